Background: an optimization exercise with open tools, aiming at small area and a short achievable clock period. Do not read the settings as production practice.
Where RTL was checked, it was by simulation tests only, not by an equivalence proof against the original.
Runs are listed by start time; runs that overlapped did not see each other's results, and the first one shown may already differ from the original design.
Some runs may be left out. An edit can pass the tests and still lose a function that they never use.
For runs 1 to 8, 10 and 22, only the layout was checked, not whether the RTL still works.
Power figures rest on the tool's default switching activity, not on a simulated workload.

File: design/flow/config.mk
export PLATFORM = sky130hd
export DESIGN_NAME = fir32_top
export DESIGN_NICKNAME = fir32_top
export VERILOG_FILES = /design/flow/design.v
export SDC_FILE = /design/flow/constraint.sdc
export NUM_CORES = 4
export LEC_CHECK = 0
export CAP_MARGIN = 20
export CORE_MARGIN = 2
export CORE_UTILIZATION = 45
export SLEW_MARGIN = 20
File: design/flow/constraint.sdc
create_clock -name core_clock -period 11.0 [get_ports {clk}]
set_input_delay 2.2000 -clock core_clock [delete_from_list [all_inputs] [get_ports {clk}]]
set_output_delay 2.2000 -clock core_clock [all_outputs]
set_load 0.01 [all_outputs]
File: design/flow/design.v
module fir_ntap_stream #(
    parameter int DATA_W    = 8,
    parameter int COEF_W    = 8,
    parameter int TAPS      = 8,
    parameter int ACC_W     = DATA_W + COEF_W + $clog2(TAPS),
    parameter int OUT_SHIFT = 0,
    parameter int OUT_W     = ACC_W
) (
    input  logic                     clk,
    input  logic                     rst,
    input  logic                     clear,
    input  logic                     in_valid,
    input  logic [DATA_W-1:0]        xin,
    input  logic                     coef_we,
    input  logic [$clog2(TAPS)-1:0]  coef_addr,
    input  logic [COEF_W-1:0]        coef_data,
    output logic                     out_valid,
    output logic [OUT_W-1:0]         y,
    output logic                     sat
);
    localparam int PROD_W = DATA_W + COEF_W;
    localparam int RND_W  = ACC_W + 1;
    localparam int CMP_W  = (OUT_W > RND_W) ? OUT_W : RND_W;
    logic [DATA_W-1:0] x_q [TAPS];
    logic [COEF_W-1:0] c_q [TAPS];
    logic [PROD_W-1:0] p_q [TAPS];
    logic              v0_q;
    logic              v1_q;
    logic [ACC_W-1:0]  acc;
    logic [RND_W-1:0]  rnd;
    logic [OUT_W-1:0]  y_nxt;
    logic              sat_nxt;
    always_ff @(posedge clk or negedge rst) begin
        if (!rst) begin
            for (int k = 0; k < TAPS; k++) x_q[k] <= '0;
        end else if (clear) begin
            for (int k = 0; k < TAPS; k++) x_q[k] <= '0;
        end else if (in_valid) begin
            x_q[0] <= xin;
            for (int k = 1; k < TAPS; k++) x_q[k] <= x_q[k-1];
        end
    end
    always_ff @(posedge clk or negedge rst) begin
        if (!rst) begin
            for (int k = 0; k < TAPS; k++) c_q[k] <= COEF_W'(1);
        end else if (coef_we && (int'(coef_addr) < TAPS)) begin
            c_q[coef_addr] <= coef_data;
        end
    end
    always_ff @(posedge clk or negedge rst) begin
        if (!rst) begin
            v0_q <= 1'b0;
            v1_q <= 1'b0;
            for (int k = 0; k < TAPS; k++) p_q[k] <= '0;
        end else if (clear) begin
            v0_q <= 1'b0;
            v1_q <= 1'b0;
            for (int k = 0; k < TAPS; k++) p_q[k] <= '0;
        end else begin
            v0_q <= in_valid;
            v1_q <= v0_q;
            if (v0_q) begin
                for (int k = 0; k < TAPS; k++)
                    p_q[k] <= PROD_W'(x_q[k]) * PROD_W'(c_q[k]);
            end
        end
    end
    always_comb begin
        acc = '0;
        for (int k = 0; k < TAPS; k++) acc = acc + ACC_W'(p_q[k]);
    end
    if (OUT_SHIFT > 0) begin : g_round
        localparam logic [RND_W-1:0] HALF = RND_W'(1) << (OUT_SHIFT - 1);
        assign rnd = (RND_W'(acc) + HALF) >> OUT_SHIFT;
    end else begin : g_noround
        assign rnd = RND_W'(acc);
    end
    always_comb begin
        sat_nxt = 1'b0;
        y_nxt   = '0;
        if (CMP_W'(rnd) > CMP_W'({OUT_W{1'b1}})) begin
            sat_nxt = 1'b1;
            y_nxt   = '1;
        end else begin
            y_nxt   = OUT_W'(rnd);
        end
    end
    always_ff @(posedge clk or negedge rst) begin
        if (!rst) begin
            out_valid <= 1'b0;
            y         <= '0;
            sat       <= 1'b0;
        end else begin
            out_valid <= v1_q & ~clear;
            if (v1_q && !clear) begin
                y   <= y_nxt;
                sat <= sat_nxt;
            end
        end
    end
endmodule
module fir32_top (
    input  logic        clk,
    input  logic        rst,
    input  logic        clear,
    input  logic        in_valid,
    input  logic [7:0]  xin,
    input  logic        coef_we,
    input  logic [4:0]  coef_addr,
    input  logic [7:0]  coef_data,
    output logic        out_valid,
    output logic [14:0] y,
    output logic        sat
);
    fir_ntap_stream #(
        .DATA_W   (8),
        .COEF_W   (8),
        .TAPS     (32),
        .OUT_SHIFT(5),
        .OUT_W    (15)
    ) u_fir (
        .clk      (clk),
        .rst      (rst),
        .clear    (clear),
        .in_valid (in_valid),
        .xin      (xin),
        .coef_we  (coef_we),
        .coef_addr(coef_addr),
        .coef_data(coef_data),
        .out_valid(out_valid),
        .y        (y),
        .sat      (sat)
    );
endmodule
File: design/flow/run.sh
#!/bin/bash
# synth_recipe.tcl (not shown) runs the flow's synth.tcl, then flattens the netlist and writes it again
# the make line also repeats each setting of config.mk as NAME=value (left out here)
make -C /OpenROAD-flow-scripts/flow DESIGN_CONFIG=/design/flow/config.mk WORK_HOME=/design/flow/orfs CLKGATE_MAP_FILE= SYNTH_SCRIPT=/design/flow/synth_recipe.tcl finish
==> results.sh, run 1 <==
export IMPL_status="complete, no violations"
export IMPL_syn_avg_cell_area_sq_um=9.72
export IMPL_place_inst=15200
export IMPL_ys_seq_area_share_pct=22.1
export IMPL_placed_area_sq_mm=0.121
export IMPL_cp_required_ns=11.67
export IMPL_die_area_sq_mm=0.267
export IMPL_setup_viol=0
export IMPL_io_pins=43
export IMPL_hold_viol=0
export IMPL_cts_sinks=1043
export IMPL_hold_path_class="flip-flop to flip-flop"
export IMPL_wl_per_cell_microns=21.3
export IMPL_crit_fanout=16
export IMPL_insertion_delay_ns=0.84
export IMPL_stdcell_count=15500
export IMPL_ys_seq_elements=1043
export IMPL_cellPowerDensity_mw_per_mm2=87.6
export IMPL_clkTransAtPathRegs_ns=0.06
export IMPL_cpMostUsedCell="fa_1"
export IMPL_hpwl_microns=255000
export IMPL_finClkSkew_ns=0.0606
export IMPL_cts_tree="built"
export IMPL_grt_overflow_total=0
export IMPL_yosys_top_cells_area="fa_1 (27%), dfrtp_1 (21%), ha_1 (13%), inv_1 (7.3%), and2_1 (5.3%)"
export IMPL_fp_dieW_microns=517
export IMPL_cp_arrival_ns=10.46
export IMPL_drt_iter0_markers=5638
export IMPL_post_place_ws_ns=1.28
export IMPL_grt_pass1_wl_microns=524000
export IMPL_slowest_stage="or4b_1"
export IMPL_postCtsResizedCells=0
export IMPL_fin_area_sq_mm=0.127
export IMPL_synthFlopType="dfrtp_1"
export IMPL_synth_top_area_share_pct=27.3
export IMPL_final_layout_size_suffix_gt1_share_pct=5.29
export IMPL_core_area_sq_mm=0.262
export IMPL_maxCapViolations=0
export IMPL_netlist_area_sq_mm=0.118
export IMPL_ctsHtreeMaxLevel=4
export IMPL_vias_per_cell=5.31
export IMPL_post_synth_top_count_cell="inv_1"
export IMPL_antenna_found_initial=22
export IMPL_timing_final_ws_setup_ns=1.21
export IMPL_p_total_mw=11.1
export IMPL_vias=82100
export IMPL_cts_made_buffers=148
export IMPL_worst_pin_slew_ns=1.16
export IMPL_relSlewSlack_pct=22.7
export IMPL_yosys_warnings=4
export IMPL_post_route_min_period_ns=9.79
export IMPL_ys_types=71
export IMPL_irDropWorstVdd_v=0.000128
export IMPL_routed_wirelength_microns=330000
export IMPL_die_h_microns=517
export IMPL_firstDrtPassIters=6
export IMPL_grt_setup_unrepaired="false"
export IMPL_whs_ns=0.496
export IMPL_critPathMaxStageDelay_ns=0.59
export IMPL_post_cts_buffers=0
export IMPL_fmax_mhz=102
export IMPL_synthCells=12200
export IMPL_drv_slew=0
export IMPL_start_util_pct=45.2
export IMPL_cts_buffer_depth=4
export IMPL_post_route_period_util_pct=89.0
export IMPL_cp_start_kind="flip-flop"
export IMPL_numPortBuffers=42
export IMPL_drc=0
export IMPL_ant_nets=0
export IMPL_num_rows=188
export IMPL_final_util_pct=48.3
export IMPL_gp_congestion=0.910
export IMPL_synth_fp_nets=15000
export IMPL_critPathKind="flip-flop to flip-flop"
export IMPL_synth_edf_count=0
export IMPL_synth_top_area_cell="fa_1"
export IMPL_nets=14700
export IMPL_areaGrowthSynthToFinish_pct=6.95
export IMPL_p_leak_nw=65.3
export IMPL_grt_start_max_net_pins=172
export IMPL_fin_tns_setup_ns=0
export IMPL_crit_path_end_kind="flip-flop"
export IMPL_grt_use_total_pct=25.5
export IMPL_clockRootBuffer="clkbuf_16"
export IMPL_async_reset_ff_share_pct=100
export IMPL_grt_pass1_vias=87600
export IMPL_postCtsHoldBufs=0
export IMPL_yosys_top_cells_count="inv_1 (2,296), fa_1 (1,611), ha_1 (1,210)"
==> layer usage <==
metal	vias up	part of all wire (%)	global-route usage, %
li1	37200	-	-
met5	-	0.0039	0
met1	42500	44	35.2
met3	462	5.4	3.89
met2	1969	47	41.2
met4	2	3.3	8.03
==> layout by cell type (no fill, tap or decap), types with 60 or more instances in the layout <==
cell / count
inv_1: 2295
fa_1: 1611
ha_1: 1210
nand2_1: 1189
dfrtp_1: 1010
and2_1: 1002
nor2_1: 722
mux2i_1: 577
a21oi_1: 323
xnor2_1: 280
mux2_2: 256
clkbuf_16: 150
o21bai_1: 129
o21ai_0: 88
xor2_1: 76
a21o_1: 72
nand3_1: 67
a211o_1: 65
o21a_1: 65
a2111oi_0: 63
nor3_1: 60
==> worst paths after layout <==
path / from / slack, ns / cells after the start / end
max: u_fir.p_q[1][0] / 1.21 / 33 / u_fir.y[1]
min: u_fir.p_q[19][15] / 0.50 / 2 / u_fir.p_q[19][15]
max reg2reg: u_fir.p_q[1][0] / 1.21 / 33 / u_fir.y[1]
min reg2reg: u_fir.p_q[19][15] / 0.50 / 2 / u_fir.p_q[19][15]
max in group asynchronous: rst / 7.34 / 3 / u_fir.c_q[19][4]
min in group asynchronous: rst / 1.44 / 1 / u_fir.c_q[0][5]
==> kinds of logic after synthesis <==
kind of cell	count (synthesis)	share of synthesized area (%)
mux	833	7.32
simple gates	3238	13.0
fa+ha+maj	2822	40.1
flops	1043	22.1
compound gates	995	5.72
buf+inv	2881	9.15
xor+xnor	356	2.64
==> cell type report <==
type / count / area, sq um
well taps: 3515 / 4400
diodes: 10 / 25.0
fillers: 24200 / 135000
clock buffers: 200 / 4170
clock inverters: 57 / 871
multi-input cells: 8244 / 81400
flip-flops and latches: 1043 / 26100
inverters: 2297 / 8620
repair buffers: 95 / 906
==> sequential cells by signal, indices dropped and copies added (netlist names) <==
name	count
u_fir.p_q	512
u_fir.c_q	256
u_fir.x_q	256
u_fir.y	15
u_fir.out_valid	1
u_fir.sat	1
u_fir.v0_q	1
u_fir.v1_q	1
==> critical path, delay by kind of cell, from the launching register on <==
family | cells | cell delay [ns]
adder cells (fa/ha/maj) | 11 | 4.82
AND/OR/NAND/NOR | 6 | 1.61
buffers and inverters | 5 | 0.31
XOR/XNOR | 1 | 0.25
AO/OA/AOI/OAI | 10 | 2.31
flip-flops | 1 | 0.36
==> where the power goes <==
part	internal [mW]	switching, mW	total (mW)
logic	0.533	0.828	1.36
registers	4.07	0.546	4.62
clock network	3.15	1.96	5.11
total	7.75	3.33	11.1
--- run 2: outline of the changes from run 1 ---
design/flow/design.v: 134 -> 4202 lines; modules unchanged: 1
  fir_ntap_stream: edited, 101 -> 4141 lines, shown in part
  fir_fa: new, 10 lines
  fir_ha: new, 9 lines
  fir_ha_n: new, 9 lines
==> module fir_ntap_stream, changes in run 2, first 51 of 4186 lines <==
@@ -1,10 +1,10 @@
 module fir_ntap_stream #(
     parameter int DATA_W    = 8,
     parameter int COEF_W    = 8,
-    parameter int TAPS      = 8,
+    parameter int TAPS      = 32,
     parameter int ACC_W     = DATA_W + COEF_W + $clog2(TAPS),
-    parameter int OUT_SHIFT = 0,
-    parameter int OUT_W     = ACC_W
+    parameter int OUT_SHIFT = 5,
+    parameter int OUT_W     = 15
 ) (
     input  logic                     clk,
     input  logic                     rst,
@@ -18,18 +18,11 @@
     output logic [OUT_W-1:0]         y,
     output logic                     sat
 );
-    localparam int PROD_W = DATA_W + COEF_W;
-    localparam int RND_W  = ACC_W + 1;
-    localparam int CMP_W  = (OUT_W > RND_W) ? OUT_W : RND_W;
     logic [DATA_W-1:0] x_q [TAPS];
     logic [COEF_W-1:0] c_q [TAPS];
-    logic [PROD_W-1:0] p_q [TAPS];
     logic              v0_q;
     logic              v1_q;
-    logic [ACC_W-1:0]  acc;
-    logic [RND_W-1:0]  rnd;
-    logic [OUT_W-1:0]  y_nxt;
-    logic              sat_nxt;
+    logic [95:0] m_q;
     always_ff @(posedge clk or negedge rst) begin
         if (!rst) begin
             for (int k = 0; k < TAPS; k++) x_q[k] <= '0;
@@ -43,59 +36,4106 @@
     always_ff @(posedge clk or negedge rst) begin
         if (!rst) begin
             for (int k = 0; k < TAPS; k++) c_q[k] <= COEF_W'(1);
-        end else if (coef_we && (int'(coef_addr) < TAPS)) begin
+        end else if (coef_we) begin
             c_q[coef_addr] <= coef_data;
         end
     end
     always_ff @(posedge clk or negedge rst) begin
         if (!rst) begin
-            v0_q <= 1'b0;
-            v1_q <= 1'b0;
-            for (int k = 0; k < TAPS; k++) p_q[k] <= '0;
-        end else if (clear) begin
-            v0_q <= 1'b0;
-            v1_q <= 1'b0;
==> module fir_fa as of run 2 <==
module fir_fa (
    input  logic a,
    input  logic b,
    input  logic c,
    output logic s,
    output logic co
);
    assign s  = a ^ b ^ c;
    assign co = (a & b) | (a & c) | (b & c);
endmodule
==> module fir_ha as of run 2 <==
module fir_ha (
    input  logic a,
    input  logic b,
    output logic s,
    output logic co
);
    assign s  = a ^ b;
    assign co = a & b;
endmodule
==> module fir_ha_n as of run 2 <==
module fir_ha_n (
    input  logic a,
    input  logic b,
    output logic s,
    output logic co
);
    assign s  = ~(a ^ b);
    assign co = a | b;
endmodule
--- a/design/flow/config.mk
+++ b/design/flow/config.mk
@@ -9,3 +9,4 @@
 export CORE_MARGIN = 2
 export CORE_UTILIZATION = 45
 export SLEW_MARGIN = 20
+export SYNTH_HIERARCHICAL = 1
==> results.sh, run 2 <==
export IMPL_status="complete, no violations"
export IMPL_hold_path_class="flip-flop to flip-flop"
export IMPL_final_layout_size_suffix_gt1_share_pct=8.22
export IMPL_worst_pin_slew_ns=1.22
export IMPL_numPortBuffers=42
export IMPL_synth_top_area_share_pct=54.7
export IMPL_rr_startpoint="u_fir.x_q[1][4]"
export IMPL_startpoint="u_fir.x_q[1][4]"
export IMPL_reg_largest_list="u_fir.c_q (256), u_fir.x_q (256), u_fir.m_q (96)"
export IMPL_fp_dieW_microns=408
export IMPL_synthCells=6329
export IMPL_cts_buffer_depth=3
export IMPL_crit_path_end_kind="flip-flop"
export IMPL_ctsHtreeMaxLevel=3
export IMPL_core_area_sq_mm=0.163
export IMPL_ys_seq_area_share_pct=20.6
export IMPL_fin_tns_setup_ns=0
export IMPL_yosys_warnings=9
export IMPL_netlist_area_sq_mm=0.0736
export IMPL_grt_start_max_net_pins=147
export IMPL_maxCapViolations=0
export IMPL_areaGrowthSynthToFinish_pct=5.12
export IMPL_synthFlopType="dfrtp_1"
export IMPL_cell_internal_pwr_mw=4.55
export IMPL_post_synth_top_count_cell="nand2_1"
export IMPL_finClkSkew_ns=0.0599
export IMPL_start_util_pct=45.3
export IMPL_synth_top_area_cell="fa_1"
export IMPL_r2r_slack_ns=5.15
export IMPL_num_rows=148
export IMPL_clockRootBuffer="clkbuf_16"
export IMPL_p_leak_nw=17.4
export IMPL_gp_congestion=1.10
export IMPL_synth_fp_nets=8392
export IMPL_vias_per_cell=6.21
export IMPL_grt_pass1_wl_microns=471000
export IMPL_firstDrtPassIters=6
export IMPL_post_route_period_util_pct=53.2
export IMPL_wl_per_cell_microns=42.5
export IMPL_cts_sinks=627
export IMPL_min_from="u_fir.v1_q"
export IMPL_grt_use_total_pct=42.3
export IMPL_pwr_share_comb_pct=12.8
export IMPL_post_route_min_period_ns=5.85
export IMPL_final_common_cell="nand2_1"
export IMPL_yosys_top_cells_area="fa_1 (55%), dfrtp_1 (16%), nand2_1 (11%), mux2_2 (3.8%), mux2i_1 (3.5%)"
export IMPL_yosys_top_cells_count="nand2_1 (2,082), fa_1 (2,012), clkbuf_1 (554)"
export IMPL_whs_ns=0.456
export IMPL_irDropWorstVdd_v=0.000139
export IMPL_syn_avg_cell_area_sq_um=11.6
export IMPL_cts_tree="built"
export IMPL_p_switching_mw=2.39
export IMPL_p_total_mw=6.94
export IMPL_post_cts_buffers=0
export IMPL_drc=0
export IMPL_io_pins=43
export IMPL_synth_edf_count=0
export IMPL_drt_iter0_markers=6885
export IMPL_crit_fanout=10
export IMPL_hpwl_microns=287000
export IMPL_postCtsResizedCells=0
export IMPL_final_cell_mix="nand2_1 (2,082), fa_1 (2,012), dfrtp_1 (483)"
export IMPL_insertion_delay_ns=0.77
export IMPL_async_reset_ff_share_pct=82.1
export IMPL_ys_seq_elements=627
export IMPL_cp_arrival_ns=6.48
export IMPL_drv_slew=0
export IMPL_sw_frac_of_total_pct=34.4
export IMPL_critPathKind="flip-flop to flip-flop"
export IMPL_cts_made_buffers=80
export IMPL_clkTransAtPathRegs_ns=0.07
export IMPL_grt_overflow_total=0
export IMPL_vias=50300
export IMPL_ys_types=56
export IMPL_cellPowerDensity_mw_per_mm2=89.8
export IMPL_grt_setup_unrepaired="false"
export IMPL_routed_wirelength_microns=345000
export IMPL_power_frac_seq_pct=46.6
export IMPL_p_clk_share_pct=40.6
export IMPL_fmax_mhz=171
export IMPL_grt_pass1_vias=52700
export IMPL_cp_required_ns=11.64
export IMPL_relSlewSlack_pct=18.5
export IMPL_nets=7926
export IMPL_ant_nets=0
export IMPL_setup_viol=0
export IMPL_hold_viol=0
export IMPL_die_h_microns=408
export IMPL_die_area_sq_mm=0.167
export IMPL_antenna_found_initial=11
export IMPL_postCtsHoldBufs=0
export IMPL_cp_start_kind="flip-flop"
[run 2: cell types whose count changed after synthesis, moves of 127 or more]
cell and change:
o21bai_1 -127, xnor2_1 -274, and2_1 -1000, nand2_1 +892
fa_1 +401, inv_1 -2220, nor2_1 -453, ha_1 -1185
dfrtp_1 -528, a21oi_1 -315, mux2i_1 -319
[run 2: cells by family after synthesis]
group           Yosys count  synth area share (%)
flops                   627                  20.6
buf+inv                 691                  3.60
fa+ha+maj              2037                  55.2
xor+xnor                 12                 0.143
compound gates           39                 0.439
mux                     515                  7.49
simple gates           2408                  12.6
[run 2: layout make-up]
| type | instances | area (sq um) |
|---|---|---|
| clock buffer | 111 | 2420 |
| inverter | 76 | 285 |
| clock inverter | 33 | 318 |
| timing repair buffer | 67 | 633 |
| fill | 14900 | 85200 |
| antenna | 9 | 22.5 |
| tap | 2175 | 2720 |
| sequential | 627 | 15200 |
| multi-input combinational | 5011 | 55800 |
[run 2: Yosys stat by module, one instance, submodules excluded, excerpt]
module,times used,cells
fir_ha_n,9,5
fir_fa,2012,1
[run 2: stage by stage]
| stage | setup slack [ns] | cell area (sq um) | util [%] | std cells |
|---|---|---|---|---|
| floorplan | 6.13 | 73600 | - | 6329 |
| global placement | 4.70 | 74600 | 45.9 | 7956 |
| detailed placement | 5.12 | 74600 | 45.9 | 7956 |
| CTS | 5.33 | 77300 | 47.6 | 8100 |
| global route | 5.26 | 77300 | 47.6 | 8100 |
| finish | 5.15 | 77400 | 47.6 | 8109 |
[run 2: path summary, 6_finish.rpt]
path	to	cells after the start
min in group asynchronous	u_fir.c_q[2][4]	1
setup / recovery	u_fir.m_q[20]	9
setup reg to reg	u_fir.m_q[20]	9
hold / removal	u_fir.out_valid	1
max in group asynchronous	u_fir.x_q[14][4]	3
hold reg to reg	u_fir.out_valid	1
[run 2: layer usage]
layer,global-route usage [%],vias up,routed length [microns]
met5,0,-,83
met4,25.1,12,26400
met3,12.1,687,39600
met2,58.9,3540,144000
met1,59.1,27900,135000
li1,-,18200,-
[run 2: worst max-delay path, stage by stage, from the launching register on]
cell and delay, ns:
dfrtp_1 1.10, nand2_1 0.19, fa_1 0.57, fa_1 0.52, fa_1 0.65, fa_1 0.55
fa_1 0.55, fa_1 0.54, fa_1 0.59, fa_1 0.43
[run 2: power groups by stage]
stage	Combinational (mW)	Sequential [mW]	Clock, mW
final	0.892	3.23	2.82
after global routing	0.947	3.26	2.94
after CTS	0.878	3.21	2.86
after detailed placement	0.875	3.25	0
after global placement	0.863	3.25	0
after floorplan	0.911	2.64	0
## Run 3: large edit since run 2, in outline
design/flow/design.v: 4202 -> 4202 lines; modules unchanged: 4
  fir_ntap_stream: edited, 4141 -> 4141 lines, shown in part
==> module fir_ntap_stream as of run 3, first 50 of 4141 lines <==
module fir_ntap_stream #(
    parameter int DATA_W    = 8,
    parameter int COEF_W    = 8,
    parameter int TAPS      = 32,
    parameter int ACC_W     = DATA_W + COEF_W + $clog2(TAPS),
    parameter int OUT_SHIFT = 5,
    parameter int OUT_W     = 15
) (
    input  logic                     clk,
    input  logic                     rst,
    input  logic                     clear,
    input  logic                     in_valid,
    input  logic [DATA_W-1:0]        xin,
    input  logic                     coef_we,
    input  logic [$clog2(TAPS)-1:0]  coef_addr,
    input  logic [COEF_W-1:0]        coef_data,
    output logic                     out_valid,
    output logic [OUT_W-1:0]         y,
    output logic                     sat
);
    logic [DATA_W-1:0] x_q [TAPS];
    logic [COEF_W-1:0] c_q [TAPS];
    logic              v0_q;
    logic              v1_q;
    logic [53:0] m_q;
    always_ff @(posedge clk or negedge rst) begin
        if (!rst) begin
            for (int k = 0; k < TAPS; k++) x_q[k] <= '0;
        end else if (clear) begin
            for (int k = 0; k < TAPS; k++) x_q[k] <= '0;
        end else if (in_valid) begin
            x_q[0] <= xin;
            for (int k = 1; k < TAPS; k++) x_q[k] <= x_q[k-1];
        end
    end
    always_ff @(posedge clk or negedge rst) begin
        if (!rst) begin
            for (int k = 0; k < TAPS; k++) c_q[k] <= COEF_W'(1);
        end else if (coef_we) begin
            c_q[coef_addr] <= coef_data;
        end
    end
    always_ff @(posedge clk or negedge rst) begin
        if (!rst) begin
            v0_q      <= 1'b0;
            v1_q      <= 1'b0;
            out_valid <= 1'b0;
        end else begin
            v0_q      <= in_valid & ~clear;
            v1_q      <= v0_q & ~clear;
==> results.sh, run 3 <==
export IMPL_post_route_period_util_pct=62.0
export IMPL_place_inst=7869
export IMPL_num_rows=147
export IMPL_path_cells="nand2_1, fa_1, fa_1, fa_1, fa_1, fa_1, fa_1, fa_1, fa_1, fa_1, fa_1"
export IMPL_clkTransAtPathRegs_ns=0.06
export IMPL_synth_edf_count=0
export IMPL_r2r_slack_ns=4.18
export IMPL_irDropWorstVdd_v=0.000122
export IMPL_areaGrowthSynthToFinish_pct=5.10
export IMPL_grt_overflow_total=0
export IMPL_die_area_sq_mm=0.165
export IMPL_hold_viol=0
export IMPL_startpoint="u_fir.x_q[1][7]"
export IMPL_wl_per_cell_microns=45.0
export IMPL_ys_seq_area_share_pct=19.7
export IMPL_io_pins=43
export IMPL_cts_sinks=585
export IMPL_insertion_delay_ns=0.76
export IMPL_yosys_top_cells_count="nand2_1 (2,070), fa_1 (2,014), clkbuf_1 (556)"
export IMPL_firstDrtPassIters=6
export IMPL_numPortBuffers=42
export IMPL_p_leak_nw=16.7
export IMPL_crit_fanout=10
export IMPL_critPathMaxStageDelay_ns=1.06
export IMPL_cts_tree="built"
export IMPL_reg_largest_list="u_fir.c_q (256), u_fir.x_q (256), u_fir.m_q (54)"
export IMPL_fin_area_sq_mm=0.0763
export IMPL_synth_top_area_cell="fa_1"
export IMPL_drt_iter0_markers=7055
export IMPL_final_cell_mix="nand2_1 (2,070), fa_1 (2,014), dfrtp_1 (483)"
export IMPL_netlist_area_sq_mm=0.0726
export IMPL_stdcell_count=8016
export IMPL_crit_cells=11
export IMPL_synthCells=6265
export IMPL_routed_wirelength_microns=361000
export IMPL_synth_fp_nets=8326
export IMPL_grt_use_total_pct=45.3
export IMPL_post_synth_top_count_cell="nand2_1"
export IMPL_finClkSkew_ns=0.0530
export IMPL_cpMostUsedCell="fa_1"
export IMPL_cellPowerDensity_mw_per_mm2=88.7
export IMPL_placed_area_sq_mm=0.0736
export IMPL_slowest_stage="dfrtp_1"
export IMPL_p_total_mw=6.77
export IMPL_worst_pin_slew_ns=1.15
export IMPL_postCtsHoldBufs=0
export IMPL_setup_viol=0
export IMPL_yosys_top_cells_area="fa_1 (56%), dfrtp_1 (17%), nand2_1 (11%), mux2_2 (4.0%), mux2i_1 (3.5%)"
export IMPL_antenna_found_initial=14
export IMPL_critPathTopFamily="adder cells"
export IMPL_clockRootBuffer="clkbuf_16"
export IMPL_cp_num_buf_inv=0
export IMPL_final_common_cell="nand2_1"
export IMPL_fp_dieW_microns=406
export IMPL_start_util_pct=45.3
export IMPL_status="complete, no violations"
export IMPL_final_layout_size_suffix_gt1_share_pct=8.08
export IMPL_worstSetupEndpoint="u_fir.m_q[31]"
export IMPL_fillers=14600
export IMPL_cp_arrival_ns=7.42
export IMPL_cp_start_kind="flip-flop"
export IMPL_ctsHtreeMaxLevel=3
export IMPL_maxCapViolations=0
export IMPL_worstReg2RegEnd="u_fir.m_q[31]"
export IMPL_hold_path_class="flip-flop to flip-flop"
export IMPL_die_h_microns=406
export IMPL_ys_types=60
export IMPL_async_reset_ff_share_pct=88.0
export IMPL_cp_required_ns=11.60
export IMPL_postCtsResizedCells=0
export IMPL_ys_seq_elements=585
export IMPL_drv_slew=0
export IMPL_core_area_sq_mm=0.160
export IMPL_grt_start_max_net_pins=137
export IMPL_yosys_warnings=9
export IMPL_vias_per_cell=6.21
export IMPL_cts_made_buffers=80
export IMPL_gp_congestion=1.11
export IMPL_syn_avg_cell_area_sq_um=11.6
export IMPL_rr_startpoint="u_fir.x_q[1][7]"
export IMPL_ff2ff_path_depth=11
export IMPL_cts_buffer_depth=3
export IMPL_post_route_min_period_ns=6.82
export IMPL_ant_nets=0
export IMPL_fmax_mhz=147
export IMPL_crit_path_end_kind="flip-flop"
export IMPL_grt_pass1_vias=52700
export IMPL_fin_tns_setup_ns=0
export IMPL_hpwl_microns=303000
export IMPL_grt_setup_unrepaired="false"
export IMPL_nets=7852
export IMPL_synthFlopType="dfrtp_1"
export IMPL_drc=0
export IMPL_relSlewSlack_pct=22.7
export IMPL_grt_pass1_wl_microns=486000
export IMPL_vias=49800
export IMPL_critPathKind="flip-flop to flip-flop"
export IMPL_post_cts_buffers=0
export IMPL_synth_top_area_share_pct=55.5
==> run 3: cell count changes in the layout (fill, tap and decap cells not counted), moves of 6 or more <==
cell      change
dfxtp_1      -42
nand2_1      -12
o211ai_1      +6
mux2_2        +8
inv_1        -14
buf_2         -8
mux2_4        -9
diode_2       -8
==> run 3: area by class of cell <==
| type | count | area, sq um | share of cell area (%) |
|---|---|---|---|
| repair buffers | 60 | 612 | 0.802 |
| multi-input cells | 5002 | 55700 | 73.0 |
| inverters | 62 | 233 | 0.305 |
| clock buffers | 105 | 2240 | 2.93 |
| flip-flops and latches | 585 | 14300 | 18.8 |
| well taps | 2160 | 2700 | 3.54 |
| diodes | 1 | 2.50 | 0.00328 |
| clock inverters | 41 | 473 | 0.620 |
==> run 3: layer usage <==
layer | wire (microns) | track usage, % | up-vias
li1 | - | - | 18000
met1 | 144000 | 63.0 | 27800
met2 | 155000 | 65.0 | 3280
met4 | 26500 | 25.7 | 14
met5 | 104 | 0 | -
met3 | 35500 | 11.1 | 654
==> run 3: worst min-delay path by stage <==
stage,cells after the start,slack [ns],from,end
after global placement,1,0.45,u_fir.v0_q,u_fir.v1_q
after CTS,1,0.48,u_fir.v1_q,u_fir.out_valid
after global routing,1,0.50,u_fir.v0_q,u_fir.v1_q
final,1,0.48,u_fir.v1_q,u_fir.out_valid
after detailed placement,1,0.46,u_fir.v1_q,u_fir.out_valid
after floorplan,1,0.44,u_fir.v1_q,u_fir.out_valid
==> run 3: kinds of logic (layout without fill, tap and decap cells) <==
logic type	count (synthesis)	count (layout)	share of synthesized area, %
AND/OR/NAND/NOR	2394	2394	12.7
adder cells (fa/ha/maj)	2035	2035	55.9
buffers and inverters	678	268	3.54
flip-flops	585	585	19.7
multiplexers	513	513	7.51
AO/OA/AOI/OAI	53	53	0.593
XOR/XNOR	7	7	0.0844
other	0	1	0
==> run 3: modules after synthesis (local to each module, per instance), excerpt <==
module	cells inside	flip-flops and latches	copies in the design
fir_fa	1	0	2014
fir_ha_n	5	0	7
==> run 3: metrics by stage <==
stage / setup WS (ns) / utilization, % / hold slack, ns
after floorplan: 5.26 / - / 0.439
after global placement: 4.36 / 45.9 / 0.447
after detailed placement: 4.39 / 45.9 / 0.464
after CTS: 4.37 / 47.6 / 0.484
after global routing: 4.22 / 47.6 / 0.498
final: 4.18 / 47.6 / 0.476
==> run 3: power by group <==
part | internal (mW) | total (mW) | switching (mW) | leakage [nW]
sequential | 2.39 | 3.08 | 0.690 | 7.38
combinational | 0.386 | 0.929 | 0.543 | 8.04
clock | 1.63 | 2.77 | 1.14 | 1.31
total | 4.40 | 6.77 | 2.37 | 16.7
==> run 3: worst register-to-register path: cells and delay by family, from the launching register on <==
kind | cells | cell delay [ns]
fa+ha+maj | 10 | 5.41
flops | 1 | 1.06
simple gates | 1 | 0.23
==> run 4: changes to the inputs <==
==> design/flow/design.v: back to that of run 2 <==
--- a/design/flow/config.mk
+++ b/design/flow/config.mk
@@ -8,5 +8,5 @@
 export CAP_MARGIN = 20
 export CORE_MARGIN = 2
 export CORE_UTILIZATION = 45
-export SLEW_MARGIN = 20
+export SLEW_MARGIN = 70
 export SYNTH_HIERARCHICAL = 1
==> results.sh, run 4 <==
export IMPL_ys_types=56
export IMPL_cp_required_ns=11.61
export IMPL_final_layout_size_suffix_gt1_share_pct=14.3
export IMPL_hold_viol=0
export IMPL_cell_internal_pwr_mw=4.64
export IMPL_cts_sinks=627
export IMPL_synthCells=6329
export IMPL_cpMostUsedCell="fa_1"
export IMPL_path_cells="nand2_1, fa_1, fa_1, fa_1, fa_1, fa_1, fa_1, fa_1, fa_1"
export IMPL_fp_dieW_microns=408
export IMPL_wl_per_cell_microns=42.3
export IMPL_setup_viol=0
export IMPL_worst_pin_slew_ns=0.495
export IMPL_p_clk_share_pct=40.6
export IMPL_grt_busiest_layer="met2"
export IMPL_post_route_period_util_pct=48.8
export IMPL_drv_slew=0
export IMPL_reg_largest_list="u_fir.c_q (256), u_fir.x_q (256), u_fir.m_q (96)"
export IMPL_cts_buffer_depth=3
export IMPL_maxCapViolations=0
export IMPL_nets=7982
export IMPL_gr_usage_met1_pct=58.9
export IMPL_clkTransAtPathRegs_ns=0.06
export IMPL_synth_fp_nets=8392
export IMPL_post_synth_top_count_cell="nand2_1"
export IMPL_antenna_found_initial=9
export IMPL_postCtsResizedCells=0
export IMPL_grt_use_total_pct=42.4
export IMPL_yosys_warnings=9
export IMPL_grtUsageMet3_pct=12.0
export IMPL_final_common_cell="nand2_1"
export IMPL_core_area_sq_mm=0.163
export IMPL_ant_nets=0
export IMPL_power_frac_seq_pct=46.2
export IMPL_cts_made_buffers=80
export IMPL_vias_per_cell=6.16
export IMPL_cellPowerDensity_mw_per_mm2=89.0
export IMPL_status="complete, no violations"
export IMPL_netlist_area_sq_mm=0.0736
export IMPL_post_cts_buffers=0
export IMPL_hold_path_class="flip-flop to flip-flop"
export IMPL_grt_overflow_total=0
export IMPL_cts_tree="built"
export IMPL_start_util_pct=45.3
export IMPL_whs_ns=0.458
export IMPL_grt_pass1_wl_microns=471000
export IMPL_grtUsageMet2_pct=59.6
export IMPL_critPathMaxStageDelay_ns=0.81
export IMPL_synth_edf_count=0
export IMPL_yosys_top_cells_count="nand2_1 (2,082), fa_1 (2,012), clkbuf_1 (554)"
export IMPL_post_place_ws_ns=5.67
export IMPL_critPathKind="flip-flop to flip-flop"
export IMPL_cp_start_kind="flip-flop"
export IMPL_sw_frac_of_total_pct=33.9
export IMPL_cp_arrival_ns=5.98
export IMPL_insertion_delay_ns=0.75
export IMPL_synthFlopType="dfrtp_1"
export IMPL_relSlewSlack_pct=67.0
export IMPL_fin_tns_setup_ns=0
export IMPL_syn_avg_cell_area_sq_um=11.6
export IMPL_crit_path_end_kind="flip-flop"
export IMPL_p_switching_mw=2.38
export IMPL_numPortBuffers=42
export IMPL_timing_final_ws_setup_ns=5.63
export IMPL_num_rows=148
export IMPL_final_cell_mix="nand2_1 (2,071), fa_1 (1,950), nor2_1 (262)"
export IMPL_drt_iter0_markers=6827
export IMPL_gp_congestion=1.10
export IMPL_slowest_stage="fa_1"
export IMPL_post_route_min_period_ns=5.37
export IMPL_postCtsHoldBufs=0
export IMPL_grt_start_max_net_pins=61
export IMPL_grt_setup_unrepaired="false"
export IMPL_crit_fanout=10
export IMPL_ys_seq_area_share_pct=20.6
export IMPL_fin_area_sq_mm=0.0789
export IMPL_die_h_microns=408
export IMPL_grt_pass1_vias=53000
export IMPL_fmax_mhz=186
export IMPL_finClkSkew_ns=0.0452
export IMPL_ys_seq_elements=627
export IMPL_hpwl_microns=294000
export IMPL_yosys_top_cells_area="fa_1 (55%), dfrtp_1 (16%), nand2_1 (11%), mux2_2 (3.8%), mux2i_1 (3.5%)"
export IMPL_ctsHtreeMaxLevel=3
export IMPL_vias=50300
export IMPL_irDropWorstVdd_v=0.000136
export IMPL_die_area_sq_mm=0.167
export IMPL_p_leak_nw=17.6
export IMPL_async_reset_ff_share_pct=82.1
export IMPL_clockRootBuffer="clkbuf_16"
export IMPL_areaGrowthSynthToFinish_pct=7.28
export IMPL_routed_wirelength_microns=345000
export IMPL_drc=0
export IMPL_pwr_share_comb_pct=13.3
export IMPL_placed_area_sq_mm=0.0760
export IMPL_io_pins=43
export IMPL_synth_top_area_share_pct=54.7
export IMPL_firstDrtPassIters=7
export IMPL_synth_top_area_cell="fa_1"
export IMPL_p_total_mw=7.03
[run 4: changes by cell type in the layout (fill, tap and decap cells not counted), moves of 20 or more]
cell and delta:
dfrtp_1 -231, dfrtp_2 +228, fa_1 -64, fa_2 +62, dfxtp_1 +42, buf_2 +28, buf_12 +20
[run 4: metrics by stage]
stage          util, %  instances
2_1_floorplan        -       6329
3_3_place_gp      45.9       7956
3_5_place_dp      46.8       8011
4_1_cts           48.5       8160
5_1_grt           48.5       8161
6_report          48.6       8164
[run 4: critical path, delay by kind of cell (launching register included)]
kind	cells	cell delay [ns]
fa+ha+maj	8	4.48
flops	1	0.62
simple gates	1	0.15
[run 4: Yosys stat by module (local to each module, per instance), excerpt]
| module | cells inside | times used | cell area, sq um |
|---|---|---|---|
| fir_fa | 1 | 2012 | 20.0 |
| fir_ha_n | 5 | 9 | 27.5 |
[run 4: final timing paths]
| path | cells after the start | slack (ns) | end | startpoint |
|---|---|---|---|---|
| max in group asynchronous | 8 | 7.39 | u_fir.c_q[12][0] | rst |
| max reg2reg | 9 | 5.63 | u_fir.m_q[64] | u_fir.x_q[13][5] |
| min reg2reg | 1 | 0.46 | u_fir.out_valid | u_fir.v1_q |
| max | 9 | 5.63 | u_fir.m_q[64] | u_fir.x_q[13][5] |
| min in group asynchronous | 1 | 1.29 | u_fir.c_q[30][7] | rst |
| min | 1 | 0.46 | u_fir.out_valid | u_fir.v1_q |
[run 4: cell families (layout without fill, tap and decap cells)]
| group | count (synthesis) | after routing | synth area share (%) |
|---|---|---|---|
| compound gates | 39 | 39 | 0.439 |
| simple gates | 2408 | 2408 | 12.6 |
| fa+ha+maj | 2037 | 2037 | 55.2 |
| flops | 627 | 627 | 20.6 |
| buf+inv | 691 | 348 | 3.60 |
| xor+xnor | 12 | 12 | 0.143 |
| mux | 515 | 515 | 7.49 |
| other cells | 0 | 3 | 0 |
[run 4: cell type report]
class                           instances  area, sq um
Tap cell                             2175         2720
Clock buffer                          122         2410
Clock inverter                         27          362
Antenna cell                            3         7.51
Multi-Input combinational cell       5011        56100
Inverter                               76          285
Fill cell                           14600        83600
Timing Repair Buffer                  123         1540
Sequential cell                       627        15500
[run 4: power groups by stage]
| stage | clock [mW] | sequential [mW] | combinational (mW) |
|---|---|---|---|
| after global routing | 2.97 | 3.26 | 0.992 |
| final | 2.85 | 3.24 | 0.934 |
| after global placement | 0 | 3.25 | 0.863 |
| after detailed placement | 0 | 3.25 | 0.916 |
| after CTS | 2.89 | 3.21 | 0.919 |
| after floorplan | 0 | 2.64 | 0.911 |
[run 4: per-layer routing]
metal,up-vias,share of wire (%)
li1,18300,-
met1,27800,39
met2,3553,42
met3,628,12
met4,2,7.3
met5,-,0.022
==> run 5: changes to the inputs <==
--- a/design/flow/config.mk
+++ b/design/flow/config.mk
@@ -8,5 +8,5 @@
 export CAP_MARGIN = 20
 export CORE_MARGIN = 2
 export CORE_UTILIZATION = 45
-export SLEW_MARGIN = 70
+export SLEW_MARGIN = 85
 export SYNTH_HIERARCHICAL = 1
==> results.sh, run 5 <==
export IMPL_num_rows=148
export IMPL_ctsHtreeMaxLevel=3
export IMPL_min_from="u_fir.v1_q"
export IMPL_fmax_mhz=178
export IMPL_cts_made_buffers=81
export IMPL_hpwl_microns=299000
export IMPL_die_area_sq_mm=0.167
export IMPL_ant_nets=0
export IMPL_post_synth_top_count_cell="nand2_1"
export IMPL_async_reset_ff_share_pct=82.1
export IMPL_status="complete, no violations"
export IMPL_post_route_min_period_ns=5.61
export IMPL_yosys_top_cells_count="nand2_1 (2,082), fa_1 (2,012), clkbuf_1 (554)"
export IMPL_crit_path_end_kind="flip-flop"
export IMPL_placed_area_sq_mm=0.0803
export IMPL_vias=51300
export IMPL_cp_num_buf_inv=1
export IMPL_fp_dieW_microns=408
export IMPL_gp_congestion=1.10
export IMPL_reg_largest_list="u_fir.c_q (256), u_fir.x_q (256), u_fir.m_q (96)"
export IMPL_slowest_stage="fa_4"
export IMPL_hold_path_class="flip-flop to flip-flop"
export IMPL_path_cells="buf_6, nand2_1, fa_4, fa_4, fa_4, fa_1, fa_1, fa_1, fa_1, fa_1"
export IMPL_critPathMaxStageDelay_ns=0.84
export IMPL_firstDrtPassIters=6
export IMPL_r2r_slack_ns=5.39
export IMPL_antenna_found_initial=20
export IMPL_crit_fanout=8
export IMPL_startpoint="u_fir.x_q[2][1]"
export IMPL_synth_top_area_share_pct=54.7
export IMPL_grt_start_max_net_pins=34
export IMPL_insertion_delay_ns=0.75
export IMPL_yosys_top_cells_area="fa_1 (55%), dfrtp_1 (16%), nand2_1 (11%), mux2_2 (3.8%), mux2i_1 (3.5%)"
export IMPL_areaGrowthSynthToFinish_pct=13.8
export IMPL_die_h_microns=408
export IMPL_core_area_sq_mm=0.163
export IMPL_ys_types=56
export IMPL_final_layout_size_suffix_gt1_share_pct=27.4
export IMPL_synthFlopType="dfrtp_1"
export IMPL_relSlewSlack_pct=81.8
export IMPL_grt_use_total_pct=42.7
export IMPL_drc=0
export IMPL_clockRootBuffer="clkbuf_16"
export IMPL_grt_pass1_wl_microns=477000
export IMPL_vias_per_cell=6.17
export IMPL_worst_pin_slew_ns=0.273
export IMPL_hold_viol=0
export IMPL_nets=8134
export IMPL_netlist_area_sq_mm=0.0736
export IMPL_cp_start_kind="flip-flop"
export IMPL_fin_tns_setup_ns=0
export IMPL_cpMostUsedCell="fa_1"
export IMPL_start_util_pct=45.3
export IMPL_clkTransAtPathRegs_ns=0.06
export IMPL_final_common_cell="nand2_1"
export IMPL_postCtsResizedCells=0
export IMPL_ys_seq_elements=627
export IMPL_drv_slew=0
export IMPL_timing_final_ws_setup_ns=5.39
export IMPL_yosys_warnings=9
export IMPL_post_route_period_util_pct=51.0
export IMPL_io_pins=43
export IMPL_cp_arrival_ns=6.23
export IMPL_cts_tree="built"
export IMPL_drt_iter0_markers=6719
export IMPL_cts_sinks=627
export IMPL_cts_buffer_depth=3
export IMPL_grt_overflow_total=0
export IMPL_syn_avg_cell_area_sq_um=11.6
export IMPL_irDropWorstVdd_v=0.000125
export IMPL_wl_per_cell_microns=41.9
export IMPL_final_cell_mix="nand2_1 (2,066), fa_1 (1,539), dfrtp_4 (370)"
export IMPL_rr_startpoint="u_fir.x_q[2][1]"
export IMPL_finClkSkew_ns=0.0404
export IMPL_maxCapViolations=0
export IMPL_grt_pass1_vias=54100
export IMPL_cp_required_ns=11.62
export IMPL_ys_seq_area_share_pct=20.6
export IMPL_critPathTopFamily="adder cells"
export IMPL_post_place_ws_ns=5.40
export IMPL_synth_fp_nets=8392
export IMPL_synth_top_area_cell="fa_1"
export IMPL_critPathKind="flip-flop to flip-flop"
export IMPL_fin_area_sq_mm=0.0838
export IMPL_numPortBuffers=42
export IMPL_p_leak_nw=18.9
export IMPL_post_cts_buffers=0
export IMPL_synth_edf_count=0
export IMPL_synthCells=6329
export IMPL_postCtsHoldBufs=0
export IMPL_grt_setup_unrepaired="false"
export IMPL_routed_wirelength_microns=349000
export IMPL_cellPowerDensity_mw_per_mm2=86.6
export IMPL_setup_viol=0
run 5: cell counts after synthesis:
No cell type changed its count.
run 5: per-stage QoR:
stage	util, %	power [mW]	instances	hold slack (ns)
after floorplan	-	3.55	6329	0.439
after global placement	45.9	4.11	7956	0.445
after detailed placement	49.4	4.33	8151	0.452
after CTS	51.1	7.20	8302	0.465
after global routing	51.5	7.45	8314	0.515
final	51.5	7.25	8316	0.461
run 5: cell families after synthesis:
family                     Yosys count  synth area share [%]
buffers and inverters              691                  3.60
DFF                                627                  20.6
AOI/OAI and AO/OA                   39                 0.439
and+or+nand+nor                   2408                  12.6
adders and majority gates         2037                  55.2
xor gates and xnor gates            12                 0.143
muxes                              515                  7.49
run 5: Yosys stat by module (local to each module, per instance), a selection:
module    copies in the design  area (sq um)  cells inside  flip-flops and latches
fir_ha_n                     9          27.5             5                       0
fir_fa                    2012          20.0             1                       0
run 5: final cells by class:
class / count / area, sq um
Fill cell: 14100 / 78800
Tap cell: 2175 / 2720
Clock inverter: 42 / 483
Sequential cell: 627 / 16800
Antenna cell: 2 / 5.00
Inverter: 76 / 285
Timing Repair Buffer: 274 / 2940
Multi-Input combinational cell: 5011 / 58200
Clock buffer: 109 / 2320
run 5: layer usage:
metal / wire (microns) / GRT usage, % / vias to the layer above / part of all wire, %
met1: 137000 / 59.9 / 28500 / 39
met4: 24000 / 22.2 / 20 / 6.9
met3: 38200 / 11.1 / 660 / 11
met2: 149000 / 61.4 / 3601 / 43
met5: 138 / 0 / - / 0.040
li1: - / - / 18600 / -
run 5: path summary, 6_finish.rpt:
path / to / cells after the start
worst min register to register: u_fir.out_valid / 1
min in group asynchronous: u_fir.c_q[2][4] / 1
worst max-delay path: u_fir.m_q[20] / 10
worst max register to register: u_fir.m_q[20] / 10
worst min-delay path: u_fir.out_valid / 1
max in group asynchronous: u_fir.c_q[13][0] / 13
run 5: power breakdown:
part	leakage (nW)	switching, mW	internal [mW]
combinational	10.6	0.570	0.483
clock	1.37	1.21	1.66
sequential	6.93	0.688	2.64
run 5: worst register-to-register path: stages, from the launching register on:
cell     delay, ns
dfrtp_4       0.55
buf_6         0.18
nand2_1       0.09
fa_4          0.63
fa_4          0.84
fa_4          0.72
fa_1          0.49
fa_1          0.45
fa_1          0.52
fa_1          0.59
fa_1          0.42
## Run 6: large edit since run 5, in outline
design/flow/design.v: 4202 -> 4325 lines; modules unchanged: 3
  fir_ntap_stream: edited, 4141 -> 4257 lines, shown in part
  fir_xor3: new, 8 lines
  fir_maj3: new, 8 lines
  removed: fir_ha
==> module fir_ntap_stream as of run 6, first 50 of 4257 lines <==
module fir_ntap_stream #(
    parameter int DATA_W    = 8,
    parameter int COEF_W    = 8,
    parameter int TAPS      = 32,
    parameter int ACC_W     = DATA_W + COEF_W + $clog2(TAPS),
    parameter int OUT_SHIFT = 5,
    parameter int OUT_W     = 15
) (
    input  logic                     clk,
    input  logic                     rst,
    input  logic                     clear,
    input  logic                     in_valid,
    input  logic [DATA_W-1:0]        xin,
    input  logic                     coef_we,
    input  logic [$clog2(TAPS)-1:0]  coef_addr,
    input  logic [COEF_W-1:0]        coef_data,
    output logic                     out_valid,
    output logic [OUT_W-1:0]         y,
    output logic                     sat
);
    logic [DATA_W-1:0] x_q [TAPS];
    logic [COEF_W-1:0] c_q [TAPS];
    logic              v0_q;
    logic              v1_q;
    logic [135:0] m_q;
    logic [OUT_W:0]    r_q;
    always_ff @(posedge clk or negedge rst) begin
        if (!rst) begin
            for (int k = 0; k < TAPS; k++) x_q[k] <= '0;
        end else if (clear) begin
            for (int k = 0; k < TAPS; k++) x_q[k] <= '0;
        end else if (in_valid) begin
            x_q[0] <= xin;
            for (int k = 1; k < TAPS; k++) x_q[k] <= x_q[k-1];
        end
    end
    always_ff @(posedge clk or negedge rst) begin
        if (!rst) begin
            for (int k = 0; k < TAPS; k++) c_q[k] <= COEF_W'(1);
        end else if (coef_we) begin
            c_q[coef_addr] <= coef_data;
        end
    end
    always_ff @(posedge clk or negedge rst) begin
        if (!rst) begin
            v0_q      <= 1'b0;
            v1_q      <= 1'b0;
            out_valid <= 1'b0;
        end else begin
            v0_q      <= in_valid & ~clear;
==> module fir_xor3 as of run 6 <==
module fir_xor3 (
    input  logic a,
    input  logic b,
    input  logic c,
    output logic s
);
    assign s = a ^ b ^ c;
endmodule
==> module fir_maj3 as of run 6 <==
module fir_maj3 (
    input  logic a,
    input  logic b,
    input  logic c,
    output logic co
);
    assign co = (a & b) | (a & c) | (b & c);
endmodule
--- a/design/flow/config.mk
+++ b/design/flow/config.mk
@@ -8,5 +8,5 @@
 export CAP_MARGIN = 20
 export CORE_MARGIN = 2
 export CORE_UTILIZATION = 45
-export SLEW_MARGIN = 85
+export SLEW_MARGIN = 20
 export SYNTH_HIERARCHICAL = 1
==> results.sh, run 6 <==
export IMPL_grt_pass1_wl_microns=489000
export IMPL_areaGrowthSynthToFinish_pct=5.10
export IMPL_ys_seq_area_share_pct=21.0
export IMPL_cp_required_ns=11.62
export IMPL_routed_wirelength_microns=360000
export IMPL_wl_per_cell_microns=43.3
export IMPL_crit_path_end_kind="flip-flop"
export IMPL_drc=0
export IMPL_grt_overflow_total=0
export IMPL_post_route_period_util_pct=47.2
export IMPL_grt_setup_unrepaired="false"
export IMPL_drt_iter0_markers=7522
export IMPL_synth_top_area_cell="fa_1"
export IMPL_ys_types=52
export IMPL_fillers=15100
export IMPL_cell_internal_pwr_mw=4.76
export IMPL_die_area_sq_mm=0.172
export IMPL_grt_pass1_vias=54400
export IMPL_cts_tree="built"
export IMPL_yosys_top_cells_area="fa_1 (50%), dfrtp_1 (16%), nand2_1 (10%), dfxtp_1 (4.0%), mux2_2 (3.8%)"
export IMPL_firstDrtPassIters=9
export IMPL_start_util_pct=45.4
export IMPL_clkTransAtPathRegs_ns=0.06
export IMPL_post_cts_buffers=0
export IMPL_postCtsResizedCells=0
export IMPL_power_frac_seq_pct=46.9
export IMPL_fp_dieW_microns=415
export IMPL_p_switching_mw=2.45
export IMPL_relSlewSlack_pct=24.9
export IMPL_post_route_min_period_ns=5.19
export IMPL_finClkSkew_ns=0.0505
export IMPL_insertion_delay_ns=0.76
export IMPL_cts_sinks=667
export IMPL_ctsHtreeMaxLevel=3
export IMPL_cp_start_kind="flip-flop"
export IMPL_hpwl_microns=300000
export IMPL_synth_top_area_share_pct=49.9
export IMPL_cp_arrival_ns=5.81
export IMPL_gp_congestion=1.12
export IMPL_clockRootBuffer="clkbuf_16"
export IMPL_setup_viol=0
export IMPL_cellPowerDensity_mw_per_mm2=90.3
export IMPL_async_reset_ff_share_pct=77.2
export IMPL_vias_per_cell=6.27
export IMPL_synth_fp_nets=8450
export IMPL_antenna_found_initial=12
export IMPL_irDropWorstVdd_v=0.000140
export IMPL_post_place_ws_ns=5.60
export IMPL_sw_frac_of_total_pct=34.0
export IMPL_fin_tns_setup_ns=0
export IMPL_hold_viol=0
export IMPL_vias=52100
export IMPL_p_leak_nw=19.8
export IMPL_timing_final_ws_setup_ns=5.81
export IMPL_syn_avg_cell_area_sq_um=11.7
export IMPL_critPathKind="flip-flop to flip-flop"
export IMPL_final_common_cell="nand2_1"
export IMPL_yosys_top_cells_count="nand2_1 (2,074), fa_1 (1,895), clkbuf_1 (581)"
export IMPL_cts_buffer_depth=3
export IMPL_final_cell_mix="nand2_1 (2,074), fa_1 (1,895), dfrtp_1 (483)"
export IMPL_synthCells=6500
export IMPL_maxCapViolations=0
export IMPL_fmax_mhz=193
export IMPL_yosys_warnings=9
export IMPL_numPortBuffers=42
export IMPL_synth_edf_count=0
export IMPL_worst_pin_slew_ns=1.13
export IMPL_num_rows=150
export IMPL_ant_nets=0
export IMPL_netlist_area_sq_mm=0.0761
export IMPL_r2r_slack_ns=5.81
export IMPL_nets=7988
export IMPL_synthFlopType="dfrtp_1"
export IMPL_final_layout_size_suffix_gt1_share_pct=9.83
export IMPL_grt_start_max_net_pins=148
export IMPL_die_h_microns=415
export IMPL_p_clk_share_pct=39.4
export IMPL_ys_seq_elements=667
export IMPL_pwr_share_comb_pct=13.7
export IMPL_reg_largest_list="u_fir.c_q (256), u_fir.x_q (256), u_fir.m_q (136)"
export IMPL_post_synth_top_count_cell="nand2_1"
export IMPL_core_area_sq_mm=0.168
export IMPL_crit_fanout=10
export IMPL_status="complete, no violations"
export IMPL_drv_slew=0
export IMPL_postCtsHoldBufs=0
export IMPL_grt_use_total_pct=42.6
export IMPL_io_pins=43
export IMPL_cts_made_buffers=82
export IMPL_hold_path_class="flip-flop to flip-flop"
==> run 6: logic make-up after synthesis <==
kind of cell    count (synthesis)  synth area share [%]
buf+inv                       698                  3.45
compound gates                 47                 0.413
fa+ha+maj                    2040                  52.1
flops                         667                  21.0
xor+xnor                      129                  3.77
mux                           512                  7.16
simple gates                 2407                  12.1
==> run 6: area by class of cell <==
type,count,area (sq um),share of cell area (%)
Tap cell,2204,2760,3.45
Sequential cell,667,16000,20.0
Timing Repair Buffer,64,653,0.817
Inverter,88,330,0.413
Multi-Input combinational cell,5135,57500,71.9
Clock buffer,115,2330,2.91
Antenna cell,4,10.0,0.0125
Clock inverter,36,377,0.471
==> run 6: worst max-delay path, cell delays in order, from the launching register on <==
cell	delay (ns)
dfrtp_1	0.91
nand2_1	0.18
fa_1	0.50
fa_1	0.56
fa_1	0.94
fa_1	0.57
fa_1	0.45
fa_1	0.54
fa_1	0.42
==> run 6: power by group through the flow <==
stage | clock [mW] | combinational (mW) | sequential, mW
finish | 2.84 | 0.991 | 3.39
global placement | 0 | 0.960 | 3.40
global route | 2.97 | 1.04 | 3.41
CTS | 2.89 | 0.977 | 3.36
detailed placement | 0 | 0.969 | 3.40
floorplan | 0 | 0.999 | 2.78
==> run 6: metrics by stage <==
step | utilization, % | power, mW | cells | instance area [sq um] | hold WS, ns
after global placement | 46.0 | 4.36 | 8154 | 77200 | 0.468
after detailed placement | 46.1 | 4.37 | 8157 | 77200 | 0.455
final | 47.7 | 7.22 | 8313 | 80000 | 0.474
after global routing | 47.7 | 7.42 | 8309 | 79900 | 0.531
after CTS | 47.7 | 7.23 | 8308 | 79900 | 0.484
after floorplan | - | 3.77 | 6500 | 76100 | 0.439
==> run 6: per-layer routing <==
| metal | global-route usage [%] | routed length (microns) |
|---|---|---|
| met2 | 60.6 | 152000 |
| met3 | 11.2 | 37800 |
| met5 | 0 | 52 |
| met4 | 24.3 | 26800 |
| met1 | 59.2 | 143000 |
==> run 6: modules after synthesis, one instance, submodules excluded, excerpt <==
module / cells inside / copies in the design
fir_fa: 1 / 1895
fir_ha_n: 5 / 12
fir_maj3: 1 / 116
fir_xor3: 1 / 116
==> run 6: final timing paths <==
check / from / cells past startpoint / to
worst min-delay path: u_fir.v0_q / 1 / u_fir.v1_q
worst min register to register: u_fir.v0_q / 1 / u_fir.v1_q
worst max-delay path: u_fir.x_q[0][6] / 8 / u_fir.m_q[124]
max in group asynchronous: rst / 3 / u_fir.c_q[22][3]
min in group asynchronous: rst / 1 / u_fir.c_q[6][2]
worst max register to register: u_fir.x_q[0][6] / 8 / u_fir.m_q[124]
==> run 7: changes to the inputs <==
--- a/design/flow/config.mk
+++ b/design/flow/config.mk
@@ -8,5 +8,5 @@
 export CAP_MARGIN = 20
 export CORE_MARGIN = 2
 export CORE_UTILIZATION = 45
-export SLEW_MARGIN = 20
+export SLEW_MARGIN = 70
 export SYNTH_HIERARCHICAL = 1
==> results.sh, run 7 <==
export IMPL_syn_avg_cell_area_sq_um=11.7
export IMPL_ctsHtreeMaxLevel=3
export IMPL_placed_area_sq_mm=0.0786
export IMPL_hold_end="u_fir.out_valid"
export IMPL_post_route_period_util_pct=45.1
export IMPL_final_util_pct=48.7
export IMPL_slowest_stage="fa_1"
export IMPL_yosys_warnings=9
export IMPL_async_reset_ff_share_pct=77.2
export IMPL_post_synth_top_count_cell="nand2_1"
export IMPL_wl_per_cell_microns=42.9
export IMPL_yosys_top_cells_area="fa_1 (50%), dfrtp_1 (16%), nand2_1 (10%), dfxtp_1 (4.0%), mux2_2 (3.8%)"
export IMPL_synth_edf_count=0
export IMPL_final_common_cell="nand2_1"
export IMPL_die_h_microns=415
export IMPL_r2r_slack_ns=6.04
export IMPL_routed_wirelength_microns=360000
export IMPL_synth_top_area_share_pct=49.9
export IMPL_finClkSkew_ns=0.0496
export IMPL_nets=8049
export IMPL_critPathMaxStageDelay_ns=0.88
export IMPL_relSlewSlack_pct=65.5
export IMPL_cts_tree="built"
export IMPL_drc=0
export IMPL_areaGrowthSynthToFinish_pct=7.38
export IMPL_grt_setup_unrepaired="false"
export IMPL_cp_arrival_ns=5.60
export IMPL_path_cells="nand2_1, fa_1, fa_1, fa_1, fa_1, fa_1, fa_1, xor3_1"
export IMPL_hold_depth=1
export IMPL_gp_congestion=1.12
export IMPL_postCtsHoldBufs=0
export IMPL_ant_nets=0
export IMPL_crit_path_end_kind="flip-flop"
export IMPL_netlist_area_sq_mm=0.0761
export IMPL_core_area_sq_mm=0.168
export IMPL_io_pins=43
export IMPL_ff2ff_path_depth=8
export IMPL_final_cell_mix="nand2_1 (2,064), fa_1 (1,843), nor2_1 (260)"
export IMPL_ys_types=52
export IMPL_ys_seq_elements=667
export IMPL_yosys_top_cells_count="nand2_1 (2,074), fa_1 (1,895), clkbuf_1 (581)"
export IMPL_worst_pin_slew_ns=0.516
export IMPL_grt_pass1_wl_microns=488000
export IMPL_synth_fp_nets=8450
export IMPL_fillers=15000
export IMPL_firstDrtPassIters=6
export IMPL_antenna_found_initial=12
export IMPL_synthFlopType="dfrtp_1"
export IMPL_fmax_mhz=202
export IMPL_fin_tns_setup_ns=0
export IMPL_vias=52400
export IMPL_grt_use_total_pct=42.6
export IMPL_grt_start_max_net_pins=69
export IMPL_numPortBuffers=42
export IMPL_hpwl_microns=305000
export IMPL_critPathKind="flip-flop to flip-flop"
export IMPL_crit_fanout=10
export IMPL_fin_area_sq_mm=0.0817
export IMPL_final_layout_size_suffix_gt1_share_pct=16.1
export IMPL_die_area_sq_mm=0.172
export IMPL_start_util_pct=45.4
export IMPL_status="complete, no violations"
export IMPL_irDropWorstVdd_v=0.000157
export IMPL_insertion_delay_ns=0.77
export IMPL_ys_seq_area_share_pct=21.0
export IMPL_critPathTopFamily="adder cells"
export IMPL_synthCells=6500
export IMPL_clockRootBuffer="clkbuf_16"
export IMPL_regArea_sq_mm=0.0163
export IMPL_grt_overflow_total=0
export IMPL_min_from="u_fir.v1_q"
export IMPL_p_leak_nw=20.0
export IMPL_post_route_min_period_ns=4.96
export IMPL_multi_input_area_sq_mm=0.0578
export IMPL_worstReg2RegEnd="u_fir.m_q[57]"
export IMPL_rr_startpoint="u_fir.x_q[14][5]"
export IMPL_cts_sinks=667
export IMPL_num_rows=150
export IMPL_cp_required_ns=11.65
export IMPL_cpMostUsedCell="fa_1"
export IMPL_drv_slew=0
export IMPL_cts_buffer_depth=3
export IMPL_post_cts_buffers=0
export IMPL_maxCapViolations=0
export IMPL_cellPowerDensity_mw_per_mm2=90.3
export IMPL_fp_dieW_microns=415
export IMPL_vias_per_cell=6.24
export IMPL_cp_num_buf_inv=0
export IMPL_whs_ns=0.485
export IMPL_clkTransAtPathRegs_ns=0.06
export IMPL_cts_made_buffers=85
export IMPL_cp_start_kind="flip-flop"
export IMPL_drt_iter0_markers=7489
export IMPL_synth_top_area_cell="fa_1"
export IMPL_grt_pass1_vias=54600
export IMPL_p_total_mw=7.37
export IMPL_reg_largest_list="u_fir.c_q (256), u_fir.x_q (256), u_fir.m_q (136)"
export IMPL_setup_viol=0
export IMPL_hold_viol=0
export IMPL_postCtsResizedCells=0
export IMPL_hold_path_class="flip-flop to flip-flop"
-- run 7: per-layer routing --
layer / GRT usage, % / wire [microns]
met2: 60.5 / 152000
met3: 11.3 / 38100
met1: 59.3 / 143000
met5: 0 / 29
met4: 24.4 / 26100
-- run 7: worst max-delay path by stage --
stage / from / end / cells past startpoint
3_5_place_dp: u_fir.x_q[4][2] / u_fir.m_q[123] / 10
3_3_place_gp: coef_addr[3] / u_fir.c_q[14][2] / 4
4_1_cts: u_fir.x_q[14][5] / u_fir.m_q[57] / 8
5_1_grt: u_fir.x_q[14][5] / u_fir.m_q[57] / 8
6_report: u_fir.x_q[14][5] / u_fir.m_q[57] / 8
2_1_floorplan: u_fir.c_q[19][0] / u_fir.m_q[95] / 10
-- run 7: per-module statistics from Yosys, one instance, submodules excluded, a selection --
module	times used	cell area (sq um)
fir_ha_n	12	27.5
fir_fa	1895	20.0
fir_maj3	116	11.3
fir_xor3	116	23.8
-- run 7: worst reg2reg max path, cell delays in order, from the launching register on --
cell     delay [ns]
dfrtp_1        0.60
nand2_1        0.15
fa_1           0.55
fa_1           0.56
fa_1           0.88
fa_1           0.63
fa_1           0.44
fa_1           0.60
xor3_1         0.42
-- run 7: through the flow --
stage	worst slack, ns	cells
6_report	6.04	8393
5_1_grt	6.01	8377
4_1_cts	6.13	8373
3_5_place_dp	6.11	8214
3_3_place_gp	5.43	8154
2_1_floorplan	6.61	6500
-- run 7: final cells by class --
cell class	count	share of cell area [%]
Multi-Input combinational cell	5135	70.8
Tap cell	2204	3.38
Clock inverter	42	0.585
Inverter	88	0.404
Timing Repair Buffer	122	1.93
Sequential cell	667	19.9
Antenna cell	18	0.0551
Clock buffer	117	2.90
-- run 7: logic make-up after synthesis --
family	count (synthesis)	synth area share (%)
muxes	512	7.16
xor gates and xnor gates	129	3.77
AOI/OAI and AO/OA	47	0.413
DFF	667	21.0
and+or+nand+nor	2407	12.1
adders and majority gates	2040	52.1
buffers and inverters	698	3.45
-- run 7: power breakdown --
group	internal (mW)	switching, mW	total, mW	leakage (nW)
registers	2.69	0.700	3.39	7.66
clock network	1.70	1.24	2.95	1.37
logic	0.490	0.544	1.03	11.0
==> run 8: too many edits to list; what changed since run 7 <==
design/flow/design.v: 4325 -> 4756 lines; modules unchanged: 5
  fir_ntap_stream: edited, 4257 -> 4688 lines, shown in part
==> module fir_ntap_stream as of run 8, first 50 of 4688 lines <==
module fir_ntap_stream #(
    parameter int DATA_W    = 8,
    parameter int COEF_W    = 8,
    parameter int TAPS      = 32,
    parameter int ACC_W     = DATA_W + COEF_W + $clog2(TAPS),
    parameter int OUT_SHIFT = 5,
    parameter int OUT_W     = 15
) (
    input  logic                     clk,
    input  logic                     rst,
    input  logic                     clear,
    input  logic                     in_valid,
    input  logic [DATA_W-1:0]        xin,
    input  logic                     coef_we,
    input  logic [$clog2(TAPS)-1:0]  coef_addr,
    input  logic [COEF_W-1:0]        coef_data,
    output logic                     out_valid,
    output logic [OUT_W-1:0]         y,
    output logic                     sat
);
    logic [DATA_W-1:0] x_q [TAPS];
    logic [COEF_W-1:0] c_q [TAPS];
    logic              v0_q;
    logic              v1_q;
    logic [162:0] m_q;
    logic [OUT_W:0]    r_q;
    always_ff @(posedge clk or negedge rst) begin
        if (!rst) begin
            for (int k = 0; k < TAPS; k++) x_q[k] <= '0;
        end else if (clear) begin
            for (int k = 0; k < TAPS; k++) x_q[k] <= '0;
        end else if (in_valid) begin
            x_q[0] <= xin;
            for (int k = 1; k < TAPS; k++) x_q[k] <= x_q[k-1];
        end
    end
    always_ff @(posedge clk or negedge rst) begin
        if (!rst) begin
            for (int k = 0; k < TAPS; k++) c_q[k] <= COEF_W'(1);
        end else if (coef_we) begin
            c_q[coef_addr] <= coef_data;
        end
    end
    always_ff @(posedge clk or negedge rst) begin
        if (!rst) begin
            v0_q      <= 1'b0;
            v1_q      <= 1'b0;
            out_valid <= 1'b0;
        end else begin
            v0_q      <= in_valid & ~clear;
==> results.sh, run 8 <==
export IMPL_place_inst=8917
export IMPL_crit_path_end_kind="flip-flop"
export IMPL_worst_pin_slew_ns=0.547
export IMPL_firstDrtPassIters=5
export IMPL_status="complete, no violations"
export IMPL_cp_required_ns=11.56
export IMPL_postCtsResizedCells=0
export IMPL_wl_per_cell_microns=41.3
export IMPL_hold_path_class="flip-flop to flip-flop"
export IMPL_final_layout_size_suffix_gt1_share_pct=22.1
export IMPL_irDropWorstVdd_v=0.000108
export IMPL_grt_start_max_net_pins=57
export IMPL_routed_wirelength_microns=376000
export IMPL_critPathKind="flip-flop to flip-flop"
export IMPL_cts_sinks=694
export IMPL_ys_seq_elements=694
export IMPL_finClkSkew_ns=0.0469
export IMPL_synthCells=6952
export IMPL_clockRootBuffer="clkbuf_16"
export IMPL_hpwl_microns=317000
export IMPL_synth_fp_nets=8469
export IMPL_gp_congestion=1.08
export IMPL_postCtsHoldBufs=0
export IMPL_clkTransAtPathRegs_ns=0.06
export IMPL_post_synth_top_count_cell="nand2_1"
export IMPL_fmax_mhz=218
export IMPL_ctsHtreeMaxLevel=3
export IMPL_synth_top_area_cell="fa_1"
export IMPL_antenna_found_initial=28
export IMPL_cellPowerDensity_mw_per_mm2=87.8
export IMPL_synth_edf_count=0
export IMPL_p_switching_mw=2.55
export IMPL_insertion_delay_ns=0.77
export IMPL_stdcell_count=9099
export IMPL_ys_seq_area_share_pct=19.9
export IMPL_async_reset_ff_share_pct=74.2
export IMPL_die_h_microns=434
export IMPL_sw_frac_of_total_pct=32.6
export IMPL_post_route_period_util_pct=41.7
export IMPL_start_util_pct=45.4
export IMPL_grt_pass1_wl_microns=509000
export IMPL_hold_viol=0
export IMPL_netlist_area_sq_mm=0.0832
export IMPL_maxCapViolations=0
export IMPL_final_common_cell="nand2_1"
export IMPL_yosys_warnings=9
export IMPL_syn_avg_cell_area_sq_um=12.0
export IMPL_crit_fanout=9
export IMPL_p_total_mw=7.84
export IMPL_synth_top_area_share_pct=35.2
export IMPL_pwr_share_comb_pct=14.4
export IMPL_num_rows=157
export IMPL_drc=0
export IMPL_reg_largest_list="u_fir.c_q (256), u_fir.x_q (256), u_fir.m_q (163)"
export IMPL_yosys_top_cells_count="nand2_1 (2,068), fa_1 (1,463), maj3_2 (548), xor3_1 (548), clkbuf_1 (528)"
export IMPL_core_area_sq_mm=0.183
export IMPL_p_leak_nw=28.1
export IMPL_cts_buffer_depth=3
export IMPL_numPortBuffers=42
export IMPL_cts_tree="built"
export IMPL_grt_pass1_vias=57700
export IMPL_die_area_sq_mm=0.188
export IMPL_synthFlopType="dfrtp_1"
export IMPL_ys_types=54
export IMPL_cell_internal_pwr_mw=5.28
export IMPL_power_frac_seq_pct=44.8
export IMPL_cp_start_kind="flip-flop"
export IMPL_vias_per_cell=6.28
export IMPL_drt_iter0_markers=7952
export IMPL_grt_setup_unrepaired="false"
export IMPL_setup_viol=0
export IMPL_yosys_top_cells_area="fa_1 (35%), xor3_1 (16%), dfrtp_1 (15%), nand2_1 (9.3%), maj3_2 (7.4%)"
export IMPL_final_cell_mix="nand2_1 (2,058), fa_1 (1,413), maj3_2 (548)"
export IMPL_cp_arrival_ns=5.15
export IMPL_io_pins=43
export IMPL_nets=8062
export IMPL_final_util_pct=48.7
export IMPL_fin_tns_setup_ns=0
export IMPL_relSlewSlack_pct=63.5
export IMPL_post_route_min_period_ns=4.59
export IMPL_grt_use_total_pct=40.8
export IMPL_fp_dieW_microns=434
export IMPL_grt_overflow_total=0
export IMPL_areaGrowthSynthToFinish_pct=7.38
export IMPL_p_clk_share_pct=40.8
export IMPL_cts_made_buffers=88
export IMPL_ant_nets=0
export IMPL_vias=57200
export IMPL_post_cts_buffers=0
export IMPL_drv_slew=0
## run 8: cell count changes after synthesis, sizes merged, moves of 4 or more
cell / previous run / this run
fa: 1895 / 1463
maj3: 116 / 548
xor3: 116 / 548
buf: 29 / 83
clkbuf: 581 / 528
dfxtp: 152 / 179
nand2: 2074 / 2068
nand3: 0 / 6
o21ai: 9 / 3
a21o: 0 / 5
and3: 5 / 0
nor2: 273 / 278
nand2b: 3 / 7
nand4: 4 / 8
## run 8: cell type report
cell class	count	area (sq um)
multi-input cells	5560	64300
repair buffers	114	1560
flip-flops and latches	694	16900
clock inverters	45	651
inverters	87	327
well taps	2464	3080
clock buffers	118	2480
diodes	17	42.5
fillers	16300	94000
## run 8: cell families after synthesis
kind of cell	synth area share, %
and+or+nand+nor	11.1
buffers and inverters	3.22
muxes	6.58
DFF	19.9
xor gates and xnor gates	15.8
AOI/OAI and AO/OA	0.369
adders and majority gates	43.1
## run 8: final timing paths
| check | endpoint | depth (start not counted) | slack (ns) | from |
|---|---|---|---|---|
| max | u_fir.m_q[91] | 8 | 6.41 | u_fir.c_q[3][0] |
| min | u_fir.out_valid | 1 | 0.46 | u_fir.v1_q |
| max reg2reg | u_fir.m_q[91] | 8 | 6.41 | u_fir.c_q[3][0] |
| min reg2reg | u_fir.out_valid | 1 | 0.46 | u_fir.v1_q |
| max in group asynchronous | u_fir.c_q[30][0] | 7 | 7.93 | rst |
| min in group asynchronous | u_fir.c_q[16][4] | 1 | 1.25 | rst |
## run 8: layer usage
layer	part of all wire [%]	track usage, %
met5	0.013	0
met4	8.0	25.4
met3	12	12.0
met2	42	57.6
met1	38	55.3
## run 8: stage by stage
stage	cell area [sq um]	hold WS, ns	setup slack [ns]
2_1_floorplan	83200	0.439	6.95
4_1_cts	89000	0.466	6.51
6_report	89300	0.457	6.41
3_5_place_dp	85900	0.453	6.46
5_1_grt	89300	0.475	6.39
3_3_place_gp	84500	0.441	5.63
## run 8: power by group through the flow
stage / clock network, mW / registers, mW / logic (mW)
2_1_floorplan: 0 / 2.88 / 1.11
3_3_place_gp: 0 / 3.52 / 1.06
3_5_place_dp: 0 / 3.52 / 1.11
4_1_cts: 3.26 / 3.47 / 1.12
5_1_grt: 3.35 / 3.53 / 1.19
6_report: 3.20 / 3.51 / 1.13
## run 8: critical path: stages, from the launching register on
cell	delay [ns]
dfstp_2	0.66
nand2_1	0.11
fa_1	0.61
fa_1	0.76
fa_1	0.64
maj3_2	0.42
maj3_2	0.33
maj3_2	0.32
xor3_1	0.52
## run 8: per-module statistics from Yosys, one instance, submodules excluded, excerpt
module,cell area (sq um),flip-flops and latches
fir_ha_n,27.5,0
fir_fa,20.0,0
fir_xor3,23.8,0
fir_maj3,11.3,0
==> run 9: too many edits to list; what changed since run 8 <==
design/flow/design.v: 4756 -> 4586 lines; modules unchanged: 5
  fir_ntap_stream: edited, 4688 -> 4518 lines, shown in part
==> module fir_ntap_stream as of run 9, first 50 of 4518 lines <==
module fir_ntap_stream #(
    parameter int DATA_W    = 8,
    parameter int COEF_W    = 8,
    parameter int TAPS      = 32,
    parameter int ACC_W     = DATA_W + COEF_W + $clog2(TAPS),
    parameter int OUT_SHIFT = 5,
    parameter int OUT_W     = 15
) (
    input  logic                     clk,
    input  logic                     rst,
    input  logic                     clear,
    input  logic                     in_valid,
    input  logic [DATA_W-1:0]        xin,
    input  logic                     coef_we,
    input  logic [$clog2(TAPS)-1:0]  coef_addr,
    input  logic [COEF_W-1:0]        coef_data,
    output logic                     out_valid,
    output logic [OUT_W-1:0]         y,
    output logic                     sat
);
    logic [DATA_W-1:0] x_q [TAPS];
    logic [COEF_W-1:0] c_q [TAPS];
    logic              v0_q;
    logic              v1_q;
    logic [154:0] m_q;
    logic [OUT_W:0]    r_q;
    always_ff @(posedge clk or negedge rst) begin
        if (!rst) begin
            for (int k = 0; k < TAPS; k++) x_q[k] <= '0;
        end else if (clear) begin
            for (int k = 0; k < TAPS; k++) x_q[k] <= '0;
        end else if (in_valid) begin
            x_q[0] <= xin;
            for (int k = 1; k < TAPS; k++) x_q[k] <= x_q[k-1];
        end
    end
    always_ff @(posedge clk or negedge rst) begin
        if (!rst) begin
            for (int k = 0; k < TAPS; k++) c_q[k] <= COEF_W'(1);
        end else if (coef_we) begin
            c_q[coef_addr] <= coef_data;
        end
    end
    always_ff @(posedge clk or negedge rst) begin
        if (!rst) begin
            v0_q      <= 1'b0;
            v1_q      <= 1'b0;
            out_valid <= 1'b0;
        end else begin
            v0_q      <= in_valid & ~clear;
--- a/design/flow/config.mk
+++ b/design/flow/config.mk
@@ -7,6 +7,6 @@
 export LEC_CHECK = 0
 export CAP_MARGIN = 20
 export CORE_MARGIN = 2
-export CORE_UTILIZATION = 45
+export CORE_UTILIZATION = 65
 export SLEW_MARGIN = 70
 export SYNTH_HIERARCHICAL = 1
==> results.sh, run 9 <==
export IMPL_critPathKind="flip-flop to flip-flop"
export IMPL_hold_path_class="flip-flop to flip-flop"
export IMPL_cellPowerDensity_mw_per_mm2=88.4
export IMPL_ctsHtreeMaxLevel=3
export IMPL_die_h_microns=356
export IMPL_vias=57000
export IMPL_p_total_mw=7.53
export IMPL_netlist_area_sq_mm=0.0804
export IMPL_irDropWorstVdd_v=0.000165
export IMPL_critPathTopFamily="adder cells"
export IMPL_p_leak_nw=24.8
export IMPL_synth_top_area_share_pct=40.7
export IMPL_synth_edf_count=0
export IMPL_cp_required_ns=11.59
export IMPL_slowest_stage="clkdlybuf4s50_1"
export IMPL_antenna_found_initial=34
export IMPL_ys_seq_elements=686
export IMPL_postCtsHoldBufs=0
export IMPL_p_clk_share_pct=38.4
export IMPL_syn_avg_cell_area_sq_um=11.9
export IMPL_numPortBuffers=42
export IMPL_crit_path_end_kind="flip-flop"
export IMPL_fillers=8834
export IMPL_clkTransAtPathRegs_ns=0.06
export IMPL_pwr_share_comb_pct=15.1
export IMPL_sw_frac_of_total_pct=34.0
export IMPL_final_cell_mix="nand2_1 (2,070), fa_1 (1,551), maj3_2 (377)"
export IMPL_areaGrowthSynthToFinish_pct=6.03
export IMPL_path_cells="xor3_1, maj3_2, xor3_1, maj3_2, xor3_1, maj3_2, inv_1, ha_1, and3_1, and2_1, a221oi_1, clkdlybuf4s50_1, nand2_1, a311o_1"
export IMPL_synthCells=6780
export IMPL_grtUsageMet3_pct=32.7
export IMPL_fp_dieW_microns=356
export IMPL_hold_viol=0
export IMPL_postCtsResizedCells=0
export IMPL_cts_tree="built"
export IMPL_cell_internal_pwr_mw=4.98
export IMPL_drv_slew=0
export IMPL_ys_seq_area_share_pct=20.3
export IMPL_r2r_slack_ns=6.05
export IMPL_gr_usage_met1_pct=66.9
export IMPL_grt_pass1_wl_microns=473000
export IMPL_grt_setup_unrepaired="false"
export IMPL_final_common_cell="nand2_1"
export IMPL_nets=8063
export IMPL_yosys_top_cells_area="fa_1 (41%), dfrtp_1 (15%), xor3_1 (11%), nand2_1 (9.7%), maj3_2 (5.3%)"
export IMPL_grt_pass1_vias=58700
export IMPL_cts_made_buffers=81
export IMPL_power_frac_seq_pct=46.5
export IMPL_cts_buffer_depth=3
export IMPL_grt_overflow_total=0
export IMPL_p_switching_mw=2.56
export IMPL_cp_start_kind="flip-flop"
export IMPL_fmax_mhz=202
export IMPL_clockRootBuffer="clkbuf_16"
export IMPL_io_pins=43
export IMPL_num_rows=129
export IMPL_whs_ns=0.472
export IMPL_ant_nets=0
export IMPL_post_route_period_util_pct=45.0
export IMPL_final_layout_size_suffix_gt1_share_pct=20.4
export IMPL_synth_top_area_cell="fa_1"
export IMPL_firstDrtPassIters=9
export IMPL_cp_arrival_ns=5.54
export IMPL_grt_busiest_layer="met2"
export IMPL_relSlewSlack_pct=63.6
export IMPL_post_route_min_period_ns=4.95
export IMPL_critPathMaxStageDelay_ns=0.60
export IMPL_synthFlopType="dfrtp_1"
export IMPL_async_reset_ff_share_pct=75.1
export IMPL_grt_start_max_net_pins=57
export IMPL_core_area_sq_mm=0.123
export IMPL_cts_sinks=686
export IMPL_maxCapViolations=0
export IMPL_synth_fp_nets=8469
export IMPL_post_synth_top_count_cell="nand2_1"
export IMPL_wl_per_cell_microns=42.3
export IMPL_die_area_sq_mm=0.126
export IMPL_yosys_warnings=9
export IMPL_drt_iter0_markers=8599
export IMPL_drc=0
export IMPL_cp_num_buf_inv=2
export IMPL_start_util_pct=65.3
export IMPL_reg_largest_list="u_fir.c_q (256), u_fir.x_q (256), u_fir.m_q (155)"
export IMPL_hpwl_microns=285000
export IMPL_grtUsageMet2_pct=73.5
export IMPL_post_cts_buffers=0
export IMPL_insertion_delay_ns=0.72
export IMPL_yosys_top_cells_count="nand2_1 (2,074), fa_1 (1,634), clkbuf_1 (557)"
export IMPL_crit_fanout=6
export IMPL_grt_use_total_pct=56.1
export IMPL_fin_tns_setup_ns=0
export IMPL_ys_types=52
export IMPL_routed_wirelength_microns=342000
export IMPL_status="complete, no violations"
export IMPL_finClkSkew_ns=0.0340
export IMPL_vias_per_cell=7.05
export IMPL_gp_congestion=1.16
export IMPL_worst_pin_slew_ns=0.544
export IMPL_setup_viol=0
run 9: cell count changes in the layout (fill, tap and decap cells not counted), moves of 12 or more:
cell      change
buf_2        +16
clkbuf_1     -12
dfrtp_1      +14
dfrtp_2      -18
fa_1        +138
fa_2         +33
maj3_2      -171
nand2_1      +12
xor3_1      -169
run 9: routing by layer:
layer | part of all wire (%) | vias up | wire length, microns
met5 | 0.13 | - | 452
met2 | 39 | 5450 | 134000
met3 | 18 | 1470 | 61700
li1 | - | 20500 | -
met1 | 32 | 29600 | 109000
met4 | 11 | 30 | 37800
run 9: stage by stage:
stage | util, % | setup WS (ns) | cell area (sq um) | std cells
floorplan | - | 6.84 | 80400 | 6780
global placement | 65.5 | 6.01 | 80700 | 7875
detailed placement | 66.7 | 6.29 | 82100 | 7925
CTS | 68.9 | 6.46 | 84900 | 8073
global route | 69.2 | 5.86 | 85200 | 8080
finish | 69.2 | 6.05 | 85200 | 8097
run 9: path summary, 6_finish.rpt:
kind	start	end	cells after the start
worst min-delay path	u_fir.v0_q	u_fir.v1_q	1
worst max register to register	u_fir.m_q[101]	u_fir.r_q[15]	14
worst max-delay path	u_fir.m_q[101]	u_fir.r_q[15]	14
worst min register to register	u_fir.v0_q	u_fir.v1_q	1
min in group asynchronous	rst	u_fir.out_valid	1
max in group asynchronous	rst	u_fir.c_q[2][0]	8
run 9: layout make-up:
type                       count  area [sq um]  area share [%]
antenna                       21          52.6          0.0617
clock buffer                 100          2250            2.64
clock inverter                48           518           0.608
inverter                      88           330           0.388
multi-input combinational   5396         61900            72.6
sequential                   686         16700            19.6
tap                         1637          2050            2.40
timing repair buffer         121          1460            1.71
run 9: worst reg2reg max path: stages (launching register included):
cell and delay (ns):
dfxtp_1 0.34, xor3_1 0.47, maj3_2 0.36, xor3_1 0.40, maj3_2 0.36, xor3_1 0.41
maj3_2 0.32, inv_1 0.07, ha_1 0.31, and3_1 0.25, and2_1 0.15, a221oi_1 0.34
clkdlybuf4s50_1 0.60, nand2_1 0.13, a311o_1 0.33
run 9: cells by family (layout without fill, tap and decap cells):
kind of cell | after synthesis | count (layout) | share of synthesized area (%)
DFF | 686 | 686 | 20.3
xor gates and xnor gates | 390 | 390 | 11.3
adders and majority gates | 2040 | 2040 | 46.4
muxes | 512 | 512 | 6.78
other | 0 | 21 | 0
AOI/OAI and AO/OA | 47 | 47 | 0.391
and+or+nand+nor | 2407 | 2407 | 11.5
buffers and inverters | 698 | 357 | 3.27
run 9: Yosys stat by module (local to each module, per instance), a selection:
module,cell area [sq um],flops+latches,cells
fir_ha_n,27.5,0,5
fir_maj3,11.3,0,1
fir_fa,20.0,0,1
fir_xor3,23.8,0,1
run 9: power groups by stage:
stage                     registers, mW  clock network [mW]  logic [mW]
after floorplan                    2.85                   0        1.07
after global placement             3.47                   0        1.01
after detailed placement           3.48                   0        1.09
after CTS                          3.43                2.91        1.10
after global routing               3.50                2.99        1.17
final                              3.51                2.89        1.14
--- run 10: outline of the changes from run 9 ---
design/flow/design.v: 4586 -> 5311 lines; modules unchanged: 5
  fir_ntap_stream: edited, 4518 -> 5236 lines, shown in part
  fir_xor2: new, 7 lines
==> module fir_ntap_stream as of run 10, first 50 of 5236 lines <==
module fir_ntap_stream #(
    parameter int DATA_W    = 8,
    parameter int COEF_W    = 8,
    parameter int TAPS      = 32,
    parameter int ACC_W     = DATA_W + COEF_W + $clog2(TAPS),
    parameter int OUT_SHIFT = 5,
    parameter int OUT_W     = 15
) (
    input  logic                     clk,
    input  logic                     rst,
    input  logic                     clear,
    input  logic                     in_valid,
    input  logic [DATA_W-1:0]        xin,
    input  logic                     coef_we,
    input  logic [$clog2(TAPS)-1:0]  coef_addr,
    input  logic [COEF_W-1:0]        coef_data,
    output logic                     out_valid,
    output logic [OUT_W-1:0]         y,
    output logic                     sat
);
    logic [DATA_W-1:0] x_q [TAPS];
    logic [COEF_W-1:0] c_q [TAPS];
    logic              v0_q;
    logic              v1_q;
    logic [135:0] m_q;
    logic [OUT_W:0]    r_q;
    always_ff @(posedge clk or negedge rst) begin
        if (!rst) begin
            for (int k = 0; k < TAPS; k++) x_q[k] <= '0;
        end else if (clear) begin
            for (int k = 0; k < TAPS; k++) x_q[k] <= '0;
        end else if (in_valid) begin
            x_q[0] <= xin;
            for (int k = 1; k < TAPS; k++) x_q[k] <= x_q[k-1];
        end
    end
    always_ff @(posedge clk or negedge rst) begin
        if (!rst) begin
            for (int k = 0; k < TAPS; k++) c_q[k] <= COEF_W'(1);
        end else if (coef_we) begin
            c_q[coef_addr] <= coef_data;
        end
    end
    always_ff @(posedge clk or negedge rst) begin
        if (!rst) begin
            v0_q      <= 1'b0;
            v1_q      <= 1'b0;
            out_valid <= 1'b0;
        end else begin
            v0_q      <= in_valid & ~clear;
==> module fir_xor2 as of run 10 <==
module fir_xor2 (
    input  logic a,
    input  logic b,
    output logic s
);
    assign s = a ^ b;
endmodule
==> results.sh, run 10 <==
export IMPL_status="complete, no violations"
export IMPL_final_cell_mix="nand2_1 (2,063), fa_1 (1,406), xor2_1 (1,030)"
export IMPL_wl_per_cell_microns=39.1
export IMPL_cts_sinks=667
export IMPL_ys_seq_area_share_pct=20.2
export IMPL_relSlewSlack_pct=63.1
export IMPL_grt_pass1_wl_microns=473000
export IMPL_cp_required_ns=11.58
export IMPL_firstDrtPassIters=7
export IMPL_synth_top_area_share_pct=37.0
export IMPL_crit_path_end_kind="flip-flop"
export IMPL_finClkSkew_ns=0.0331
export IMPL_drt_iter0_markers=9317
export IMPL_synthFlopType="dfrtp_1"
export IMPL_numPortBuffers=42
export IMPL_drc=0
export IMPL_hold_viol=0
export IMPL_cp_start_kind="flip-flop"
export IMPL_post_route_period_util_pct=44.5
export IMPL_die_area_sq_mm=0.125
export IMPL_yosys_top_cells_area="fa_1 (37%), dfrtp_1 (15%), xor2_1 (12%), nand2_1 (9.8%), maj3_2 (7.8%)"
export IMPL_nets=8599
export IMPL_timing_final_ws_setup_ns=6.11
export IMPL_yosys_top_cells_count="nand2_1 (2,074), fa_1 (1,463), xor2_1 (1,102)"
export IMPL_ctsHtreeMaxLevel=3
export IMPL_ys_types=51
export IMPL_final_common_cell="nand2_1"
export IMPL_hold_path_class="flip-flop to flip-flop"
export IMPL_synth_edf_count=0
export IMPL_post_cts_buffers=0
export IMPL_areaGrowthSynthToFinish_pct=6.70
export IMPL_synth_top_area_cell="fa_1"
export IMPL_vias=60200
export IMPL_ant_nets=0
export IMPL_hpwl_microns=284000
export IMPL_fp_dieW_microns=353
export IMPL_antenna_found_initial=11
export IMPL_reg_largest_list="u_fir.c_q (256), u_fir.x_q (256), u_fir.m_q (136)"
export IMPL_post_place_ws_ns=6.22
export IMPL_grt_overflow_total=0
export IMPL_drv_slew=0
export IMPL_cts_buffer_depth=3
export IMPL_gp_congestion=1.11
export IMPL_crit_fanout=10
export IMPL_p_leak_nw=20.1
export IMPL_clkTransAtPathRegs_ns=0.06
export IMPL_post_route_min_period_ns=4.89
export IMPL_netlist_area_sq_mm=0.0791
export IMPL_routed_wirelength_microns=343000
export IMPL_ys_seq_elements=667
export IMPL_critPathKind="flip-flop to flip-flop"
export IMPL_p_total_mw=7.29
export IMPL_fin_area_sq_mm=0.0844
export IMPL_slowest_stage="fa_1"
export IMPL_io_pins=43
export IMPL_placed_area_sq_mm=0.0812
export IMPL_grt_start_max_net_pins=70
export IMPL_irDropWorstVdd_v=0.000206
export IMPL_core_area_sq_mm=0.120
export IMPL_cts_made_buffers=81
export IMPL_worst_pin_slew_ns=0.553
export IMPL_async_reset_ff_share_pct=77.2
export IMPL_start_util_pct=65.8
export IMPL_cellPowerDensity_mw_per_mm2=86.4
export IMPL_insertion_delay_ns=0.72
export IMPL_grt_pass1_vias=61000
export IMPL_num_rows=127
export IMPL_synthCells=7475
export IMPL_synth_fp_nets=8992
export IMPL_vias_per_cell=6.86
export IMPL_postCtsHoldBufs=0
export IMPL_critPathMaxStageDelay_ns=0.66
export IMPL_fin_tns_setup_ns=0
export IMPL_cts_tree="built"
export IMPL_cp_arrival_ns=5.47
export IMPL_post_synth_top_count_cell="nand2_1"
export IMPL_grt_setup_unrepaired="false"
export IMPL_path_cells="nand2_1, fa_1, fa_1, fa_1, xor2_1, xor2_1, xor2_1, xor2_1, xor2_1, xor2_1, xor2_1, xor2_1"
export IMPL_final_layout_size_suffix_gt1_share_pct=20.1
export IMPL_grt_use_total_pct=55.7
export IMPL_cpMostUsedCell="xor2_1"
export IMPL_setup_viol=0
export IMPL_die_h_microns=353
export IMPL_postCtsResizedCells=0
export IMPL_clockRootBuffer="clkbuf_16"
export IMPL_yosys_warnings=9
export IMPL_fmax_mhz=204
export IMPL_syn_avg_cell_area_sq_um=10.6
export IMPL_maxCapViolations=0
run 10: logic make-up (layout without fill, tap and decap cells):
family / Yosys count / count (layout) / share of synthesized area [%]
AOI/OAI and AO/OA: 47 / 47 / 0.397
xor gates and xnor gates: 1109 / 1109 / 12.3
buffers and inverters: 694 / 369 / 3.30
adders and majority gates: 2039 / 2039 / 45.3
DFF: 667 / 667 / 20.2
and+or+nand+nor: 2407 / 2407 / 11.7
other: 0 / 7 / 0
muxes: 512 / 512 / 6.88
run 10: critical path, delay by kind of cell (launching register included):
family	cells	cell delay (ns)
xor+xnor	8	2.08
fa+ha+maj	3	1.89
flops	1	0.65
simple gates	1	0.14
run 10: stage by stage:
step / utilization, % / hold slack, ns / std cells
floorplan: - / 0.439 / 7475
global placement: 66.0 / 0.460 / 8542
detailed placement: 67.5 / 0.503 / 8604
CTS: 69.8 / 0.515 / 8755
global route: 70.2 / 0.531 / 8764
finish: 70.2 / 0.499 / 8769
run 10: worst paths after layout:
path | startpoint | endpoint | slack, ns | cells past startpoint
min reg2reg | u_fir.v0_q | u_fir.v1_q | 0.50 | 1
max reg2reg | u_fir.x_q[24][1] | u_fir.m_q[10] | 6.11 | 12
min | u_fir.v0_q | u_fir.v1_q | 0.50 | 1
max | u_fir.x_q[24][1] | u_fir.m_q[10] | 6.11 | 12
min in group asynchronous | rst | u_fir.x_q[8][2] | 1.32 | 1
max in group asynchronous | rst | u_fir.c_q[21][0] | 7.74 | 7
run 10: area by class of cell:
type / instances / area (sq um)
flip-flops and latches: 667 / 16200
diodes: 7 / 17.5
clock inverters: 39 / 453
well taps: 1612 / 2020
inverters: 84 / 315
fillers: 8793 / 35900
repair buffers: 134 / 1590
multi-input cells: 6114 / 61600
clock buffers: 112 / 2260
run 10: where the power goes:
group	internal, mW	switching, mW
sequential	2.69	0.681
clock	1.62	1.24
combinational	0.430	0.633
run 10: metal layers:
layer  up-vias  global-route usage [%]  part of all wire, %  routed length [microns]
met2      5578                    75.2                   40                   136000
met1     30800                    69.8                   33                   114000
met4         4                    44.0                   11                    37200
met3      1455                    24.4                   16                    55700
li1      22400                       -                    -                        -
met5         -                       0               0.0085                       29
run 10: modules after synthesis (local to each module, per instance), excerpt:
| module | area (sq um) | times used |
|---|---|---|
| fir_xor2 | 8.76 | 1096 |
| fir_ha_n | 27.5 | 11 |
| fir_maj3 | 11.3 | 548 |
| fir_fa | 20.0 | 1463 |
==> run 11: changes to the inputs <==
==> design/flow/design.v: back to that of run 9 <==
--- a/design/flow/config.mk
+++ b/design/flow/config.mk
@@ -7,6 +7,6 @@
 export LEC_CHECK = 0
 export CAP_MARGIN = 20
 export CORE_MARGIN = 2
-export CORE_UTILIZATION = 65
+export CORE_UTILIZATION = 45
 export SLEW_MARGIN = 70
 export SYNTH_HIERARCHICAL = 1
==> results.sh, run 11 <==
export IMPL_grt_use_total_pct=38.6
export IMPL_irDropWorstVdd_v=0.000112
export IMPL_num_rows=155
export IMPL_syn_avg_cell_area_sq_um=11.9
export IMPL_io_pins=43
export IMPL_drt_iter0_markers=7337
export IMPL_synth_fp_nets=8469
export IMPL_synth_top_area_cell="fa_1"
export IMPL_timing_final_ws_setup_ns=6.36
export IMPL_post_cts_buffers=0
export IMPL_drc=0
export IMPL_final_layout_size_suffix_gt1_share_pct=19.9
export IMPL_worst_pin_slew_ns=0.491
export IMPL_final_cell_mix="nand2_1 (2,067), fa_1 (1,568), maj3_2 (377)"
export IMPL_numPortBuffers=42
export IMPL_setup_viol=0
export IMPL_netlist_area_sq_mm=0.0804
export IMPL_relSlewSlack_pct=66.3
export IMPL_final_util_pct=48.4
export IMPL_wl_per_cell_microns=38.7
export IMPL_hold_path_class="flip-flop to flip-flop"
export IMPL_post_route_min_period_ns=4.64
export IMPL_core_area_sq_mm=0.178
export IMPL_post_synth_top_count_cell="nand2_1"
export IMPL_hold_viol=0
export IMPL_reg_largest_list="u_fir.c_q (256), u_fir.x_q (256), u_fir.m_q (155)"
export IMPL_areaGrowthSynthToFinish_pct=7.32
export IMPL_crit_fanout=9
export IMPL_fillers=15900
export IMPL_cts_sinks=686
export IMPL_ant_nets=0
export IMPL_status="complete, no violations"
export IMPL_cts_buffer_depth=3
export IMPL_grt_pass1_wl_microns=475000
export IMPL_cts_tree="built"
export IMPL_nets=8065
export IMPL_post_place_ws_ns=6.40
export IMPL_ys_types=52
export IMPL_cp_required_ns=11.58
export IMPL_synthCells=6780
export IMPL_clockRootBuffer="clkbuf_16"
export IMPL_yosys_top_cells_count="nand2_1 (2,074), fa_1 (1,634), clkbuf_1 (557)"
export IMPL_grt_pass1_vias=57300
export IMPL_gp_congestion=1.15
export IMPL_critPathKind="flip-flop to flip-flop"
export IMPL_maxCapViolations=0
export IMPL_yosys_top_cells_area="fa_1 (41%), dfrtp_1 (15%), xor3_1 (11%), nand2_1 (9.7%), maj3_2 (5.3%)"
export IMPL_routed_wirelength_microns=342000
export IMPL_async_reset_ff_share_pct=75.1
export IMPL_insertion_delay_ns=0.76
export IMPL_synth_top_area_share_pct=40.7
export IMPL_worstReg2RegEnd="u_fir.m_q[53]"
export IMPL_final_common_cell="nand2_1"
export IMPL_cp_arrival_ns=5.22
export IMPL_ys_seq_area_share_pct=20.3
export IMPL_finClkSkew_ns=0.0389
export IMPL_post_route_period_util_pct=42.2
export IMPL_grt_setup_unrepaired="false"
export IMPL_cellPowerDensity_mw_per_mm2=88.9
export IMPL_vias_per_cell=6.24
export IMPL_yosys_warnings=9
export IMPL_synth_edf_count=0
export IMPL_grt_start_max_net_pins=52
export IMPL_postCtsResizedCells=0
export IMPL_vias=55100
export IMPL_rr_startpoint="u_fir.c_q[10][0]"
export IMPL_fin_tns_setup_ns=0
export IMPL_synthFlopType="dfrtp_1"
export IMPL_cts_made_buffers=87
export IMPL_crit_path_end_kind="flip-flop"
export IMPL_drv_slew=0
export IMPL_antenna_found_initial=25
export IMPL_fp_dieW_microns=427
export IMPL_cp_start_kind="flip-flop"
export IMPL_clkTransAtPathRegs_ns=0.06
export IMPL_ys_seq_elements=686
export IMPL_stdcell_count=8827
export IMPL_ff2ff_path_depth=8
export IMPL_postCtsHoldBufs=0
export IMPL_hpwl_microns=288000
export IMPL_place_inst=8637
export IMPL_grt_overflow_total=0
export IMPL_worstSetupEndpoint="u_fir.m_q[53]"
export IMPL_fmax_mhz=215
export IMPL_p_leak_nw=24.8
export IMPL_firstDrtPassIters=6
export IMPL_die_h_microns=427
export IMPL_r2r_slack_ns=6.36
export IMPL_die_area_sq_mm=0.182
export IMPL_start_util_pct=45.1
export IMPL_startpoint="u_fir.c_q[10][0]"
export IMPL_ctsHtreeMaxLevel=3
[run 11: changes by cell type in the layout (fill, tap and decap cells not counted), moves of 8 or more]
cell       delta
xor3_1      +375
xor2_2       -67
dfrtp_1      -94
fa_1        +162
xor2_1     -1024
dfrtp_2      +95
fa_2          +9
maj3_2      -171
dfxtp_1      +19
buf_4         -8
diode_2      +15
clkbuf_16     +9
[run 11: routing by layer]
metal / routed length (microns) / track usage (%) / share of wire, % / vias up
met5: 109 / 0 / 0.032 / -
met4: 31600 / 27.6 / 9.3 / 16
met3: 50700 / 17.6 / 15 / 964
met2: 139000 / 52.8 / 41 / 4119
met1: 120000 / 48.3 / 35 / 29500
li1: - / - / - / 20500
[run 11: critical path, stage by stage, from the launching register on]
cell and delay [ns]:
dfstp_2 0.68, nand2_1 0.12, fa_1 0.50, fa_1 0.48, fa_1 0.49, fa_1 0.74
xor3_1 0.56, xor3_1 0.52, xor3_1 0.36
[run 11: layout make-up]
class | instances | area (sq um) | share of cell area [%]
Timing Repair Buffer | 117 | 1420 | 1.64
Inverter | 88 | 330 | 0.383
Sequential cell | 686 | 16700 | 19.3
Antenna cell | 22 | 55.1 | 0.0638
Clock inverter | 40 | 492 | 0.570
Multi-Input combinational cell | 5396 | 61800 | 71.7
Tap cell | 2355 | 2950 | 3.42
Clock buffer | 123 | 2530 | 2.93
[run 11: metrics by stage]
step	area, sq um	hold slack [ns]	power (mW)
3_3_place_gp	81600	0.445	4.48
5_1_grt	86200	0.493	7.87
6_report	86300	0.466	7.67
3_5_place_dp	83000	0.451	4.55
2_1_floorplan	80400	0.439	3.92
4_1_cts	86000	0.470	7.65
[run 11: cells by family (layout without fill, tap and decap cells)]
group	count (synthesis)	count (layout)	share of synthesized area [%]
AO/OA/AOI/OAI	47	47	0.391
XOR/XNOR	390	390	11.3
adder cells (fa/ha/maj)	2040	2040	46.4
buffers and inverters	698	368	3.27
flip-flops	686	686	20.3
multiplexers	512	512	6.78
other	0	22	0
AND/OR/NAND/NOR	2407	2407	11.5
[run 11: modules after synthesis, one instance, submodules excluded, excerpt]
module | area, sq um | flops+latches | times used
fir_ha_n | 27.5 | 0 | 12
fir_fa | 20.0 | 0 | 1634
fir_xor3 | 23.8 | 0 | 377
fir_maj3 | 11.3 | 0 | 377
[run 11: worst min path at each step]
stage | from | endpoint | slack, ns | cells past startpoint
6_report | u_fir.v0_q | u_fir.v1_q | 0.47 | 1
5_1_grt | u_fir.v1_q | u_fir.out_valid | 0.49 | 1
4_1_cts | u_fir.v0_q | u_fir.v1_q | 0.47 | 1
3_5_place_dp | u_fir.v1_q | u_fir.out_valid | 0.45 | 1
3_3_place_gp | u_fir.v0_q | u_fir.v1_q | 0.45 | 1
2_1_floorplan | u_fir.v1_q | u_fir.out_valid | 0.44 | 1
[run 11: power by group]
group / internal (mW) / total, mW / switching (mW)
clock network: 1.79 / 3.10 / 1.31
registers: 2.76 / 3.47 / 0.711
logic: 0.547 / 1.10 / 0.548
==> run 12: changes to the inputs <==
==> design/flow/flow/run.sh (new file) <==
#!/bin/bash
set -o pipefail
bash standard.sh SETUP_SLACK_MARGIN=7 finish > standard.log 2>&1
==> design/flow/standard.sh (new file) <==
#!/bin/bash
# synth_recipe.tcl (not shown) runs the flow's synth.tcl, then flattens the netlist and writes it again
# the make line also repeats each setting of config.mk as NAME=value (left out here)
make -C /OpenROAD-flow-scripts/flow DESIGN_CONFIG=/design/flow/config.mk WORK_HOME=/design/flow/orfs CLKGATE_MAP_FILE= SYNTH_SCRIPT=/design/flow/synth_recipe.tcl "${@:-finish}"
removed: design/flow/run.sh
==> results.sh, run 12 <==
export IMPL_cts_made_buffers=87
export IMPL_synth_top_area_share_pct=40.7
export IMPL_drc=0
export IMPL_drv_slew=0
export IMPL_vias_per_cell=6.14
export IMPL_status="complete, no violations"
export IMPL_antenna_found_initial=23
export IMPL_slowest_stage="xor3_1"
export IMPL_cp_arrival_ns=4.95
export IMPL_grt_overflow_total=0
export IMPL_netlist_area_sq_mm=0.0804
export IMPL_core_area_sq_mm=0.178
export IMPL_firstDrtPassIters=6
export IMPL_final_cell_mix="nand2_1 (1,971), fa_2 (972), fa_1 (661)"
export IMPL_fp_dieW_microns=427
export IMPL_final_layout_size_suffix_gt1_share_pct=47.4
export IMPL_numPortBuffers=42
export IMPL_synth_fp_nets=8469
export IMPL_clockRootBuffer="clkbuf_16"
export IMPL_hold_path_class="flip-flop to flip-flop"
export IMPL_p_leak_nw=31.1
export IMPL_wl_per_cell_microns=41.8
export IMPL_nets=8896
export IMPL_ys_seq_area_share_pct=20.3
export IMPL_cp_start_kind="flip-flop"
export IMPL_ctsHtreeMaxLevel=3
export IMPL_maxCapViolations=0
export IMPL_postCtsHoldBufs=0
export IMPL_critPathMaxStageDelay_ns=0.42
export IMPL_yosys_top_cells_count="nand2_1 (2,074), fa_1 (1,634), clkbuf_1 (557)"
export IMPL_post_route_period_util_pct=39.1
export IMPL_synthFlopType="dfrtp_1"
export IMPL_syn_avg_cell_area_sq_um=11.9
export IMPL_yosys_top_cells_area="fa_1 (41%), dfrtp_1 (15%), xor3_1 (11%), nand2_1 (9.7%), maj3_2 (5.3%)"
export IMPL_fmax_mhz=233
export IMPL_cts_buffer_depth=3
export IMPL_final_common_cell="nand2_1"
export IMPL_cp_required_ns=11.66
export IMPL_yosys_warnings=9
export IMPL_vias=59300
export IMPL_grt_pass1_vias=59600
export IMPL_post_route_min_period_ns=4.30
export IMPL_io_pins=43
export IMPL_fin_tns_setup_ns=0
export IMPL_crit_fanout=6
export IMPL_grt_use_total_pct=44.5
export IMPL_gp_congestion=1.10
export IMPL_cell_internal_pwr_mw=5.58
export IMPL_clkTransAtPathRegs_ns=0.06
export IMPL_post_synth_top_count_cell="nand2_1"
export IMPL_start_util_pct=45.1
export IMPL_synthCells=6780
export IMPL_relSlewSlack_pct=67.2
export IMPL_worst_pin_slew_ns=0.492
export IMPL_synth_top_area_cell="fa_1"
export IMPL_placed_area_sq_mm=0.0832
export IMPL_p_switching_mw=2.79
export IMPL_async_reset_ff_share_pct=75.1
export IMPL_irDropWorstVdd_v=0.000114
export IMPL_die_h_microns=427
export IMPL_grt_pass1_wl_microns=535000
export IMPL_grt_start_max_net_pins=65
export IMPL_critPathKind="flip-flop to flip-flop"
export IMPL_ys_seq_elements=686
export IMPL_fin_area_sq_mm=0.0977
export IMPL_hpwl_microns=326000
export IMPL_synth_edf_count=0
export IMPL_ant_nets=0
export IMPL_areaGrowthSynthToFinish_pct=21.5
export IMPL_hold_viol=0
export IMPL_num_rows=155
export IMPL_cts_sinks=686
export IMPL_cellPowerDensity_mw_per_mm2=85.7
export IMPL_whs_ns=0.464
export IMPL_power_frac_seq_pct=40.8
export IMPL_p_clk_share_pct=38.8
export IMPL_pwr_share_comb_pct=20.4
export IMPL_setup_viol=0
export IMPL_finClkSkew_ns=0.0640
export IMPL_routed_wirelength_microns=403000
export IMPL_grt_setup_unrepaired="true"
export IMPL_drt_iter0_markers=7560
export IMPL_cts_tree="built"
export IMPL_crit_path_end_kind="flip-flop"
export IMPL_path_cells="maj3_2, xor3_1, maj3_2, xor3_1, buf_4, maj3_2, xor3_1, inv_1, ha_4, and3_4, and2_4, or3b_4, a31o_1, a221oi_2"
export IMPL_fillers=15100
export IMPL_sw_frac_of_total_pct=33.3
export IMPL_insertion_delay_ns=0.80
export IMPL_die_area_sq_mm=0.182
export IMPL_ys_types=52
export IMPL_reg_largest_list="u_fir.c_q (256), u_fir.x_q (256), u_fir.m_q (155)"
run 12: changes by cell type in the layout (fill, tap and decap cells not counted), sizes merged, moves of 4 or more:
| cell | delta |
|---|---|
| clkdlybuf4s50 | -8 |
| diode | -12 |
| inv | -7 |
| bufinv | +6 |
| buf | +814 |
| clkbuf | +9 |
| dlymetal6s2s | +4 |
| clkinv | +8 |
run 12: critical path, delay by kind of cell (launching register included):
kind | cells | cell delay, ns
xor gates and xnor gates | 3 | 1.09
DFF | 1 | 0.33
AOI/OAI and AO/OA | 2 | 0.44
buffers and inverters | 2 | 0.24
and+or+nand+nor | 3 | 0.73
adders and majority gates | 4 | 1.35
run 12: cell families (layout without fill, tap and decap cells):
kind of cell	count (synthesis)	after routing	synth area share, %
XOR/XNOR	390	390	11.3
flip-flops	686	686	20.3
buffers and inverters	698	1199	3.27
other	0	10	0
adder cells (fa/ha/maj)	2040	2040	46.4
multiplexers	512	512	6.78
AO/OA/AOI/OAI	47	47	0.391
AND/OR/NAND/NOR	2407	2407	11.5
run 12: cell type report:
type / count / area, sq um / area share [%]
multi-input combinational: 5396 / 64800 / 66.3
sequential: 686 / 17000 / 17.4
timing repair buffer: 948 / 9470 / 9.70
tap: 2355 / 2950 / 3.02
clock buffer: 113 / 2480 / 2.54
clock inverter: 50 / 651 / 0.666
inverter: 88 / 330 / 0.338
antenna: 10 / 25.0 / 0.0256
run 12: path summary, 6_finish.rpt:
check                           depth (start not counted)           start          endpoint  slack (ns)
worst max-delay path                                   14  u_fir.m_q[105]     u_fir.r_q[13]        6.70
worst min-delay path                                    1      u_fir.v0_q        u_fir.v1_q        0.46
worst max register to register                         14  u_fir.m_q[105]     u_fir.r_q[13]        6.70
worst min register to register                          1      u_fir.v0_q        u_fir.v1_q        0.46
max in group asynchronous                               7             rst  u_fir.c_q[31][0]        7.63
min in group asynchronous                               1             rst  u_fir.x_q[17][7]        1.29
run 12: metal layers:
| layer | vias to the layer above | part of all wire (%) | global-route usage [%] |
|---|---|---|---|
| li1 | 22200 | - | - |
| met3 | 1029 | 12 | 13.9 |
| met1 | 31900 | 37 | 58.5 |
| met5 | - | 0.080 | 0 |
| met2 | 4127 | 42 | 64.2 |
| met4 | 14 | 8.7 | 27.8 |
run 12: timing repair:
| item | 4_1_cts | 5_1_grt |
|---|---|---|
| resized for setup | 1133 | 492 |
| setup buffers | 495 | 338 |
| pin swaps | 408 | 583 |
| gates cloned | 0 | 0 |
| endpoints found under the setup margin | 169 | 141 |
run 12: metrics by stage:
step / utilization (%) / power [mW] / setup WS, ns / cells
after floorplan: - / 3.92 / 6.98 / 6780
after global placement: 45.9 / 4.53 / 5.69 / 8590
after detailed placement: 46.7 / 4.59 / 6.36 / 8637
after CTS: 52.4 / 8.13 / 6.72 / 9295
after global routing: 54.8 / 8.57 / 6.60 / 9636
final: 54.9 / 8.37 / 6.70 / 9646
run 12: power groups by stage:
stage | Sequential [mW] | Clock, mW | Combinational, mW
after detailed placement | 3.51 | 0 | 1.09
after floorplan | 2.85 | 0 | 1.08
after global routing | 3.42 | 3.38 | 1.77
final | 3.41 | 3.25 | 1.71
after global placement | 3.50 | 0 | 1.03
after CTS | 3.41 | 3.28 | 1.45
run 12: Yosys stat by module (local to each module, per instance), a selection:
| module | flops+latches | cells |
|---|---|---|
| fir_fa | 0 | 1 |
| fir_ha_n | 0 | 5 |
| fir_xor3 | 0 | 1 |
| fir_maj3 | 0 | 1 |
==> run 13: changes to the inputs <==
==> design/flow/run.sh (new file) <==
#!/bin/bash
# synth_recipe.tcl (not shown) runs the flow's synth.tcl, then flattens the netlist and writes it again
# the make line also repeats each setting of config.mk as NAME=value (left out here)
make -C /OpenROAD-flow-scripts/flow DESIGN_CONFIG=/design/flow/config.mk WORK_HOME=/design/flow/orfs CLKGATE_MAP_FILE= SYNTH_SCRIPT=/design/flow/synth_recipe.tcl finish
--- a/design/flow/config.mk
+++ b/design/flow/config.mk
@@ -8,5 +8,6 @@
 export CAP_MARGIN = 20
 export CORE_MARGIN = 2
 export CORE_UTILIZATION = 45
+export CTS_BUF_LIST = sky130_fd_sc_hd__clkbuf_4 sky130_fd_sc_hd__clkbuf_8
 export SLEW_MARGIN = 70
 export SYNTH_HIERARCHICAL = 1
removed: design/flow/flow/run.sh
removed: design/flow/standard.sh
==> results.sh, run 13 <==
export IMPL_status="complete, no violations"
export IMPL_wl_per_cell_microns=38.5
export IMPL_grt_pass1_vias=57800
export IMPL_io_pins=43
export IMPL_firstDrtPassIters=6
export IMPL_ff2ff_path_depth=8
export IMPL_grt_pass1_wl_microns=476000
export IMPL_maxCapViolations=0
export IMPL_antenna_found_initial=30
export IMPL_syn_avg_cell_area_sq_um=11.9
export IMPL_synth_fp_nets=8469
export IMPL_fin_area_sq_mm=0.0863
export IMPL_slowest_stage="fa_1"
export IMPL_cts_tree="built"
export IMPL_cts_buffer_depth=3
export IMPL_vias=55400
export IMPL_die_area_sq_mm=0.182
export IMPL_post_cts_buffers=0
export IMPL_yosys_top_cells_area="fa_1 (41%), dfrtp_1 (15%), xor3_1 (11%), nand2_1 (9.7%), maj3_2 (5.3%)"
export IMPL_stdcell_count=8909
export IMPL_place_inst=8637
export IMPL_num_rows=155
export IMPL_areaGrowthSynthToFinish_pct=7.42
export IMPL_placed_area_sq_mm=0.0830
export IMPL_fin_tns_setup_ns=0
export IMPL_core_area_sq_mm=0.178
export IMPL_clockRootBuffer="clkbuf_8"
export IMPL_cts_sinks=686
export IMPL_netlist_area_sq_mm=0.0804
export IMPL_reg_largest_list="u_fir.c_q (256), u_fir.x_q (256), u_fir.m_q (155)"
export IMPL_final_common_cell="nand2_1"
export IMPL_postCtsHoldBufs=0
export IMPL_fp_dieW_microns=427
export IMPL_vias_per_cell=6.22
export IMPL_startpoint="u_fir.x_q[16][6]"
export IMPL_ys_types=52
export IMPL_cp_arrival_ns=5.41
export IMPL_die_h_microns=427
export IMPL_postCtsResizedCells=0
export IMPL_final_layout_size_suffix_gt1_share_pct=21.3
export IMPL_hold_path_class="flip-flop to flip-flop"
export IMPL_insertion_delay_ns=0.97
export IMPL_yosys_top_cells_count="nand2_1 (2,074), fa_1 (1,634), clkbuf_1 (557)"
export IMPL_cellPowerDensity_mw_per_mm2=88.1
export IMPL_worstSetupEndpoint="u_fir.m_q[100]"
export IMPL_p_leak_nw=25.0
export IMPL_critPathKind="flip-flop to flip-flop"
export IMPL_fmax_mhz=215
export IMPL_ctsHtreeMaxLevel=4
export IMPL_drt_iter0_markers=7155
export IMPL_gp_congestion=1.15
export IMPL_path_cells="nand2_1, fa_1, fa_1, fa_1, fa_1, xor3_1, maj3_2, xor3_1"
export IMPL_final_util_pct=48.5
export IMPL_synthCells=6780
export IMPL_cp_start_kind="flip-flop"
export IMPL_fillers=16000
export IMPL_synth_top_area_share_pct=40.7
export IMPL_cts_made_buffers=137
export IMPL_timing_final_ws_setup_ns=6.36
export IMPL_post_route_period_util_pct=42.2
export IMPL_rr_startpoint="u_fir.x_q[16][6]"
export IMPL_grt_overflow_total=0
export IMPL_ant_nets=0
export IMPL_synth_edf_count=0
export IMPL_cp_required_ns=11.77
export IMPL_hold_viol=0
export IMPL_grt_start_max_net_pins=52
export IMPL_setup_viol=0
export IMPL_routed_wirelength_microns=343000
export IMPL_relSlewSlack_pct=64.3
export IMPL_whs_ns=0.464
export IMPL_crit_path_end_kind="flip-flop"
export IMPL_numPortBuffers=42
export IMPL_cpMostUsedCell="fa_1"
export IMPL_ys_seq_elements=686
export IMPL_worstReg2RegEnd="u_fir.m_q[100]"
export IMPL_r2r_slack_ns=6.36
export IMPL_clkTransAtPathRegs_ns=0.06
export IMPL_grt_setup_unrepaired="false"
export IMPL_finClkSkew_ns=0.0954
export IMPL_worst_pin_slew_ns=0.536
export IMPL_final_cell_mix="nand2_1 (2,066), fa_1 (1,566), maj3_2 (377)"
export IMPL_post_route_min_period_ns=4.64
export IMPL_synth_top_area_cell="fa_1"
export IMPL_drc=0
export IMPL_crit_fanout=10
export IMPL_hpwl_microns=288000
export IMPL_critPathMaxStageDelay_ns=0.68
export IMPL_ys_seq_area_share_pct=20.3
export IMPL_grt_use_total_pct=38.8
export IMPL_post_synth_top_count_cell="nand2_1"
export IMPL_yosys_warnings=9
export IMPL_post_place_ws_ns=6.40
export IMPL_nets=8115
export IMPL_async_reset_ff_share_pct=75.1
export IMPL_start_util_pct=45.1
export IMPL_p_total_mw=7.61
export IMPL_synthFlopType="dfrtp_1"
export IMPL_irDropWorstVdd_v=0.0000696
export IMPL_drv_slew=0
[run 13: final cells by class]
cell class | instances | area, sq um | share of cell area, %
timing repair buffer | 117 | 1430 | 1.66
multi-input combinational | 5396 | 61800 | 71.6
antenna | 18 | 45.0 | 0.0522
tap | 2355 | 2950 | 3.41
clock buffer | 207 | 2610 | 3.02
sequential | 686 | 16700 | 19.3
inverter | 88 | 330 | 0.383
clock inverter | 42 | 487 | 0.564
[run 13: cell families (layout without fill, tap and decap cells)]
| group | after synthesis | after routing | synth area share, % |
|---|---|---|---|
| AO/OA/AOI/OAI | 47 | 47 | 0.391 |
| XOR/XNOR | 390 | 390 | 11.3 |
| adder cells (fa/ha/maj) | 2040 | 2040 | 46.4 |
| buffers and inverters | 698 | 454 | 3.27 |
| flip-flops | 686 | 686 | 20.3 |
| multiplexers | 512 | 512 | 6.78 |
| other | 0 | 18 | 0 |
| AND/OR/NAND/NOR | 2407 | 2407 | 11.5 |
[run 13: worst max-delay path, delay by kind of cell, from the launching register on]
family / cells / cell delay [ns]
adder cells (fa/ha/maj): 5 / 2.82
XOR/XNOR: 2 / 0.92
flip-flops: 1 / 0.61
AND/OR/NAND/NOR: 1 / 0.14
[run 13: per-module statistics from Yosys (local to each module, per instance), excerpt]
| module | flops+latches | copies in the design | cells | cell area, sq um |
|---|---|---|---|---|
| fir_maj3 | 0 | 377 | 1 | 11.3 |
| fir_fa | 0 | 1634 | 1 | 20.0 |
| fir_ha_n | 0 | 12 | 5 | 27.5 |
| fir_xor3 | 0 | 377 | 1 | 23.8 |
[run 13: metal layers]
layer	GRT usage [%]	vias to the layer above	wire length [microns]	share of wire, %
met2	52.9	4231	138000	40
li1	-	20700	-	-
met1	48.4	29500	120000	35
met4	28.3	24	32500	9.5
met5	0	-	165	0.048
met3	17.6	1032	51900	15
[run 13: power by group]
group / internal, mW / switching (mW) / leakage (nW)
Sequential: 2.76 / 0.715 / 7.79
Combinational: 0.547 / 0.547 / 15.6
Clock: 1.72 / 1.32 / 1.62
[run 13: how the worst min path moves through the flow]
stage / from / endpoint / slack [ns] / depth (start not counted)
3_5_place_dp: u_fir.v1_q / u_fir.out_valid / 0.45 / 1
6_report: u_fir.v0_q / u_fir.v1_q / 0.46 / 1
3_3_place_gp: u_fir.v0_q / u_fir.v1_q / 0.45 / 1
4_1_cts: u_fir.v0_q / u_fir.v1_q / 0.47 / 1
2_1_floorplan: u_fir.v1_q / u_fir.out_valid / 0.44 / 1
5_1_grt: u_fir.v1_q / u_fir.out_valid / 0.49 / 1
==> run 14: changes to the inputs <==
--- a/design/flow/config.mk
+++ b/design/flow/config.mk
@@ -8,6 +8,6 @@
 export CAP_MARGIN = 20
 export CORE_MARGIN = 2
 export CORE_UTILIZATION = 45
-export CTS_BUF_LIST = sky130_fd_sc_hd__clkbuf_4 sky130_fd_sc_hd__clkbuf_8
+export PLACE_DENSITY = 0.45
 export SLEW_MARGIN = 70
 export SYNTH_HIERARCHICAL = 1
==> results.sh, run 14 <==
export IMPL_status="complete, no violations"
export IMPL_io_pins=43
export IMPL_grt_start_max_net_pins=68
export IMPL_maxCapViolations=0
export IMPL_firstDrtPassIters=6
export IMPL_clkTransAtPathRegs_ns=0.05
export IMPL_synth_compound_area_share_pct=0.391
export IMPL_final_util_pct=48.8
export IMPL_wl_per_cell_microns=42.6
export IMPL_ctsHtreeMaxLevel=3
export IMPL_cts_tree="built"
export IMPL_irDropWorstVdd_v=0.000116
export IMPL_core_area_sq_mm=0.178
export IMPL_postCtsResizedCells=0
export IMPL_postCtsHoldBufs=0
export IMPL_die_h_microns=427
export IMPL_yosys_top_cells_area="fa_1 (41%), dfrtp_1 (15%), xor3_1 (11%), nand2_1 (9.7%), maj3_2 (5.3%)"
export IMPL_crit_path_end_kind="flip-flop"
export IMPL_final_common_cell="nand2_1"
export IMPL_grt_setup_unrepaired="false"
export IMPL_numPortBuffers=42
export IMPL_synthMuxAreaShare_pct=6.78
export IMPL_worst_pin_slew_ns=0.528
export IMPL_cp_required_ns=11.54
export IMPL_cts_sinks=686
export IMPL_synth_comb_area_leader="adder cells"
export IMPL_ant_nets=0
export IMPL_ys_types=52
export IMPL_synth_edf_count=0
export IMPL_ys_seq_area_share_pct=20.3
export IMPL_drc=0
export IMPL_synthAdderAreaFrac_pct=46.4
export IMPL_netlist_area_sq_mm=0.0804
export IMPL_post_route_min_period_ns=4.75
export IMPL_fmax_mhz=210
export IMPL_cts_made_buffers=91
export IMPL_synthFlopType="dfrtp_1"
export IMPL_async_reset_ff_share_pct=75.1
export IMPL_nets=8079
export IMPL_ys_seq_elements=686
export IMPL_syn_avg_cell_area_sq_um=11.9
export IMPL_post_synth_top_count_cell="nand2_1"
export IMPL_synth_top_area_cell="fa_1"
export IMPL_grt_use_total_pct=42.7
export IMPL_drv_slew=0
export IMPL_yosys_top_cells_count="nand2_1 (2,074), fa_1 (1,634), clkbuf_1 (557)"
export IMPL_grt_pass1_vias=56600
export IMPL_relSlewSlack_pct=64.7
export IMPL_insertion_delay_ns=0.78
export IMPL_cp_arrival_ns=5.30
export IMPL_r2r_slack_ns=6.25
export IMPL_setup_viol=0
export IMPL_synth_fp_nets=8469
export IMPL_drt_iter0_markers=6812
export IMPL_critPathKind="flip-flop to flip-flop"
export IMPL_regArea_sq_mm=0.0167
export IMPL_num_rows=155
export IMPL_start_util_pct=45.1
export IMPL_gp_congestion=1.08
export IMPL_fin_tns_setup_ns=0
export IMPL_final_layout_size_suffix_gt1_share_pct=21.3
export IMPL_antenna_found_initial=42
export IMPL_yosys_warnings=9
export IMPL_fp_dieW_microns=427
export IMPL_vias_per_cell=6.16
export IMPL_areaGrowthSynthToFinish_pct=8.09
export IMPL_post_route_period_util_pct=43.2
export IMPL_clockRootBuffer="clkbuf_16"
export IMPL_grt_overflow_total=0
export IMPL_post_cts_buffers=0
export IMPL_multi_input_area_sq_mm=0.0619
export IMPL_synth_simple_area_share_pct=11.5
export IMPL_finClkSkew_ns=0.0506
export IMPL_final_cell_mix="nand2_1 (2,064), fa_1 (1,543), maj3_2 (377)"
export IMPL_crit_fanout=9
export IMPL_routed_wirelength_microns=377000
export IMPL_hpwl_microns=321000
export IMPL_synth_xor_area_share_pct=11.3
export IMPL_die_area_sq_mm=0.182
export IMPL_cellPowerDensity_mw_per_mm2=91.0
export IMPL_reg_largest_list="u_fir.c_q (256), u_fir.x_q (256), u_fir.m_q (155)"
export IMPL_grt_pass1_wl_microns=512000
export IMPL_fillers=16100
export IMPL_vias=54500
export IMPL_p_leak_nw=25.0
export IMPL_hold_viol=0
export IMPL_hold_path_class="flip-flop to flip-flop"
export IMPL_synthCells=6780
export IMPL_synth_top_area_share_pct=40.7
export IMPL_cts_buffer_depth=3
export IMPL_cp_start_kind="flip-flop"
[run 14: changes by cell type in the layout (fill, tap and decap cells not counted), sizes merged]
| cell | previous run | this run |
|---|---|---|
| clkdlybuf4s25 | 0 | 1 |
| clkbuf | 209 | 128 |
| clkinvlp | 8 | 6 |
| buf | 87 | 98 |
| inv | 95 | 98 |
| diode | 18 | 24 |
| clkinv | 19 | 16 |
| bufinv | 8 | 11 |
| clkdlybuf4s15 | 1 | 0 |
[run 14: Yosys stat by module (local to each module, per instance), excerpt]
module	times used	cells	cell area, sq um	flops+latches
fir_ha_n	12	5	27.5	0
fir_xor3	377	1	23.8	0
fir_fa	1634	1	20.0	0
fir_maj3	377	1	11.3	0
[run 14: per-stage QoR]
stage	instance area [sq um]	setup slack, ns	hold slack, ns	total power [mW]	std cells
after CTS	86600	6.31	0.486	7.91	8817
after global routing	86800	6.19	0.509	8.12	8834
after detailed placement	83500	6.33	0.454	4.65	8647
after global placement	81600	5.52	0.447	4.56	8583
after floorplan	80400	6.84	0.439	3.92	6780
final	86900	6.25	0.478	7.90	8846
[run 14: power breakdown]
group	switching [mW]	internal, mW
Clock	1.34	1.90
Sequential	0.734	2.77
Combinational	0.594	0.566
Total	2.67	5.23
[run 14: path summary, 6_finish.rpt]
path                             startpoint          endpoint  depth (start not counted)
max                        u_fir.c_q[24][0]     u_fir.m_q[84]                          8
min                              u_fir.v0_q        u_fir.v1_q                          1
max reg2reg                u_fir.c_q[24][0]     u_fir.m_q[84]                          8
min reg2reg                      u_fir.v0_q        u_fir.v1_q                          1
max in group asynchronous               rst   u_fir.c_q[4][0]                          6
min in group asynchronous               rst  u_fir.x_q[17][1]                          1
[run 14: cell type report]
| type | instances | share of cell area (%) |
|---|---|---|
| clock buffers | 127 | 2.96 |
| inverters | 88 | 0.380 |
| flip-flops and latches | 686 | 19.3 |
| multi-input cells | 5396 | 71.3 |
| clock inverters | 43 | 0.670 |
| repair buffers | 127 | 1.99 |
| well taps | 2355 | 3.39 |
| diodes | 24 | 0.0691 |
[run 14: cells by family after synthesis]
kind of cell,count (synthesis)
compound gates,47
xor+xnor,390
fa+ha+maj,2040
buf+inv,698
flops,686
mux,512
simple gates,2407
[run 14: worst max-delay path, stage by stage (launching register included)]
cell,delay [ns]
dfstp_2,0.69
nand2_1,0.12
fa_1,0.43
fa_1,0.48
fa_1,0.63
fa_1,0.77
xor3_1,0.52
maj3_2,0.36
xor3_1,0.55
[run 14: layer usage]
metal / share of wire (%) / up-vias / track usage, %
met2: 41 / 3249 / 59.1
met5: 0.12 / - / 1.11
li1: - / 20600 / -
met4: 8.2 / 20 / 27.8
met3: 12 / 699 / 14.1
met1: 39 / 29900 / 57.1
==> run 15: changes to the inputs <==
--- a/design/flow/config.mk
+++ b/design/flow/config.mk
@@ -8,6 +8,6 @@
 export CAP_MARGIN = 20
 export CORE_MARGIN = 2
 export CORE_UTILIZATION = 45
-export PLACE_DENSITY = 0.45
+export PLACE_DENSITY = 0.75
 export SLEW_MARGIN = 70
 export SYNTH_HIERARCHICAL = 1
==> results.sh, run 15 <==
export IMPL_cts_tree="built"
export IMPL_wl_met3_microns=43200
export IMPL_critPathMaxStageDelay_ns=0.48
export IMPL_routed_wirelength_microns=381000
export IMPL_post_route_period_util_pct=44.0
export IMPL_finClkSkew_ns=0.0385
export IMPL_pwr_share_comb_pct=14.6
export IMPL_place_inst=8646
export IMPL_grt_setup_unrepaired="false"
export IMPL_final_cell_mix="nand2_1 (2,065), fa_1 (1,556), maj3_2 (377), xor3_1 (377), dfrtp_1 (278)"
export IMPL_grt_pass1_vias=56700
export IMPL_grt_overflow_total=0
export IMPL_ctsHtreeMaxLevel=3
export IMPL_async_reset_ff_share_pct=75.1
export IMPL_grt_start_max_net_pins=75
export IMPL_syn_avg_cell_area_sq_um=11.9
export IMPL_final_layout_size_suffix_gt1_share_pct=19.5
export IMPL_synth_top_area_share_pct=40.7
export IMPL_gp_congestion=1.08
export IMPL_cts_made_buffers=92
export IMPL_reg_largest_list="u_fir.c_q (256), u_fir.x_q (256), u_fir.m_q (155)"
export IMPL_p_clk_share_pct=42.0
export IMPL_areaGrowthSynthToFinish_pct=7.78
export IMPL_drt_met1_wl_microns=147000
export IMPL_synthFlopType="dfrtp_1"
export IMPL_crit_path_end_kind="flip-flop"
export IMPL_fmax_mhz=207
export IMPL_sw_frac_of_total_pct=33.7
export IMPL_post_synth_top_count_cell="nand2_1"
export IMPL_slowest_stage="xor3_1"
export IMPL_stdcell_count=8830
export IMPL_met2_length_microns=163000
export IMPL_worst_pin_slew_ns=0.526
export IMPL_drt_iter0_markers=7373
export IMPL_ys_seq_area_share_pct=20.3
export IMPL_cts_buffer_depth=3
export IMPL_ant_nets=0
export IMPL_synthCells=6780
export IMPL_nets=8077
export IMPL_post_cts_buffers=0
export IMPL_fin_area_sq_mm=0.0866
export IMPL_insertion_delay_ns=0.78
export IMPL_status="complete, no violations"
export IMPL_maxCapViolations=0
export IMPL_numPortBuffers=42
export IMPL_setup_viol=0
export IMPL_fin_tns_setup_ns=0
export IMPL_clockRootBuffer="clkbuf_16"
export IMPL_clkTransAtPathRegs_ns=0.06
export IMPL_synth_edf_count=0
export IMPL_final_util_pct=48.7
export IMPL_hpwl_microns=321000
export IMPL_power_frac_seq_pct=43.4
export IMPL_ys_seq_elements=686
export IMPL_synth_top_area_cell="fa_1"
export IMPL_final_common_cell="nand2_1"
export IMPL_core_area_sq_mm=0.178
export IMPL_p_switching_mw=2.68
export IMPL_io_pins=43
export IMPL_irDropWorstVdd_v=0.000128
export IMPL_hold_viol=0
export IMPL_drv_slew=0
export IMPL_postCtsResizedCells=0
export IMPL_start_util_pct=45.1
export IMPL_vias=55300
export IMPL_critPathKind="flip-flop to flip-flop"
export IMPL_hold_path_class="flip-flop to flip-flop"
export IMPL_die_h_microns=427
export IMPL_post_route_min_period_ns=4.83
export IMPL_p_leak_nw=25.1
export IMPL_highest_layer="met5"
export IMPL_die_area_sq_mm=0.182
export IMPL_netlist_area_sq_mm=0.0804
export IMPL_critPathTopFamily="adder cells"
export IMPL_path_cells="maj3_2, inv_1, ha_1, inv_1, xor3_1, maj3_2, xor3_1, xor3_1, inv_1, ha_1, and3_1, and2_1, a221oi_1, nand2_1, a311o_1"
export IMPL_cp_start_kind="flip-flop"
export IMPL_yosys_top_cells_count="nand2_1 (2,074), fa_1 (1,634), clkbuf_1 (557)"
export IMPL_antenna_found_initial=20
export IMPL_grt_use_total_pct=42.7
export IMPL_relSlewSlack_pct=64.9
export IMPL_rr_startpoint="u_fir.m_q[40]"
export IMPL_p_total_mw=7.95
export IMPL_num_rows=155
export IMPL_startpoint="u_fir.m_q[40]"
export IMPL_postCtsHoldBufs=0
export IMPL_vias_per_cell=6.27
export IMPL_yosys_top_cells_area="fa_1 (41%), dfrtp_1 (15%), xor3_1 (11%), nand2_1 (9.7%), maj3_2 (5.3%)"
export IMPL_cellPowerDensity_mw_per_mm2=91.8
export IMPL_drc=0
export IMPL_synth_fp_nets=8469
export IMPL_yosys_warnings=9
export IMPL_cp_num_buf_inv=3
export IMPL_firstDrtPassIters=6
export IMPL_grt_pass1_wl_microns=512000
export IMPL_cts_sinks=686
export IMPL_ys_types=52
export IMPL_cp_arrival_ns=5.47
export IMPL_placed_area_sq_mm=0.0832
export IMPL_cp_required_ns=11.63
export IMPL_cell_internal_pwr_mw=5.27
export IMPL_min_from="u_fir.v1_q"
export IMPL_crit_fanout=7
export IMPL_fp_dieW_microns=427
export IMPL_wl_per_cell_microns=43.2
run 15: stage by stage:
stage	setup WS [ns]	hold WS (ns)
6_report	6.17	0.477
5_1_grt	6.07	0.504
4_1_cts	6.23	0.480
3_5_place_dp	6.29	0.467
3_3_place_gp	5.62	0.447
2_1_floorplan	6.84	0.439
run 15: worst register-to-register path: stages (launching register included):
cell      delay (ns)
dfxtp_1         0.33
maj3_2          0.35
inv_1           0.08
ha_1            0.33
inv_1           0.14
xor3_1          0.44
maj3_2          0.37
xor3_1          0.48
xor3_1          0.30
inv_1           0.07
ha_1            0.40
and3_1          0.26
and2_1          0.18
a221oi_1        0.39
nand2_1         0.22
a311o_1         0.36
run 15: final cells by class:
cell class | count | area (sq um)
Tap cell | 2355 | 2950
Sequential cell | 686 | 16600
Inverter | 88 | 330
Multi-Input combinational cell | 5396 | 61900
Clock inverter | 42 | 547
Clock buffer | 132 | 2680
Fill cell | 15900 | 91400
Antenna cell | 7 | 17.5
Timing Repair Buffer | 124 | 1630
run 15: per-layer routing:
metal	global-route usage, %	up-vias
met5	0	-
met4	23.4	8
met3	11.9	746
met2	62.0	3603
met1	58.0	30400
li1	-	20500
run 15: path summary, 6_finish.rpt:
check | to | slack, ns | cells after the start
max | u_fir.r_q[15] | 6.17 | 15
max in group asynchronous | u_fir.c_q[3][0] | 8.13 | 6
max reg2reg | u_fir.r_q[15] | 6.17 | 15
min in group asynchronous | u_fir.c_q[17][2] | 1.25 | 1
min reg2reg | u_fir.out_valid | 0.48 | 1
min | u_fir.out_valid | 0.48 | 1
run 15: logic make-up after synthesis:
kind of cell    after synthesis  synth area share [%]
mux                         512                  6.78
flops                       686                  20.3
compound gates               47                 0.391
fa+ha+maj                  2040                  46.4
xor+xnor                    390                  11.3
simple gates               2407                  11.5
buf+inv                     698                  3.27
run 15: Yosys stat by module, one instance, submodules excluded, excerpt:
module | flip-flops and latches | cell area (sq um) | copies in the design
fir_ha_n | 0 | 27.5 | 12
fir_xor3 | 0 | 23.8 | 377
fir_fa | 0 | 20.0 | 1634
fir_maj3 | 0 | 11.3 | 377
run 15: power groups by stage:
stage          logic (mW)  clock network (mW)  registers, mW
3_5_place_dp         1.14                   0           3.47
2_1_floorplan        1.07                   0           2.85
3_3_place_gp         1.08                   0           3.46
5_1_grt              1.20                3.45           3.47
4_1_cts              1.14                3.37           3.42
6_report             1.16                3.34           3.45
## Run 16: large edit since run 15, in outline
design/flow/design.v: 4586 -> 4424 lines; modules unchanged: 5
  fir_ntap_stream: edited, 4518 -> 4349 lines, shown in part
  fir_xor2: new, 7 lines
==> module fir_ntap_stream as of run 16, first 50 of 4349 lines <==
module fir_ntap_stream #(
    parameter int DATA_W    = 8,
    parameter int COEF_W    = 8,
    parameter int TAPS      = 32,
    parameter int ACC_W     = DATA_W + COEF_W + $clog2(TAPS),
    parameter int OUT_SHIFT = 5,
    parameter int OUT_W     = 15
) (
    input  logic                     clk,
    input  logic                     rst,
    input  logic                     clear,
    input  logic                     in_valid,
    input  logic [DATA_W-1:0]        xin,
    input  logic                     coef_we,
    input  logic [$clog2(TAPS)-1:0]  coef_addr,
    input  logic [COEF_W-1:0]        coef_data,
    output logic                     out_valid,
    output logic [OUT_W-1:0]         y,
    output logic                     sat
);
    logic [DATA_W-1:0] x_q [TAPS];
    logic [COEF_W-1:0] c_q [TAPS];
    logic              v0_q;
    logic              v1_q;
    logic [194:0] m_q;
    logic [OUT_W:0]    r_q;
    always_ff @(posedge clk or negedge rst) begin
        if (!rst) begin
            for (int k = 0; k < TAPS; k++) x_q[k] <= '0;
        end else if (clear) begin
            for (int k = 0; k < TAPS; k++) x_q[k] <= '0;
        end else if (in_valid) begin
            x_q[0] <= xin;
            for (int k = 1; k < TAPS; k++) x_q[k] <= x_q[k-1];
        end
    end
    always_ff @(posedge clk or negedge rst) begin
        if (!rst) begin
            for (int k = 0; k < TAPS; k++) c_q[k] <= COEF_W'(1);
        end else if (coef_we) begin
            c_q[coef_addr] <= coef_data;
        end
    end
    always_ff @(posedge clk or negedge rst) begin
        if (!rst) begin
            v0_q      <= 1'b0;
            v1_q      <= 1'b0;
            out_valid <= 1'b0;
        end else begin
            v0_q      <= in_valid & ~clear;
==> module fir_xor2 as of run 16 <==
module fir_xor2 (
    input  logic a,
    input  logic b,
    output logic s
);
    assign s = a ^ b;
endmodule
--- a/design/flow/config.mk
+++ b/design/flow/config.mk
@@ -7,7 +7,6 @@
 export LEC_CHECK = 0
 export CAP_MARGIN = 20
 export CORE_MARGIN = 2
-export CORE_UTILIZATION = 45
-export PLACE_DENSITY = 0.75
+export CORE_UTILIZATION = 38
 export SLEW_MARGIN = 70
 export SYNTH_HIERARCHICAL = 1
==> results.sh, run 16 <==
export IMPL_slowest_stage="xor3_1"
export IMPL_firstDrtPassIters=6
export IMPL_nets=8115
export IMPL_cp_num_buf_inv=1
export IMPL_stdcell_count=9050
export IMPL_async_reset_ff_share_pct=70.9
export IMPL_die_area_sq_mm=0.211
export IMPL_cp_required_ns=11.68
export IMPL_place_inst=8866
export IMPL_io_pins=43
export IMPL_synth_top_area_cell="fa_1"
export IMPL_ctsHtreeMaxLevel=3
export IMPL_netlist_area_sq_mm=0.0787
export IMPL_cp_start_kind="flip-flop"
export IMPL_insertion_delay_ns=0.79
export IMPL_setup_viol=0
export IMPL_ant_nets=0
export IMPL_syn_avg_cell_area_sq_um=11.8
export IMPL_worstReg2RegEnd="u_fir.r_q[14]"
export IMPL_vias=53900
export IMPL_status="complete, no violations"
export IMPL_yosys_warnings=9
export IMPL_r2r_slack_ns=6.38
export IMPL_fin_tns_setup_ns=0
export IMPL_fp_dieW_microns=459
export IMPL_cts_buffer_depth=3
export IMPL_clockRootBuffer="clkbuf_16"
export IMPL_drc=0
export IMPL_postCtsHoldBufs=0
export IMPL_grt_setup_unrepaired="false"
export IMPL_maxCapViolations=0
export IMPL_critPathMaxStageDelay_ns=0.61
export IMPL_reg_largest_list="u_fir.c_q (256), u_fir.x_q (256), u_fir.m_q (195)"
export IMPL_pwr_share_comb_pct=13.5
export IMPL_antenna_found_initial=27
export IMPL_min_from="u_fir.v1_q"
export IMPL_path_cells="maj3_2, xor3_1, xor3_1, maj3_2, maj3_2, maj3_2, inv_1, ha_1, a21o_1, a31oi_1, a21oi_1, a211oi_1, xnor2_1"
export IMPL_yosys_top_cells_area="fa_1 (46%), dfrtp_1 (15%), nand2_1 (9.8%), xor3_1 (6.3%), dfxtp_1 (5.4%)"
export IMPL_p_clk_share_pct=41.3
export IMPL_post_cts_buffers=0
export IMPL_synthCells=6646
export IMPL_grt_use_total_pct=35.9
export IMPL_post_synth_top_count_cell="nand2_1"
export IMPL_hold_end="u_fir.out_valid"
export IMPL_gp_congestion=1.08
export IMPL_critPathKind="flip-flop to flip-flop"
export IMPL_grt_pass1_vias=56000
export IMPL_drt_iter0_markers=7328
export IMPL_cts_sinks=726
export IMPL_crit_fanout=7
export IMPL_hold_depth=1
export IMPL_hold_path_class="flip-flop to flip-flop"
export IMPL_irDropWorstVdd_v=0.000128
export IMPL_rr_startpoint="u_fir.m_q[92]"
export IMPL_post_route_period_util_pct=42.0
export IMPL_num_rows=167
export IMPL_p_leak_nw=22.4
export IMPL_cellPowerDensity_mw_per_mm2=94.4
export IMPL_numPortBuffers=42
export IMPL_cts_made_buffers=93
export IMPL_worst_pin_slew_ns=0.537
export IMPL_ff2ff_path_depth=13
export IMPL_post_route_min_period_ns=4.62
export IMPL_power_frac_seq_pct=45.2
export IMPL_ys_seq_elements=726
export IMPL_final_layout_size_suffix_gt1_share_pct=17.6
export IMPL_core_area_sq_mm=0.206
export IMPL_relSlewSlack_pct=64.1
export IMPL_ys_seq_area_share_pct=21.8
export IMPL_start_util_pct=38.1
export IMPL_final_cell_mix="nand2_1 (2,059), fa_1 (1,758), dfrtp_2 (263)"
export IMPL_sw_frac_of_total_pct=33.0
export IMPL_synth_top_area_share_pct=45.8
export IMPL_hold_viol=0
export IMPL_hpwl_microns=318000
export IMPL_grt_pass1_wl_microns=503000
export IMPL_crit_path_end_kind="flip-flop"
export IMPL_drv_slew=0
export IMPL_cts_tree="built"
export IMPL_grt_start_max_net_pins=60
export IMPL_clkTransAtPathRegs_ns=0.06
export IMPL_synthFlopType="dfrtp_1"
export IMPL_vias_per_cell=5.95
export IMPL_final_common_cell="nand2_1"
export IMPL_routed_wirelength_microns=373000
export IMPL_cp_arrival_ns=5.30
export IMPL_yosys_top_cells_count="nand2_1 (2,065), fa_1 (1,801), clkbuf_1 (552)"
export IMPL_die_h_microns=459
export IMPL_cell_internal_pwr_mw=5.40
export IMPL_grt_overflow_total=0
export IMPL_finClkSkew_ns=0.0621
export IMPL_synth_fp_nets=8503
export IMPL_postCtsResizedCells=0
export IMPL_critPathTopFamily="adder cells"
export IMPL_wl_per_cell_microns=41.2
export IMPL_areaGrowthSynthToFinish_pct=8.44
export IMPL_ys_types=53
export IMPL_fmax_mhz=216
export IMPL_synth_edf_count=0
export IMPL_cpMostUsedCell="maj3_2"
export IMPL_startpoint="u_fir.m_q[92]"
export IMPL_p_switching_mw=2.66
run 16: cell types whose count changed in the layout (fill, tap and decap cells not counted), sizes merged, moves of 4 or more:
| cell | change |
|---|---|
| and3 | -4 |
| maj3 | -168 |
| xor3 | -168 |
| fa | +167 |
| nand2 | -5 |
| clkdlybuf4s18 | +4 |
| a21o | +7 |
| dfxtp | +40 |
run 16: logic make-up (layout without fill, tap and decap cells):
group | count (synthesis) | count (layout) | synth area share [%]
xor gates and xnor gates | 223 | 223 | 6.47
DFF | 726 | 726 | 21.8
and+or+nand+nor | 2395 | 2395 | 11.7
buffers and inverters | 698 | 389 | 3.39
adders and majority gates | 2040 | 2040 | 49.3
AOI/OAI and AO/OA | 52 | 52 | 0.434
other | 0 | 9 | 0
muxes | 512 | 512 | 6.92
run 16: per-stage QoR:
step / hold WS [ns] / utilization [%] / power (mW) / cell area, sq um / setup slack [ns]
floorplan: 0.439 / - / 4.04 / 78700 / 7.07
global placement: 0.456 / 38.9 / 4.65 / 80300 / 5.59
detailed placement: 0.453 / 39.7 / 4.72 / 81900 / 6.07
CTS: 0.467 / 41.3 / 8.07 / 85200 / 6.38
global route: 0.503 / 41.3 / 8.29 / 85300 / 6.16
finish: 0.462 / 41.3 / 8.06 / 85400 / 6.38
run 16: final cells by class:
class | count | area [sq um]
antenna | 9 | 22.5
clock buffer | 132 | 2720
clock inverter | 42 | 546
fill | 19400 | 121000
inverter | 89 | 334
multi-input combinational | 5222 | 59200
sequential | 726 | 17500
tap | 2704 | 3380
timing repair buffer | 126 | 1640
run 16: layer usage:
layer / vias to the layer above / global-route usage [%] / part of all wire, %
met5: - / 0 / 0.017
met1: 29600 / 48.2 / 39
met2: 3693 / 52.2 / 43
met3: 745 / 9.06 / 11
li1: 19800 / - / -
met4: 8 / 22.1 / 7.7
run 16: worst register-to-register path, delay by kind of cell, from the launching register on:
family                     cells  cell delay [ns]
xor gates and xnor gates       3             1.41
AOI/OAI and AO/OA              4             0.98
DFF                            1             0.33
adders and majority gates      5             1.78
buffers and inverters          1             0.06
run 16: worst max path at each step:
stage                           end  cells past startpoint
finish                u_fir.r_q[14]                     13
global route          u_fir.r_q[10]                     13
CTS                   u_fir.r_q[14]                     13
detailed placement  u_fir.c_q[3][3]                      9
global placement    u_fir.c_q[2][5]                      5
floorplan             u_fir.r_q[10]                     14
run 16: Yosys stat by module (local to each module, per instance), excerpt:
| module | cell area [sq um] | times used | cells |
|---|---|---|---|
| fir_ha_n | 27.5 | 12 | 5 |
| fir_fa | 20.0 | 1801 | 1 |
| fir_xor3 | 23.8 | 209 | 1 |
| fir_maj3 | 11.3 | 209 | 1 |
run 16: power groups by stage:
stage          logic [mW]  registers, mW  clock network (mW)
2_1_floorplan        1.05           3.00                   0
3_3_place_gp         1.01           3.64                   0
3_5_place_dp         1.08           3.65                   0
4_1_cts              1.08           3.60                3.39
5_1_grt              1.15           3.65                3.49
6_report             1.09           3.64                3.33
==> run 17: changes to the inputs <==
--- a/design/flow/config.mk
+++ b/design/flow/config.mk
@@ -7,6 +7,8 @@
 export LEC_CHECK = 0
 export CAP_MARGIN = 20
 export CORE_MARGIN = 2
-export CORE_UTILIZATION = 38
+export CORE_UTILIZATION = 45
+export CTS_CLUSTER_DIAMETER = 100
+export CTS_CLUSTER_SIZE = 30
 export SLEW_MARGIN = 70
 export SYNTH_HIERARCHICAL = 1
==> results.sh, run 17 <==
export IMPL_ff2ff_path_depth=7
export IMPL_vias_per_cell=6.26
export IMPL_irDropWorstVdd_v=0.000141
export IMPL_status="complete, no violations"
export IMPL_cts_tree="built"
export IMPL_routed_wirelength_microns=378000
export IMPL_relSlewSlack_pct=64.0
export IMPL_ys_types=53
export IMPL_synth_top_area_share_pct=45.8
export IMPL_synthCells=6646
export IMPL_fin_tns_setup_ns=0
export IMPL_placed_area_sq_mm=0.0814
export IMPL_grt_start_max_net_pins=59
export IMPL_core_area_sq_mm=0.174
export IMPL_cts_sinks=726
export IMPL_cellPowerDensity_mw_per_mm2=81.2
export IMPL_crit_path_end_kind="flip-flop"
export IMPL_clockRootBuffer="clkbuf_16"
export IMPL_critPathKind="flip-flop to flip-flop"
export IMPL_yosys_top_cells_count="nand2_1 (2,065), fa_1 (1,801), clkbuf_1 (552)"
export IMPL_synth_top_area_cell="fa_1"
export IMPL_hold_path_class="flip-flop to flip-flop"
export IMPL_drt_iter0_markers=7347
export IMPL_finClkSkew_ns=0.0504
export IMPL_fp_dieW_microns=422
export IMPL_ant_nets=0
export IMPL_grt_use_total_pct=43.0
export IMPL_drc=0
export IMPL_grt_pass1_wl_microns=508000
export IMPL_synthFlopType="dfrtp_1"
export IMPL_fmax_mhz=221
export IMPL_postCtsResizedCells=0
export IMPL_yosys_warnings=9
export IMPL_start_util_pct=45.3
export IMPL_ys_seq_elements=726
export IMPL_post_route_min_period_ns=4.53
export IMPL_place_inst=8477
export IMPL_cp_required_ns=11.51
export IMPL_post_synth_top_count_cell="nand2_1"
export IMPL_ctsHtreeMaxLevel=2
export IMPL_hold_viol=0
export IMPL_worst_pin_slew_ns=0.540
export IMPL_yosys_top_cells_area="fa_1 (46%), dfrtp_1 (15%), nand2_1 (9.8%), xor3_1 (6.3%), dfxtp_1 (5.4%)"
export IMPL_final_layout_size_suffix_gt1_share_pct=17.2
export IMPL_async_reset_ff_share_pct=70.9
export IMPL_synth_fp_nets=8503
export IMPL_io_pins=43
export IMPL_gp_congestion=1.12
export IMPL_cp_start_kind="flip-flop"
export IMPL_nets=8057
export IMPL_reg_largest_list="u_fir.c_q (256), u_fir.x_q (256), u_fir.m_q (195)"
export IMPL_p_leak_nw=21.5
export IMPL_postCtsHoldBufs=0
export IMPL_ys_seq_area_share_pct=21.8
export IMPL_netlist_area_sq_mm=0.0787
export IMPL_crit_fanout=10
export IMPL_cts_buffer_depth=3
export IMPL_numPortBuffers=42
export IMPL_final_common_cell="nand2_1"
export IMPL_wl_per_cell_microns=44.1
export IMPL_clkTransAtPathRegs_ns=0.11
export IMPL_fin_area_sq_mm=0.0832
export IMPL_post_cts_buffers=0
export IMPL_die_area_sq_mm=0.178
export IMPL_areaGrowthSynthToFinish_pct=5.74
export IMPL_hpwl_microns=319000
export IMPL_hold_depth=1
export IMPL_setup_viol=0
export IMPL_grt_setup_unrepaired="false"
export IMPL_cts_made_buffers=42
export IMPL_grt_pass1_vias=55700
export IMPL_firstDrtPassIters=7
export IMPL_grt_overflow_total=0
export IMPL_insertion_delay_ns=0.71
export IMPL_antenna_found_initial=22
export IMPL_r2r_slack_ns=6.47
export IMPL_die_h_microns=422
export IMPL_stdcell_count=8572
export IMPL_maxCapViolations=0
export IMPL_syn_avg_cell_area_sq_um=11.8
export IMPL_final_cell_mix="nand2_1 (2,064), fa_1 (1,736), dfrtp_2 (296)"
export IMPL_post_route_period_util_pct=41.1
export IMPL_synth_edf_count=0
export IMPL_num_rows=153
export IMPL_vias=53600
export IMPL_drv_slew=0
export IMPL_cp_arrival_ns=5.04
export IMPL_whs_ns=0.475
[run 17: cell types whose count changed in the layout (fill, tap and decap cells not counted), moves of 14 or more]
cell,previous run,this run
clkbuf_16,97,43
clkbuf_8,17,1
clkinv_2,14,0
dfrtp_1,218,187
dfrtp_2,263,296
fa_1,1758,1736
fa_2,43,65
[run 17: path summary, 6_finish.rpt]
| check | from | end |
|---|---|---|
| max | u_fir.x_q[26][5] | u_fir.m_q[170] |
| min | u_fir.v1_q | u_fir.out_valid |
| max reg2reg | u_fir.x_q[26][5] | u_fir.m_q[170] |
| min reg2reg | u_fir.v1_q | u_fir.out_valid |
| max in group asynchronous | rst | u_fir.c_q[3][0] |
| min in group asynchronous | rst | u_fir.x_q[17][7] |
[run 17: kinds of logic (layout without fill, tap and decap cells)]
| logic type | count (synthesis) | after routing | share of synthesized area (%) |
|---|---|---|---|
| fa+ha+maj | 2040 | 2040 | 49.3 |
| flops | 726 | 726 | 21.8 |
| xor+xnor | 223 | 223 | 6.47 |
| buf+inv | 698 | 285 | 3.39 |
| compound gates | 52 | 52 | 0.434 |
| simple gates | 2395 | 2395 | 11.7 |
| mux | 512 | 512 | 6.92 |
| other cells | 0 | 14 | 0 |
[run 17: worst max-delay path, cell delays in order, from the launching register on]
cell and delay (ns):
dfrtp_1 0.63, nand2_1 0.15, fa_1 0.55, fa_1 0.55, fa_1 0.89, fa_1 0.53
fa_1 0.45, xor3_1 0.56
[run 17: Yosys stat by module (local to each module, per instance), excerpt]
module,copies in the design,flip-flops and latches
fir_maj3,209,0
fir_xor3,209,0
fir_ha_n,12,0
fir_fa,1801,0
[run 17: layer usage]
metal	share of wire (%)	wire length [microns]	GRT usage [%]	up-vias
li1	-	-	-	19600
met1	38	145000	57.6	29600
met2	43	162000	62.7	3649
met3	9.9	37400	9.78	796
met4	8.6	32600	29.0	12
met5	0.015	56	0	-
[run 17: power by group]
part           switching (mW)  internal [mW]  leakage [nW]
combinational           0.562          0.526          12.7
sequential              0.741           2.90          8.05
clock                    1.19          0.836         0.747
total                    2.49           4.27          21.5
[run 17: stage by stage]
step | total power [mW] | util [%] | setup slack, ns
finish | 6.75 | 47.9 | 6.47
global route | 6.94 | 47.9 | 6.36
CTS | 6.75 | 47.7 | 6.52
detailed placement | 4.73 | 46.8 | 6.57
global placement | 4.66 | 46.0 | 5.81
floorplan | 4.04 | - | 7.07
[run 17: final cells by class]
type                    count  area (sq um)
diodes                     14          35.0
clock buffers              51          1110
clock inverters            26           475
fillers                 15800         90600
inverters                  89           334
multi-input cells        5222         59200
flip-flops and latches    726         17500
well taps                2325          2910
repair buffers            119          1620
==> run 18: changes to the inputs <==
==> design/flow/config.mk (replaced) <==
export PLATFORM = sky130hd
export DESIGN_NAME = fir32_top
export DESIGN_NICKNAME = fir32_top
export VERILOG_FILES = /design/flow/design.v
export SDC_FILE = /design/flow/constraint.sdc
export NUM_CORES = 4
export LEC_CHECK = 0
export ABC_CLOCK_PERIOD_IN_PS = 4500
export CAP_MARGIN = 20
export CORE_MARGIN = 2
export CORE_UTILIZATION = 45
export SLEW_MARGIN = 70
export SYNTH_HIERARCHICAL = 1
==> results.sh, run 18 <==
export IMPL_gp_congestion=1.12
export IMPL_areaGrowthSynthToFinish_pct=7.60
export IMPL_worstReg2RegEnd="u_fir.m_q[183]"
export IMPL_hpwl_microns=319000
export IMPL_io_pins=43
export IMPL_synth_fp_nets=8503
export IMPL_post_cts_buffers=0
export IMPL_synth_top_area_cell="fa_1"
export IMPL_synth_top_area_share_pct=45.8
export IMPL_stdcell_count=8656
export IMPL_status="complete, no violations"
export IMPL_post_route_min_period_ns=4.55
export IMPL_clockRootBuffer="clkbuf_16"
export IMPL_cp_start_kind="flip-flop"
export IMPL_rr_startpoint="u_fir.x_q[26][5]"
export IMPL_yosys_warnings=9
export IMPL_final_cell_mix="nand2_1 (2,064), fa_1 (1,733), dfrtp_2 (290)"
export IMPL_ctsHtreeMaxLevel=3
export IMPL_firstDrtPassIters=6
export IMPL_ff2ff_path_depth=7
export IMPL_grt_setup_unrepaired="false"
export IMPL_finClkSkew_ns=0.0361
export IMPL_insertion_delay_ns=0.77
export IMPL_async_reset_ff_share_pct=70.9
export IMPL_cellPowerDensity_mw_per_mm2=93.0
export IMPL_grt_pass1_wl_microns=510000
export IMPL_regArea_sq_mm=0.0175
export IMPL_crit_cells=7
export IMPL_worst_pin_slew_ns=0.553
export IMPL_vias=53900
export IMPL_numPortBuffers=42
export IMPL_syn_avg_cell_area_sq_um=11.8
export IMPL_routed_wirelength_microns=379000
export IMPL_final_layout_size_suffix_gt1_share_pct=18.0
export IMPL_grt_start_max_net_pins=59
export IMPL_postCtsHoldBufs=0
export IMPL_synthFlopType="dfrtp_1"
export IMPL_p_leak_nw=22.3
export IMPL_relSlewSlack_pct=63.1
export IMPL_critPathKind="flip-flop to flip-flop"
export IMPL_maxCapViolations=0
export IMPL_cpMostUsedCell="fa_1"
export IMPL_path_cells="nand2_1, fa_1, fa_1, fa_1, fa_1, fa_1, fa_1"
export IMPL_cts_sinks=726
export IMPL_critPathTopFamily="adder cells"
export IMPL_crit_fanout=10
export IMPL_setup_viol=0
export IMPL_hold_path_class="flip-flop to flip-flop"
export IMPL_fin_tns_setup_ns=0
export IMPL_r2r_slack_ns=6.45
export IMPL_worstSetupEndpoint="u_fir.m_q[183]"
export IMPL_post_route_period_util_pct=41.4
export IMPL_cts_tree="built"
export IMPL_hold_viol=0
export IMPL_ys_seq_area_share_pct=21.8
export IMPL_cp_num_buf_inv=0
export IMPL_synthCells=6646
export IMPL_crit_path_end_kind="flip-flop"
export IMPL_drv_slew=0
export IMPL_grt_pass1_vias=56100
export IMPL_multi_input_area_sq_mm=0.0592
export IMPL_postCtsResizedCells=0
export IMPL_grt_overflow_total=0
export IMPL_ant_nets=0
export IMPL_timing_final_ws_setup_ns=6.45
export IMPL_fp_dieW_microns=422
export IMPL_irDropWorstVdd_v=0.000131
export IMPL_netlist_area_sq_mm=0.0787
export IMPL_whs_ns=0.456
export IMPL_reg_largest_list="u_fir.c_q (256), u_fir.x_q (256), u_fir.m_q (195)"
export IMPL_num_rows=153
export IMPL_wl_per_cell_microns=43.8
export IMPL_post_synth_top_count_cell="nand2_1"
export IMPL_clkTransAtPathRegs_ns=0.06
export IMPL_yosys_top_cells_area="fa_1 (46%), dfrtp_1 (15%), nand2_1 (9.8%), xor3_1 (6.3%), dfxtp_1 (5.4%)"
export IMPL_cp_required_ns=11.59
export IMPL_startpoint="u_fir.x_q[26][5]"
export IMPL_nets=8105
export IMPL_ys_seq_elements=726
export IMPL_core_area_sq_mm=0.174
export IMPL_cts_made_buffers=88
export IMPL_fillers=15700
export IMPL_grt_use_total_pct=43.2
export IMPL_fmax_mhz=220
export IMPL_final_common_cell="nand2_1"
export IMPL_cp_arrival_ns=5.14
export IMPL_start_util_pct=45.3
export IMPL_cts_buffer_depth=3
export IMPL_vias_per_cell=6.22
export IMPL_ys_types=53
export IMPL_drt_iter0_markers=7377
export IMPL_die_area_sq_mm=0.178
export IMPL_antenna_found_initial=24
export IMPL_yosys_top_cells_count="nand2_1 (2,065), fa_1 (1,801), clkbuf_1 (552)"
export IMPL_post_place_ws_ns=6.57
export IMPL_slowest_stage="fa_1"
export IMPL_synth_edf_count=0
export IMPL_place_inst=8477
export IMPL_p_total_mw=7.87
export IMPL_die_h_microns=422
export IMPL_drc=0
export IMPL_critPathMaxStageDelay_ns=0.80
run 18: cell counts after synthesis:
Identical to the previous run, type by type.
run 18: power by group:
| group | internal, mW | total (mW) | switching [mW] | leakage [nW] |
|---|---|---|---|---|
| sequential | 2.91 | 3.65 | 0.739 | 8.06 |
| clock | 1.83 | 3.13 | 1.31 | 1.49 |
| combinational | 0.526 | 1.09 | 0.566 | 12.7 |
| total | 5.26 | 7.87 | 2.61 | 22.3 |
run 18: logic make-up (layout without fill, tap and decap cells):
group	Yosys count	after routing	share of synthesized area (%)
muxes	512	512	6.92
buffers and inverters	698	375	3.39
and+or+nand+nor	2395	2395	11.7
xor gates and xnor gates	223	223	6.47
DFF	726	726	21.8
AOI/OAI and AO/OA	52	52	0.434
other	0	8	0
adders and majority gates	2040	2040	49.3
run 18: worst register-to-register path: stages (launching register included):
cell	delay, ns
dfrtp_1	0.61
nand2_1	0.16
fa_1	0.55
fa_1	0.57
fa_1	0.74
fa_1	0.49
fa_1	0.47
fa_1	0.80
run 18: stage by stage:
step	utilization, %	cell area [sq um]
final	48.7	84700
after detailed placement	46.8	81400
after floorplan	-	78700
after CTS	48.6	84400
after global routing	48.7	84700
after global placement	46.0	79900
run 18: cell type report:
| type | count | share of cell area [%] |
|---|---|---|
| Multi-Input combinational cell | 5222 | 69.9 |
| Sequential cell | 726 | 20.7 |
| Tap cell | 2325 | 3.43 |
| Clock buffer | 126 | 2.99 |
| Timing Repair Buffer | 121 | 1.93 |
| Clock inverter | 39 | 0.619 |
| Inverter | 89 | 0.394 |
| Antenna cell | 8 | 0.0236 |
run 18: worst min path at each step:
stage | slack [ns] | startpoint | cells after the start | endpoint
global route | 0.49 | u_fir.v1_q | 1 | u_fir.out_valid
detailed placement | 0.45 | u_fir.v0_q | 1 | u_fir.v1_q
finish | 0.46 | u_fir.v1_q | 1 | u_fir.out_valid
CTS | 0.46 | u_fir.v1_q | 1 | u_fir.out_valid
floorplan | 0.44 | u_fir.v1_q | 1 | u_fir.out_valid
global placement | 0.45 | u_fir.v0_q | 1 | u_fir.v1_q
run 18: per-layer routing:
| metal | global-route usage, % | part of all wire, % | vias to the layer above |
|---|---|---|---|
| met5 | 0 | 0.020 | - |
| met4 | 28.4 | 8.5 | 12 |
| met3 | 11.1 | 11 | 857 |
| met2 | 63.2 | 43 | 3735 |
| met1 | 57.2 | 38 | 29500 |
| li1 | - | - | 19800 |
run 18: per-module statistics from Yosys, one instance, submodules excluded, a selection:
module    cells inside  flip-flops and latches  area, sq um
fir_fa               1                       0         20.0
fir_maj3             1                       0         11.3
fir_ha_n             5                       0         27.5
fir_xor3             1                       0         23.8
==> run 19: changes to the inputs <==
--- a/design/flow/config.mk
+++ b/design/flow/config.mk
@@ -5,7 +5,6 @@
 export SDC_FILE = /design/flow/constraint.sdc
 export NUM_CORES = 4
 export LEC_CHECK = 0
-export ABC_CLOCK_PERIOD_IN_PS = 4500
 export CAP_MARGIN = 20
 export CORE_MARGIN = 2
 export CORE_UTILIZATION = 45
==> results.sh, run 19 <==
export IMPL_status="complete, no violations"
export IMPL_relSlewSlack_pct=63.1
export IMPL_p_total_mw=7.87
export IMPL_startpoint="u_fir.x_q[26][5]"
export IMPL_clkTransAtPathRegs_ns=0.06
export IMPL_fin_area_sq_mm=0.0847
export IMPL_grt_start_max_net_pins=59
export IMPL_ys_types=53
export IMPL_gp_congestion=1.12
export IMPL_drc=0
export IMPL_firstDrtPassIters=6
export IMPL_wl_per_cell_microns=43.8
export IMPL_pwr_share_comb_pct=13.9
export IMPL_min_from="u_fir.v1_q"
export IMPL_grt_pass1_wl_microns=510000
export IMPL_stdcell_count=8656
export IMPL_start_util_pct=45.3
export IMPL_grt_pass1_vias=56100
export IMPL_grt_setup_unrepaired="false"
export IMPL_p_switching_mw=2.61
export IMPL_io_pins=43
export IMPL_yosys_warnings=9
export IMPL_synth_edf_count=0
export IMPL_die_h_microns=422
export IMPL_cts_buffer_depth=3
export IMPL_areaGrowthSynthToFinish_pct=7.60
export IMPL_placed_area_sq_mm=0.0814
export IMPL_reg_largest_list="u_fir.c_q (256), u_fir.x_q (256), u_fir.m_q (195)"
export IMPL_clockRootBuffer="clkbuf_16"
export IMPL_postCtsResizedCells=0
export IMPL_cp_start_kind="flip-flop"
export IMPL_cts_made_buffers=88
export IMPL_cp_arrival_ns=5.14
export IMPL_fp_dieW_microns=422
export IMPL_ctsHtreeMaxLevel=3
export IMPL_synthCells=6646
export IMPL_p_leak_nw=22.3
export IMPL_cp_required_ns=11.59
export IMPL_whs_ns=0.456
export IMPL_cts_tree="built"
export IMPL_antenna_found_initial=24
export IMPL_rr_startpoint="u_fir.x_q[26][5]"
export IMPL_post_route_min_period_ns=4.55
export IMPL_final_layout_size_suffix_gt1_share_pct=18.0
export IMPL_yosys_top_cells_count="nand2_1 (2,065), fa_1 (1,801), clkbuf_1 (552)"
export IMPL_post_place_ws_ns=6.57
export IMPL_routed_wirelength_microns=379000
export IMPL_final_common_cell="nand2_1"
export IMPL_synthFlopType="dfrtp_1"
export IMPL_place_inst=8477
export IMPL_post_route_period_util_pct=41.4
export IMPL_crit_path_end_kind="flip-flop"
export IMPL_fillers=15700
export IMPL_hold_path_class="flip-flop to flip-flop"
export IMPL_cell_internal_pwr_mw=5.26
export IMPL_final_cell_mix="nand2_1 (2,064), fa_1 (1,733), dfrtp_2 (290)"
export IMPL_post_synth_top_count_cell="nand2_1"
export IMPL_insertion_delay_ns=0.77
export IMPL_synth_top_area_cell="fa_1"
export IMPL_post_cts_buffers=0
export IMPL_synth_top_area_share_pct=45.8
export IMPL_power_frac_seq_pct=46.3
export IMPL_drv_slew=0
export IMPL_irDropWorstVdd_v=0.000131
export IMPL_async_reset_ff_share_pct=70.9
export IMPL_slowest_stage="fa_1"
export IMPL_hold_viol=0
export IMPL_finClkSkew_ns=0.0361
export IMPL_nets=8105
export IMPL_grt_use_total_pct=43.2
export IMPL_fmax_mhz=220
export IMPL_maxCapViolations=0
export IMPL_cts_sinks=726
export IMPL_vias_per_cell=6.22
export IMPL_timing_final_ws_setup_ns=6.45
export IMPL_drt_iter0_markers=7377
export IMPL_worst_pin_slew_ns=0.553
export IMPL_cpMostUsedCell="fa_1"
export IMPL_vias=53900
export IMPL_netlist_area_sq_mm=0.0787
export IMPL_num_rows=153
export IMPL_ys_seq_elements=726
export IMPL_core_area_sq_mm=0.174
export IMPL_ant_nets=0
export IMPL_path_cells="nand2_1, fa_1, fa_1, fa_1, fa_1, fa_1, fa_1"
export IMPL_sw_frac_of_total_pct=33.2
export IMPL_hpwl_microns=319000
export IMPL_final_util_pct=48.7
export IMPL_cellPowerDensity_mw_per_mm2=93.0
export IMPL_setup_viol=0
export IMPL_p_clk_share_pct=39.8
export IMPL_postCtsHoldBufs=0
export IMPL_critPathKind="flip-flop to flip-flop"
export IMPL_ys_seq_area_share_pct=21.8
export IMPL_crit_fanout=10
export IMPL_numPortBuffers=42
export IMPL_grt_overflow_total=0
export IMPL_syn_avg_cell_area_sq_um=11.8
export IMPL_critPathMaxStageDelay_ns=0.80
export IMPL_yosys_top_cells_area="fa_1 (46%), dfrtp_1 (15%), nand2_1 (9.8%), xor3_1 (6.3%), dfxtp_1 (5.4%)"
export IMPL_fin_tns_setup_ns=0
export IMPL_synth_fp_nets=8503
export IMPL_die_area_sq_mm=0.178
-- run 19: area by class of cell --
class | instances | area [sq um] | share of cell area, %
multi-input cells | 5222 | 59200 | 69.9
flip-flops and latches | 726 | 17500 | 20.7
diodes | 8 | 20.0 | 0.0236
clock buffers | 126 | 2530 | 2.99
well taps | 2325 | 2910 | 3.43
clock inverters | 39 | 524 | 0.619
repair buffers | 121 | 1630 | 1.93
inverters | 89 | 334 | 0.394
-- run 19: worst paths after layout --
check | end | slack, ns | depth (start not counted)
min | u_fir.out_valid | 0.46 | 1
max reg2reg | u_fir.m_q[183] | 6.45 | 7
min reg2reg | u_fir.out_valid | 0.46 | 1
max | u_fir.m_q[183] | 6.45 | 7
min in group asynchronous | u_fir.x_q[17][4] | 1.32 | 1
max in group asynchronous | u_fir.c_q[31][0] | 7.66 | 7
-- run 19: modules after synthesis (local to each module, per instance), a selection --
| module | flip-flops and latches | area, sq um |
|---|---|---|
| fir_ha_n | 0 | 27.5 |
| fir_fa | 0 | 20.0 |
| fir_xor3 | 0 | 23.8 |
| fir_maj3 | 0 | 11.3 |
-- run 19: routing by layer --
metal  vias up  GRT usage (%)  wire [microns]
met5         -              0              76
met4        12           28.4           32300
met3       857           11.1           40400
met2      3735           63.2          163000
met1     29500           57.2          143000
li1      19800              -               -
-- run 19: power by group through the flow --
stage	sequential [mW]	clock [mW]	combinational, mW
3_3_place_gp	3.66	0	1.00
2_1_floorplan	3.00	0	1.05
4_1_cts	3.61	3.18	1.07
5_1_grt	3.66	3.28	1.14
6_report	3.65	3.13	1.09
3_5_place_dp	3.66	0	1.06
-- run 19: kinds of logic (layout without fill, tap and decap cells) --
| kind of cell | after synthesis | after routing | share of synthesized area, % |
|---|---|---|---|
| xor gates and xnor gates | 223 | 223 | 6.47 |
| DFF | 726 | 726 | 21.8 |
| buffers and inverters | 698 | 375 | 3.39 |
| and+or+nand+nor | 2395 | 2395 | 11.7 |
| muxes | 512 | 512 | 6.92 |
| AOI/OAI and AO/OA | 52 | 52 | 0.434 |
| adders and majority gates | 2040 | 2040 | 49.3 |
| other | 0 | 8 | 0 |
-- run 19: worst max-delay path, delay by kind of cell, from the launching register on --
family / cells / cell delay (ns)
adder cells (fa/ha/maj): 6 / 3.61
AND/OR/NAND/NOR: 1 / 0.15
flip-flops: 1 / 0.61
==> run 20: changes to the inputs <==
--- a/design/flow/config.mk
+++ b/design/flow/config.mk
@@ -8,5 +8,7 @@
 export CAP_MARGIN = 20
 export CORE_MARGIN = 2
 export CORE_UTILIZATION = 45
-export SLEW_MARGIN = 70
+export CTS_CLUSTER_DIAMETER = 80
+export CTS_CLUSTER_SIZE = 24
+export SLEW_MARGIN = 50
 export SYNTH_HIERARCHICAL = 1
==> results.sh, run 20 <==
export IMPL_insertion_delay_ns=0.78
export IMPL_worstReg2RegEnd="u_fir.m_q[69]"
export IMPL_reg_largest_list="u_fir.c_q (256), u_fir.x_q (256), u_fir.m_q (195)"
export IMPL_cts_tree="built"
export IMPL_synth_edf_count=0
export IMPL_hold_depth=1
export IMPL_vias_per_cell=6.26
export IMPL_multi_input_area_sq_mm=0.0589
export IMPL_highest_layer="met5"
export IMPL_numPortBuffers=42
export IMPL_stdcell_count=8563
export IMPL_synth_top_area_cell="fa_1"
export IMPL_grt_overflow_total=0
export IMPL_synth_top_area_share_pct=45.8
export IMPL_finClkSkew_ns=0.0399
export IMPL_rr_startpoint="u_fir.x_q[1][2]"
export IMPL_io_pins=43
export IMPL_met2_length_microns=160000
export IMPL_post_route_min_period_ns=4.69
export IMPL_drc=0
export IMPL_fp_dieW_microns=422
export IMPL_gp_congestion=1.12
export IMPL_placed_area_sq_mm=0.0802
export IMPL_ant_nets=0
export IMPL_hpwl_microns=315000
export IMPL_cp_required_ns=11.66
export IMPL_post_cts_buffers=0
export IMPL_vias=53600
export IMPL_cellPowerDensity_mw_per_mm2=86.9
export IMPL_relSlewSlack_pct=44.5
export IMPL_drt_iter0_markers=7063
export IMPL_die_h_microns=422
export IMPL_ys_seq_elements=726
export IMPL_clockRootBuffer="clkbuf_16"
export IMPL_drt_met1_wl_microns=142000
export IMPL_core_area_sq_mm=0.174
export IMPL_nets=8027
export IMPL_grt_pass1_vias=55600
export IMPL_whs_ns=0.468
export IMPL_final_cell_mix="nand2_1 (2,065), fa_1 (1,799), dfrtp_1 (474)"
export IMPL_maxCapViolations=0
export IMPL_cp_arrival_ns=5.34
export IMPL_postCtsHoldBufs=0
export IMPL_cts_made_buffers=58
export IMPL_ff2ff_path_depth=7
export IMPL_post_route_period_util_pct=42.6
export IMPL_grt_start_max_net_pins=93
export IMPL_die_area_sq_mm=0.178
export IMPL_status="complete, no violations"
export IMPL_synthFlopType="dfrtp_1"
export IMPL_cts_buffer_depth=3
export IMPL_ctsHtreeMaxLevel=2
export IMPL_async_reset_ff_share_pct=70.9
export IMPL_critPathKind="flip-flop to flip-flop"
export IMPL_start_util_pct=45.3
export IMPL_setup_viol=0
export IMPL_fin_tns_setup_ns=0
export IMPL_areaGrowthSynthToFinish_pct=4.82
export IMPL_wl_met3_microns=40600
export IMPL_clkTransAtPathRegs_ns=0.09
export IMPL_grt_pass1_wl_microns=508000
export IMPL_min_from="u_fir.v1_q"
export IMPL_worst_pin_slew_ns=0.832
export IMPL_final_layout_size_suffix_gt1_share_pct=11.2
export IMPL_ys_seq_area_share_pct=21.8
export IMPL_synthCells=6646
export IMPL_irDropWorstVdd_v=0.000156
export IMPL_firstDrtPassIters=6
export IMPL_yosys_top_cells_count="nand2_1 (2,065), fa_1 (1,801), clkbuf_1 (552)"
export IMPL_hold_end="u_fir.out_valid"
export IMPL_wl_per_cell_microns=44.1
export IMPL_post_synth_top_count_cell="nand2_1"
export IMPL_grt_use_total_pct=43.1
export IMPL_hold_path_class="flip-flop to flip-flop"
export IMPL_cts_sinks=726
export IMPL_antenna_found_initial=29
export IMPL_fillers=15900
export IMPL_regArea_sq_mm=0.0172
export IMPL_yosys_warnings=9
export IMPL_drv_slew=0
export IMPL_fin_area_sq_mm=0.0825
export IMPL_p_total_mw=7.17
export IMPL_syn_avg_cell_area_sq_um=11.8
export IMPL_r2r_slack_ns=6.31
export IMPL_final_common_cell="nand2_1"
export IMPL_routed_wirelength_microns=378000
export IMPL_fmax_mhz=213
export IMPL_crit_fanout=10
export IMPL_ys_types=53
export IMPL_num_rows=153
export IMPL_grt_setup_unrepaired="false"
export IMPL_cp_start_kind="flip-flop"
export IMPL_hold_viol=0
export IMPL_place_inst=8433
export IMPL_postCtsResizedCells=0
export IMPL_yosys_top_cells_area="fa_1 (46%), dfrtp_1 (15%), nand2_1 (9.8%), xor3_1 (6.3%), dfxtp_1 (5.4%)"
export IMPL_p_leak_nw=21.8
export IMPL_netlist_area_sq_mm=0.0787
export IMPL_synth_fp_nets=8503
export IMPL_crit_path_end_kind="flip-flop"
## run 20: how the worst max path moves through the flow
stage                          from          endpoint  slack (ns)  depth (start not counted)
finish              u_fir.x_q[1][2]     u_fir.m_q[69]        6.31                          7
global route         u_fir.m_q[106]      u_fir.r_q[9]        6.40                         13
CTS                 u_fir.x_q[1][1]     u_fir.m_q[69]        6.44                          7
detailed placement     coef_addr[2]  u_fir.c_q[11][3]        6.01                          5
global placement       coef_addr[3]  u_fir.c_q[12][2]        5.81                          5
floorplan            u_fir.m_q[100]     u_fir.r_q[10]        7.07                         14
## run 20: area by class of cell
| type | instances | area share (%) |
|---|---|---|
| Clock inverter | 46 | 0.851 |
| Inverter | 89 | 0.405 |
| Tap cell | 2325 | 3.53 |
| Multi-Input combinational cell | 5222 | 71.4 |
| Clock buffer | 64 | 1.81 |
| Sequential cell | 726 | 20.8 |
| Timing Repair Buffer | 73 | 1.11 |
| Antenna cell | 18 | 0.0546 |
## run 20: routing by layer
layer,global-route usage (%),vias to the layer above
met1,56.6,29400
met2,62.1,3610
met4,30.9,22
met5,0,-
li1,-,19600
met3,11.3,924
## run 20: per-stage QoR
| stage | worst slack [ns] | util, % |
|---|---|---|
| after floorplan | 7.07 | - |
| after global placement | 5.81 | 46.0 |
| after detailed placement | 6.01 | 46.1 |
| after CTS | 6.44 | 47.4 |
| after global routing | 6.40 | 47.4 |
| final | 6.31 | 47.5 |
## run 20: logic make-up (layout without fill, tap and decap cells)
group | count (synthesis) | after routing | synth area share [%]
DFF | 726 | 726 | 21.8
and+or+nand+nor | 2395 | 2395 | 11.7
AOI/OAI and AO/OA | 52 | 52 | 0.434
other | 0 | 18 | 0
xor gates and xnor gates | 223 | 223 | 6.47
adders and majority gates | 2040 | 2040 | 49.3
muxes | 512 | 512 | 6.92
buffers and inverters | 698 | 272 | 3.39
## run 20: modules after synthesis, one instance, submodules excluded, a selection
module / cell area [sq um] / flops+latches / cells
fir_fa: 20.0 / 0 / 1
fir_ha_n: 27.5 / 0 / 5
fir_maj3: 11.3 / 0 / 1
fir_xor3: 23.8 / 0 / 1
## run 20: power breakdown
part	switching, mW	internal (mW)	leakage [nW]
clock network	1.35	1.13	1.05
logic	0.552	0.499	12.2
registers	0.742	2.89	8.51
## run 20: worst max-delay path, stage by stage, from the launching register on
cell,delay [ns]
dfrtp_1,0.89
nand2_1,0.18
fa_1,0.59
fa_1,0.62
fa_1,0.54
fa_1,0.70
fa_1,0.63
xor3_1,0.41
==> run 21: changes to the inputs <==
--- a/design/flow/config.mk
+++ b/design/flow/config.mk
@@ -7,8 +7,8 @@
 export LEC_CHECK = 0
 export CAP_MARGIN = 20
 export CORE_MARGIN = 2
-export CORE_UTILIZATION = 45
+export CORE_UTILIZATION = 50
 export CTS_CLUSTER_DIAMETER = 80
 export CTS_CLUSTER_SIZE = 24
-export SLEW_MARGIN = 50
+export SLEW_MARGIN = 70
 export SYNTH_HIERARCHICAL = 1
==> results.sh, run 21 <==
export IMPL_cp_start_kind="flip-flop"
export IMPL_synth_fp_nets=8503
export IMPL_cellPowerDensity_mw_per_mm2=88.6
export IMPL_relSlewSlack_pct=63.1
export IMPL_final_cell_mix="nand2_1 (2,059), fa_1 (1,727), dfrtp_2 (274)"
export IMPL_firstDrtPassIters=8
export IMPL_cts_sinks=726
export IMPL_core_area_sq_mm=0.156
export IMPL_hold_end="u_fir.out_valid"
export IMPL_clkTransAtPathRegs_ns=0.09
export IMPL_final_common_cell="nand2_1"
export IMPL_drt_iter0_markers=7378
export IMPL_pwr_share_comb_pct=14.4
export IMPL_gp_congestion=1.12
export IMPL_synth_top_area_share_pct=45.8
export IMPL_maxCapViolations=0
export IMPL_r2r_slack_ns=6.40
export IMPL_power_frac_seq_pct=48.9
export IMPL_numPortBuffers=42
export IMPL_synth_edf_count=0
export IMPL_critPathKind="flip-flop to flip-flop"
export IMPL_placed_area_sq_mm=0.0811
export IMPL_startpoint="u_fir.c_q[13][0]"
export IMPL_routed_wirelength_microns=371000
export IMPL_fp_dieW_microns=401
export IMPL_grt_start_max_net_pins=51
export IMPL_io_pins=43
export IMPL_syn_avg_cell_area_sq_um=11.8
export IMPL_whs_ns=0.474
export IMPL_fin_tns_setup_ns=0
export IMPL_grt_use_total_pct=47.3
export IMPL_async_reset_ff_share_pct=70.9
export IMPL_yosys_warnings=9
export IMPL_min_from="u_fir.v1_q"
export IMPL_vias=54000
export IMPL_post_cts_buffers=0
export IMPL_crit_fanout=9
export IMPL_p_leak_nw=22.0
export IMPL_final_util_pct=53.6
export IMPL_postCtsResizedCells=0
export IMPL_final_layout_size_suffix_gt1_share_pct=17.7
export IMPL_setup_viol=0
export IMPL_wl_per_cell_microns=44.6
export IMPL_netlist_area_sq_mm=0.0787
export IMPL_worstReg2RegEnd="u_fir.m_q[86]"
export IMPL_yosys_top_cells_count="nand2_1 (2,065), fa_1 (1,801), clkbuf_1 (552)"
export IMPL_finClkSkew_ns=0.0507
export IMPL_reg_largest_list="u_fir.c_q (256), u_fir.x_q (256), u_fir.m_q (195)"
export IMPL_cts_buffer_depth=3
export IMPL_hold_depth=1
export IMPL_start_util_pct=50.4
export IMPL_synthFlopType="dfrtp_1"
export IMPL_post_route_period_util_pct=41.9
export IMPL_ff2ff_path_depth=7
export IMPL_post_route_min_period_ns=4.60
export IMPL_grt_setup_unrepaired="false"
export IMPL_yosys_top_cells_area="fa_1 (46%), dfrtp_1 (15%), nand2_1 (9.8%), xor3_1 (6.3%), dfxtp_1 (5.4%)"
export IMPL_cp_required_ns=11.57
export IMPL_hold_path_class="flip-flop to flip-flop"
export IMPL_ant_nets=0
export IMPL_cell_internal_pwr_mw=4.75
export IMPL_grt_pass1_vias=56000
export IMPL_ys_types=53
export IMPL_cts_made_buffers=66
export IMPL_grt_overflow_total=0
export IMPL_sw_frac_of_total_pct=36.0
export IMPL_p_total_mw=7.42
export IMPL_antenna_found_initial=35
export IMPL_areaGrowthSynthToFinish_pct=6.45
export IMPL_irDropWorstVdd_v=0.000171
export IMPL_postCtsHoldBufs=0
export IMPL_synth_top_area_cell="fa_1"
export IMPL_fmax_mhz=217
export IMPL_p_switching_mw=2.67
export IMPL_ctsHtreeMaxLevel=3
export IMPL_drv_slew=0
export IMPL_worst_pin_slew_ns=0.553
export IMPL_num_rows=145
export IMPL_fin_area_sq_mm=0.0838
export IMPL_nets=8074
export IMPL_status="complete, no violations"
export IMPL_cp_arrival_ns=5.17
export IMPL_p_clk_share_pct=36.7
export IMPL_drc=0
export IMPL_ys_seq_area_share_pct=21.8
export IMPL_synthCells=6646
export IMPL_hold_viol=0
export IMPL_vias_per_cell=6.48
export IMPL_crit_path_end_kind="flip-flop"
export IMPL_hpwl_microns=315000
export IMPL_rr_startpoint="u_fir.c_q[13][0]"
export IMPL_post_synth_top_count_cell="nand2_1"
export IMPL_die_area_sq_mm=0.161
export IMPL_grt_pass1_wl_microns=504000
export IMPL_clockRootBuffer="clkbuf_16"
export IMPL_insertion_delay_ns=0.72
export IMPL_die_h_microns=401
export IMPL_cts_tree="built"
export IMPL_ys_seq_elements=726
run 21: cell counts after synthesis:
Identical to the previous run, type by type.
run 21: worst max-delay path by stage:
stage                       end  slack [ns]  depth (start not counted)
4_1_cts           u_fir.m_q[86]        6.45                          7
3_5_place_dp    u_fir.c_q[3][5]        6.40                          7
3_3_place_gp   u_fir.c_q[31][3]        5.88                          4
2_1_floorplan     u_fir.r_q[10]        7.07                         14
6_report          u_fir.m_q[86]        6.40                          7
5_1_grt           u_fir.m_q[86]        6.43                          7
run 21: area by class of cell:
class | count | area (sq um)
flip-flops and latches | 726 | 17500
diodes | 9 | 22.5
multi-input cells | 5222 | 59300
well taps | 2058 | 2570
clock inverters | 46 | 727
repair buffers | 112 | 1610
inverters | 89 | 334
clock buffers | 74 | 1760
fillers | 13600 | 72400
run 21: per-stage QoR:
step                worst slack, ns  cells
floorplan                      7.07   6646
global placement               5.88   8149
detailed placement             6.40   8202
CTS                            6.45   8322
global route                   6.43   8327
finish                         6.40   8336
run 21: cells by family (layout without fill, tap and decap cells):
family | Yosys count | count (layout) | share of synthesized area (%)
fa+ha+maj | 2040 | 2040 | 49.3
other cells | 0 | 9 | 0
buf+inv | 698 | 321 | 3.39
flops | 726 | 726 | 21.8
xor+xnor | 223 | 223 | 6.47
mux | 512 | 512 | 6.92
compound gates | 52 | 52 | 0.434
simple gates | 2395 | 2395 | 11.7
run 21: routing by layer:
layer	vias up	track usage, %	part of all wire, %	wire length (microns)
li1	19700	-	-	-
met1	29300	61.9	36	135000
met2	4090	64.5	40	149000
met3	947	16.2	13	48200
met4	30	37.0	10	38100
met5	-	0	0.048	178
run 21: per-module statistics from Yosys (local to each module, per instance), a selection:
| module | cells | cell area (sq um) | copies in the design |
|---|---|---|---|
| fir_maj3 | 1 | 11.3 | 209 |
| fir_xor3 | 1 | 23.8 | 209 |
| fir_ha_n | 5 | 27.5 | 12 |
| fir_fa | 1 | 20.0 | 1801 |
run 21: critical path, stage by stage (launching register included):
cell	delay, ns
dfstp_2	0.67
nand2_1	0.11
fa_1	0.46
fa_1	0.56
fa_1	0.61
fa_1	0.89
fa_1	0.51
xor3_1	0.65
run 21: power groups by stage:
stage	Sequential, mW	Clock [mW]	Combinational [mW]
finish	3.63	2.72	1.07
global route	3.64	2.85	1.13
CTS	3.58	2.77	1.05
detailed placement	3.64	0	1.04
global placement	3.64	0	0.977
floorplan	3.00	0	1.05
==> run 22: too many edits to list; what changed since run 21 <==
design/flow/design.v: 4424 -> 4442 lines; modules unchanged: 6
  fir_ntap_stream: edited, 4349 -> 4367 lines, shown in part
==> module fir_ntap_stream, changes in run 22, first 33 of 2943 lines <==
@@ -22,7 +22,7 @@
     logic [COEF_W-1:0] c_q [TAPS];
     logic              v0_q;
     logic              v1_q;
-    logic [194:0] m_q;
+    logic [199:0] m_q;
     logic [OUT_W:0]    r_q;
     always_ff @(posedge clk or negedge rst) begin
         if (!rst) begin
@@ -2595,7 +2595,8 @@
     fir_fa u_a486 (.a(c329), .b(s473), .c(s474), .s(s486), .co(c486));
     fir_fa u_a487 (.a(s475), .b(s476), .c(s477), .s(s487), .co(c487));
     fir_fa u_a488 (.a(s478), .b(s479), .c(c330), .s(s488), .co(c488));
-    fir_fa u_a489 (.a(s480), .b(c331), .c(s481), .s(s489), .co(c489));
+    fir_xor3 u_x489 (.a(c331), .b(s480), .c(s481), .s(s489));
+    fir_maj3 u_m489 (.a(s480), .b(c331), .c(s481), .co(c489));
     fir_xor3 u_x490 (.a(c333), .b(c332), .c(s482), .s(s490));
     fir_maj3 u_m490 (.a(c332), .b(c333), .c(s482), .co(c490));
     fir_xor3 u_x491 (.a(c335), .b(c334), .c(s483), .s(s491));
@@ -2780,1390 +2781,1407 @@
     fir_fa u_a668 (.a(s653), .b(s654), .c(s655), .s(s668), .co(c668));
     fir_fa u_a669 (.a(s656), .b(s657), .c(s658), .s(s669), .co(c669));
     fir_fa u_a670 (.a(c480), .b(s659), .c(c481), .s(s670), .co(c670));
-    fir_fa u_a671 (.a(c482), .b(s660), .c(c483), .s(s671), .co(c671));
+    fir_xor3 u_x671 (.a(s660), .b(c482), .c(c483), .s(s671));
+    fir_maj3 u_m671 (.a(c482), .b(s660), .c(c483), .co(c671));
     fir_xor3 u_x672 (.a(s661), .b(c484), .c(c485), .s(s672));
     fir_maj3 u_m672 (.a(c484), .b(s661), .c(c485), .co(c672));
     fir_xor3 u_x673 (.a(c486), .b(s662), .c(c487), .s(s673));
     fir_maj3 u_m673 (.a(s662), .b(c486), .c(c487), .co(c673));
     fir_xor3 u_x674 (.a(s664), .b(s663), .c(s665), .s(s674));
     fir_maj3 u_m674 (.a(s663), .b(s664), .c(s665), .co(c674));
-    fir_xor3 u_x675 (.a(s667), .b(s666), .c(s668), .s(s675));
--- a/design/flow/config.mk
+++ b/design/flow/config.mk
@@ -7,7 +7,7 @@
 export LEC_CHECK = 0
 export CAP_MARGIN = 20
 export CORE_MARGIN = 2
-export CORE_UTILIZATION = 50
+export CORE_UTILIZATION = 45
 export CTS_CLUSTER_DIAMETER = 80
 export CTS_CLUSTER_SIZE = 24
 export SLEW_MARGIN = 70
==> results.sh, run 22 <==
export IMPL_status="complete, no violations"
export IMPL_hpwl_microns=304000
export IMPL_fp_dieW_microns=423
export IMPL_cts_tree="built"
export IMPL_critPathKind="flip-flop to flip-flop"
export IMPL_synth_edf_count=0
export IMPL_min_from="u_fir.v1_q"
export IMPL_ys_seq_elements=731
export IMPL_worst_pin_slew_ns=0.574
export IMPL_final_common_cell="nand2_1"
export IMPL_post_place_ws_ns=6.52
export IMPL_post_route_period_util_pct=41.7
export IMPL_relSlewSlack_pct=61.7
export IMPL_die_area_sq_mm=0.179
export IMPL_irDropWorstVdd_v=0.000111
export IMPL_worstReg2RegEnd="u_fir.r_q[10]"
export IMPL_yosys_warnings=9
export IMPL_cellPowerDensity_mw_per_mm2=88.9
export IMPL_final_layout_size_suffix_gt1_share_pct=17.7
export IMPL_reg_largest_list="u_fir.c_q (256), u_fir.x_q (256), u_fir.m_q (200)"
export IMPL_timing_final_ws_setup_ns=6.41
export IMPL_fin_area_sq_mm=0.0847
export IMPL_hold_viol=0
export IMPL_cp_arrival_ns=5.20
export IMPL_io_pins=43
export IMPL_hold_end="u_fir.out_valid"
export IMPL_synthCells=6669
export IMPL_synth_fp_nets=8508
export IMPL_wl_per_cell_microns=41.2
export IMPL_vias_per_cell=6.22
export IMPL_setup_viol=0
export IMPL_p_total_mw=7.53
export IMPL_final_cell_mix="nand2_1 (2,058), fa_1 (1,734), dfrtp_2 (262)"
export IMPL_whs_ns=0.444
export IMPL_post_cts_buffers=0
export IMPL_postCtsHoldBufs=0
export IMPL_rr_startpoint="u_fir.m_q[100]"
export IMPL_firstDrtPassIters=7
export IMPL_p_leak_nw=22.5
export IMPL_final_util_pct=48.6
export IMPL_die_h_microns=423
export IMPL_drv_slew=0
export IMPL_grt_pass1_vias=55700
export IMPL_grt_start_max_net_pins=59
export IMPL_place_inst=8517
export IMPL_routed_wirelength_microns=357000
export IMPL_async_reset_ff_share_pct=70.5
export IMPL_synthFlopType="dfrtp_1"
export IMPL_grt_use_total_pct=40.7
export IMPL_core_area_sq_mm=0.174
export IMPL_synth_top_area_cell="fa_1"
export IMPL_crit_path_end_kind="flip-flop"
export IMPL_nets=8103
export IMPL_maxCapViolations=0
export IMPL_hold_path_class="flip-flop to flip-flop"
export IMPL_yosys_top_cells_area="fa_1 (45%), dfrtp_1 (15%), nand2_1 (9.8%), xor3_1 (6.8%), dfxtp_1 (5.5%)"
export IMPL_ys_seq_area_share_pct=21.8
export IMPL_num_rows=153
export IMPL_drt_iter0_markers=7522
export IMPL_placed_area_sq_mm=0.0819
export IMPL_ant_nets=0
export IMPL_fmax_mhz=218
export IMPL_post_synth_top_count_cell="nand2_1"
export IMPL_fin_tns_setup_ns=0
export IMPL_post_route_min_period_ns=4.59
export IMPL_insertion_delay_ns=0.77
export IMPL_clockRootBuffer="clkbuf_16"
export IMPL_yosys_top_cells_count="nand2_1 (2,065), fa_1 (1,783), clkbuf_1 (552)"
export IMPL_stdcell_count=8658
export IMPL_areaGrowthSynthToFinish_pct=7.09
export IMPL_synth_top_area_share_pct=45.1
export IMPL_finClkSkew_ns=0.0462
export IMPL_vias=53900
export IMPL_ff2ff_path_depth=13
export IMPL_cp_start_kind="flip-flop"
export IMPL_hold_depth=1
export IMPL_grt_setup_unrepaired="false"
export IMPL_r2r_slack_ns=6.41
export IMPL_antenna_found_initial=17
export IMPL_cts_buffer_depth=3
export IMPL_ys_types=53
export IMPL_ctsHtreeMaxLevel=3
export IMPL_gp_congestion=1.11
export IMPL_numPortBuffers=42
export IMPL_grt_overflow_total=0
export IMPL_clkTransAtPathRegs_ns=0.08
export IMPL_cts_made_buffers=68
export IMPL_start_util_pct=45.4
export IMPL_syn_avg_cell_area_sq_um=11.9
export IMPL_netlist_area_sq_mm=0.0791
export IMPL_drc=0
export IMPL_postCtsResizedCells=0
export IMPL_crit_fanout=7
export IMPL_grt_pass1_wl_microns=487000
export IMPL_cts_sinks=731
export IMPL_cp_required_ns=11.61
run 22: cell count changes after synthesis:
cell	change
maj3_2	+18
fa_1	-18
dfxtp_1	+5
xor3_1	+18
run 22: power by group:
group          total, mW  leakage [nW]  internal, mW  switching, mW
logic               1.08          13.1         0.521          0.557
registers           3.64          8.14          2.92          0.715
clock network       2.82          1.26          1.40           1.41
run 22: critical path: stages (launching register included):
cell and delay [ns]:
dfxtp_1 0.36, xor3_1 0.54, xor3_1 0.44, xor3_1 0.46, maj3_2 0.36, maj3_2 0.34
xor3_1 0.37, inv_1 0.07, ha_1 0.32, and2_0 0.28, o211a_1 0.26, nand2b_1 0.16
and4_1 0.21, nor3_1 0.28
run 22: per-layer routing:
layer	GRT usage, %	routed length [microns]
met5	0	49
met4	29.6	33900
met3	13.2	45000
met2	55.8	145000
met1	54.1	133000
run 22: logic make-up (layout without fill, tap and decap cells):
group | Yosys count | after routing | synth area share (%)
other | 0 | 13 | 0
AND/OR/NAND/NOR | 2395 | 2395 | 11.7
multiplexers | 512 | 512 | 6.89
flip-flops | 731 | 731 | 21.8
adder cells (fa/ha/maj) | 2040 | 2040 | 48.8
AO/OA/AOI/OAI | 52 | 52 | 0.432
XOR/XNOR | 241 | 241 | 6.98
buffers and inverters | 698 | 349 | 3.38
run 22: worst max-delay path by stage:
stage | start | end | slack, ns
finish | u_fir.m_q[100] | u_fir.r_q[10] | 6.41
detailed placement | u_fir.m_q[100] | u_fir.r_q[10] | 6.52
CTS | u_fir.m_q[100] | u_fir.r_q[10] | 6.45
floorplan | u_fir.m_q[100] | u_fir.r_q[10] | 7.07
global route | u_fir.m_q[100] | u_fir.r_q[10] | 6.20
global placement | coef_addr[4] | u_fir.c_q[28][7] | 5.45
run 22: layout make-up:
type,instances,area [sq um]
clock inverter,52,787
sequential,731,17600
inverter,89,334
tap,2325,2910
antenna,13,32.5
multi-input combinational,5240,59500
fill,15600,89500
timing repair buffer,134,1750
clock buffer,74,1810
run 22: Yosys stat by module, one instance, submodules excluded, a selection:
module,cells,flip-flops and latches,area [sq um],copies in the design
fir_xor3,1,0,23.8,227
fir_fa,1,0,20.0,1783
fir_maj3,1,0,11.3,227
fir_ha_n,5,0,27.5,12
==> run 23: changes to the inputs <==
==> design/flow/design.v: back to that of run 16 <==
==> results.sh, run 23 <==
export IMPL_status="complete, no violations"
export IMPL_drc=0
export IMPL_p_leak_nw=21.8
export IMPL_synthMuxAreaShare_pct=6.92
export IMPL_ff2ff_path_depth=7
export IMPL_worst_pin_slew_ns=0.536
export IMPL_reg_largest_list="u_fir.c_q (256), u_fir.x_q (256), u_fir.m_q (195)"
export IMPL_clkTransAtPathRegs_ns=0.10
export IMPL_ant_nets=0
export IMPL_die_area_sq_mm=0.178
export IMPL_grt_overflow_total=0
export IMPL_synth_xor_area_share_pct=6.47
export IMPL_firstDrtPassIters=5
export IMPL_gp_congestion=1.12
export IMPL_r2r_slack_ns=6.47
export IMPL_grt_pass1_vias=55800
export IMPL_antenna_found_initial=32
export IMPL_final_layout_size_suffix_gt1_share_pct=17.6
export IMPL_drv_slew=0
export IMPL_synth_compound_area_share_pct=0.434
export IMPL_maxCapViolations=0
export IMPL_synth_top_area_cell="fa_1"
export IMPL_numPortBuffers=42
export IMPL_ys_seq_area_share_pct=21.8
export IMPL_worstSetupEndpoint="u_fir.m_q[15]"
export IMPL_slowest_stage="fa_1"
export IMPL_grt_pass1_wl_microns=509000
export IMPL_place_inst=8477
export IMPL_start_util_pct=45.3
export IMPL_crit_path_end_kind="flip-flop"
export IMPL_final_cell_mix="nand2_1 (2,064), fa_1 (1,730), dfrtp_2 (293)"
export IMPL_synth_comb_area_leader="adder cells"
export IMPL_cts_tree="built"
export IMPL_post_route_period_util_pct=41.1
export IMPL_synthAdderAreaFrac_pct=49.3
export IMPL_fillers=15800
export IMPL_ys_seq_elements=726
export IMPL_relSlewSlack_pct=64.2
export IMPL_stdcell_count=8602
export IMPL_cp_required_ns=11.60
export IMPL_cp_start_kind="flip-flop"
export IMPL_post_route_min_period_ns=4.53
export IMPL_post_cts_buffers=0
export IMPL_placed_area_sq_mm=0.0814
export IMPL_path_cells="nand2_1, fa_1, fa_1, fa_1, fa_1, fa_1, xor3_1"
export IMPL_ctsHtreeMaxLevel=2
export IMPL_worstReg2RegEnd="u_fir.m_q[15]"
export IMPL_syn_avg_cell_area_sq_um=11.8
export IMPL_synthFlopType="dfrtp_1"
export IMPL_irDropWorstVdd_v=0.000144
export IMPL_cp_arrival_ns=5.12
export IMPL_startpoint="u_fir.c_q[10][0]"
export IMPL_cts_sinks=726
export IMPL_synth_edf_count=0
export IMPL_async_reset_ff_share_pct=70.9
export IMPL_cpMostUsedCell="fa_1"
export IMPL_die_h_microns=422
export IMPL_ys_types=53
export IMPL_critPathKind="flip-flop to flip-flop"
export IMPL_regArea_sq_mm=0.0175
export IMPL_fin_tns_setup_ns=0
export IMPL_vias_per_cell=6.23
export IMPL_synthCells=6646
export IMPL_setup_viol=0
export IMPL_drt_iter0_markers=7331
export IMPL_yosys_top_cells_area="fa_1 (46%), dfrtp_1 (15%), nand2_1 (9.8%), xor3_1 (6.3%), dfxtp_1 (5.4%)"
export IMPL_wl_per_cell_microns=43.9
export IMPL_vias=53600
export IMPL_hold_path_class="flip-flop to flip-flop"
export IMPL_crit_fanout=9
export IMPL_final_common_cell="nand2_1"
export IMPL_io_pins=43
export IMPL_grt_start_max_net_pins=59
export IMPL_cts_buffer_depth=3
export IMPL_clockRootBuffer="clkbuf_16"
export IMPL_cts_made_buffers=56
export IMPL_synth_top_area_share_pct=45.8
export IMPL_hpwl_microns=319000
export IMPL_routed_wirelength_microns=378000
export IMPL_rr_startpoint="u_fir.c_q[10][0]"
export IMPL_hold_depth=1
export IMPL_postCtsHoldBufs=0
export IMPL_nets=8071
export IMPL_post_synth_top_count_cell="nand2_1"
export IMPL_multi_input_area_sq_mm=0.0592
export IMPL_fmax_mhz=221
export IMPL_hold_viol=0
export IMPL_insertion_delay_ns=0.77
export IMPL_finClkSkew_ns=0.0468
export IMPL_areaGrowthSynthToFinish_pct=6.43
export IMPL_fp_dieW_microns=422
export IMPL_core_area_sq_mm=0.174
export IMPL_grt_use_total_pct=43.1
export IMPL_postCtsResizedCells=0
export IMPL_final_util_pct=48.2
export IMPL_synth_fp_nets=8503
export IMPL_yosys_warnings=9
export IMPL_synth_simple_area_share_pct=11.7
export IMPL_fin_area_sq_mm=0.0838
export IMPL_critPathMaxStageDelay_ns=0.73
export IMPL_num_rows=153
export IMPL_netlist_area_sq_mm=0.0787
export IMPL_yosys_top_cells_count="nand2_1 (2,065), fa_1 (1,801), clkbuf_1 (552)"
export IMPL_grt_setup_unrepaired="false"
export IMPL_cellPowerDensity_mw_per_mm2=85.3
[run 23: changes by cell type after synthesis, sizes merged]
cell,change
xor3,-18
maj3,-18
dfxtp,-5
fa,+18
[run 23: layout make-up]
type / instances / area share [%]
timing repair buffer: 119 / 1.92
antenna: 15 / 0.0448
clock inverter: 42 / 0.766
clock buffer: 64 / 1.77
tap: 2325 / 3.47
sequential: 726 / 20.9
multi-input combinational: 5222 / 70.7
inverter: 89 / 0.399
[run 23: Yosys stat by module (local to each module, per instance), excerpt]
module    flops+latches  times used  area [sq um]  cells inside
fir_xor3              0         209          23.8             1
fir_fa                0        1801          20.0             1
fir_maj3              0         209          11.3             1
fir_ha_n              0          12          27.5             5
[run 23: worst min path at each step]
stage | start | end | slack, ns
floorplan | u_fir.v1_q | u_fir.out_valid | 0.44
global placement | u_fir.v0_q | u_fir.v1_q | 0.45
detailed placement | u_fir.v0_q | u_fir.v1_q | 0.45
CTS | u_fir.v0_q | u_fir.v1_q | 0.48
global route | u_fir.v1_q | u_fir.out_valid | 0.51
finish | u_fir.v1_q | u_fir.out_valid | 0.47
[run 23: layer usage]
metal	up-vias	track usage, %	part of all wire (%)
met5	-	0	0.022
met4	12	28.6	8.6
met2	3750	63.0	43
met3	807	9.77	11
li1	19700	-	-
met1	29400	57.6	38
[run 23: cell families (layout without fill, tap and decap cells)]
kind of cell | Yosys count | after routing
AOI/OAI and AO/OA | 52 | 52
xor gates and xnor gates | 223 | 223
adders and majority gates | 2040 | 2040
buffers and inverters | 698 | 314
DFF | 726 | 726
muxes | 512 | 512
other | 0 | 15
and+or+nand+nor | 2395 | 2395
[run 23: report_power, final]
part	total (mW)	internal [mW]	leakage, nW	switching (mW)
combinational	1.09	0.525	12.7	0.561
sequential	3.64	2.90	8.06	0.740
clock	2.42	1.10	1.02	1.31
[run 23: worst max-delay path: cells and delay by family, from the launching register on]
family / cells / cell delay [ns]
XOR/XNOR: 1 / 0.73
flip-flops: 1 / 0.72
AND/OR/NAND/NOR: 1 / 0.12
adder cells (fa/ha/maj): 5 / 2.78
[run 23: per-stage QoR]
step	hold slack, ns	setup WS, ns	power [mW]
after floorplan	0.439	7.07	4.04
after global placement	0.452	5.81	4.66
after detailed placement	0.453	6.57	4.73
after CTS	0.476	6.57	7.15
after global routing	0.512	6.40	7.35
final	0.471	6.47	7.15
==> run 24: changes to the inputs <==
--- a/design/flow/config.mk
+++ b/design/flow/config.mk
@@ -10,5 +10,6 @@
 export CORE_UTILIZATION = 45
 export CTS_CLUSTER_DIAMETER = 80
 export CTS_CLUSTER_SIZE = 24
+export GPL_ROUTABILITY_DRIVEN = 0
 export SLEW_MARGIN = 70
 export SYNTH_HIERARCHICAL = 1
==> results.sh, run 24 <==
export IMPL_num_rows=153
export IMPL_grt_pass1_vias=55600
export IMPL_placed_area_sq_mm=0.0811
export IMPL_cts_made_buffers=54
export IMPL_fin_area_sq_mm=0.0834
export IMPL_worst_pin_slew_ns=0.544
export IMPL_crit_path_end_kind="flip-flop"
export IMPL_ys_seq_elements=726
export IMPL_drv_slew=0
export IMPL_whs_ns=0.474
export IMPL_synthFlopType="dfrtp_1"
export IMPL_crit_fanout=9
export IMPL_final_layout_size_suffix_gt1_share_pct=16.9
export IMPL_ctsHtreeMaxLevel=2
export IMPL_maxCapViolations=0
export IMPL_final_common_cell="nand2_1"
export IMPL_ant_nets=0
export IMPL_drt_iter0_markers=8467
export IMPL_io_pins=43
export IMPL_fp_dieW_microns=422
export IMPL_areaGrowthSynthToFinish_pct=5.93
export IMPL_routed_wirelength_microns=331000
export IMPL_synth_comb_area_leader="adder cells"
export IMPL_fillers=15700
export IMPL_postCtsResizedCells=0
export IMPL_post_cts_buffers=0
export IMPL_vias_per_cell=6.31
export IMPL_nets=8060
export IMPL_grt_overflow_total=0
export IMPL_clockRootBuffer="clkbuf_16"
export IMPL_cts_sinks=726
export IMPL_synthCells=6646
export IMPL_ys_types=53
export IMPL_die_area_sq_mm=0.178
export IMPL_p_leak_nw=21.7
export IMPL_yosys_warnings=9
export IMPL_ys_seq_area_share_pct=21.8
export IMPL_core_area_sq_mm=0.174
export IMPL_status="complete, no violations"
export IMPL_cp_arrival_ns=5.19
export IMPL_grt_use_total_pct=37.7
export IMPL_synth_xor_area_share_pct=6.47
export IMPL_cts_buffer_depth=3
export IMPL_cellPowerDensity_mw_per_mm2=83.7
export IMPL_fin_tns_setup_ns=0
export IMPL_synthMuxAreaShare_pct=6.92
export IMPL_synth_edf_count=0
export IMPL_r2r_slack_ns=6.43
export IMPL_firstDrtPassIters=9
export IMPL_hold_path_class="flip-flop to flip-flop"
export IMPL_antenna_found_initial=26
export IMPL_irDropWorstVdd_v=0.000106
export IMPL_reg_largest_list="u_fir.c_q (256), u_fir.x_q (256), u_fir.m_q (195)"
export IMPL_synth_top_area_cell="fa_1"
export IMPL_ff2ff_path_depth=7
export IMPL_netlist_area_sq_mm=0.0787
export IMPL_postCtsHoldBufs=0
export IMPL_wl_per_cell_microns=38.6
export IMPL_synth_fp_nets=8503
export IMPL_hpwl_microns=273000
export IMPL_hold_depth=1
export IMPL_synth_top_area_share_pct=45.8
export IMPL_start_util_pct=45.3
export IMPL_fmax_mhz=219
export IMPL_yosys_top_cells_count="nand2_1 (2,065), fa_1 (1,801), clkbuf_1 (552)"
export IMPL_setup_viol=0
export IMPL_cp_required_ns=11.62
export IMPL_die_h_microns=422
export IMPL_clkTransAtPathRegs_ns=0.09
export IMPL_post_route_min_period_ns=4.57
export IMPL_relSlewSlack_pct=63.6
export IMPL_async_reset_ff_share_pct=70.9
export IMPL_numPortBuffers=42
export IMPL_vias=54100
export IMPL_synthAdderAreaFrac_pct=49.3
export IMPL_yosys_top_cells_area="fa_1 (46%), dfrtp_1 (15%), nand2_1 (9.8%), xor3_1 (6.3%), dfxtp_1 (5.4%)"
export IMPL_post_route_period_util_pct=41.5
export IMPL_syn_avg_cell_area_sq_um=11.8
export IMPL_insertion_delay_ns=0.74
export IMPL_finClkSkew_ns=0.0618
export IMPL_hold_viol=0
export IMPL_drc=0
export IMPL_final_cell_mix="nand2_1 (2,063), fa_1 (1,728), nor2_1 (260)"
export IMPL_final_util_pct=48.0
export IMPL_critPathKind="flip-flop to flip-flop"
export IMPL_cts_tree="built"
export IMPL_grt_start_max_net_pins=68
export IMPL_grt_setup_unrepaired="false"
export IMPL_cp_start_kind="flip-flop"
export IMPL_synth_compound_area_share_pct=0.434
export IMPL_grt_pass1_wl_microns=458000
export IMPL_post_synth_top_count_cell="nand2_1"
export IMPL_synth_simple_area_share_pct=11.7
==> run 24: kinds of logic after synthesis <==
logic type / Yosys count
and+or+nand+nor: 2395
AOI/OAI and AO/OA: 52
adders and majority gates: 2040
muxes: 512
buffers and inverters: 698
DFF: 726
xor gates and xnor gates: 223
==> run 24: modules after synthesis (local to each module, per instance), a selection <==
module | cell area [sq um] | cells inside
fir_ha_n | 27.5 | 5
fir_maj3 | 11.3 | 1
fir_xor3 | 23.8 | 1
fir_fa | 20.0 | 1
==> run 24: path summary, 6_finish.rpt <==
check                                 start                to
setup reg to reg           u_fir.c_q[14][7]    u_fir.m_q[104]
min in group asynchronous               rst  u_fir.c_q[18][1]
hold / removal                   u_fir.v1_q   u_fir.out_valid
max in group asynchronous               rst  u_fir.x_q[27][4]
hold reg to reg                  u_fir.v1_q   u_fir.out_valid
setup / recovery           u_fir.c_q[14][7]    u_fir.m_q[104]
==> run 24: stage by stage <==
| step | setup slack (ns) | power [mW] | std cells |
|---|---|---|---|
| after global placement | 5.86 | 4.58 | 8423 |
| after CTS | 6.56 | 6.93 | 8570 |
| after detailed placement | 6.48 | 4.63 | 8468 |
| after floorplan | 7.07 | 4.04 | 6646 |
| after global routing | 6.39 | 7.16 | 8576 |
| final | 6.43 | 6.98 | 8586 |
==> run 24: layout make-up <==
cell class | count | area (sq um) | share of cell area (%)
Sequential cell | 726 | 17500 | 21.0
Antenna cell | 12 | 30.0 | 0.0360
Clock inverter | 41 | 618 | 0.741
Timing Repair Buffer | 110 | 1410 | 1.69
Clock buffer | 61 | 1380 | 1.65
Tap cell | 2325 | 2910 | 3.49
Inverter | 89 | 334 | 0.401
Multi-Input combinational cell | 5222 | 59200 | 71.0
==> run 24: worst max-delay path: stages (launching register included) <==
cell,delay (ns)
dfrtp_1,0.59
nand2_1,0.14
fa_1,0.56
fa_1,0.57
fa_1,0.70
fa_4,1.08
fa_1,0.50
maj3_2,0.32
==> run 24: metal layers <==
layer	global-route usage (%)	wire [microns]	vias up
li1	-	-	19700
met1	44.6	110000	28500
met2	50.1	128000	4831
met3	21.2	57500	1179
met4	29.0	35200	28
met5	1.34	799	-
==> run 24: where the power goes <==
part	leakage (nW)	internal (mW)	total [mW]	switching, mW
logic	12.6	0.520	1.06	0.542
clock network	0.951	1.03	2.31	1.28
registers	8.11	2.90	3.61	0.712
total	21.7	4.45	6.98	2.53
==> run 25: changes to the inputs <==
==> design/flow/config.mk (replaced) <==
export PLATFORM = sky130hd
export DESIGN_NAME = fir32_top
export DESIGN_NICKNAME = fir32_top
export VERILOG_FILES = /design/flow/design.v
export SDC_FILE = /design/flow/constraint.sdc
export NUM_CORES = 4
export LEC_CHECK = 0
export CAP_MARGIN = 75
export CORE_MARGIN = 2
export CORE_UTILIZATION = 45
export CTS_CLUSTER_DIAMETER = 80
export CTS_CLUSTER_SIZE = 24
export SLEW_MARGIN = 70
export SYNTH_HIERARCHICAL = 1
==> results.sh, run 25 <==
export IMPL_ctsHtreeMaxLevel=2
export IMPL_synthCells=6646
export IMPL_synth_fp_nets=8503
export IMPL_stdcell_count=8966
export IMPL_post_synth_top_count_cell="nand2_1"
export IMPL_synth_edf_count=0
export IMPL_post_cts_buffers=0
export IMPL_start_util_pct=45.3
export IMPL_fin_tns_setup_ns=0
export IMPL_syn_avg_cell_area_sq_um=11.8
export IMPL_synth_top_area_share_pct=45.8
export IMPL_status="complete, no violations"
export IMPL_relSlewSlack_pct=70.1
export IMPL_yosys_warnings=9
export IMPL_cp_arrival_ns=5.12
export IMPL_reg_largest_list="u_fir.c_q (256), u_fir.x_q (256), u_fir.m_q (195)"
export IMPL_drv_slew=0
export IMPL_die_h_microns=422
export IMPL_grt_pass1_vias=57200
export IMPL_fmax_mhz=222
export IMPL_finClkSkew_ns=0.0535
export IMPL_wl_per_cell_microns=42.4
export IMPL_insertion_delay_ns=0.80
export IMPL_grt_setup_unrepaired="false"
export IMPL_cts_tree="built"
export IMPL_areaGrowthSynthToFinish_pct=9.55
export IMPL_cts_sinks=726
export IMPL_fp_dieW_microns=422
export IMPL_final_common_cell="nand2_1"
export IMPL_ys_seq_area_share_pct=21.8
export IMPL_power_frac_seq_pct=45.7
export IMPL_grt_start_max_net_pins=59
export IMPL_p_switching_mw=2.68
export IMPL_grt_pass1_wl_microns=513000
export IMPL_drt_iter0_markers=7876
export IMPL_hold_path_class="flip-flop to flip-flop"
export IMPL_async_reset_ff_share_pct=70.9
export IMPL_clockRootBuffer="clkbuf_16"
export IMPL_ant_nets=0
export IMPL_maxCapViolations=0
export IMPL_irDropWorstVdd_v=0.000131
export IMPL_synthFlopType="dfrtp_1"
export IMPL_cts_buffer_depth=3
export IMPL_ys_seq_elements=726
export IMPL_vias=55200
export IMPL_num_rows=153
export IMPL_p_leak_nw=23.7
export IMPL_ff2ff_path_depth=8
export IMPL_sw_frac_of_total_pct=36.5
export IMPL_synth_top_area_cell="fa_1"
export IMPL_yosys_top_cells_count="nand2_1 (2,065), fa_1 (1,801), clkbuf_1 (552)"
export IMPL_clkTransAtPathRegs_ns=0.10
export IMPL_core_area_sq_mm=0.174
export IMPL_final_cell_mix="nand2_1 (2,064), fa_1 (1,744), dfrtp_1 (263)"
export IMPL_nets=8443
export IMPL_gp_congestion=1.12
export IMPL_antenna_found_initial=27
export IMPL_firstDrtPassIters=6
export IMPL_die_area_sq_mm=0.178
export IMPL_drc=0
export IMPL_crit_path_end_kind="flip-flop"
export IMPL_postCtsResizedCells=0
export IMPL_routed_wirelength_microns=380000
export IMPL_grt_use_total_pct=43.3
export IMPL_hpwl_microns=324000
export IMPL_p_clk_share_pct=33.7
export IMPL_cts_made_buffers=57
export IMPL_critPathKind="flip-flop to flip-flop"
export IMPL_cp_start_kind="flip-flop"
export IMPL_p_total_mw=7.35
export IMPL_crit_fanout=7
export IMPL_hold_depth=1
export IMPL_cell_internal_pwr_mw=4.67
export IMPL_post_route_period_util_pct=41.0
export IMPL_post_route_min_period_ns=4.51
export IMPL_postCtsHoldBufs=0
export IMPL_vias_per_cell=6.16
export IMPL_io_pins=43
export IMPL_setup_viol=0
export IMPL_final_layout_size_suffix_gt1_share_pct=21.0
export IMPL_yosys_top_cells_area="fa_1 (46%), dfrtp_1 (15%), nand2_1 (9.8%), xor3_1 (6.3%), dfxtp_1 (5.4%)"
export IMPL_cellPowerDensity_mw_per_mm2=85.3
export IMPL_pwr_share_comb_pct=20.6
export IMPL_hold_viol=0
export IMPL_grt_overflow_total=0
export IMPL_numPortBuffers=42
export IMPL_place_inst=8749
export IMPL_worst_pin_slew_ns=0.448
export IMPL_cp_required_ns=11.62
export IMPL_ys_types=53
export IMPL_netlist_area_sq_mm=0.0787
[run 25: cell counts after synthesis]
Identical to the previous run, type by type.
[run 25: cell type report]
type                            instances  area (sq um)
Fill cell                           15700         87600
Multi-Input combinational cell       5222         59200
Sequential cell                       726         17400
Timing Repair Buffer                  490          4190
Tap cell                             2325          2910
Clock buffer                           60          1460
Clock inverter                         48           714
Inverter                               89           334
Antenna cell                            6          15.0
[run 25: power groups by stage]
| stage | Clock, mW | Combinational [mW] | Sequential [mW] |
|---|---|---|---|
| after detailed placement | 0 | 1.33 | 3.49 |
| after global placement | 0 | 1.00 | 3.66 |
| after CTS | 2.53 | 1.34 | 3.43 |
| after global routing | 2.61 | 1.58 | 3.37 |
| after floorplan | 0 | 1.05 | 3.00 |
| final | 2.48 | 1.51 | 3.36 |
[run 25: per-module statistics from Yosys, one instance, submodules excluded, a selection]
| module | flip-flops and latches | copies in the design | cells inside |
|---|---|---|---|
| fir_ha_n | 0 | 12 | 5 |
| fir_xor3 | 0 | 209 | 1 |
| fir_fa | 0 | 1801 | 1 |
| fir_maj3 | 0 | 209 | 1 |
[run 25: kinds of logic (layout without fill, tap and decap cells)]
family | Yosys count | after routing | synth area share, %
simple gates | 2395 | 2395 | 11.7
flops | 726 | 726 | 21.8
buf+inv | 698 | 687 | 3.39
fa+ha+maj | 2040 | 2040 | 49.3
other cells | 0 | 6 | 0
mux | 512 | 512 | 6.92
compound gates | 52 | 52 | 0.434
xor+xnor | 223 | 223 | 6.47
[run 25: path summary, 6_finish.rpt]
check,from,end,slack [ns]
max,u_fir.x_q[17][4],u_fir.m_q[127],6.49
min,u_fir.v1_q,u_fir.out_valid,0.47
max reg2reg,u_fir.x_q[17][4],u_fir.m_q[127],6.49
min reg2reg,u_fir.v1_q,u_fir.out_valid,0.47
max in group asynchronous,rst,u_fir.c_q[3][0],7.67
min in group asynchronous,rst,u_fir.x_q[17][4],1.28
[run 25: worst max-delay path: stages (launching register included)]
cell	delay, ns
dfrtp_1	0.54
buf_2	0.23
nand2_1	0.08
fa_1	0.50
fa_1	0.70
fa_1	0.60
fa_1	0.55
fa_1	0.61
xor3_1	0.55
[run 25: metrics by stage]
stage                     instance area, sq um  worst slack [ns]  utilization, %  hold slack (ns)
after global placement                   79900              5.81            46.0            0.452
after CTS                                85400              6.58            49.2            0.477
after detailed placement                 83300              6.43            47.9            0.453
after global routing                     86200              6.43            49.6            0.512
final                                    86200              6.49            49.6            0.471
after floorplan                          78700              7.07               -            0.439
[run 25: metal layers]
layer	part of all wire, %	GRT usage, %	wire [microns]
met1	38	57.4	145000
met2	43	63.2	164000
met3	10	10.4	38800
met4	8.5	29.4	32400
met5	0.033	0	127
==> run 26: changes to the inputs <==
--- a/design/flow/config.mk
+++ b/design/flow/config.mk
@@ -5,7 +5,7 @@
 export SDC_FILE = /design/flow/constraint.sdc
 export NUM_CORES = 4
 export LEC_CHECK = 0
-export CAP_MARGIN = 75
+export CAP_MARGIN = 60
 export CORE_MARGIN = 2
 export CORE_UTILIZATION = 45
 export CTS_CLUSTER_DIAMETER = 80
==> results.sh, run 26 <==
export IMPL_cts_sinks=726
export IMPL_post_route_period_util_pct=41.3
export IMPL_netlist_area_sq_mm=0.0787
export IMPL_grt_start_max_net_pins=59
export IMPL_die_h_microns=422
export IMPL_worst_pin_slew_ns=0.567
export IMPL_cts_buffer_depth=3
export IMPL_worstReg2RegEnd="u_fir.m_q[170]"
export IMPL_p_clk_share_pct=34.0
export IMPL_power_frac_seq_pct=50.8
export IMPL_ctsHtreeMaxLevel=2
export IMPL_grt_use_total_pct=43.1
export IMPL_crit_fanout=10
export IMPL_grt_overflow_total=0
export IMPL_cell_internal_pwr_mw=4.53
export IMPL_synth_comb_area_leader="adder cells"
export IMPL_reg_largest_list="u_fir.c_q (256), u_fir.x_q (256), u_fir.m_q (195)"
export IMPL_vias=54200
export IMPL_crit_cells=7
export IMPL_place_inst=8476
export IMPL_fin_tns_setup_ns=0
export IMPL_drv_slew=0
export IMPL_cts_made_buffers=57
export IMPL_startpoint="u_fir.x_q[26][5]"
export IMPL_yosys_warnings=9
export IMPL_p_leak_nw=21.8
export IMPL_async_reset_ff_share_pct=70.9
export IMPL_path_cells="nand2_1, fa_1, fa_1, fa_1, fa_1, fa_1, xor3_1"
export IMPL_synth_compound_area_share_pct=0.434
export IMPL_synth_fp_nets=8503
export IMPL_post_route_min_period_ns=4.54
export IMPL_clockRootBuffer="clkbuf_16"
export IMPL_hold_viol=0
export IMPL_clkTransAtPathRegs_ns=0.10
export IMPL_routed_wirelength_microns=379000
export IMPL_synth_top_area_share_pct=45.8
export IMPL_cp_required_ns=11.57
export IMPL_hold_path_class="flip-flop to flip-flop"
export IMPL_wl_per_cell_microns=44.0
export IMPL_grt_pass1_wl_microns=508000
export IMPL_grt_pass1_vias=55800
export IMPL_finClkSkew_ns=0.0412
export IMPL_synthAdderAreaFrac_pct=49.3
export IMPL_setup_viol=0
export IMPL_areaGrowthSynthToFinish_pct=6.46
export IMPL_syn_avg_cell_area_sq_um=11.8
export IMPL_rr_startpoint="u_fir.x_q[26][5]"
export IMPL_synth_edf_count=0
export IMPL_postCtsResizedCells=0
export IMPL_fmax_mhz=220
export IMPL_cts_tree="built"
export IMPL_r2r_slack_ns=6.46
export IMPL_synth_top_area_cell="fa_1"
export IMPL_relSlewSlack_pct=62.1
export IMPL_post_synth_top_count_cell="nand2_1"
export IMPL_synth_simple_area_share_pct=11.7
export IMPL_ys_seq_elements=726
export IMPL_yosys_top_cells_area="fa_1 (46%), dfrtp_1 (15%), nand2_1 (9.8%), xor3_1 (6.3%), dfxtp_1 (5.4%)"
export IMPL_crit_path_end_kind="flip-flop"
export IMPL_sw_frac_of_total_pct=36.8
export IMPL_cp_num_buf_inv=0
export IMPL_grt_setup_unrepaired="false"
export IMPL_nets=8071
export IMPL_die_area_sq_mm=0.178
export IMPL_firstDrtPassIters=6
export IMPL_synthMuxAreaShare_pct=6.92
export IMPL_final_layout_size_suffix_gt1_share_pct=17.5
export IMPL_ys_types=53
export IMPL_antenna_found_initial=30
export IMPL_io_pins=43
export IMPL_postCtsHoldBufs=0
export IMPL_slowest_stage="fa_1"
export IMPL_synthCells=6646
export IMPL_worstSetupEndpoint="u_fir.m_q[170]"
export IMPL_critPathTopFamily="adder cells"
export IMPL_cp_arrival_ns=5.11
export IMPL_drc=0
export IMPL_critPathKind="flip-flop to flip-flop"
export IMPL_p_total_mw=7.17
export IMPL_maxCapViolations=0
export IMPL_numPortBuffers=42
export IMPL_synth_xor_area_share_pct=6.47
export IMPL_fillers=15800
export IMPL_vias_per_cell=6.30
export IMPL_final_cell_mix="nand2_1 (2,064), fa_1 (1,731), dfrtp_2 (283)"
export IMPL_yosys_top_cells_count="nand2_1 (2,065), fa_1 (1,801), clkbuf_1 (552)"
export IMPL_post_cts_buffers=0
export IMPL_pwr_share_comb_pct=15.2
export IMPL_insertion_delay_ns=0.78
export IMPL_hpwl_microns=319000
export IMPL_drt_iter0_markers=7246
export IMPL_start_util_pct=45.3
export IMPL_p_switching_mw=2.64
export IMPL_num_rows=153
export IMPL_critPathMaxStageDelay_ns=0.89
export IMPL_irDropWorstVdd_v=0.000151
export IMPL_synthFlopType="dfrtp_1"
export IMPL_stdcell_count=8605
export IMPL_ff2ff_path_depth=7
export IMPL_fp_dieW_microns=422
export IMPL_final_common_cell="nand2_1"
export IMPL_cpMostUsedCell="fa_1"
export IMPL_cellPowerDensity_mw_per_mm2=85.6
export IMPL_cp_start_kind="flip-flop"
export IMPL_ant_nets=0
export IMPL_ys_seq_area_share_pct=21.8
export IMPL_core_area_sq_mm=0.174
export IMPL_gp_congestion=1.12
export IMPL_status="complete, no violations"
-- run 26: power groups by stage --
stage | clock network, mW | registers [mW] | logic [mW]
after CTS | 2.49 | 3.61 | 1.07
after detailed placement | 0 | 3.66 | 1.06
after global routing | 2.57 | 3.66 | 1.14
after global placement | 0 | 3.66 | 1.00
after floorplan | 0 | 3.00 | 1.05
final | 2.44 | 3.65 | 1.09
-- run 26: per-module statistics from Yosys, one instance, submodules excluded, a selection --
module | flops+latches | times used
fir_fa | 0 | 1801
fir_ha_n | 0 | 12
fir_maj3 | 0 | 209
fir_xor3 | 0 | 209
-- run 26: cells by family after synthesis --
family                     after synthesis
and+or+nand+nor                       2395
adders and majority gates             2040
DFF                                    726
buffers and inverters                  698
muxes                                  512
xor gates and xnor gates               223
AOI/OAI and AO/OA                       52
-- run 26: worst min-delay path by stage --
| stage | from | to | slack, ns | depth (start not counted) |
|---|---|---|---|---|
| final | u_fir.v1_q | u_fir.out_valid | 0.47 | 1 |
| after global placement | u_fir.v0_q | u_fir.v1_q | 0.45 | 1 |
| after floorplan | u_fir.v1_q | u_fir.out_valid | 0.44 | 1 |
| after global routing | u_fir.v1_q | u_fir.out_valid | 0.51 | 1 |
| after CTS | u_fir.v1_q | u_fir.out_valid | 0.48 | 1 |
| after detailed placement | u_fir.v1_q | u_fir.out_valid | 0.45 | 1 |
-- run 26: worst reg2reg max path, cell delays in order (launching register included) --
cell     delay [ns]
dfrtp_1        0.62
nand2_1        0.17
fa_1           0.56
fa_1           0.56
fa_1           0.89
fa_1           0.54
fa_1           0.45
xor3_1         0.54
-- run 26: stage by stage --
stage               setup slack (ns)  utilization [%]  instance area [sq um]  hold WS [ns]
floorplan                       7.07                -                  78700         0.439
global placement                5.81             46.0                  79900         0.452
detailed placement              6.57             46.8                  81400         0.454
CTS                             6.56             48.1                  83600         0.477
global route                    6.40             48.2                  83800         0.511
finish                          6.46             48.2                  83800         0.471
-- run 26: cell type report --
type / instances / area [sq um] / share of cell area (%)
clock buffers: 62 / 1470 / 1.75
repair buffers: 118 / 1600 / 1.91
diodes: 17 / 42.5 / 0.0508
clock inverters: 46 / 704 / 0.841
well taps: 2325 / 2910 / 3.47
multi-input cells: 5222 / 59200 / 70.7
flip-flops and latches: 726 / 17500 / 20.9
inverters: 89 / 334 / 0.399
-- run 26: metal layers --
metal  vias to the layer above  global-route usage [%]  wire length (microns)
met3                       904                    10.5                  40000
met5                         -                       0                     90
li1                      19700                       -                      -
met4                        14                    29.7                  33500
met2                      3883                    62.6                 162000
met1                     29800                    57.2                 143000
==> run 27: changes to the inputs <==
--- a/design/flow/config.mk
+++ b/design/flow/config.mk
@@ -10,5 +10,6 @@
 export CORE_UTILIZATION = 45
 export CTS_CLUSTER_DIAMETER = 80
 export CTS_CLUSTER_SIZE = 24
+export GPL_ROUTABILITY_DRIVEN = 0
 export SLEW_MARGIN = 70
 export SYNTH_HIERARCHICAL = 1
==> results.sh, run 27 <==
export IMPL_hold_path_class="flip-flop to flip-flop"
export IMPL_cellPowerDensity_mw_per_mm2=83.1
export IMPL_p_total_mw=6.93
export IMPL_vias_per_cell=6.29
export IMPL_grt_start_max_net_pins=68
export IMPL_fillers=15600
export IMPL_drv_slew=0
export IMPL_post_synth_top_count_cell="nand2_1"
export IMPL_path_cells="nand2_1, fa_1, fa_1, fa_1, fa_1, fa_1, xor3_1"
export IMPL_grt_pass1_wl_microns=458000
export IMPL_ant_nets=0
export IMPL_maxCapViolations=0
export IMPL_nets=8061
export IMPL_irDropWorstVdd_v=0.000113
export IMPL_synth_fp_nets=8503
export IMPL_insertion_delay_ns=0.74
export IMPL_netlist_area_sq_mm=0.0787
export IMPL_clockRootBuffer="clkbuf_16"
export IMPL_worst_pin_slew_ns=0.550
export IMPL_p_leak_nw=21.7
export IMPL_grt_overflow_total=0
export IMPL_cts_tree="built"
export IMPL_synth_top_area_cell="fa_1"
export IMPL_crit_path_end_kind="flip-flop"
export IMPL_finClkSkew_ns=0.0495
export IMPL_die_area_sq_mm=0.178
export IMPL_cp_arrival_ns=5.10
export IMPL_critPathKind="flip-flop to flip-flop"
export IMPL_hpwl_microns=273000
export IMPL_post_route_period_util_pct=41.0
export IMPL_start_util_pct=45.3
export IMPL_fin_tns_setup_ns=0
export IMPL_areaGrowthSynthToFinish_pct=5.87
export IMPL_async_reset_ff_share_pct=70.9
export IMPL_antenna_found_initial=23
export IMPL_synthCells=6646
export IMPL_cpMostUsedCell="fa_1"
export IMPL_routed_wirelength_microns=331000
export IMPL_grt_setup_unrepaired="false"
export IMPL_yosys_warnings=9
export IMPL_final_cell_mix="nand2_1 (2,062), fa_1 (1,722), dfrtp_2 (261)"
export IMPL_syn_avg_cell_area_sq_um=11.8
export IMPL_vias=54000
export IMPL_postCtsResizedCells=0
export IMPL_post_route_min_period_ns=4.51
export IMPL_ys_seq_elements=726
export IMPL_critPathMaxStageDelay_ns=0.85
export IMPL_yosys_top_cells_area="fa_1 (46%), dfrtp_1 (15%), nand2_1 (9.8%), xor3_1 (6.3%), dfxtp_1 (5.4%)"
export IMPL_drt_iter0_markers=8326
export IMPL_slowest_stage="fa_1"
export IMPL_ys_types=53
export IMPL_grt_use_total_pct=37.6
export IMPL_reg_largest_list="u_fir.c_q (256), u_fir.x_q (256), u_fir.m_q (195)"
export IMPL_r2r_slack_ns=6.49
export IMPL_yosys_top_cells_count="nand2_1 (2,065), fa_1 (1,801), clkbuf_1 (552)"
export IMPL_final_layout_size_suffix_gt1_share_pct=17.1
export IMPL_cp_required_ns=11.59
export IMPL_synthFlopType="dfrtp_1"
export IMPL_grt_pass1_vias=55700
export IMPL_critPathTopFamily="adder cells"
export IMPL_postCtsHoldBufs=0
export IMPL_status="complete, no violations"
export IMPL_synth_top_area_share_pct=45.8
export IMPL_cp_num_buf_inv=0
export IMPL_crit_fanout=10
export IMPL_cts_made_buffers=52
export IMPL_cts_sinks=726
export IMPL_fp_dieW_microns=422
export IMPL_final_common_cell="nand2_1"
export IMPL_relSlewSlack_pct=63.2
export IMPL_die_h_microns=422
export IMPL_core_area_sq_mm=0.174
export IMPL_hold_viol=0
export IMPL_firstDrtPassIters=12
export IMPL_wl_per_cell_microns=38.5
export IMPL_synth_edf_count=0
export IMPL_drc=0
export IMPL_io_pins=43
export IMPL_ctsHtreeMaxLevel=2
export IMPL_clkTransAtPathRegs_ns=0.09
export IMPL_cts_buffer_depth=3
export IMPL_post_cts_buffers=0
export IMPL_cp_start_kind="flip-flop"
export IMPL_numPortBuffers=42
export IMPL_setup_viol=0
export IMPL_ys_seq_area_share_pct=21.8
export IMPL_fmax_mhz=222
export IMPL_num_rows=153
run 27: cell counts after synthesis:
Identical to the previous run, type by type.
run 27: area by class of cell:
cell class              count  area [sq um]  share of cell area, %
diodes                     12          30.0                 0.0360
clock buffers              60          1360                   1.64
clock inverters            36           539                  0.647
inverters                  89           334                  0.401
multi-input cells        5222         59200                   71.1
flip-flops and latches    726         17500                   21.0
well taps                2325          2910                   3.49
repair buffers            113          1430                   1.72
run 27: logic make-up (layout without fill, tap and decap cells):
kind of cell | after synthesis | count (layout) | synth area share [%]
AO/OA/AOI/OAI | 52 | 52 | 0.434
XOR/XNOR | 223 | 223 | 6.47
adder cells (fa/ha/maj) | 2040 | 2040 | 49.3
buffers and inverters | 698 | 298 | 3.39
flip-flops | 726 | 726 | 21.8
multiplexers | 512 | 512 | 6.92
other | 0 | 12 | 0
AND/OR/NAND/NOR | 2395 | 2395 | 11.7
run 27: where the power goes:
part / leakage, nW / internal, mW / switching (mW) / total, mW
Combinational: 12.7 / 0.521 / 0.541 / 1.06
Sequential: 8.10 / 2.90 / 0.709 / 3.61
Clock: 0.918 / 1.04 / 1.22 / 2.25
Total: 21.7 / 4.46 / 2.47 / 6.93
run 27: through the flow:
| stage | worst slack (ns) | cells | cell area (sq um) | utilization (%) | hold slack (ns) |
|---|---|---|---|---|---|
| floorplan | 7.07 | 6646 | 78700 | - | 0.439 |
| global placement | 5.86 | 8423 | 79800 | 45.9 | 0.455 |
| detailed placement | 6.49 | 8468 | 81100 | 46.6 | 0.463 |
| CTS | 6.55 | 8564 | 83000 | 47.7 | 0.490 |
| global route | 6.39 | 8574 | 83300 | 47.9 | 0.538 |
| finish | 6.49 | 8583 | 83300 | 47.9 | 0.483 |
run 27: final timing paths:
check / start / end / cells past startpoint
max in group asynchronous: rst / u_fir.x_q[29][2] / 6
min in group asynchronous: rst / u_fir.c_q[18][1] / 1
setup / recovery: u_fir.x_q[15][4] / u_fir.m_q[89] / 7
hold reg to reg: u_fir.v1_q / u_fir.out_valid / 1
hold / removal: u_fir.v1_q / u_fir.out_valid / 1
setup reg to reg: u_fir.x_q[15][4] / u_fir.m_q[89] / 7
run 27: layer usage:
layer / vias to the layer above / track usage, % / part of all wire [%]
li1: 19600 / - / -
met1: 28300 / 44.6 / 33
met2: 4825 / 50.0 / 39
met3: 1167 / 21.2 / 17
met4: 20 / 28.5 / 10
met5: - / 2.72 / 0.21
run 27: Yosys stat by module (local to each module, per instance), a selection:
module,flip-flops and latches,cells inside
fir_ha_n,0,5
fir_fa,0,1
fir_maj3,0,1
fir_xor3,0,1

[what the ideal ports hide]
The flow's constraints put no driver on any port. The routed layouts listed below were extracted and timed again, unchanged, in two steps. Step 1, drivers: a clkbuf_16 drives clk and a buf_2 each remaining input, both assumed. Step 2 also shifts input and output timing later by t, the mid clock arrival at the registers, as if the neighbouring blocks saw the same clock. a / b / c = ideal / step 1 / step 2; a / b = the first two.
run | shift t [ns] | slack for setup (ns) | hold WS [ns] | worst setup path at the end | worst register clock-pin slew, ns
run 1 | 0.905 | 1.207 / 1.207 / 1.207 | 0.496 / 0.496 / 0.496 | register to register | 0.07 / 0.07
run 2 | 0.830 | 5.153 / 5.153 / 4.863 | 0.456 / 0.456 / 0.456 | input to register | 0.08 / 0.08
run 3 | 0.820 | 4.185 / 4.185 / 4.185 | 0.476 / 0.476 / 0.476 | register to register | 0.07 / 0.07
run 4 | 0.812 | 5.630 / 5.630 / 5.630 | 0.458 / 0.458 / 0.458 | register to register | 0.07 / 0.07
run 5 | 0.817 | 5.392 / 5.392 / 5.392 | 0.461 / 0.461 / 0.461 | register to register | 0.07 / 0.07
run 6 | 0.825 | 5.806 / 5.806 / 5.659 | 0.474 / 0.474 / 0.474 | input to register | 0.08 / 0.08
run 7 | 0.839 | 6.044 / 6.044 / 6.044 | 0.485 / 0.485 / 0.485 | register to register | 0.07 / 0.07
run 8 | 0.843 | 6.409 / 6.409 / 6.319 | 0.457 / 0.457 / 0.457 | input to register | 0.07 / 0.07
run 9 | 0.788 | 6.046 / 6.046 / 6.046 | 0.472 / 0.472 / 0.472 | register to register | 0.07 / 0.07
run 10 | 0.788 | 6.109 / 6.109 / 6.109 | 0.499 / 0.499 / 0.499 | register to register | 0.07 / 0.07
run 11 | 0.843 | 6.358 / 6.358 / 6.358 | 0.466 / 0.466 / 0.466 | register to register | 0.08 / 0.08
run 12 | 0.863 | 6.703 / 6.657 / 6.453 | 0.464 / 0.464 / 0.464 | input to register | 0.08 / 0.08
run 13 | 1.009 | 6.355 / 6.355 / 6.355 | 0.464 / 0.464 / 0.464 | register to register | 0.08 / 0.08
run 14 | 0.845 | 6.246 / 6.246 / 6.246 | 0.478 / 0.478 / 0.478 | register to register | 0.08 / 0.08
run 15 | 0.855 | 6.165 / 6.165 / 6.165 | 0.477 / 0.477 / 0.477 | register to register | 0.07 / 0.07
run 16 | 0.857 | 6.381 / 6.381 / 5.983 | 0.462 / 0.462 / 0.462 | input to register | 0.07 / 0.07
run 17 | 0.786 | 6.474 / 6.474 / 6.474 | 0.475 / 0.475 / 0.475 | register to register | 0.12 / 0.12
run 18 | 0.841 | 6.448 / 6.448 / 6.448 | 0.456 / 0.456 / 0.456 | register to register | 0.07 / 0.07
run 19 | 0.841 | 6.448 / 6.448 / 6.448 | 0.456 / 0.456 / 0.456 | register to register | 0.07 / 0.07
run 20 | 0.857 | 6.314 / 6.314 / 6.073 | 0.468 / 0.468 / 0.468 | input to register | 0.10 / 0.10
run 21 | 0.784 | 6.395 / 6.395 / 6.376 | 0.474 / 0.474 / 0.474 | input to register | 0.10 / 0.10
run 22 | 0.828 | 6.409 / 6.409 / 6.409 | 0.444 / 0.444 / 0.444 | register to register | 0.10 / 0.10
run 23 | 0.840 | 6.474 / 6.474 / 6.474 | 0.471 / 0.471 / 0.471 | register to register | 0.10 / 0.10
run 24 | 0.800 | 6.433 / 6.433 / 6.407 | 0.474 / 0.474 / 0.474 | input to register | 0.10 / 0.10
run 25 | 0.860 | 6.494 / 6.494 / 6.404 | 0.471 / 0.471 / 0.471 | input to register | 0.10 / 0.10
run 26 | 0.848 | 6.461 / 6.461 / 6.461 | 0.471 / 0.471 / 0.471 | register to register | 0.10 / 0.10
run 27 | 0.801 | 6.489 / 6.489 / 6.398 | 0.483 / 0.483 / 0.483 | input to register | 0.11 / 0.11
After both steps every run listed still meets setup and hold. For run 16, which loses most, drivers alone change the setup slack by 0.000 ns; drivers and shift together by -0.398 ns.
